Source: an optimization exercise on an open RTL-to-GDS flow (aim: small area and a short achievable clock period). Production flows keep margins and buffers that such runs may drop.
RTL that was checked went through simulation tests only; none was proved equivalent to the original.
Runs are listed by start time; runs that overlapped did not see each other's results, and the first one shown may already differ from the original design.
Some runs may be left out. An edit can pass the tests and still lose a function that they never use.
Function not checked in runs 3 to 5 and 10: the RTL went through the layout flow alone.
The flow treats the clock pin as an ideal source, which a real chip does not have.

## flow/design.v

```verilog
module hq_dh_sequencer #(
  parameter int Q       = 8,
  parameter int N       = 16,
  parameter int HQ_ROWS = 4,
  parameter int HQ_COLS = 32,
  parameter int TIMEOUT = 64
) (
  input  logic                clk,
  input  logic                rst,
  input  logic                wr_en,
  input  logic signed [N-1:0] wr_real,
  input  logic signed [N-1:0] wr_im,
  input  logic                start,
  input  logic                Dh_result_valid,
  output logic                loaded,
  output logic                busy,
  output logic                Dh_en,
  output logic signed [N-1:0] out_real,
  output logic signed [N-1:0] out_im,
  output logic [3:0]          q_idx,
  output logic                done,
  output logic                err
);
  localparam int DEPTH  = HQ_ROWS * HQ_COLS;
  localparam int ADDR_W = $clog2(DEPTH);
  localparam int BURST  = 2 * HQ_ROWS;
  localparam int K_W    = $clog2(BURST);
  localparam int LAST_Q = HQ_COLS / 2 - 1;
  localparam int CNT_W  = $clog2(TIMEOUT + 1);
  if (((HQ_COLS % 2) != 0) || (HQ_COLS / 2 > 16) || (Q >= N)) begin : g_param_check
    $error("hq_dh_sequencer: unsupported parameter set");
  end
  typedef enum logic [1:0] {
    S_IDLE,
    S_FEED,
    S_WAIT,
    S_DONE
  } state_t;
  logic signed [N-1:0] r_mem_re [DEPTH];
  logic signed [N-1:0] r_mem_im [DEPTH];
  state_t              r_state,    w_state_nxt;
  logic [ADDR_W-1:0]   r_wr_ptr,   w_wr_ptr_nxt;
  logic                r_loaded,   w_loaded_nxt;
  logic                r_busy,     w_busy_nxt;
  logic                r_err,      w_err_nxt;
  logic                r_done,     w_done_nxt;
  logic                r_dh_en,    w_dh_en_nxt;
  logic [3:0]          r_q,        w_q_nxt;
  logic [K_W-1:0]      r_k,        w_k_nxt;
  logic [CNT_W-1:0]    r_wait_cnt, w_wait_cnt_nxt;
  logic signed [N-1:0] r_out_real, w_out_real_nxt;
  logic signed [N-1:0] r_out_im,   w_out_im_nxt;
  logic                r_valid_d;
  logic                w_accept;
  logic                w_wr_fire;
  logic                w_rd_en;
  logic [ADDR_W-1:0]   w_rd_addr;
  function automatic [ADDR_W-1:0] f_addr(input [3:0] q, input [K_W-1:0] k);
    f_addr = ADDR_W'(q) * ADDR_W'(BURST) + ADDR_W'(k);
  endfunction
  assign w_accept  = (r_state == S_WAIT) && Dh_result_valid && !r_valid_d;
  assign w_wr_fire = (r_state == S_IDLE) && !r_loaded && wr_en;
  always_comb begin
    w_state_nxt    = r_state;
    w_wr_ptr_nxt   = r_wr_ptr;
    w_loaded_nxt   = r_loaded;
    w_busy_nxt     = r_busy;
    w_err_nxt      = r_err;
    w_q_nxt        = r_q;
    w_k_nxt        = r_k;
    w_wait_cnt_nxt = r_wait_cnt;
    w_dh_en_nxt    = 1'b0;
    w_done_nxt     = 1'b0;
    w_rd_en        = 1'b0;
    w_rd_addr      = '0;
    case (r_state)
      S_IDLE: begin
        if (start && r_loaded) begin
          w_state_nxt = S_FEED;
          w_err_nxt   = 1'b0;
          w_busy_nxt  = 1'b1;
          w_q_nxt     = '0;
          w_k_nxt     = '0;
          w_dh_en_nxt = 1'b1;
          w_rd_en     = 1'b1;
          w_rd_addr   = f_addr(4'd0, '0);
        end else if (w_wr_fire) begin
          if (r_wr_ptr == ADDR_W'(DEPTH - 1)) begin
            w_wr_ptr_nxt = '0;
            w_loaded_nxt = 1'b1;
          end else begin
            w_wr_ptr_nxt = r_wr_ptr + ADDR_W'(1);
          end
        end
      end
      S_FEED: begin
        if (r_k == K_W'(BURST - 1)) begin
          w_state_nxt    = S_WAIT;
          w_wait_cnt_nxt = '0;
        end else begin
          w_k_nxt     = r_k + K_W'(1);
          w_dh_en_nxt = 1'b1;
          w_rd_en     = 1'b1;
          w_rd_addr   = f_addr(r_q, r_k + K_W'(1));
        end
      end
      S_WAIT: begin
        if (w_accept) begin
          if (r_q == 4'(LAST_Q)) begin
            w_state_nxt  = S_DONE;
            w_done_nxt   = 1'b1;
            w_busy_nxt   = 1'b0;
            w_loaded_nxt = 1'b0;
            w_wr_ptr_nxt = '0;
          end else begin
            w_state_nxt = S_FEED;
            w_q_nxt     = r_q + 4'd1;
            w_k_nxt     = '0;
            w_dh_en_nxt = 1'b1;
            w_rd_en     = 1'b1;
            w_rd_addr   = f_addr(r_q + 4'd1, '0);
          end
        end else if (r_wait_cnt == CNT_W'(TIMEOUT - 1)) begin
          w_state_nxt = S_IDLE;
          w_err_nxt   = 1'b1;
          w_busy_nxt  = 1'b0;
        end else begin
          w_wait_cnt_nxt = r_wait_cnt + CNT_W'(1);
        end
      end
      S_DONE: begin
        w_state_nxt = S_IDLE;
      end
      default: begin
        w_state_nxt = S_IDLE;
      end
    endcase
  end
  assign w_out_real_nxt = w_rd_en ? r_mem_re[w_rd_addr] : r_out_real;
  assign w_out_im_nxt   = w_rd_en ? r_mem_im[w_rd_addr] : r_out_im;
  always_ff @(posedge clk) begin
    if (rst) begin
      r_state    <= S_IDLE;
      r_wr_ptr   <= '0;
      r_loaded   <= 1'b0;
      r_busy     <= 1'b0;
      r_err      <= 1'b0;
      r_done     <= 1'b0;
      r_dh_en    <= 1'b0;
      r_q        <= '0;
      r_k        <= '0;
      r_wait_cnt <= '0;
      r_out_real <= '0;
      r_out_im   <= '0;
      r_valid_d  <= 1'b0;
    end else begin
      r_state    <= w_state_nxt;
      r_wr_ptr   <= w_wr_ptr_nxt;
      r_loaded   <= w_loaded_nxt;
      r_busy     <= w_busy_nxt;
      r_err      <= w_err_nxt;
      r_done     <= w_done_nxt;
      r_dh_en    <= w_dh_en_nxt;
      r_q        <= w_q_nxt;
      r_k        <= w_k_nxt;
      r_wait_cnt <= w_wait_cnt_nxt;
      r_out_real <= w_out_real_nxt;
      r_out_im   <= w_out_im_nxt;
      r_valid_d  <= Dh_result_valid;
    end
  end
  always_ff @(posedge clk) begin
    if (!rst && w_wr_fire) begin
      r_mem_re[r_wr_ptr] <= wr_real;
      r_mem_im[r_wr_ptr] <= wr_im;
    end
  end
  assign loaded   = r_loaded;
  assign busy     = r_busy;
  assign Dh_en    = r_dh_en;
  assign out_real = r_out_real;
  assign out_im   = r_out_im;
  assign q_idx    = r_q;
  assign done     = r_done;
  assign err      = r_err;
endmodule
```

## flow/run.sh

```bash
#!/bin/bash
# synth_recipe.tcl (not shown) runs the flow's synth.tcl, then flattens the netlist and writes it again
# the make line also repeats each setting of config.mk as NAME=value (left out here)
make -C /OpenROAD-flow-scripts/flow DESIGN_CONFIG=/design/flow/config.mk WORK_HOME=/design/flow/orfs CLKGATE_MAP_FILE= SYNTH_SCRIPT=/design/flow/synth_recipe.tcl finish
```

## flow/config.mk

```make
export PLATFORM = sky130hd
export DESIGN_NAME = hq_dh_sequencer
export DESIGN_NICKNAME = hq_dh_sequencer
export VERILOG_FILES = /design/flow/design.v
export SDC_FILE = /design/flow/constraint.sdc
export NUM_CORES = 4
export LEC_CHECK = 0
export CAP_MARGIN = 20
export CORE_MARGIN = 2
export CORE_UTILIZATION = 40
export SLEW_MARGIN = 20
```

## flow/constraint.sdc

```tcl
create_clock -name core_clock -period 6.0 [get_ports {clk}]
set_input_delay 1.2000 -clock core_clock [delete_from_list [all_inputs] [get_ports {clk}]]
set_output_delay 1.2000 -clock core_clock [all_outputs]
set_load 0.01 [all_outputs]
```

==> impl_metrics.env, run 1 <==
export IMPL_routabilityCongestion=0.947
export IMPL_num_vias=95335
export IMPL_dp_hpwl_um=316000
export IMPL_post_cts_resized=0
export IMPL_htreeDepth=5
export IMPL_yosys_top_cells_count="edfxtp_1 (4096), nand2_1 (986), mux4_2 (520)"
export IMPL_viasPerCell=6.19
export IMPL_crit_path_cell_trace="ha_4 -> ha_4 -> and2_4 -> buf_12 -> buf_12 -> buf_4 -> mux2i_1 -> a221oi_1 -> mux2i_1 -> a2111oi_0 -> a21oi_1 -> nand3_1 -> a221o_1"
export IMPL_cp_arrival_ns=6.19
export IMPL_cts_buffers=418
export IMPL_grt_overflow=0
export IMPL_fp_coreArea_um2=406000
export IMPL_area_growth_pct=15.2
export IMPL_yosys_top_cells_area="edfxtp_1 (76%), mux4_2 (7.2%), mux2i_1 (2.5%)"
export IMPL_first_global_vias=90890
export IMPL_period_share_pct=88.5
export IMPL_async_flop_share_pct=0
export IMPL_hold_buffers=0
export IMPL_max_stage_delay_ns=0.90
export IMPL_ant_nets=0
export IMPL_synth_area_um2=163000
export IMPL_startpoint="r_k[0]"
export IMPL_dr_first_iter_drc_count=15836
export IMPL_grt_pass1_wl_um=730000
export IMPL_hold_slack_ns=0.480
export IMPL_synth_nets=9255
export IMPL_portBuffers=77
export IMPL_synth_seq_cells=4157
export IMPL_synth_fa_ha_area_share_pct=0.0847
export IMPL_die_w_um=641
export IMPL_fill_cells=33926
export IMPL_cts_sinks=4157
export IMPL_tns_ns=0
export IMPL_r2r_end="r_out_im[7]"
export IMPL_crit_slowest_cell="and2_4"
export IMPL_fin_cells=15398
export IMPL_clk_pin_slew_ns=0.06
export IMPL_tightest_slew_ns=1.23
export IMPL_wl_per_cell_um=34.3
export IMPL_critPathKind="reg -> reg"
export IMPL_hold_path_class="reg -> reg"
export IMPL_relSlewSlack_pct=17.6
export IMPL_cts_tree="done"
export IMPL_hold_viol_final=0
export IMPL_drive_gt1_share_pct=19.5
export IMPL_endpoint_kind="flip-flop"
export IMPL_cp_start_kind="flip-flop"
export IMPL_ios=78
export IMPL_drv_slew=0
export IMPL_core_rowCount=234
export IMPL_synth_compound_area_share_pct=6.55
export IMPL_grtUsageTotal_pct=25.2
export IMPL_initial_core_util_pct=40.1
export IMPL_post_route_drc_count=0
export IMPL_max_freq_mhz=188
export IMPL_maxCapViolCount=0
export IMPL_placed_cells=14618
export IMPL_synth_area_mux_share_pct=10.3
export IMPL_critical_path_max_fanout=33
export IMPL_synth_ff_type="edfxtp_1"
export IMPL_min_period_ns=5.31
export IMPL_synth_comb_area_leader="multiplexers"
export IMPL_ff2ff_setup_slack_ns=0.69
export IMPL_r2r_start="r_k[0]"
export IMPL_yosys_warnings=1
export IMPL_setup_violations=0
export IMPL_synth_simple_gate_area_share_pct=4.84
export IMPL_synth_edff_count=4096
export IMPL_cp_endpoint="r_out_im[7]"
export IMPL_antenna_found_initial=50
export IMPL_die_h_um=641
export IMPL_clock_root_buffer="clkbuf_16"
export IMPL_final_net_count=9662
export IMPL_wirelength_um=529000
export IMPL_pre_cts_ws_ns=0.552
export IMPL_r2r_cells=13
export IMPL_yosysTopAreaCellShare_pct=75.7
export IMPL_cts_buffer_depth=4
export IMPL_grt_max_degree=138
export IMPL_clk_insertion_delay_late_ns=1.01
export IMPL_syn_area_per_cell_um2=17.7
export IMPL_post_route_worst_setup_slack_ns=0.690
export IMPL_rsz0062_at_grt="no"
export IMPL_firstDrtPassIters=7
export IMPL_status="no timing/DRC/antenna violations"
export IMPL_yosysSeqAreaShare_pct=76.4
export IMPL_synth_most_common_cell="edfxtp_1"
export IMPL_post_cts_buffers=0
export IMPL_die_area_um2=411000
export IMPL_synthDistinctLibCells=72
export IMPL_syn_instance_count=9207
export IMPL_synth_xor_area_share_pct=0.0431
export IMPL_skew_ns=0.0713
export IMPL_required_ns=6.88
export IMPL_synth_top_area_cell="edfxtp_1"
-- per-stage QoR --
step / area, um2 / utilization, %
finish: 187000 / 46.2
global route: 187000 / 46.2
CTS: 187000 / 46.1
detailed placement: 174000 / 42.8
global placement: 173000 / 42.8
floorplan: 163000 / -
-- worst min-delay path by stage --
stage	startpoint	cells past startpoint	end
after floorplan	r_wait_cnt[6]	2	r_wait_cnt[6]
after global placement	r_wait_cnt[6]	2	r_wait_cnt[6]
after detailed placement	r_wait_cnt[6]	2	r_wait_cnt[6]
after CTS	r_wait_cnt[6]	2	r_wait_cnt[6]
after global routing	r_wait_cnt[6]	2	r_wait_cnt[6]
final	r_wait_cnt[6]	2	r_wait_cnt[6]
-- metal layers --
| layer | part of all wire (%) | wire length, um | track usage [%] | vias to the layer above |
|---|---|---|---|---|
| li1 | - | - | - | 38115 |
| met1 | 38 | 203000 | 34.9 | 50056 |
| met2 | 45 | 238000 | 38.2 | 6171 |
| met3 | 11 | 58600 | 5.12 | 981 |
| met4 | 5.6 | 29500 | 11.9 | 12 |
| met5 | 0.013 | 67 | 0 | - |
-- area by class of cell --
class                           count  area, um2  share of cell area (%)
Tap cell                         5428       6790                    3.63
Sequential cell                  4157     124000                    66.4
Antenna cell                        8       20.0                  0.0107
Inverter                           44        170                  0.0909
Clock inverter                    257       2540                    1.36
Multi-Input combinational cell   4371      36700                    19.6
Clock buffer                      511      10900                    5.82
Timing Repair Buffer              622       5870                    3.14
-- critical path: cells and delay by family (launching register included) --
| family | cells | cell delay (ns) |
|---|---|---|
| flip-flops | 1 | 0.48 |
| AO/OA/AOI/OAI | 4 | 1.49 |
| buffers and inverters | 3 | 0.93 |
| adder cells (fa/ha/maj) | 2 | 0.53 |
| AND/OR/NAND/NOR | 2 | 1.31 |
| multiplexers | 2 | 0.41 |
-- placed cells by master (no fill, tap or decap), types with 39 or more instances in the layout --
master              n
edfxtp_1         4096
nand2_1           984
mux4_2            520
buf_4             493
clkbuf_16         421
mux2i_1           405
a21oi_1           276
nand3_1           254
o21ai_0           240
nor2_1            134
o22ai_1           133
nor2_4            130
a221oi_1          126
nor3_1            119
clkinv_1          118
a211oi_1          105
a31oi_1            94
clkbuf_1           87
mux2_2             84
a32oi_1            80
o221ai_1           76
buf_12             76
clkinv_2           64
o211ai_1           61
a221o_1            61
dfxtp_1            59
a311oi_1           46
or3_1              45
clkdlybuf4s50_1    44
inv_1              41
and3_1             39
-- flip-flops by register name, summed over array words and instances (netlist names) --
name and flops:
r_busy 1, r_dh_en 1, r_done 1, r_err 1, r_k 3, r_loaded 1
r_mem_im 2048, r_mem_re 2048, r_out_im 16, r_out_real 16, r_q 4, r_state 2
r_valid_d 1, r_wait_cnt 7, r_wr_ptr 7
-- logic make-up (layout without fill, tap and decap cells) --
family	Yosys count	in the layout
XOR/XNOR	8	8
flip-flops	4157	4157
adder cells (fa/ha/maj)	11	11
buffers and inverters	679	1434
other	0	8
AO/OA/AOI/OAI	1518	1518
AND/OR/NAND/NOR	1825	1825
multiplexers	1009	1009
Power of run 1 is not shown: the default activity estimate is doubtful for this run.
==> run 2: changes to the inputs <==
--- a/flow/design.v
+++ b/flow/design.v
@@ -27,6 +27,9 @@
   localparam int K_W    = $clog2(BURST);
   localparam int LAST_Q = HQ_COLS / 2 - 1;
   localparam int CNT_W  = $clog2(TIMEOUT + 1);
+  localparam int W      = 2 * N;                
+  localparam int NFIX   = 2 * BURST;            
+  localparam int CLEN   = LAST_Q + 1 - 2;       
   if (((HQ_COLS % 2) != 0) || (HQ_COLS / 2 > 16) || (Q >= N)) begin : g_param_check
     $error("hq_dh_sequencer: unsupported parameter set");
   end
@@ -36,8 +39,6 @@
     S_WAIT,
     S_DONE
   } state_t;
-  logic signed [N-1:0] r_mem_re [DEPTH];
-  logic signed [N-1:0] r_mem_im [DEPTH];
   state_t              r_state,    w_state_nxt;
   logic [ADDR_W-1:0]   r_wr_ptr,   w_wr_ptr_nxt;
   logic                r_loaded,   w_loaded_nxt;
@@ -48,16 +49,23 @@
   logic [3:0]          r_q,        w_q_nxt;
   logic [K_W-1:0]      r_k,        w_k_nxt;
   logic [CNT_W-1:0]    r_wait_cnt, w_wait_cnt_nxt;
-  logic signed [N-1:0] r_out_real, w_out_real_nxt;
-  logic signed [N-1:0] r_out_im,   w_out_im_nxt;
+  logic [W-1:0]        r_out,      w_out_nxt;
   logic                r_valid_d;
+  logic                r_wv;
+  logic [ADDR_W-1:0]   r_wa;
+  logic [W-1:0]        r_wd;
+  logic [3:0]          r_off;
   logic                w_accept;
   logic                w_wr_fire;
   logic                w_rd_en;
-  logic [ADDR_W-1:0]   w_rd_addr;
-  function automatic [ADDR_W-1:0] f_addr(input [3:0] q, input [K_W-1:0] k);
-    f_addr = ADDR_W'(q) * ADDR_W'(BURST) + ADDR_W'(k);
-  endfunction
+  logic                w_realign;
+  logic                w_chain_feed;
+  logic [K_W-1:0]      w_nk;
+  logic                w_from_fix;
+  logic [3:0]          w_fidx;
+  logic [W-1:0]        w_rd_data;
+  logic [W-1:0]        fix  [NFIX];
+  logic [W-1:0]        head [BURST];
   assign w_accept  = (r_state == S_WAIT) && Dh_result_valid && !r_valid_d;
   assign w_wr_fire = (r_state == S_IDLE) && !r_loaded && wr_en;
   always_comb begin
@@ -72,7 +80,6 @@
     w_dh_en_nxt    = 1'b0;
     w_done_nxt     = 1'b0;
     w_rd_en        = 1'b0;
-    w_rd_addr      = '0;
     case (r_state)
       S_IDLE: begin
         if (start && r_loaded) begin
@@ -83,7 +90,6 @@
           w_k_nxt     = '0;
           w_dh_en_nxt = 1'b1;
           w_rd_en     = 1'b1;
-          w_rd_addr   = f_addr(4'd0, '0);
         end else if (w_wr_fire) begin
           if (r_wr_ptr == ADDR_W'(DEPTH - 1)) begin
             w_wr_ptr_nxt = '0;
@@ -101,7 +107,6 @@
           w_k_nxt     = r_k + K_W'(1);
           w_dh_en_nxt = 1'b1;
           w_rd_en     = 1'b1;
-          w_rd_addr   = f_addr(r_q, r_k + K_W'(1));
         end
       end
       S_WAIT: begin
@@ -118,7 +123,6 @@
             w_k_nxt     = '0;
             w_dh_en_nxt = 1'b1;
             w_rd_en     = 1'b1;
-            w_rd_addr   = f_addr(r_q + 4'd1, '0);
           end
         end else if (r_wait_cnt == CNT_W'(TIMEOUT - 1)) begin
           w_state_nxt = S_IDLE;
@@ -136,8 +140,15 @@
       end
     endcase
   end
-  assign w_out_real_nxt = w_rd_en ? r_mem_re[w_rd_addr] : r_out_real;
-  assign w_out_im_nxt   = w_rd_en ? r_mem_im[w_rd_addr] : r_out_im;
+  assign w_nk       = (r_state == S_FEED) ? r_k + K_W'(1) : '0;
+  assign w_from_fix = (r_state == S_FEED) ? (r_q < 4'd2) :
+                      (r_state == S_WAIT) ? (r_q == 4'd0) : 1'b1;
+  assign w_fidx     = {(r_state == S_FEED) ? r_q[0] : (r_state == S_WAIT), w_nk};
+  assign w_rd_data  = w_from_fix ? fix[w_fidx] : head[w_nk];
+  assign w_out_nxt = w_rd_en ? w_rd_data : r_out;
+  assign w_chain_feed = (r_state == S_FEED) && (r_q >= 4'd2);
+  assign w_realign    = (r_off != 4'd0) &&
+                        ((r_state == S_IDLE) || (r_state == S_DONE) || (r_q < 4'd2));
   always_ff @(posedge clk) begin
     if (rst) begin
       r_state    <= S_IDLE;
@@ -150,9 +161,10 @@
       r_q        <= '0;
       r_k        <= '0;
       r_wait_cnt <= '0;
-      r_out_real <= '0;
-      r_out_im   <= '0;
+      r_out      <= '0;
       r_valid_d  <= 1'b0;
+      r_wv       <= 1'b0;
+      r_off      <= '0;
     end else begin
       r_state    <= w_state_nxt;
       r_wr_ptr   <= w_wr_ptr_nxt;
@@ -164,22 +176,41 @@
       r_q        <= w_q_nxt;
       r_k        <= w_k_nxt;
       r_wait_cnt <= w_wait_cnt_nxt;
-      r_out_real <= w_out_real_nxt;
-      r_out_im   <= w_out_im_nxt;
+      r_out      <= w_out_nxt;
       r_valid_d  <= Dh_result_valid;
+      r_wv       <= w_wr_fire;
+      if (w_realign || (w_chain_feed && r_k == K_W'(BURST - 1)))
+        r_off <= (r_off == 4'(CLEN - 1)) ? 4'd0 : r_off + 4'd1;
     end
   end
   always_ff @(posedge clk) begin
-    if (!rst && w_wr_fire) begin
-      r_mem_re[r_wr_ptr] <= wr_real;
-      r_mem_im[r_wr_ptr] <= wr_im;
+    r_wa <= r_wr_ptr;
+    r_wd <= {wr_real, wr_im};
+  end
+  for (genvar i = 0; i < NFIX; i++) begin : g_fix
+    logic [W-1:0] r_word;
+    always_ff @(posedge clk) begin
+      if (r_wv && (r_wa < ADDR_W'(NFIX)) && (r_wa[3:0] == 4'(i)))
+        r_word <= r_wd;
     end
+    assign fix[i] = r_word;
+  end
+  for (genvar k = 0; k < BURST; k++) begin : g_chain
+    logic [CLEN*W-1:0] r_ch;
+    logic              w_load, w_shift;
+    assign w_load  = r_wv && (r_wa >= ADDR_W'(NFIX)) && (r_wa[K_W-1:0] == K_W'(k));
+    assign w_shift = w_load || w_realign || (w_chain_feed && (r_k == K_W'(k)));
+    always_ff @(posedge clk) begin
+      if (w_shift)
+        r_ch <= {r_wv ? r_wd : r_ch[W-1:0], r_ch[CLEN*W-1:W]};
+    end
+    assign head[k] = r_ch[W-1:0];
   end
   assign loaded   = r_loaded;
   assign busy     = r_busy;
   assign Dh_en    = r_dh_en;
-  assign out_real = r_out_real;
-  assign out_im   = r_out_im;
+  assign out_real = r_out[W-1:N];
+  assign out_im   = r_out[N-1:0];
   assign q_idx    = r_q;
   assign done     = r_done;
   assign err      = r_err;
==> run 2 against run 1 <==
  * Hold slack got worse by 0.11 ns
  * Critical endpoint is now r_out[2]
  * Cell area decreased by 17%
  * Routed wire length decreased by 54%
  * Worst setup slack improved by 1.1 ns
  * Flip-flop and latch count increased by 44
  * Synthesized area decreased by 17%
  * Cell count decreased by 27%
  * Global-route usage decreased by 11 points
  * Largest cell class unchanged
  * Fmax increased by 27%
  * Utilization about the same
  * First-iteration DRC count decreased by 60%
==> impl_metrics.env, run 2 <==
export IMPL_status="no timing/DRC/antenna violations"
export IMPL_clk_pin_slew_ns=0.07
export IMPL_yosysTopAreaCellShare_pct=91.1
export IMPL_synth_nets=5964
export IMPL_cts_sinks=4201
export IMPL_hold_path_class="reg -> reg"
export IMPL_hold_viol_final=0
export IMPL_die_w_um=585
export IMPL_async_flop_share_pct=0
export IMPL_first_global_vias=54544
export IMPL_post_cts_buffers=0
export IMPL_required_ns=6.72
export IMPL_drive_gt1_share_pct=11.4
export IMPL_synth_most_common_cell="edfxtp_1"
export IMPL_synth_edff_count=4096
export IMPL_clk_insertion_delay_late_ns=0.90
export IMPL_final_cell_mix="edfxtp_1 (4096), clkbuf_16 (405), o21ai_0 (345)"
export IMPL_min_period_ns=4.17
export IMPL_syn_area_per_cell_um2=22.9
export IMPL_post_route_drc_count=0
export IMPL_skew_ns=0.0865
export IMPL_maxCapViolCount=0
export IMPL_wl_per_cell_um=21.6
export IMPL_relSlewSlack_pct=20.9
export IMPL_tightest_slew_ns=1.18
export IMPL_cts_buffers=397
export IMPL_fp_coreArea_um2=336000
export IMPL_tns_ns=0
export IMPL_synth_seq_cells=4201
export IMPL_synth_area_um2=135000
export IMPL_critical_path_max_fanout=32
export IMPL_synthDistinctLibCells=65
export IMPL_synth_compound_area_share_pct=3.69
export IMPL_rsz0062_at_grt="no"
export IMPL_core_rowCount=213
export IMPL_cp_start_kind="flip-flop"
export IMPL_num_vias=55414
export IMPL_routabilityCongestion=0.842
export IMPL_yosys_top_cells_area="edfxtp_1 (91%), dfxtp_1 (1.6%), o21ai_0 (1.3%)"
export IMPL_multi_input_area_um2=8550
export IMPL_cp_arrival_ns=4.89
export IMPL_synth_area_mux_share_pct=0.934
export IMPL_layout_commonest_cell="edfxtp_1"
export IMPL_cts_buffer_depth=4
export IMPL_synth_top_area_cell="edfxtp_1"
export IMPL_endpoint_kind="flip-flop"
export IMPL_synth_xor_area_share_pct=0.0648
export IMPL_grt_pass1_wl_um=357000
export IMPL_clock_root_buffer="clkbuf_16"
export IMPL_initial_core_util_pct=40.2
export IMPL_max_freq_mhz=240
export IMPL_htreeDepth=5
export IMPL_setup_violations=0
export IMPL_hold_buffers=0
export IMPL_drv_slew=0
export IMPL_ant_nets=0
export IMPL_period_share_pct=69.5
export IMPL_grtUsageTotal_pct=13.8
export IMPL_syn_instance_count=5910
export IMPL_post_cts_resized=0
export IMPL_fill_cells=27538
export IMPL_ios=78
export IMPL_largestRegisters="g_chain.r_ch x3584, g_fix.r_word x512"
export IMPL_synth_simple_gate_area_share_pct=1.26
export IMPL_portBuffers=77
export IMPL_cts_tree="done"
export IMPL_synth_fa_ha_area_share_pct=0.157
export IMPL_grt_overflow=0
export IMPL_wirelength_um=242000
export IMPL_synth_comb_area_leader="compound AO/OA/AOI/OAI gates"
export IMPL_regArea_um2=125000
export IMPL_yosysSeqAreaShare_pct=92.6
export IMPL_yosys_warnings=3
export IMPL_grt_max_degree=141
export IMPL_antenna_found_initial=4
export IMPL_synth_ff_type="edfxtp_1"
export IMPL_yosys_top_cells_count="edfxtp_1 (4096), o21ai_0 (345), inv_1 (276)"
export IMPL_regMostFlops="g_chain.r_ch"
export IMPL_final_util_pct=46.2
export IMPL_critPathKind="reg -> reg"
export IMPL_die_area_um2=342000
export IMPL_viasPerCell=4.94
export IMPL_die_h_um=585
export IMPL_area_growth_pct=15.0
export IMPL_firstDrtPassIters=7
export IMPL_largest_reg_flops=3584
export IMPL_dp_hpwl_um=135000
export IMPL_dr_first_iter_drc_count=6306
export IMPL_final_net_count=6417
run 2: cell types whose count changed in the layout (fill, tap and decap cells not counted), moves of 197 or more:
cell	delta
mux4_2	-497
a21oi_1	-198
mux2i_1	-333
inv_1	+235
nand3_1	-197
buf_4	-393
nand2_1	-835
run 2: cell type report:
type | instances | area share (%)
clock buffer | 489 | 6.76
multi-input combinational | 1282 | 5.50
sequential | 4201 | 80.5
timing repair buffer | 204 | 1.32
tap | 4515 | 3.64
antenna | 4 | 0.00644
inverter | 277 | 0.669
clock inverter | 236 | 1.57
run 2: worst paths after layout:
kind | start | end | slack [ns] | cells past startpoint
max reg2reg | r_k[0] | r_out[2] | 1.83 | 10
min | g_chain[7].r_ch[444] | g_chain[7].r_ch[412] | 0.37 | 0
max | r_k[0] | r_out[2] | 1.83 | 10
min reg2reg | g_chain[7].r_ch[444] | g_chain[7].r_ch[412] | 0.37 | 0
run 2: critical path: stages (launching register included):
cell	delay, ns
dfxtp_4	0.65
inv_1	0.29
ha_4	0.68
buf_4	0.48
nand3b_1	0.69
buf_4	0.44
o22ai_1	0.15
a21oi_1	0.20
nand2_1	0.07
a211oi_1	0.23
o21ai_0	0.12
run 2: logic make-up after synthesis:
logic type               Yosys count
flip-flops                      4201
AO/OA/AOI/OAI                    785
buffers and inverters            427
AND/OR/NAND/NOR                  373
multiplexers                      97
adder cells (fa/ha/maj)           17
XOR/XNOR                          10
run 2: layer usage:
metal / part of all wire, % / vias up / global-route usage [%]
met5: 0.0054 / - / 0
met4: 3.9 / 2 / 5.50
met3: 5.9 / 513 / 2.42
met2: 44 / 1837 / 20.1
met1: 47 / 28658 / 20.8
li1: - / 24404 / -
run 2: through the flow:
stage | area, um2 | cells | hold slack, ns | worst slack (ns)
6_report | 155000 | 11208 | 0.365 | 1.83
4_1_cts | 155000 | 11203 | 0.351 | 1.85
2_1_floorplan | 135000 | 5910 | 0.351 | -1.50
5_1_grt | 155000 | 11204 | 0.363 | 1.62
3_3_place_gp | 142000 | 10475 | 0.360 | 1.92
3_5_place_dp | 142000 | 10478 | 0.367 | 1.91
Power of run 2 is not shown: the default activity estimate is doubtful for this run.
==> run 3: changes to the inputs <==
--- a/flow/design.v
+++ b/flow/design.v
@@ -60,12 +60,10 @@
   logic                w_rd_en;
   logic                w_realign;
   logic                w_chain_feed;
-  logic [K_W-1:0]      w_nk;
-  logic                w_from_fix;
-  logic [3:0]          w_fidx;
   logic [W-1:0]        w_rd_data;
-  logic [W-1:0]        fix  [NFIX];
-  logic [W-1:0]        head [BURST];
+  logic [W-1:0]        b_pos0 [2];
+  logic [W-1:0]        b_pos1 [2];
+  logic [W-1:0]        head   [BURST];
   assign w_accept  = (r_state == S_WAIT) && Dh_result_valid && !r_valid_d;
   assign w_wr_fire = (r_state == S_IDLE) && !r_loaded && wr_en;
   always_comb begin
@@ -140,11 +138,31 @@
       end
     endcase
   end
-  assign w_nk       = (r_state == S_FEED) ? r_k + K_W'(1) : '0;
-  assign w_from_fix = (r_state == S_FEED) ? (r_q < 4'd2) :
-                      (r_state == S_WAIT) ? (r_q == 4'd0) : 1'b1;
-  assign w_fidx     = {(r_state == S_FEED) ? r_q[0] : (r_state == S_WAIT), w_nk};
-  assign w_rd_data  = w_from_fix ? fix[w_fidx] : head[w_nk];
+  typedef enum logic [3:0] {
+    R_HEAD0 = 4'd0,    
+    R_B0P0  = 4'd8,
+    R_B0P1  = 4'd9,
+    R_B1P0  = 4'd10,
+    R_B1P1  = 4'd11
+  } rsel_t;
+  rsel_t r_rsel, w_rsel_nxt;
+  always_comb begin
+    case (w_state_nxt)
+      S_FEED:  w_rsel_nxt = (w_q_nxt == 4'd0) ? R_B0P1 :
+                            (w_q_nxt == 4'd1) ? R_B1P1 : rsel_t'({1'b0, w_k_nxt + K_W'(1)});
+      S_WAIT:  w_rsel_nxt = (w_q_nxt == 4'd0) ? R_B1P0 : R_HEAD0;
+      default: w_rsel_nxt = R_B0P0;
+    endcase
+  end
+  always_comb begin
+    case (r_rsel)
+      R_B0P0:  w_rd_data = b_pos0[0];
+      R_B0P1:  w_rd_data = b_pos1[0];
+      R_B1P0:  w_rd_data = b_pos0[1];
+      R_B1P1:  w_rd_data = b_pos1[1];
+      default: w_rd_data = head[r_rsel[K_W-1:0]];
+    endcase
+  end
   assign w_out_nxt = w_rd_en ? w_rd_data : r_out;
   assign w_chain_feed = (r_state == S_FEED) && (r_q >= 4'd2);
   assign w_realign    = (r_off != 4'd0) &&
@@ -165,6 +183,7 @@
       r_valid_d  <= 1'b0;
       r_wv       <= 1'b0;
       r_off      <= '0;
+      r_rsel     <= R_B0P0;
     end else begin
       r_state    <= w_state_nxt;
       r_wr_ptr   <= w_wr_ptr_nxt;
@@ -179,6 +198,7 @@
       r_out      <= w_out_nxt;
       r_valid_d  <= Dh_result_valid;
       r_wv       <= w_wr_fire;
+      r_rsel     <= w_rsel_nxt;
       if (w_realign || (w_chain_feed && r_k == K_W'(BURST - 1)))
         r_off <= (r_off == 4'(CLEN - 1)) ? 4'd0 : r_off + 4'd1;
     end
@@ -187,13 +207,17 @@
     r_wa <= r_wr_ptr;
     r_wd <= {wr_real, wr_im};
   end
-  for (genvar i = 0; i < NFIX; i++) begin : g_fix
-    logic [W-1:0] r_word;
+  for (genvar b = 0; b < 2; b++) begin : g_burst
+    logic [BURST*W-1:0] r_ch;
+    logic               w_load, w_shift;
+    assign w_load  = r_wv && (r_wa < ADDR_W'(NFIX)) && (r_wa[K_W] == 1'(b));
+    assign w_shift = w_load || ((r_state == S_FEED) && (r_q == 4'(b)));
     always_ff @(posedge clk) begin
-      if (r_wv && (r_wa < ADDR_W'(NFIX)) && (r_wa[3:0] == 4'(i)))
-        r_word <= r_wd;
+      if (w_shift)
+        r_ch <= {r_wv ? r_wd : r_ch[W-1:0], r_ch[BURST*W-1:W]};
     end
-    assign fix[i] = r_word;
+    assign b_pos0[b] = r_ch[W-1:0];
+    assign b_pos1[b] = r_ch[2*W-1:W];
   end
   for (genvar k = 0; k < BURST; k++) begin : g_chain
     logic [CLEN*W-1:0] r_ch;
--- a/flow/config.mk
+++ b/flow/config.mk
@@ -7,5 +7,6 @@
 export LEC_CHECK = 0
 export CAP_MARGIN = 20
 export CORE_MARGIN = 2
-export CORE_UTILIZATION = 40
+export CORE_UTILIZATION = 60
+export SETUP_SLACK_MARGIN = 3.0
 export SLEW_MARGIN = 20
==> run 3 against run 2 <==
  * Largest cell class unchanged
  * Fmax is 36% higher
  * Routed wire length is 9.9% lower
  * Critical path depth is 2 higher
  * Synthesized area is 1.4% lower
  * Cell area is 1.9% lower
  * Worst setup slack better by 1.1 ns
  * Flip-flop and latch count is 4 higher
  * Still clean
  * Register-to-register slack better by 1.2 ns
  * Die area is 34% lower
  * Global-route usage is 5.6 points higher
==> impl_metrics.env, run 3 <==
export IMPL_period_share_pct=51.1
export IMPL_critPathKind="in -> reg"
export IMPL_yosys_warnings=4
export IMPL_fp_coreArea_um2=220000
export IMPL_layout_commonest_cell="edfxtp_1"
export IMPL_yosys_top_cells_area="edfxtp_1 (92%), dfxtp_1 (1.6%), o21ai_0 (1.4%)"
export IMPL_num_vias=51726
export IMPL_antenna_found_initial=6
export IMPL_synth_ff_type="edfxtp_1"
export IMPL_ios=78
export IMPL_wirelength_um=219000
export IMPL_relSlewSlack_pct=38.9
export IMPL_critical_path_max_fanout=6
export IMPL_post_route_worst_setup_slack_ns=2.94
export IMPL_clock_root_buffer="clkbuf_16"
export IMPL_cts_buffer_depth=4
export IMPL_viasPerCell=5.52
export IMPL_yosys_top_cells_count="edfxtp_1 (4096), o21ai_0 (360), inv_1 (332)"
export IMPL_drive_gt1_share_pct=12.9
export IMPL_firstDrtPassIters=5
export IMPL_syn_instance_count=5578
export IMPL_max_freq_mhz=326
export IMPL_initial_core_util_pct=60.5
export IMPL_wl_per_cell_um=23.3
export IMPL_rsz0062_at_grt="yes"
export IMPL_pre_cts_ws_ns=2.10
export IMPL_stdcell_area_um2=152000
export IMPL_tightest_slew_ns=0.916
export IMPL_clk_pin_slew_ns=0.06
export IMPL_skew_ns=0.0329
export IMPL_final_util_pct=69.2
export IMPL_min_period_ns=3.06
export IMPL_clk_insertion_delay_late_ns=0.94
export IMPL_cts_sinks=4205
export IMPL_yosysSeqAreaShare_pct=94.0
export IMPL_core_rowCount=172
export IMPL_final_cell_mix="edfxtp_1 (4096), clkbuf_16 (414), o21ai_0 (359)"
export IMPL_cts_tree="done"
export IMPL_grt_overflow=0
export IMPL_drv_slew=0
export IMPL_largest_reg_flops=3584
export IMPL_endpoint_kind="flip-flop"
export IMPL_cts_buffers=408
export IMPL_final_net_count=6148
export IMPL_cp_start_kind="input pin"
export IMPL_synth_area_um2=133000
export IMPL_grt_pass1_wl_um=324000
export IMPL_cp_arrival_ns=3.92
export IMPL_die_w_um=475
export IMPL_grtUsageTotal_pct=19.4
export IMPL_hold_viol_final=0
export IMPL_hold_path_class="reg -> reg"
export IMPL_synth_seq_cells=4205
export IMPL_place_area_um2=138000
export IMPL_synth_edff_count=4096
export IMPL_hold_slack_ns=0.392
export IMPL_post_route_drc_count=0
export IMPL_synth_nets=5632
export IMPL_syn_area_per_cell_um2=23.9
export IMPL_async_flop_share_pct=0
export IMPL_maxCapViolCount=0
export IMPL_yosysTopAreaCellShare_pct=92.4
export IMPL_routabilityCongestion=0.784
export IMPL_first_global_vias=50363
export IMPL_dp_hpwl_um=109000
export IMPL_required_ns=6.86
export IMPL_area_growth_pct=14.5
export IMPL_largestRegisters="g_chain.r_ch x3584, g_burst.r_ch x512"
export IMPL_dr_first_iter_drc_count=5972
export IMPL_synth_most_common_cell="edfxtp_1"
export IMPL_regMostFlops="g_chain.r_ch"
export IMPL_synthDistinctLibCells=65
export IMPL_portBuffers=77
export IMPL_htreeDepth=5
export IMPL_die_area_um2=226000
export IMPL_die_h_um=475
export IMPL_setup_violations=0
export IMPL_ant_nets=0
export IMPL_grt_max_degree=133
export IMPL_status="no timing/DRC/antenna violations"
export IMPL_synth_top_area_cell="edfxtp_1"
==> run 3: changes by cell type after synthesis, sizes merged, moves of 45 or more <==
cell   before  now
nand2     150   87
o22ai      55   10
mux2i      72   23
inv       277  332
nand3      58   11
buf        75   16
a22oi     101   14
==> run 3: worst paths after layout <==
check | from | to | slack [ns] | cells after the start
max | Dh_result_valid | r_rsel[1] | 2.94 | 12
min | g_chain[4].r_ch[137] | g_chain[4].r_ch[105] | 0.39 | 0
max reg2reg | r_state[1] | r_rsel[1] | 2.99 | 8
min reg2reg | g_chain[4].r_ch[137] | g_chain[4].r_ch[105] | 0.39 | 0
==> run 3: layout make-up <==
type,instances,area [um2]
inverter,332,1250
tap,2958,3700
clock buffer,547,11200
timing repair buffer,201,2500
multi-input combinational,946,6650
fill,13348,67800
sequential,4205,125000
clock inverter,183,1830
antenna,3,7.51
==> run 3: per-stage QoR <==
step                setup TNS (ns)  std cells
floorplan                 -4941.97       5578
global placement                 0       8591
global route                     0       9373
finish                           0       9375
detailed placement               0       8593
CTS                              0       9364
==> run 3: layer usage <==
metal	global-route usage, %	wire [um]	part of all wire (%)
met5	0	17	0.0078
met3	3.00	10700	4.9
met1	31.2	105000	48
met4	6.91	6780	3.1
met2	27.6	96300	44
==> run 3: cells by family (layout without fill, tap and decap cells) <==
logic type / Yosys count / in the layout / synth area share, %
other: 0 / 3 / 0
adders and majority gates: 17 / 17 / 0.160
and+or+nand+nor: 245 / 245 / 0.860
buffers and inverters: 437 / 1263 / 1.25
DFF: 4205 / 4205 / 94.0
AOI/OAI and AO/OA: 588 / 598 / 2.58
xor gates and xnor gates: 10 / 10 / 0.0658
muxes: 76 / 76 / 1.05
==> run 3: critical path: stages <==
cell and delay (ns):
clkdlybuf4s50_1 0.54, nand2b_1 0.18, o21ai_0 0.24, o21bai_1 0.11, a211oi_1 0.31, a2bb2oi_1 0.33, inv_1 0.10, ha_1 0.28
nor2_1 0.26, nand3b_1 0.11, a21oi_1 0.15, a31o_1 0.11
==> run 3: timing repair <==
action,CTS,global route
setup buffers,25,8
pin swaps,6,4
gates cloned,16,0
hold buffers,0,0
resized for setup,104,13
endpoints found under the setup margin,2782,1710
Power of run 3 is not shown: the default activity estimate is doubtful for this run.
==> run 4: changes to the inputs <==
--- a/flow/config.mk
+++ b/flow/config.mk
@@ -8,5 +8,7 @@
 export CAP_MARGIN = 20
 export CORE_MARGIN = 2
 export CORE_UTILIZATION = 60
+export CTS_CLUSTER_DIAMETER = 80
+export CTS_CLUSTER_SIZE = 32
 export SETUP_SLACK_MARGIN = 3.0
 export SLEW_MARGIN = 20
==> run 4 against run 3 <==
  * Critical path depth fell by 5
  * Synthesized area did not move
  * Hold slack got worse by 0.0079 ns
  * Count of clock-buffer cells in the layout fell by 320
  * Cell area fell by 5.5%
  * Flip-flop and latch count did not move
  * Critical path type is now reg -> reg
==> impl_metrics.env, run 4 <==
export IMPL_max_freq_mhz=328
export IMPL_hold_path_class="reg -> reg"
export IMPL_final_cell_mix="edfxtp_1 (4096), o21ai_0 (359), inv_1 (332)"
export IMPL_endpoint_kind="flip-flop"
export IMPL_yosysSeqAreaShare_pct=94.0
export IMPL_synth_seq_cells=4205
export IMPL_crit_slowest_cell="a221o_4"
export IMPL_htreeDepth=4
export IMPL_worstHoldStart="r_wr_ptr[6]"
export IMPL_die_h_um=475
export IMPL_rsz0062_at_grt="yes"
export IMPL_largest_reg_flops=3584
export IMPL_die_w_um=475
export IMPL_max_stage_delay_ns=0.57
export IMPL_clk_insertion_delay_late_ns=0.84
export IMPL_largestRegisters="g_chain.r_ch x3584, g_burst.r_ch x512"
export IMPL_area_growth_pct=8.13
export IMPL_relSlewSlack_pct=23.9
export IMPL_viasPerCell=5.61
export IMPL_routabilityCongestion=0.784
export IMPL_pre_cts_ws_ns=2.10
export IMPL_holdPathStages=0
export IMPL_min_period_ns=3.05
export IMPL_r2r_cells=7
export IMPL_synth_ff_type="edfxtp_1"
export IMPL_r2r_end="g_chain[6].r_ch[422]"
export IMPL_cts_buffer_depth=3
export IMPL_hold_viol_final=0
export IMPL_clock_root_buffer="clkbuf_16"
export IMPL_yosysTopAreaCellShare_pct=92.4
export IMPL_yosys_warnings=4
export IMPL_grtUsageTotal_pct=18.5
export IMPL_portBuffers=77
export IMPL_dp_hpwl_um=109000
export IMPL_synth_top_area_cell="edfxtp_1"
export IMPL_maxCapViolCount=0
export IMPL_syn_area_per_cell_um2=23.9
export IMPL_first_global_vias=47441
export IMPL_post_route_worst_setup_slack_ns=2.95
export IMPL_cts_tree="done"
export IMPL_crit_path_cell_trace="inv_1 -> ha_1 -> o41ai_4 -> buf_4 -> nor2_4 -> a221o_4 -> buf_16"
export IMPL_hold_buffers=0
export IMPL_yosys_top_cells_count="edfxtp_1 (4096), o21ai_0 (360), inv_1 (332)"
export IMPL_synth_area_um2=133000
export IMPL_cts_sinks=4205
export IMPL_wl_per_cell_um=23.7
export IMPL_tns_ns=0
export IMPL_status="no timing/DRC/antenna violations"
export IMPL_stdcell_area_um2=144000
export IMPL_wirelength_um=211000
export IMPL_place_area_um2=138000
export IMPL_final_net_count=5882
export IMPL_die_area_um2=226000
export IMPL_post_route_drc_count=0
export IMPL_r2r_start="r_q[0]"
export IMPL_firstDrtPassIters=5
export IMPL_cp_num_buf_inv=3
export IMPL_drive_gt1_share_pct=7.17
export IMPL_synth_most_common_cell="edfxtp_1"
export IMPL_antenna_found_initial=8
export IMPL_cp_start_kind="flip-flop"
export IMPL_synthDistinctLibCells=65
export IMPL_skew_ns=0.0332
export IMPL_ios=78
export IMPL_min_to="r_wa[6]"
export IMPL_syn_instance_count=5578
export IMPL_cts_buffers=155
export IMPL_setup_violations=0
export IMPL_synth_nets=5632
export IMPL_grt_overflow=0
export IMPL_clk_pin_slew_ns=0.11
export IMPL_core_rowCount=172
export IMPL_critical_path_max_fanout=132
export IMPL_grt_max_degree=133
export IMPL_initial_core_util_pct=60.5
export IMPL_critPathTopFamily="compound AO/OA/AOI/OAI gates"
export IMPL_ff2ff_setup_slack_ns=2.95
export IMPL_regMostFlops="g_chain.r_ch"
export IMPL_critPathKind="reg -> reg"
export IMPL_synth_edff_count=4096
export IMPL_ant_nets=0
export IMPL_dr_first_iter_drc_count=5640
export IMPL_async_flop_share_pct=0
export IMPL_num_vias=49834
export IMPL_layout_commonest_cell="edfxtp_1"
export IMPL_required_ns=6.40
export IMPL_tightest_slew_ns=1.14
export IMPL_yosys_top_cells_area="edfxtp_1 (92%), dfxtp_1 (1.6%), o21ai_0 (1.4%)"
export IMPL_period_share_pct=50.8
export IMPL_fp_coreArea_um2=220000
export IMPL_cp_arrival_ns=3.45
export IMPL_drv_slew=0
export IMPL_grt_pass1_wl_um=309000
## run 4: cell types whose count changed in the layout (fill, tap and decap cells not counted), moves of 5 or more
| cell | delta |
|---|---|
| buf_12 | -8 |
| buf_4 | -10 |
| bufinv_16 | -28 |
| clkbuf_1 | -34 |
| clkbuf_16 | -248 |
| clkbuf_8 | -33 |
| clkinv_1 | -52 |
| clkinv_2 | -65 |
| clkinvlp_4 | -11 |
| dfxtp_1 | -5 |
| dfxtp_4 | +8 |
| dlygate4sd2_1 | +5 |
| inv_6 | -6 |
## run 4: through the flow
step	hold slack [ns]	instances	utilization (%)
5_1_grt	0.384	8886	65.4
6_report	0.384	8888	65.4
3_5_place_dp	0.383	8593	62.9
3_3_place_gp	0.370	8591	62.8
2_1_floorplan	0.351	5578	-
4_1_cts	0.390	8873	65.2
## run 4: worst max path at each step
stage                            to  cells past startpoint             from  slack [ns]
2_1_floorplan    g_chain[3].r_ch[0]                      4             r_wv       -2.72
5_1_grt                   r_rsel[1]                     12  Dh_result_valid        2.90
4_1_cts        g_chain[6].r_ch[230]                      4             r_wv        3.00
3_5_place_dp               r_out[7]                      7  Dh_result_valid        2.10
6_report       g_chain[6].r_ch[422]                      7           r_q[0]        2.95
3_3_place_gp              r_out[15]                      7  Dh_result_valid        2.16
## run 4: what timing repair did
item | in CTS | in global routing
pin swaps | 4 | 2
gates resized for setup | 98 | 21
gates cloned | 12 | 6
setup buffers | 12 | 6
endpoints found under the setup margin | 2807 | 1066
## run 4: final cells by class
type / instances / area (um2)
Inverter: 332 / 1250
Clock buffer: 227 / 4300
Fill cell: 14138 / 76200
Clock inverter: 29 / 465
Timing Repair Buffer: 187 / 2320
Antenna cell: 3 / 7.51
Multi-Input combinational cell: 947 / 6650
Tap cell: 2958 / 3700
Sequential cell: 4205 / 125000
## run 4: kinds of logic after synthesis
group	share of synthesized area, %
AO/OA/AOI/OAI	2.58
multiplexers	1.05
AND/OR/NAND/NOR	0.860
XOR/XNOR	0.0658
buffers and inverters	1.25
adder cells (fa/ha/maj)	0.160
flip-flops	94.0
## run 4: metal layers
| layer | wire [um] | share of wire, % | global-route usage [%] | vias to the layer above |
|---|---|---|---|---|
| met5 | 19 | 0.0090 | 0 | - |
| met4 | 4270 | 2.0 | 4.39 | 2 |
| met3 | 9060 | 4.3 | 2.44 | 256 |
| met2 | 94000 | 45 | 27.1 | 1084 |
| met1 | 103000 | 49 | 30.3 | 26292 |
| li1 | - | - | - | 22200 |
Power of run 4 is not shown: the default activity estimate is doubtful for this run.
==> run 5: changes to the inputs <==
--- a/flow/design.v
+++ b/flow/design.v
@@ -52,14 +52,16 @@
   logic [W-1:0]        r_out,      w_out_nxt;
   logic                r_valid_d;
   logic                r_wv;
-  logic [ADDR_W-1:0]   r_wa;
   logic [W-1:0]        r_wd;
-  logic [3:0]          r_off;
+  logic [3:0]          r_off,      w_off_nxt;
+  logic                r_ra;        
+  logic [BURST-1:0]    r_shf;       
+  logic [BURST-1:0]    r_sh;        
+  logic [1:0]          r_shb;       
   logic                w_accept;
   logic                w_wr_fire;
   logic                w_rd_en;
-  logic                w_realign;
-  logic                w_chain_feed;
+  logic                w_go;
   logic [W-1:0]        w_rd_data;
   logic [W-1:0]        b_pos0 [2];
   logic [W-1:0]        b_pos1 [2];
@@ -146,14 +148,28 @@
     R_B1P1  = 4'd11
   } rsel_t;
   rsel_t r_rsel, w_rsel_nxt;
-  always_comb begin
-    case (w_state_nxt)
-      S_FEED:  w_rsel_nxt = (w_q_nxt == 4'd0) ? R_B0P1 :
-                            (w_q_nxt == 4'd1) ? R_B1P1 : rsel_t'({1'b0, w_k_nxt + K_W'(1)});
-      S_WAIT:  w_rsel_nxt = (w_q_nxt == 4'd0) ? R_B1P0 : R_HEAD0;
-      default: w_rsel_nxt = R_B0P0;
-    endcase
-  end
+  rsel_t w_rsel_go, w_rsel_stay;
+  assign w_go = (r_state == S_IDLE) ? start : w_accept;
+  always_comb begin
+    case (r_state)
+      S_IDLE:  w_rsel_go = r_loaded ? R_B0P1 : R_B0P0;
+      S_WAIT:  w_rsel_go = (r_q == 4'd0) ? R_B1P1 :
+                           (r_q == 4'(LAST_Q)) ? R_B0P0 : rsel_t'(R_HEAD0 + 4'd1);
+      default: w_rsel_go = w_rsel_stay;
+    endcase
+  end
+  always_comb begin
+    case (r_state)
+      S_FEED:  w_rsel_stay = (r_k != K_W'(BURST - 1)) ?
+                             ((r_q == 4'd0) ? R_B0P1 :
+                              (r_q == 4'd1) ? R_B1P1 : rsel_t'({1'b0, r_k + K_W'(2)})) :
+                             ((r_q == 4'd0) ? R_B1P0 : R_HEAD0);
+      S_WAIT:  w_rsel_stay = (r_wait_cnt == CNT_W'(TIMEOUT - 1)) ? R_B0P0 :
+                             (r_q == 4'd0) ? R_B1P0 : R_HEAD0;
+      default: w_rsel_stay = R_B0P0;
+    endcase
+  end
+  assign w_rsel_nxt = w_go ? w_rsel_go : w_rsel_stay;
   always_comb begin
     case (r_rsel)
       R_B0P0:  w_rd_data = b_pos0[0];
@@ -164,9 +180,8 @@
     endcase
   end
   assign w_out_nxt = w_rd_en ? w_rd_data : r_out;
-  assign w_chain_feed = (r_state == S_FEED) && (r_q >= 4'd2);
-  assign w_realign    = (r_off != 4'd0) &&
-                        ((r_state == S_IDLE) || (r_state == S_DONE) || (r_q < 4'd2));
+  assign w_off_nxt = (r_ra || r_shf[BURST-1]) ?
+                     ((r_off == 4'(CLEN - 1)) ? 4'd0 : r_off + 4'd1) : r_off;
   always_ff @(posedge clk) begin
     if (rst) begin
       r_state    <= S_IDLE;
@@ -183,6 +198,10 @@
       r_valid_d  <= 1'b0;
       r_wv       <= 1'b0;
       r_off      <= '0;
+      r_ra       <= 1'b0;
+      r_shf      <= '0;
+      r_sh       <= '0;
+      r_shb      <= '0;
       r_rsel     <= R_B0P0;
     end else begin
       r_state    <= w_state_nxt;
@@ -199,21 +218,27 @@
       r_valid_d  <= Dh_result_valid;
       r_wv       <= w_wr_fire;
       r_rsel     <= w_rsel_nxt;
-      if (w_realign || (w_chain_feed && r_k == K_W'(BURST - 1)))
-        r_off <= (r_off == 4'(CLEN - 1)) ? 4'd0 : r_off + 4'd1;
+      r_off      <= w_off_nxt;
+      r_ra       <= (w_off_nxt != 4'd0) && (!r_busy || (r_q < 4'd2));
+      for (int k = 0; k < BURST; k++) begin
+        r_shf[k] <= (r_state == S_FEED) && (r_q >= 4'd2) && (r_k == K_W'(k));
+        r_sh[k]  <= (w_wr_fire && (r_wr_ptr >= ADDR_W'(NFIX)) && (r_wr_ptr[K_W-1:0] == K_W'(k))) ||
+                    ((w_off_nxt != 4'd0) && (!r_busy || (r_q < 4'd2))) ||
+                    ((r_state == S_FEED) && (r_q >= 4'd2) && (r_k == K_W'(k)));
+      end
+      for (int b = 0; b < 2; b++) begin
+        r_shb[b] <= (w_wr_fire && (r_wr_ptr < ADDR_W'(NFIX)) && (r_wr_ptr[K_W] == 1'(b))) ||
+                    ((w_state_nxt == S_FEED) && (w_q_nxt == 4'(b)));
+      end
     end
   end
   always_ff @(posedge clk) begin
-    r_wa <= r_wr_ptr;
     r_wd <= {wr_real, wr_im};
   end
   for (genvar b = 0; b < 2; b++) begin : g_burst
     logic [BURST*W-1:0] r_ch;
-    logic               w_load, w_shift;
-    assign w_load  = r_wv && (r_wa < ADDR_W'(NFIX)) && (r_wa[K_W] == 1'(b));
-    assign w_shift = w_load || ((r_state == S_FEED) && (r_q == 4'(b)));
     always_ff @(posedge clk) begin
-      if (w_shift)
+      if (r_shb[b])
         r_ch <= {r_wv ? r_wd : r_ch[W-1:0], r_ch[BURST*W-1:W]};
     end
     assign b_pos0[b] = r_ch[W-1:0];
@@ -221,11 +246,8 @@
   end
   for (genvar k = 0; k < BURST; k++) begin : g_chain
     logic [CLEN*W-1:0] r_ch;
-    logic              w_load, w_shift;
-    assign w_load  = r_wv && (r_wa >= ADDR_W'(NFIX)) && (r_wa[K_W-1:0] == K_W'(k));
-    assign w_shift = w_load || w_realign || (w_chain_feed && (r_k == K_W'(k)));
     always_ff @(posedge clk) begin
-      if (w_shift)
+      if (r_sh[k])
         r_ch <= {r_wv ? r_wd : r_ch[W-1:0], r_ch[CLEN*W-1:W]};
     end
     assign head[k] = r_ch[W-1:0];
==> run 5 against run 4 <==
  * Cell count grew 0.29%
  * Synthesized cell count is 0.75% higher
  * Die area is 0.34% higher
  * Synthesized area up 0.34%
  * Count of clock-buffer cells in the layout grew 9
  * Routed wire length increased by 0.74%
  * Register-to-register slack improved by 0.18 ns
  * Flip-flop and latch count rose by 5
  * Global-route usage up 0.17 points
  * Non-clock buffer count is 43 lower
  * Critical path type is now reg -> out
  * Highest routed layer is now met4
==> impl_metrics.env, run 5 <==
export IMPL_status="no timing/DRC/antenna violations"
export IMPL_drive_gt1_share_pct=6.51
export IMPL_synth_edff_count=4096
export IMPL_ant_nets=0
export IMPL_yosysSeqAreaShare_pct=93.8
export IMPL_tns_ns=0
export IMPL_wirelength_um=212000
export IMPL_clock_root_buffer="clkbuf_16"
export IMPL_post_route_drc_count=0
export IMPL_critical_path_max_fanout=2
export IMPL_portBuffers=77
export IMPL_clk_insertion_delay_late_ns=0.84
export IMPL_yosys_top_cells_count="edfxtp_1 (4096), inv_1 (338), o21ai_0 (337)"
export IMPL_max_stage_delay_ns=0.47
export IMPL_multi_input_area_um2=6530
export IMPL_largestRegisters="g_chain.r_ch x3584, g_burst.r_ch x512"
export IMPL_layout_commonest_cell="edfxtp_1"
export IMPL_cts_buffer_depth=3
export IMPL_ios=78
export IMPL_crit_path_cell_trace="dlygate4sd2_1"
export IMPL_wl_per_cell_um=23.8
export IMPL_core_rowCount=173
export IMPL_initial_core_util_pct=60.2
export IMPL_dr_first_iter_drc_count=5584
export IMPL_relSlewSlack_pct=17.9
export IMPL_die_h_um=476
export IMPL_cts_sinks=4210
export IMPL_die_w_um=476
export IMPL_cts_tree="done"
export IMPL_die_area_um2=226000
export IMPL_routabilityCongestion=0.785
export IMPL_cts_buffers=157
export IMPL_htreeDepth=4
export IMPL_min_period_ns=2.89
export IMPL_area_growth_pct=7.35
export IMPL_yosysTopAreaCellShare_pct=92.1
export IMPL_final_net_count=5872
export IMPL_synth_area_um2=134000
export IMPL_final_cell_mix="edfxtp_1 (4096), inv_1 (337), o21ai_0 (337)"
export IMPL_grt_max_degree=179
export IMPL_grt_overflow=0
export IMPL_period_share_pct=48.2
export IMPL_yosys_warnings=4
export IMPL_viasPerCell=5.58
export IMPL_endpoint_kind="output port"
export IMPL_tightest_slew_ns=1.23
export IMPL_synth_nets=5678
export IMPL_synthDistinctLibCells=63
export IMPL_regArea_um2=125000
export IMPL_syn_instance_count=5620
export IMPL_cp_num_buf_inv=1
export IMPL_drv_slew=0
export IMPL_hold_path_class="reg -> reg"
export IMPL_yosys_top_cells_area="edfxtp_1 (92%), dfxtp_1 (1.7%), o21ai_0 (1.3%)"
export IMPL_crit_slowest_cell="dlygate4sd2_1"
export IMPL_hold_viol_final=0
export IMPL_dp_hpwl_um=118000
export IMPL_regMostFlops="g_chain.r_ch"
export IMPL_setup_violations=0
export IMPL_synth_top_area_cell="edfxtp_1"
export IMPL_async_flop_share_pct=0
export IMPL_clk_pin_slew_ns=0.11
export IMPL_grt_pass1_wl_um=310000
export IMPL_critPathTopFamily="buffers and inverters"
export IMPL_maxCapViolCount=0
export IMPL_num_vias=49764
export IMPL_fp_coreArea_um2=222000
export IMPL_required_ns=4.80
export IMPL_synth_most_common_cell="edfxtp_1"
export IMPL_grtUsageTotal_pct=18.7
export IMPL_fill_cells=14555
export IMPL_rsz0062_at_grt="no"
export IMPL_syn_area_per_cell_um2=23.8
export IMPL_max_freq_mhz=346
export IMPL_cp_arrival_ns=1.69
export IMPL_largest_reg_flops=3584
export IMPL_cp_start_kind="flip-flop"
export IMPL_firstDrtPassIters=6
export IMPL_synth_seq_cells=4210
export IMPL_first_global_vias=46728
export IMPL_synth_ff_type="edfxtp_1"
export IMPL_antenna_found_initial=6
export IMPL_critPathKind="reg -> out"
export IMPL_skew_ns=0.0431
[run 5: cells by family (layout without fill, tap and decap cells)]
logic type | count (synthesis) | in the layout | synth area share (%)
DFF | 4210 | 4210 | 93.8
buffers and inverters | 448 | 759 | 1.35
AOI/OAI and AO/OA | 567 | 567 | 2.52
xor gates and xnor gates | 10 | 10 | 0.0656
other | 0 | 8 | 0
and+or+nand+nor | 278 | 278 | 0.982
adders and majority gates | 21 | 21 | 0.197
muxes | 86 | 86 | 1.10
[run 5: layout make-up]
type	instances	share of cell area, %
Antenna cell	8	0.0140
Clock buffer	236	3.09
Clock inverter	40	0.324
Inverter	339	0.889
Multi-Input combinational cell	962	4.55
Sequential cell	4210	87.4
Tap cell	2975	2.60
Timing Repair Buffer	144	1.10
[run 5: path summary, 6_finish.rpt]
check        depth (start not counted)                  from                   end  slack [ns]
max                                  1             r_out[24]           out_real[8]        3.11
min                                  0  g_chain[6].r_ch[432]  g_chain[6].r_ch[400]        0.40
max reg2reg                          8            r_state[0]             r_out[30]        3.13
min reg2reg                          0  g_chain[6].r_ch[432]  g_chain[6].r_ch[400]        0.40
[run 5: layer usage]
layer | routed length, um | GRT usage (%) | share of wire (%) | vias up
met5 | 0 | 0 | 0 | -
met4 | 4780 | 4.72 | 2.3 | 0
met3 | 9100 | 2.26 | 4.3 | 252
met2 | 92800 | 26.2 | 44 | 1100
met1 | 106000 | 31.7 | 50 | 26195
li1 | - | - | - | 22217
[run 5: stage by stage]
stage,hold slack [ns],instance area [um2],worst slack [ns],std cells,util [%]
after floorplan,0.400,134000,2.23,5620,-
after global placement,0.400,138000,2.22,8626,62.4
after detailed placement,0.405,138000,2.20,8626,62.4
after CTS,0.401,143000,2.78,8905,64.6
after global routing,0.409,143000,3.02,8911,64.6
final,0.404,143000,3.11,8914,64.6
[run 5: what timing repair did]
action / CTS / global route
setup endpoints to repair: 61 / 16
setup buffers: 3 / 0
gates resized for setup: 76 / 4
hold buffers: 0 / 0
pin swaps: 1 / 0
hold endpoints to repair: 0 / 0
Power of run 5 is not shown: the default activity estimate is doubtful for this run.
==> run 6: changes to the inputs <==
--- a/flow/design.v
+++ b/flow/design.v
@@ -26,7 +26,7 @@
   localparam int BURST  = 2 * HQ_ROWS;
   localparam int K_W    = $clog2(BURST);
   localparam int LAST_Q = HQ_COLS / 2 - 1;
-  localparam int CNT_W  = $clog2(TIMEOUT + 1);
+  localparam int CNT_W  = $clog2(TIMEOUT);
   localparam int W      = 2 * N;                
   localparam int NFIX   = 2 * BURST;            
   localparam int CLEN   = LAST_Q + 1 - 2;       
@@ -58,6 +58,9 @@
   logic [BURST-1:0]    r_shf;       
   logic [BURST-1:0]    r_sh;        
   logic [1:0]          r_shb;       
+  logic                r_rdf;       
+  logic                r_rds;       
+  logic                r_rda;       
   logic                w_accept;
   logic                w_wr_fire;
   logic                w_rd_en;
@@ -76,10 +79,9 @@
     w_err_nxt      = r_err;
     w_q_nxt        = r_q;
     w_k_nxt        = r_k;
-    w_wait_cnt_nxt = r_wait_cnt;
+    w_wait_cnt_nxt = (r_state == S_WAIT) ? r_wait_cnt + CNT_W'(1) : '0;
     w_dh_en_nxt    = 1'b0;
     w_done_nxt     = 1'b0;
-    w_rd_en        = 1'b0;
     case (r_state)
       S_IDLE: begin
         if (start && r_loaded) begin
@@ -89,7 +91,6 @@
           w_q_nxt     = '0;
           w_k_nxt     = '0;
           w_dh_en_nxt = 1'b1;
-          w_rd_en     = 1'b1;
         end else if (w_wr_fire) begin
           if (r_wr_ptr == ADDR_W'(DEPTH - 1)) begin
             w_wr_ptr_nxt = '0;
@@ -101,12 +102,10 @@
       end
       S_FEED: begin
         if (r_k == K_W'(BURST - 1)) begin
-          w_state_nxt    = S_WAIT;
-          w_wait_cnt_nxt = '0;
+          w_state_nxt = S_WAIT;
         end else begin
           w_k_nxt     = r_k + K_W'(1);
           w_dh_en_nxt = 1'b1;
-          w_rd_en     = 1'b1;
         end
       end
       S_WAIT: begin
@@ -122,14 +121,11 @@
             w_q_nxt     = r_q + 4'd1;
             w_k_nxt     = '0;
             w_dh_en_nxt = 1'b1;
-            w_rd_en     = 1'b1;
           end
         end else if (r_wait_cnt == CNT_W'(TIMEOUT - 1)) begin
           w_state_nxt = S_IDLE;
           w_err_nxt   = 1'b1;
           w_busy_nxt  = 1'b0;
-        end else begin
-          w_wait_cnt_nxt = r_wait_cnt + CNT_W'(1);
         end
       end
       S_DONE: begin
@@ -179,6 +175,7 @@
       default: w_rd_data = head[r_rsel[K_W-1:0]];
     endcase
   end
+  assign w_rd_en = r_rdf || (r_rds && start) || (r_rda && Dh_result_valid && !r_valid_d);
   assign w_out_nxt = w_rd_en ? w_rd_data : r_out;
   assign w_off_nxt = (r_ra || r_shf[BURST-1]) ?
                      ((r_off == 4'(CLEN - 1)) ? 4'd0 : r_off + 4'd1) : r_off;
@@ -203,6 +200,9 @@
       r_sh       <= '0;
       r_shb      <= '0;
       r_rsel     <= R_B0P0;
+      r_rdf      <= 1'b0;
+      r_rds      <= 1'b0;
+      r_rda      <= 1'b0;
     end else begin
       r_state    <= w_state_nxt;
       r_wr_ptr   <= w_wr_ptr_nxt;
@@ -218,6 +218,9 @@
       r_valid_d  <= Dh_result_valid;
       r_wv       <= w_wr_fire;
       r_rsel     <= w_rsel_nxt;
+      r_rdf      <= (w_state_nxt == S_FEED) && (w_k_nxt != K_W'(BURST - 1));
+      r_rds      <= (w_state_nxt == S_IDLE) && w_loaded_nxt;
+      r_rda      <= (w_state_nxt == S_WAIT) && (w_q_nxt != 4'(LAST_Q));
       r_off      <= w_off_nxt;
       r_ra       <= (w_off_nxt != 4'd0) && (!r_busy || (r_q < 4'd2));
       for (int k = 0; k < BURST; k++) begin
==> flow/flow/run.sh (new file) <==
#!/bin/bash
# The standard layout, with the port buffers made from plain buffers
# (buffer_ports otherwise picks a slow delay cell). Everything else,
# synthesis included, is the standard flow.
set -euo pipefail
bash standard.sh "BUFFER_PORTS_ARGS=-buffer_cell sky130_fd_sc_hd__buf_4" finish > standard_flow.log 2>&1
==> flow/standard.sh (new file) <==
#!/bin/bash
# synth_recipe.tcl (not shown) runs the flow's synth.tcl, then flattens the netlist and writes it again
# the make line also repeats each setting of config.mk as NAME=value (left out here)
make -C /OpenROAD-flow-scripts/flow DESIGN_CONFIG=/design/flow/config.mk WORK_HOME=/design/flow/orfs CLKGATE_MAP_FILE= SYNTH_SCRIPT=/design/flow/synth_recipe.tcl "${@:-finish}"
--- a/flow/config.mk
+++ b/flow/config.mk
@@ -7,8 +7,8 @@
 export LEC_CHECK = 0
 export CAP_MARGIN = 20
 export CORE_MARGIN = 2
-export CORE_UTILIZATION = 60
-export CTS_CLUSTER_DIAMETER = 80
-export CTS_CLUSTER_SIZE = 32
-export SETUP_SLACK_MARGIN = 3.0
+export CORE_UTILIZATION = 70
+export CTS_CLUSTER_DIAMETER = 60
+export CTS_CLUSTER_SIZE = 24
+export SETUP_SLACK_MARGIN = 3.6
 export SLEW_MARGIN = 20
removed: flow/run.sh
==> run 6 against run 5 <==
  * Still clean
  * Cell area up 1.0%
  * Flip-flop and latch count up 2
  * Cell count down 3.7%
  * Worst setup slack better by 0.26 ns
  * Synthesized cell count up 1.1%
  * Die area down 14%
  * Sequential share of layout area down 0.83 points
  * Utilization up 12 points
  * Critical path depth unchanged
  * First-iteration DRC count up 23%
==> impl_metrics.env, run 6 <==
export IMPL_clock_root_buffer="clkbuf_16"
export IMPL_synth_ff_type="edfxtp_1"
export IMPL_syn_instance_count=5681
export IMPL_layout_commonest_cell="edfxtp_1"
export IMPL_dr_first_iter_drc_count=6872
export IMPL_die_h_um=441
export IMPL_regMostFlops="g_chain.r_ch"
export IMPL_relSlewSlack_pct=8.51
export IMPL_yosysSeqAreaShare_pct=93.9
export IMPL_grt_max_degree=168
export IMPL_cts_buffer_depth=3
export IMPL_async_flop_share_pct=0
export IMPL_final_cell_mix="edfxtp_1 (4096), o21ai_0 (413), inv_1 (334)"
export IMPL_core_rowCount=160
export IMPL_synth_area_um2=133000
export IMPL_wl_per_cell_um=25.5
export IMPL_firstDrtPassIters=9
export IMPL_status="no timing/DRC/antenna violations"
export IMPL_critPathTopFamily="flip-flops"
export IMPL_cp_arrival_ns=1.43
export IMPL_yosys_warnings=4
export IMPL_tns_ns=0
export IMPL_synth_seq_cells=4212
export IMPL_antenna_found_initial=6
export IMPL_min_period_ns=2.63
export IMPL_portBuffers=77
export IMPL_rsz0062_at_grt="yes"
export IMPL_critPathKind="reg -> out"
export IMPL_yosys_top_cells_area="edfxtp_1 (92%), dfxtp_1 (1.7%), o21ai_0 (1.5%)"
export IMPL_clk_insertion_delay_late_ns=0.88
export IMPL_post_route_drc_count=0
export IMPL_max_freq_mhz=380
export IMPL_drv_slew=0
export IMPL_synth_most_common_cell="edfxtp_1"
export IMPL_viasPerCell=5.93
export IMPL_required_ns=4.80
export IMPL_die_w_um=441
export IMPL_maxCapViolCount=0
export IMPL_cts_sinks=4212
export IMPL_critical_path_max_fanout=2
export IMPL_syn_area_per_cell_um2=23.5
export IMPL_die_area_um2=194000
export IMPL_ant_nets=0
export IMPL_place_area_um2=137000
export IMPL_synthDistinctLibCells=73
export IMPL_period_share_pct=43.8
export IMPL_dp_hpwl_um=119000
export IMPL_endpoint_kind="output port"
export IMPL_htreeDepth=4
export IMPL_grt_pass1_wl_um=317000
export IMPL_synth_top_area_cell="edfxtp_1"
export IMPL_num_vias=50889
export IMPL_crit_path_cell_trace="buf_6"
export IMPL_wirelength_um=219000
export IMPL_grtUsageTotal_pct=22.6
export IMPL_skew_ns=0.0334
export IMPL_fp_coreArea_um2=190000
export IMPL_routabilityCongestion=0.817
export IMPL_ios=78
export IMPL_cp_num_buf_inv=1
export IMPL_drive_gt1_share_pct=9.70
export IMPL_largest_reg_flops=3584
export IMPL_stdcell_area_um2=145000
export IMPL_synth_nets=5737
export IMPL_hold_buffers=0
export IMPL_final_net_count=5990
export IMPL_largestRegisters="g_chain.r_ch x3584, g_burst.r_ch x512"
export IMPL_initial_core_util_pct=70.3
export IMPL_crit_slowest_cell="dfxtp_4"
export IMPL_yosys_top_cells_count="edfxtp_1 (4096), o21ai_0 (413), inv_1 (336)"
export IMPL_cp_start_kind="flip-flop"
export IMPL_setup_violations=0
export IMPL_first_global_vias=48189
export IMPL_hold_viol_final=0
export IMPL_cts_tree="done"
export IMPL_grt_overflow=0
export IMPL_tightest_slew_ns=1.37
export IMPL_max_stage_delay_ns=0.44
export IMPL_cts_buffers=209
export IMPL_area_growth_pct=8.58
export IMPL_synth_edff_count=4096
export IMPL_hold_path_class="reg -> reg"
export IMPL_clk_pin_slew_ns=0.09
export IMPL_fill_cells=9937
export IMPL_yosysTopAreaCellShare_pct=92.2
run 6: cell types whose count changed after synthesis, sizes merged, moves of 23 or more:
cell    change
nand2      +52
nor2       -31
o21ai      +77
clkbuf     +23
a21oi      +31
run 6: worst paths after layout:
check	startpoint	end	slack [ns]	depth (start not counted)
max	r_out[20]	out_real[4]	3.37	1
min	g_chain[5].r_ch[167]	g_chain[5].r_ch[135]	0.40	0
max reg2reg	r_state[0]	r_shb[0]	3.51	7
min reg2reg	g_chain[5].r_ch[167]	g_chain[5].r_ch[135]	0.40	0
run 6: final cells by class:
type	count	area, um2	share of cell area (%)
diodes	4	10.0	0.00691
flip-flops and latches	4212	125000	86.6
clock buffers	272	5700	3.93
well taps	2511	3140	2.17
repair buffers	159	1910	1.32
clock inverters	78	903	0.624
multi-input cells	1016	6470	4.47
inverters	336	1260	0.873
run 6: what timing repair did:
action	CTS	global route
resized for setup	138	17
cloned	2	3
setup endpoints to repair	382	351
pin swaps	2	1
endpoints found under the hold margin	0	0
setup buffers	19	6
run 6: cell families (layout without fill, tap and decap cells):
kind of cell	Yosys count	in the layout	share of synthesized area, %
adder cells (fa/ha/maj)	19	19	0.178
AND/OR/NAND/NOR	277	278	0.952
multiplexers	59	59	0.718
other	0	4	0
AO/OA/AOI/OAI	651	652	2.84
XOR/XNOR	8	8	0.0525
buffers and inverters	455	845	1.35
flip-flops	4212	4212	93.9
run 6: worst reg2reg max path, stage by stage, from the launching register on:
cell and delay (ns):
dfxtp_2 0.42, inv_2 0.13, ha_4 0.27, or2_2 0.36
a32oi_1 0.32, o311ai_1 0.23, or4_4 0.53, o22ai_1 0.17
run 6: per-stage QoR:
step	worst slack, ns	cells	hold slack [ns]	utilization [%]
final	3.37	8588	0.403	76.3
after detailed placement	2.12	8204	0.405	72.4
after CTS	3.29	8575	0.346	76.2
after global routing	3.32	8584	0.363	76.3
after floorplan	2.24	5681	0.400	-
after global placement	2.13	8203	0.400	72.4
run 6: layer usage:
layer,GRT usage [%],wire length [um],share of wire [%]
met5,0,0,0
met4,5.75,4870,2.2
met3,3.30,15000,6.8
met2,30.4,92800,42
met1,39.7,106000,48
Power of run 6 is not shown: the default activity estimate is doubtful for this run.
==> run 7: changes to the inputs <==
==> flow/run.sh (new file) <==
#!/bin/bash
# synth_recipe.tcl (not shown) runs the flow's synth.tcl, then flattens the netlist and writes it again
# the make line also repeats each setting of config.mk as NAME=value (left out here)
make -C /OpenROAD-flow-scripts/flow DESIGN_CONFIG=/design/flow/config.mk WORK_HOME=/design/flow/orfs CLKGATE_MAP_FILE= SYNTH_SCRIPT=/design/flow/synth_recipe.tcl finish
removed: flow/flow/run.sh
removed: flow/standard.sh
==> run 7 against run 6 <==
  * Clock skew decreased by 0.0062 ns
  * First-iteration DRC count decreased by 5.0%
  * Flip-flop and latch count unchanged
  * Non-clock buffer count increased by 14
  * Critical endpoint is now out_im[9]
  * Hold slack improved by 0.0012 ns
  * Via count decreased by 0.31%
  * Highest routed layer is now met5
  * Register-to-register slack improved by 0.17 ns
  * Routed wire length decreased by 1.9%
  * Fmax increased by 0.40%
  * Still clean on timing, DRC and antenna
==> impl_metrics.env, run 7 <==
export IMPL_cts_buffers=206
export IMPL_worstHoldStart="g_chain[3].r_ch[330]"
export IMPL_final_cell_mix="edfxtp_1 (4096), o21ai_0 (411), inv_1 (334)"
export IMPL_dp_hpwl_um=118000
export IMPL_cp_num_buf_inv=1
export IMPL_r2r_end="r_shb[1]"
export IMPL_grt_pass1_wl_um=311000
export IMPL_num_vias=50733
export IMPL_layout_commonest_cell="edfxtp_1"
export IMPL_synth_seq_cells=4212
export IMPL_holdPathStages=0
export IMPL_portBuffers=77
export IMPL_period_share_pct=43.6
export IMPL_rsz0062_at_grt="yes"
export IMPL_fill_cells=9954
export IMPL_syn_area_per_cell_um2=23.5
export IMPL_grt_max_degree=170
export IMPL_dr_first_iter_drc_count=6525
export IMPL_r2r_start="r_state[0]"
export IMPL_ant_nets=0
export IMPL_min_to="g_chain[3].r_ch[298]"
export IMPL_hold_viol_final=0
export IMPL_regMostFlops="g_chain.r_ch"
export IMPL_maxCapViolCount=0
export IMPL_critPathKind="reg -> out"
export IMPL_die_w_um=441
export IMPL_crit_path_cell_trace="buf_6"
export IMPL_setup_violations=0
export IMPL_tns_ns=0
export IMPL_wirelength_um=214000
export IMPL_area_growth_pct=8.53
export IMPL_grt_overflow=0
export IMPL_yosys_top_cells_area="edfxtp_1 (92%), dfxtp_1 (1.7%), o21ai_0 (1.5%)"
export IMPL_core_rowCount=160
export IMPL_htreeDepth=4
export IMPL_synthDistinctLibCells=73
export IMPL_largestRegisters="g_chain.r_ch x3584, g_burst.r_ch x512"
export IMPL_synth_top_area_cell="edfxtp_1"
export IMPL_synth_edff_count=4096
export IMPL_min_period_ns=2.62
export IMPL_syn_instance_count=5681
export IMPL_synth_nets=5737
export IMPL_viasPerCell=5.91
export IMPL_grtUsageTotal_pct=22.1
export IMPL_cp_arrival_ns=1.42
export IMPL_skew_ns=0.0273
export IMPL_routabilityCongestion=0.780
export IMPL_async_flop_share_pct=0
export IMPL_die_h_um=441
export IMPL_status="no timing/DRC/antenna violations"
export IMPL_yosys_top_cells_count="edfxtp_1 (4096), o21ai_0 (413), inv_1 (336)"
export IMPL_cts_sinks=4212
export IMPL_tightest_slew_ns=1.24
export IMPL_firstDrtPassIters=7
export IMPL_synth_ff_type="edfxtp_1"
export IMPL_endpoint_kind="output port"
export IMPL_crit_slowest_cell="dfxtp_4"
export IMPL_max_stage_delay_ns=0.44
export IMPL_cp_start_kind="flip-flop"
export IMPL_wl_per_cell_um=25.0
export IMPL_synth_area_um2=133000
export IMPL_relSlewSlack_pct=17.5
export IMPL_hold_buffers=0
export IMPL_critical_path_max_fanout=2
export IMPL_yosys_warnings=4
export IMPL_die_area_um2=194000
export IMPL_max_freq_mhz=382
export IMPL_initial_core_util_pct=70.3
export IMPL_fp_coreArea_um2=190000
export IMPL_required_ns=4.80
export IMPL_first_global_vias=47667
export IMPL_clk_pin_slew_ns=0.09
export IMPL_drive_gt1_share_pct=9.01
export IMPL_r2r_cells=7
export IMPL_yosysSeqAreaShare_pct=93.9
export IMPL_final_net_count=6000
export IMPL_drv_slew=0
export IMPL_critPathTopFamily="flip-flops"
export IMPL_cts_tree="done"
export IMPL_clk_insertion_delay_late_ns=0.86
export IMPL_antenna_found_initial=20
export IMPL_synth_most_common_cell="edfxtp_1"
export IMPL_post_route_drc_count=0
export IMPL_hold_path_class="reg -> reg"
export IMPL_largest_reg_flops=3584
export IMPL_ff2ff_setup_slack_ns=3.68
export IMPL_cts_buffer_depth=3
export IMPL_yosysTopAreaCellShare_pct=92.2
export IMPL_clock_root_buffer="clkbuf_16"
export IMPL_ios=78
run 7: changes by cell type in the layout (fill, tap and decap cells not counted), sizes merged, moves of 2 or more:
cell / change
clkinv: -2
buf: -20
bufinv: -4
clkbuf: -2
clkinvlp: -4
clkdlybuf4s50: +33
run 7: cells by family (layout without fill, tap and decap cells):
logic type / count (synthesis) / in the layout / share of synthesized area (%)
other: 0 / 5 / 0
DFF: 4212 / 4212 / 93.9
buffers and inverters: 455 / 847 / 1.35
adders and majority gates: 19 / 19 / 0.178
xor gates and xnor gates: 8 / 8 / 0.0525
and+or+nand+nor: 277 / 277 / 0.952
AOI/OAI and AO/OA: 651 / 652 / 2.84
muxes: 59 / 59 / 0.718
run 7: what timing repair did:
action	in CTS	in global routing
cloned	1	1
pin swaps	2	1
resized for setup	317	19
setup buffers	23	11
setup endpoints to repair	185	287
run 7: stage by stage:
stage	setup slack [ns]	cells	utilization, %	hold slack, ns	cell area, um2
2_1_floorplan	2.24	5681	-	0.400	133000
4_1_cts	3.30	8572	76.2	0.408	145000
3_5_place_dp	1.89	8210	72.5	0.405	138000
6_report	3.38	8590	76.3	0.404	145000
3_3_place_gp	1.90	8210	72.5	0.400	138000
5_1_grt	3.34	8586	76.3	0.410	145000
run 7: per-layer routing:
layer  part of all wire, %  vias to the layer above  track usage [%]
met5                0.0061                        -                0
met4                   2.1                        2             5.30
met3                   6.6                      297             3.19
met2                    42                     1671             29.7
met1                    49                    26174             39.3
li1                      -                    22589                -
run 7: layout make-up:
cell class	count	area [um2]	share of cell area, %
Multi-Input combinational cell	1015	6430	4.44
Clock buffer	270	5690	3.93
Clock inverter	68	703	0.486
Antenna cell	5	12.5	0.00864
Inverter	336	1260	0.874
Timing Repair Buffer	173	2070	1.43
Sequential cell	4212	125000	86.7
Tap cell	2511	3140	2.17
run 7: worst max-delay path by stage:
stage | from | end | slack, ns | depth (start not counted)
after global placement | Dh_result_valid | r_out[5] | 1.90 | 7
after detailed placement | Dh_result_valid | r_out[0] | 1.89 | 7
final | r_out[9] | out_im[9] | 3.38 | 1
after CTS | r_out[12] | out_im[12] | 3.30 | 1
after global routing | r_out[12] | out_im[12] | 3.34 | 1
after floorplan | r_sh[0] | g_chain[0].r_ch[0] | 2.24 | 0
Power of run 7 is not shown: the default activity estimate is doubtful for this run.
==> run 8: changes to the inputs <==
--- a/flow/config.mk
+++ b/flow/config.mk
@@ -7,7 +7,7 @@
 export LEC_CHECK = 0
 export CAP_MARGIN = 20
 export CORE_MARGIN = 2
-export CORE_UTILIZATION = 70
+export CORE_UTILIZATION = 80
 export CTS_CLUSTER_DIAMETER = 60
 export CTS_CLUSTER_SIZE = 24
 export SETUP_SLACK_MARGIN = 3.6
==> run 8 against run 7 <==
  * The run now fails in clock tree synthesis
  * Synthesized cell count did not move
  * Synthesized area did not move
==> impl_metrics.env, run 8 <==
export IMPL_status="aborted with a tool error"
export IMPL_failed_stage="clock tree synthesis"
export IMPL_error="[ERROR DPL-0033] detailed placement checks failed during check placement."
export IMPL_post_cts_buffers=67
export IMPL_synth_edff_count=4096
export IMPL_syn_area_per_cell_um2=23.5
export IMPL_synth_top_area_cell="edfxtp_1"
export IMPL_placed_cells=7877
export IMPL_ios=78
export IMPL_synth_nets=5737
export IMPL_pre_cts_ws_ns=1.91
export IMPL_routabilityCongestion=0.875
export IMPL_synth_seq_cells=4212
export IMPL_yosys_warnings=4
export IMPL_yosysSeqAreaShare_pct=93.9
export IMPL_hold_buffers=0
export IMPL_post_cts_resized=416
export IMPL_synthDistinctLibCells=73
export IMPL_yosysTopAreaCellShare_pct=92.2
export IMPL_synth_ff_type="edfxtp_1"
export IMPL_cts_sinks=4212
export IMPL_htreeDepth=4
export IMPL_core_rowCount=149
export IMPL_yosys_top_cells_count="edfxtp_1 (4096), o21ai_0 (413), inv_1 (336)"
export IMPL_cts_buffer_depth=3
export IMPL_dp_hpwl_um=131000
export IMPL_synth_area_um2=133000
export IMPL_async_flop_share_pct=0
export IMPL_initial_core_util_pct=80.7
export IMPL_cts_buffers=199
export IMPL_die_h_um=412
export IMPL_synth_most_common_cell="edfxtp_1"
export IMPL_clock_root_buffer="clkbuf_16"
export IMPL_syn_instance_count=5681
export IMPL_die_w_um=412
export IMPL_portBuffers=77
export IMPL_yosys_top_cells_area="edfxtp_1 (92%), dfxtp_1 (1.7%), o21ai_0 (1.5%)"
-- run 8: cell counts after synthesis --
No cell type changed its count.
-- run 8: per-stage QoR --
step | area [um2] | utilization, %
floorplan | 133000 | -
global placement | 137000 | 83.0
detailed placement | 137000 | 83.0
-- run 8: cells by family after synthesis --
kind of cell	Yosys count	share of synthesized area, %
xor+xnor	8	0.0525
simple gates	277	0.952
buf+inv	455	1.35
mux	59	0.718
compound gates	651	2.84
flops	4212	93.9
fa+ha+maj	19	0.178
-- run 8: worst max-delay path by stage --
stage	start	to	slack [ns]	cells past startpoint
3_3_place_gp	Dh_result_valid	r_out[11]	2.12	6
3_5_place_dp	Dh_result_valid	r_out[4]	1.91	6
2_1_floorplan	r_sh[0]	g_chain[0].r_ch[0]	2.24	0
==> run 9: changes to the inputs <==
==> flow/flow/run.sh (new file) <==
#!/bin/bash
# The standard layout, with one pin-placement constraint sourced just before
# place_pins (flow/io.tcl): the output ports are kept together on the bottom edge.
# Synthesis and every other step are the standard flow's.
set -euo pipefail
here=$(pwd)
bash standard.sh "PRE_IO_PLACEMENT_TCL=$here/flow/io.tcl" finish > standard_flow.log 2>&1
==> flow/flow/io.tcl (new file) <==
# Keep the output ports together on one edge, so the output registers and the
# read mux that feeds them can sit in one place next to their pins.
set outs {}
foreach p [get_ports -quiet {out_real[*] out_im[*] loaded busy Dh_en q_idx[*] done err}] {
  lappend outs [get_full_name $p]
}
set_io_pin_constraint -group -pin_names $outs -region bottom:*
==> flow/standard.sh (new file) <==
#!/bin/bash
# synth_recipe.tcl (not shown) runs the flow's synth.tcl, then flattens the netlist and writes it again
# the make line also repeats each setting of config.mk as NAME=value (left out here)
make -C /OpenROAD-flow-scripts/flow DESIGN_CONFIG=/design/flow/config.mk WORK_HOME=/design/flow/orfs CLKGATE_MAP_FILE= SYNTH_SCRIPT=/design/flow/synth_recipe.tcl "${@:-finish}"
--- a/flow/config.mk
+++ b/flow/config.mk
@@ -7,7 +7,7 @@
 export LEC_CHECK = 0
 export CAP_MARGIN = 20
 export CORE_MARGIN = 2
-export CORE_UTILIZATION = 80
+export CORE_UTILIZATION = 70
 export CTS_CLUSTER_DIAMETER = 60
 export CTS_CLUSTER_SIZE = 24
 export SETUP_SLACK_MARGIN = 3.6
removed: flow/run.sh
==> run 9 against run 8 <==
  * The run now finishes clean
  * Synthesized area did not move
  * Synthesized cell count did not move
==> impl_metrics.env, run 9 <==
export IMPL_yosys_warnings=4
export IMPL_cts_tree="done"
export IMPL_synth_edff_count=4096
export IMPL_synth_ff_type="edfxtp_1"
export IMPL_dp_hpwl_um=121000
export IMPL_syn_area_per_cell_um2=23.5
export IMPL_period_share_pct=44.6
export IMPL_rsz0062_at_grt="yes"
export IMPL_cts_buffers=207
export IMPL_tns_ns=0
export IMPL_cts_buffer_depth=3
export IMPL_largest_reg_flops=3584
export IMPL_crit_path_cell_trace="buf_6"
export IMPL_tightest_slew_ns=1.31
export IMPL_skew_ns=0.0365
export IMPL_min_period_ns=2.67
export IMPL_endpoint_kind="output port"
export IMPL_crit_slowest_cell="dfxtp_4"
export IMPL_first_global_vias=48077
export IMPL_cp_arrival_ns=1.47
export IMPL_clk_pin_slew_ns=0.11
export IMPL_routabilityCongestion=0.881
export IMPL_synth_seq_cells=4212
export IMPL_cp_num_buf_inv=1
export IMPL_post_route_drc_count=0
export IMPL_grt_overflow=0
export IMPL_hold_path_class="reg -> reg"
export IMPL_die_area_um2=194000
export IMPL_ios=78
export IMPL_synth_nets=5737
export IMPL_yosysSeqAreaShare_pct=93.9
export IMPL_hold_viol_final=0
export IMPL_synthDistinctLibCells=73
export IMPL_regMostFlops="g_chain.r_ch"
export IMPL_relSlewSlack_pct=12.8
export IMPL_antenna_found_initial=15
export IMPL_yosys_top_cells_count="edfxtp_1 (4096), o21ai_0 (413), inv_1 (336)"
export IMPL_fill_cells=9836
export IMPL_wirelength_um=219000
export IMPL_clk_insertion_delay_late_ns=0.88
export IMPL_async_flop_share_pct=0
export IMPL_required_ns=4.80
export IMPL_htreeDepth=4
export IMPL_clock_root_buffer="clkbuf_16"
export IMPL_largestRegisters="g_chain.r_ch x3584, g_burst.r_ch x512"
export IMPL_drive_gt1_share_pct=9.16
export IMPL_die_h_um=441
export IMPL_dr_first_iter_drc_count=6611
export IMPL_maxCapViolCount=0
export IMPL_wl_per_cell_um=25.5
export IMPL_max_freq_mhz=374
export IMPL_initial_core_util_pct=70.3
export IMPL_yosys_top_cells_area="edfxtp_1 (92%), dfxtp_1 (1.7%), o21ai_0 (1.5%)"
export IMPL_die_w_um=441
export IMPL_ant_nets=0
export IMPL_syn_instance_count=5681
export IMPL_critical_path_max_fanout=2
export IMPL_layout_commonest_cell="edfxtp_1"
export IMPL_fp_coreArea_um2=190000
export IMPL_critPathKind="reg -> out"
export IMPL_drv_slew=0
export IMPL_grtUsageTotal_pct=22.7
export IMPL_critPathTopFamily="flip-flops"
export IMPL_synth_area_um2=133000
export IMPL_area_growth_pct=8.61
export IMPL_grt_pass1_wl_um=317000
export IMPL_firstDrtPassIters=7
export IMPL_hold_slack_ns=0.402
export IMPL_synth_top_area_cell="edfxtp_1"
export IMPL_portBuffers=77
export IMPL_viasPerCell=5.91
export IMPL_max_stage_delay_ns=0.45
export IMPL_setup_violations=0
export IMPL_status="no timing/DRC/antenna violations"
export IMPL_num_vias=50796
export IMPL_grt_max_degree=200
export IMPL_synth_most_common_cell="edfxtp_1"
export IMPL_final_cell_mix="edfxtp_1 (4096), o21ai_0 (408), inv_1 (333)"
export IMPL_final_net_count=6000
export IMPL_cp_start_kind="flip-flop"
export IMPL_cts_sinks=4212
export IMPL_core_rowCount=160
export IMPL_yosysTopAreaCellShare_pct=92.2
==> run 9: cell counts after synthesis <==
No cell type changed its count.
==> run 9: final cells by class <==
| class | instances | area, um2 | share of cell area, % |
|---|---|---|---|
| flip-flops and latches | 4212 | 126000 | 86.6 |
| multi-input cells | 1015 | 6450 | 4.45 |
| clock buffers | 267 | 5650 | 3.90 |
| well taps | 2511 | 3140 | 2.17 |
| repair buffers | 171 | 2060 | 1.42 |
| inverters | 336 | 1270 | 0.875 |
| clock inverters | 71 | 795 | 0.548 |
| diodes | 12 | 30.0 | 0.0207 |
| repair inverters | 1 | 5.00 | 0.00345 |
==> run 9: path summary, 6_finish.rpt <==
kind	start	end	slack, ns	depth (start not counted)
setup reg to reg	r_rsel[2]	r_out[27]	3.57	7
hold / removal	g_chain[5].r_ch[79]	g_chain[5].r_ch[47]	0.40	0
hold reg to reg	g_chain[5].r_ch[79]	g_chain[5].r_ch[47]	0.40	0
setup / recovery	r_out[22]	out_real[6]	3.33	1
==> run 9: kinds of logic after synthesis <==
kind of cell	count (synthesis)	synth area share, %
simple gates	277	0.952
fa+ha+maj	19	0.178
buf+inv	455	1.35
compound gates	651	2.84
mux	59	0.718
flops	4212	93.9
xor+xnor	8	0.0525
==> run 9: repair_timing <==
item / in CTS / in global routing
hold endpoints to repair: 0 / 0
setup buffers: 15 / 8
pin swaps: 1 / 1
setup endpoints to repair: 222 / 360
gates cloned: 3 / 1
hold buffers: 0 / 0
resized for setup: 355 / 25
==> run 9: per-layer routing <==
layer | part of all wire, % | wire length [um] | global-route usage (%)
met4 | 3.2 | 6990 | 7.20
met2 | 43 | 94900 | 31.3
met5 | 0 | 0 | 0
met3 | 5.9 | 12900 | 2.89
met1 | 48 | 104000 | 38.8
==> run 9: through the flow <==
step | cells | worst slack [ns] | cell area (um2) | utilization, %
after floorplan | 5681 | 2.24 | 133000 | -
after global placement | 8215 | 2.05 | 138000 | 72.5
after detailed placement | 8216 | 2.06 | 138000 | 72.5
after CTS | 8572 | 3.28 | 145000 | 76.2
after global routing | 8584 | 3.29 | 145000 | 76.3
final | 8596 | 3.33 | 145000 | 76.4
Power of run 9 is not shown: the default activity estimate is doubtful for this run.
==> run 10: changes to the inputs <==
--- a/flow/design.v
+++ b/flow/design.v
@@ -51,8 +51,7 @@
   logic [CNT_W-1:0]    r_wait_cnt, w_wait_cnt_nxt;
   logic [W-1:0]        r_out,      w_out_nxt;
   logic                r_valid_d;
-  logic                r_wv;
-  logic [W-1:0]        r_wd;
+  logic [W-1:0]        w_wd;        
   logic [3:0]          r_off,      w_off_nxt;
   logic                r_ra;        
   logic [BURST-1:0]    r_shf;       
@@ -193,7 +192,6 @@
       r_wait_cnt <= '0;
       r_out      <= '0;
       r_valid_d  <= 1'b0;
-      r_wv       <= 1'b0;
       r_off      <= '0;
       r_ra       <= 1'b0;
       r_shf      <= '0;
@@ -216,7 +214,6 @@
       r_wait_cnt <= w_wait_cnt_nxt;
       r_out      <= w_out_nxt;
       r_valid_d  <= Dh_result_valid;
-      r_wv       <= w_wr_fire;
       r_rsel     <= w_rsel_nxt;
       r_rdf      <= (w_state_nxt == S_FEED) && (w_k_nxt != K_W'(BURST - 1));
       r_rds      <= (w_state_nxt == S_IDLE) && w_loaded_nxt;
@@ -225,33 +222,33 @@
       r_ra       <= (w_off_nxt != 4'd0) && (!r_busy || (r_q < 4'd2));
       for (int k = 0; k < BURST; k++) begin
         r_shf[k] <= (r_state == S_FEED) && (r_q >= 4'd2) && (r_k == K_W'(k));
-        r_sh[k]  <= (w_wr_fire && (r_wr_ptr >= ADDR_W'(NFIX)) && (r_wr_ptr[K_W-1:0] == K_W'(k))) ||
-                    ((w_off_nxt != 4'd0) && (!r_busy || (r_q < 4'd2))) ||
+        r_sh[k]  <= ((w_off_nxt != 4'd0) && (!r_busy || (r_q < 4'd2))) ||
                     ((r_state == S_FEED) && (r_q >= 4'd2) && (r_k == K_W'(k)));
       end
       for (int b = 0; b < 2; b++) begin
-        r_shb[b] <= (w_wr_fire && (r_wr_ptr < ADDR_W'(NFIX)) && (r_wr_ptr[K_W] == 1'(b))) ||
-                    ((w_state_nxt == S_FEED) && (w_q_nxt == 4'(b)));
+        r_shb[b] <= (w_state_nxt == S_FEED) && (w_q_nxt == 4'(b));
       end
     end
   end
-  always_ff @(posedge clk) begin
-    r_wd <= {wr_real, wr_im};
-  end
+  assign w_wd = {wr_real, wr_im};
   for (genvar b = 0; b < 2; b++) begin : g_burst
     logic [BURST*W-1:0] r_ch;
+    logic               w_load;
+    assign w_load = w_wr_fire && (r_wr_ptr < ADDR_W'(NFIX)) && (r_wr_ptr[K_W] == 1'(b));
     always_ff @(posedge clk) begin
-      if (r_shb[b])
-        r_ch <= {r_wv ? r_wd : r_ch[W-1:0], r_ch[BURST*W-1:W]};
+      if (r_shb[b] || w_load)
+        r_ch <= {w_wr_fire ? w_wd : r_ch[W-1:0], r_ch[BURST*W-1:W]};
     end
     assign b_pos0[b] = r_ch[W-1:0];
     assign b_pos1[b] = r_ch[2*W-1:W];
   end
   for (genvar k = 0; k < BURST; k++) begin : g_chain
     logic [CLEN*W-1:0] r_ch;
+    logic              w_load;
+    assign w_load = w_wr_fire && (r_wr_ptr >= ADDR_W'(NFIX)) && (r_wr_ptr[K_W-1:0] == K_W'(k));
     always_ff @(posedge clk) begin
-      if (r_sh[k])
-        r_ch <= {r_wv ? r_wd : r_ch[W-1:0], r_ch[CLEN*W-1:W]};
+      if (r_sh[k] || w_load)
+        r_ch <= {w_wr_fire ? w_wd : r_ch[W-1:0], r_ch[CLEN*W-1:W]};
     end
     assign head[k] = r_ch[W-1:0];
   end
==> flow/run.sh (new file) <==
#!/bin/bash
# synth_recipe.tcl (not shown) runs the flow's synth.tcl, then flattens the netlist and writes it again
# the make line also repeats each setting of config.mk as NAME=value (left out here)
make -C /OpenROAD-flow-scripts/flow DESIGN_CONFIG=/design/flow/config.mk WORK_HOME=/design/flow/orfs CLKGATE_MAP_FILE= SYNTH_SCRIPT=/design/flow/synth_recipe.tcl finish
removed: flow/flow/run.sh
removed: flow/flow/io.tcl
removed: flow/standard.sh
==> run 10 against run 9 <==
  * Critical path type unchanged
  * Global-route usage is 1.8 points higher
  * Via count is 3.0% higher
  * Still clean
  * Flip-flop and latch count is 33 lower
  * Fmax is 2.7% higher
  * Highest routed layer is now met5
  * Largest cell class unchanged
  * Count of clock-buffer cells in the layout is 12 lower
  * Synthesized cell count is 2.2% lower
  * Routed wire length is 7.1% higher
==> impl_metrics.env, run 10 <==
export IMPL_initial_core_util_pct=70.5
export IMPL_portBuffers=77
export IMPL_num_vias=52316
export IMPL_cp_num_buf_inv=1
export IMPL_yosys_warnings=4
export IMPL_final_cell_mix="edfxtp_1 (4096), nand2_1 (691), clkbuf_16 (218)"
export IMPL_crit_slowest_cell="dfxtp_4"
export IMPL_yosysTopAreaCellShare_pct=92.9
export IMPL_drive_gt1_share_pct=13.0
export IMPL_grt_max_degree=104
export IMPL_relSlewSlack_pct=43.9
export IMPL_regMostFlops="g_chain.r_ch"
export IMPL_synth_most_common_cell="edfxtp_1"
export IMPL_hold_viol_final=0
export IMPL_tns_ns=0
export IMPL_die_w_um=439
export IMPL_routabilityCongestion=0.804
export IMPL_area_growth_pct=10.7
export IMPL_ant_nets=0
export IMPL_cts_sinks=4179
export IMPL_post_route_drc_count=0
export IMPL_tightest_slew_ns=0.840
export IMPL_min_period_ns=2.60
export IMPL_core_rowCount=159
export IMPL_yosys_top_cells_count="edfxtp_1 (4096), nand2_1 (713), dfxtp_1 (83)"
export IMPL_synth_top_area_cell="edfxtp_1"
export IMPL_crit_path_cell_trace="buf_6"
export IMPL_clock_root_buffer="clkbuf_16"
export IMPL_synth_ff_type="edfxtp_1"
export IMPL_yosysSeqAreaShare_pct=94.2
export IMPL_final_net_count=6051
export IMPL_dp_hpwl_um=117000
export IMPL_first_global_vias=49789
export IMPL_layout_commonest_cell="edfxtp_1"
export IMPL_wirelength_um=235000
export IMPL_syn_area_per_cell_um2=23.8
export IMPL_cts_buffers=206
export IMPL_largestRegisters="g_chain.r_ch x3584, g_burst.r_ch x512, r_out x32"
export IMPL_period_share_pct=43.4
export IMPL_dr_first_iter_drc_count=6592
export IMPL_required_ns=4.80
export IMPL_viasPerCell=6.07
export IMPL_yosys_top_cells_area="edfxtp_1 (93%), nand2_1 (2.0%), dfxtp_1 (1.3%)"
export IMPL_cp_start_kind="flip-flop"
export IMPL_clk_pin_slew_ns=0.09
export IMPL_async_flop_share_pct=0
export IMPL_drv_slew=0
export IMPL_grtUsageTotal_pct=24.5
export IMPL_skew_ns=0.0343
export IMPL_hold_buffers=0
export IMPL_cts_tree="done"
export IMPL_status="no timing/DRC/antenna violations"
export IMPL_fp_coreArea_um2=188000
export IMPL_synth_seq_cells=4179
export IMPL_largest_reg_flops=3584
export IMPL_die_area_um2=193000
export IMPL_grt_overflow=0
export IMPL_critPathTopFamily="flip-flops"
export IMPL_ios=78
export IMPL_firstDrtPassIters=17
export IMPL_clk_insertion_delay_late_ns=0.87
export IMPL_critical_path_max_fanout=2
export IMPL_max_freq_mhz=384
export IMPL_die_h_um=439
export IMPL_htreeDepth=4
export IMPL_wl_per_cell_um=27.2
export IMPL_endpoint_kind="output port"
export IMPL_grt_pass1_wl_um=338000
export IMPL_hold_path_class="reg -> reg"
export IMPL_synthDistinctLibCells=76
export IMPL_rsz0062_at_grt="yes"
export IMPL_synth_area_um2=132000
export IMPL_maxCapViolCount=0
export IMPL_antenna_found_initial=11
export IMPL_syn_instance_count=5555
export IMPL_cts_buffer_depth=3
export IMPL_synth_nets=5612
export IMPL_cp_arrival_ns=1.40
export IMPL_critPathKind="reg -> out"
export IMPL_setup_violations=0
export IMPL_max_stage_delay_ns=0.41
export IMPL_synth_edff_count=4096
[run 10: cell types whose count changed after synthesis, moves of 33 or more]
cell | previous run | this run
a221oi_1 | 8 | 63
nand2_1 | 123 | 713
mux2_2 | 4 | 49
dfxtp_1 | 116 | 83
a21oi_1 | 85 | 21
inv_1 | 336 | 17
o21ai_0 | 413 | 43
[run 10: routing by layer]
| layer | vias up | global-route usage (%) | share of wire (%) |
|---|---|---|---|
| met3 | 329 | 3.84 | 7.5 |
| li1 | 22661 | - | - |
| met4 | 8 | 6.56 | 2.6 |
| met1 | 27252 | 40.7 | 45 |
| met5 | - | 0 | 0.023 |
| met2 | 2066 | 35.1 | 45 |
[run 10: through the flow]
step | cells | util, % | instance area (um2) | hold slack, ns | worst slack, ns
detailed placement | 8145 | 73.2 | 137000 | 0.405 | 1.44
global placement | 8145 | 73.2 | 137000 | 0.400 | 1.52
floorplan | 5555 | - | 133000 | 0.400 | 0.0733
global route | 8617 | 78.0 | 146000 | 0.406 | 3.34
finish | 8619 | 78.0 | 147000 | 0.391 | 3.40
CTS | 8603 | 77.8 | 146000 | 0.403 | 3.31
[run 10: final cells by class]
| class | count | area (um2) |
|---|---|---|
| Clock buffer | 255 | 5520 |
| Sequential cell | 4179 | 125000 |
| Inverter | 20 | 77.6 |
| Antenna cell | 3 | 7.51 |
| Multi-Input combinational cell | 1262 | 7680 |
| Timing Repair Buffer | 325 | 4460 |
| Tap cell | 2495 | 3120 |
| Clock inverter | 80 | 855 |
| Fill cell | 9368 | 41300 |
[run 10: final timing paths]
check,startpoint,endpoint,slack (ns),depth (start not counted)
max,r_out[5],out_im[5],3.40,1
min reg2reg,g_chain[5].r_ch[62],g_chain[5].r_ch[30],0.39,0
max reg2reg,r_state[0],g_chain[0].r_ch[15],3.65,9
min,g_chain[5].r_ch[62],g_chain[5].r_ch[30],0.39,0
[run 10: logic make-up (layout without fill, tap and decap cells)]
| logic type | Yosys count | after routing | share of synthesized area, % |
|---|---|---|---|
| simple gates | 858 | 858 | 2.60 |
| mux | 86 | 86 | 1.01 |
| fa+ha+maj | 20 | 20 | 0.189 |
| buf+inv | 127 | 680 | 0.439 |
| compound gates | 278 | 291 | 1.56 |
| flops | 4179 | 4179 | 94.2 |
| other cells | 0 | 3 | 0 |
| xor+xnor | 7 | 7 | 0.0463 |
[run 10: repair_timing]
action	in CTS	in global routing
pin swaps	16	5
resized for setup	397	36
cloned	36	6
setup buffers	87	7
setup endpoints to repair	4503	1231
Power of run 10 is not shown: the default activity estimate is doubtful for this run.
==> run 11: changes to the inputs <==
==> flow/design.v: back to that of run 6 <==
==> flow/flow/run.sh (new file) <==
#!/bin/bash
# The standard layout with one change: clock tree synthesis runs without
# dummy loads (the same clock_tree_synthesis arguments as the standard flow
# builds from config.mk, plus -dont_use_dummy_load). Synthesis and every other
# step are the standard flow's. make's full output goes to standard_flow.log.
set -euo pipefail
cts="-sink_clustering_enable -repair_clock_nets -sink_clustering_size 24 -sink_clustering_max_diameter 60 -dont_use_dummy_load"
bash standard.sh "CTS_ARGS=$cts" finish > standard_flow.log 2>&1
==> flow/standard.sh (new file) <==
#!/bin/bash
# synth_recipe.tcl (not shown) runs the flow's synth.tcl, then flattens the netlist and writes it again
# the make line also repeats each setting of config.mk as NAME=value (left out here)
make -C /OpenROAD-flow-scripts/flow DESIGN_CONFIG=/design/flow/config.mk WORK_HOME=/design/flow/orfs CLKGATE_MAP_FILE= SYNTH_SCRIPT=/design/flow/synth_recipe.tcl "${@:-finish}"
removed: flow/run.sh
==> run 11 against run 10 <==
  * Count of clock-buffer cells in the layout shrank 49
  * Flip-flop and latch count grew 33
  * Cell area shrank 2.0%
  * Non-clock buffer count shrank 155
  * Utilization shrank 2.4 points
  * Largest cell class unchanged
  * Clock skew shrank 0.0045 ns
  * Routed wire length shrank 9.3%
  * First-iteration DRC count shrank 4.3%
  * Register-to-register slack gained 0.02 ns
  * Hold slack gained 0.0081 ns
  * Critical path type unchanged
  * Still clean
  * Synthesized area grew 0.79%
==> impl_metrics.env, run 11 <==
export IMPL_status="no timing/DRC/antenna violations"
export IMPL_yosys_top_cells_area="edfxtp_1 (92%), dfxtp_1 (1.7%), o21ai_0 (1.5%)"
export IMPL_r2r_start="r_wv"
export IMPL_r2r_cells=3
export IMPL_wl_met3_um=13500
export IMPL_wl_met2_um=89500
export IMPL_final_cell_mix="edfxtp_1 (4096), o21ai_0 (411), inv_1 (334)"
export IMPL_yosysSeqAreaShare_pct=93.9
export IMPL_first_global_vias=47500
export IMPL_synth_most_common_cell="edfxtp_1"
export IMPL_regMostFlops="g_chain.r_ch"
export IMPL_startpoint="r_out[20]"
export IMPL_antenna_found_initial=18
export IMPL_maxCapViolCount=0
export IMPL_viasPerCell=5.97
export IMPL_r2r_end="g_chain[6].r_ch[442]"
export IMPL_top_layer="met4"
export IMPL_cts_sinks=4212
export IMPL_die_h_um=441
export IMPL_syn_area_per_cell_um2=23.5
export IMPL_grt_max_degree=170
export IMPL_cp_endpoint="out_real[4]"
export IMPL_firstDrtPassIters=8
export IMPL_max_freq_mhz=384
export IMPL_yosys_warnings=4
export IMPL_cp_depth=1
export IMPL_cts_buffers=206
export IMPL_critical_path_max_fanout=2
export IMPL_die_area_um2=194000
export IMPL_tns_ns=0
export IMPL_async_flop_share_pct=0
export IMPL_setup_violations=0
export IMPL_drv_slew=0
export IMPL_max_stage_delay_ns=0.43
export IMPL_synthDistinctLibCells=73
export IMPL_syn_instance_count=5681
export IMPL_required_ns=4.80
export IMPL_dp_hpwl_um=118000
export IMPL_grt_overflow=0
export IMPL_synth_area_um2=133000
export IMPL_drive_gt1_share_pct=7.91
export IMPL_rsz0062_at_grt="yes"
export IMPL_crit_path_cell_trace="buf_6"
export IMPL_wl_met1_um=105000
export IMPL_skew_ns=0.0299
export IMPL_cts_tree="done"
export IMPL_num_vias=50519
export IMPL_routabilityCongestion=0.780
export IMPL_endpoint_kind="output port"
export IMPL_critPathTopFamily="flip-flops"
export IMPL_clk_insertion_delay_late_ns=0.85
export IMPL_synth_seq_cells=4212
export IMPL_hold_path_class="reg -> reg"
export IMPL_grtUsageTotal_pct=22.0
export IMPL_critPathKind="reg -> out"
export IMPL_ios=78
export IMPL_dr_first_iter_drc_count=6309
export IMPL_post_route_drc_count=0
export IMPL_largestRegisters="g_chain.r_ch x3584, g_burst.r_ch x512"
export IMPL_synth_nets=5737
export IMPL_core_rowCount=160
export IMPL_largest_reg_flops=3584
export IMPL_cp_arrival_ns=1.40
export IMPL_initial_core_util_pct=70.3
export IMPL_wl_per_cell_um=25.2
export IMPL_ff2ff_setup_slack_ns=3.67
export IMPL_grt_pass1_wl_um=309000
export IMPL_hold_viol_final=0
export IMPL_yosys_top_cells_count="edfxtp_1 (4096), o21ai_0 (413), inv_1 (336)"
export IMPL_area_growth_pct=7.55
export IMPL_min_period_ns=2.60
export IMPL_relSlewSlack_pct=13.5
export IMPL_synth_edff_count=4096
export IMPL_yosysTopAreaCellShare_pct=92.2
export IMPL_period_share_pct=43.4
export IMPL_cp_start_kind="flip-flop"
export IMPL_layout_commonest_cell="edfxtp_1"
export IMPL_wirelength_um=213000
export IMPL_crit_slowest_cell="dfxtp_4"
export IMPL_tightest_slew_ns=1.30
export IMPL_ant_nets=0
export IMPL_die_w_um=441
export IMPL_synth_top_area_cell="edfxtp_1"
export IMPL_clk_pin_slew_ns=0.09
export IMPL_hold_buffers=0
export IMPL_final_net_count=5997
export IMPL_cp_num_buf_inv=1
export IMPL_portBuffers=77
export IMPL_fp_coreArea_um2=190000
export IMPL_synth_ff_type="edfxtp_1"
run 11: changes by cell type after synthesis, sizes merged, moves of 25 or more:
cell	delta
dfxtp	+33
a221oi	-54
o21ai	+359
nand2	-590
inv	+316
mux2	-49
a21oi	+63
mux2i	+25
run 11: worst min path at each step:
stage	slack, ns	start	cells past startpoint	to
after floorplan	0.40	g_burst[0].r_ch[132]	0	g_burst[0].r_ch[100]
after global placement	0.40	g_chain[7].r_ch[166]	0	g_chain[7].r_ch[134]
after detailed placement	0.40	g_burst[0].r_ch[147]	0	g_burst[0].r_ch[115]
after CTS	0.40	g_chain[1].r_ch[379]	0	g_chain[1].r_ch[347]
after global routing	0.41	g_chain[0].r_ch[256]	0	g_chain[0].r_ch[224]
final	0.40	g_chain[6].r_ch[45]	0	g_chain[6].r_ch[13]
run 11: routing by layer:
metal,vias up,global-route usage [%]
met4,0,5.27
li1,22434,-
met1,26152,39.3
met2,1639,29.5
met3,294,3.08
met5,-,0
run 11: kinds of logic (layout without fill, tap and decap cells):
family / count (synthesis) / count (layout) / synth area share (%)
compound gates: 651 / 652 / 2.84
simple gates: 277 / 277 / 0.952
buf+inv: 455 / 712 / 1.35
other cells: 0 / 7 / 0
fa+ha+maj: 19 / 19 / 0.178
flops: 4212 / 4212 / 93.9
xor+xnor: 8 / 8 / 0.0525
mux: 59 / 59 / 0.718
run 11: per-stage QoR:
stage | area [um2] | utilization, % | worst slack, ns | std cells | hold slack, ns
3_5_place_dp | 138000 | 72.5 | 1.89 | 8210 | 0.405
5_1_grt | 144000 | 75.6 | 3.35 | 8451 | 0.405
2_1_floorplan | 133000 | - | 2.24 | 5681 | 0.400
4_1_cts | 143000 | 75.5 | 3.31 | 8439 | 0.401
3_3_place_gp | 138000 | 72.5 | 1.90 | 8210 | 0.400
6_report | 144000 | 75.6 | 3.40 | 8457 | 0.399
run 11: cell type report:
class                      instances  area, um2
sequential                      4212     126000
clock buffer                     206       5150
antenna                            7       17.5
tap                             2511       3140
fill                           10128      46300
multi-input combinational       1015       6430
inverter                         336       1260
timing repair buffer             170       2000
run 11: repair_timing:
action / CTS / global route
setup endpoints to repair: 185 / 274
gates cloned: 1 / 1
hold endpoints to repair: 0 / 0
gates resized for setup: 319 / 19
pin swaps: 1 / 1
setup buffers: 22 / 9
Power of run 11 is not shown: the default activity estimate is doubtful for this run.
==> run 12: changes to the inputs <==
==> flow/run.sh (new file) <==
#!/bin/bash
# synth_recipe.tcl (not shown) runs the flow's synth.tcl, then flattens the netlist and writes it again
# the make line also repeats each setting of config.mk as NAME=value (left out here)
make -C /OpenROAD-flow-scripts/flow DESIGN_CONFIG=/design/flow/config.mk WORK_HOME=/design/flow/orfs CLKGATE_MAP_FILE= SYNTH_SCRIPT=/design/flow/synth_recipe.tcl finish
--- a/flow/config.mk
+++ b/flow/config.mk
@@ -7,7 +7,7 @@
 export LEC_CHECK = 0
 export CAP_MARGIN = 20
 export CORE_MARGIN = 2
-export CORE_UTILIZATION = 70
+export CORE_UTILIZATION = 75
 export CTS_CLUSTER_DIAMETER = 60
 export CTS_CLUSTER_SIZE = 24
 export SETUP_SLACK_MARGIN = 3.6
removed: flow/flow/run.sh
removed: flow/standard.sh
==> run 12 against run 11 <==
  * Still clean
  * Critical path depth unchanged
  * Fmax down 1.3%
  * Hold slack worse by 0.0042 ns
  * Die area down 6.6%
  * Worst setup slack worse by 0.034 ns
==> impl_metrics.env, run 12 <==
export IMPL_max_stage_delay_ns=0.45
export IMPL_tns_ns=0
export IMPL_skew_ns=0.0496
export IMPL_critical_path_max_fanout=2
export IMPL_synth_area_um2=133000
export IMPL_min_to="g_chain[6].r_ch[288]"
export IMPL_clk_pin_slew_ns=0.12
export IMPL_largestRegisters="g_chain.r_ch x3584, g_burst.r_ch x512"
export IMPL_synth_seq_cells=4212
export IMPL_drive_gt1_share_pct=9.04
export IMPL_layout_commonest_cell="edfxtp_1"
export IMPL_cp_num_buf_inv=1
export IMPL_setup_violations=0
export IMPL_r2r_start="r_q[0]"
export IMPL_syn_instance_count=5681
export IMPL_synth_ff_type="edfxtp_1"
export IMPL_period_share_pct=43.9
export IMPL_yosys_top_cells_area="edfxtp_1 (92%), dfxtp_1 (1.7%), o21ai_0 (1.5%)"
export IMPL_yosys_top_cells_count="edfxtp_1 (4096), o21ai_0 (413), inv_1 (336)"
export IMPL_area_growth_pct=8.46
export IMPL_post_route_drc_count=0
export IMPL_fill_cells=7619
export IMPL_hold_path_class="reg -> reg"
export IMPL_r2r_end="r_wr_ptr[4]"
export IMPL_cp_arrival_ns=1.44
export IMPL_tightest_slew_ns=1.41
export IMPL_num_vias=53034
export IMPL_grt_overflow=0
export IMPL_relSlewSlack_pct=6.06
export IMPL_fp_coreArea_um2=176000
export IMPL_synth_edff_count=4096
export IMPL_syn_area_per_cell_um2=23.5
export IMPL_die_h_um=426
export IMPL_dr_first_iter_drc_count=7261
export IMPL_viasPerCell=6.29
export IMPL_crit_slowest_cell="dfxtp_4"
export IMPL_synth_nets=5737
export IMPL_cts_buffers=206
export IMPL_cts_sinks=4212
export IMPL_status="no timing/DRC/antenna violations"
export IMPL_rsz0062_at_grt="yes"
export IMPL_max_freq_mhz=379
export IMPL_initial_core_util_pct=75.6
export IMPL_crit_path_cell_trace="buf_6"
export IMPL_synth_most_common_cell="edfxtp_1"
export IMPL_drv_slew=0
export IMPL_endpoint_kind="output port"
export IMPL_async_flop_share_pct=0
export IMPL_final_cell_mix="edfxtp_1 (4096), o21ai_0 (412), inv_1 (334)"
export IMPL_largest_reg_flops=3584
export IMPL_cp_start_kind="flip-flop"
export IMPL_final_net_count=6002
export IMPL_yosysSeqAreaShare_pct=93.9
export IMPL_clk_insertion_delay_late_ns=0.89
export IMPL_die_area_um2=181000
export IMPL_regMostFlops="g_chain.r_ch"
export IMPL_synthDistinctLibCells=73
export IMPL_min_period_ns=2.64
export IMPL_grt_max_degree=190
export IMPL_die_w_um=426
export IMPL_r2r_cells=9
export IMPL_portBuffers=77
export IMPL_grt_pass1_wl_um=350000
export IMPL_wirelength_um=243000
export IMPL_firstDrtPassIters=9
export IMPL_synth_top_area_cell="edfxtp_1"
export IMPL_cts_buffer_depth=3
export IMPL_wl_per_cell_um=28.9
export IMPL_required_ns=4.80
export IMPL_first_global_vias=52073
export IMPL_grtUsageTotal_pct=27.1
export IMPL_ff2ff_setup_slack_ns=3.61
export IMPL_worstHoldStart="g_chain[6].r_ch[320]"
export IMPL_clock_root_buffer="clkbuf_16"
export IMPL_hold_viol_final=0
export IMPL_yosys_warnings=4
export IMPL_critPathTopFamily="flip-flops"
export IMPL_ios=78
export IMPL_yosysTopAreaCellShare_pct=92.2
export IMPL_core_rowCount=154
export IMPL_ant_nets=0
export IMPL_holdPathStages=0
export IMPL_maxCapViolCount=0
export IMPL_critPathKind="reg -> out"
export IMPL_cts_tree="done"
export IMPL_htreeDepth=4
export IMPL_routabilityCongestion=0.836
export IMPL_antenna_found_initial=20
export IMPL_dp_hpwl_um=120000
run 12: cell count changes in the layout (fill, tap and decap cells not counted), sizes merged, moves of 3 or more:
cell	change
buf	+4
clkbuf	+76
clkinv	+23
bufbuf	+3
clkinvlp	+5
diode	+3
inv	+17
bufinv	+9
run 12: cell families (layout without fill, tap and decap cells):
kind of cell | after synthesis | count (layout) | synth area share (%)
AOI/OAI and AO/OA | 651 | 652 | 2.84
xor gates and xnor gates | 8 | 8 | 0.0525
adders and majority gates | 19 | 19 | 0.178
buffers and inverters | 455 | 849 | 1.35
DFF | 4212 | 4212 | 93.9
muxes | 59 | 59 | 0.718
other | 0 | 10 | 0
and+or+nand+nor | 277 | 277 | 0.952
run 12: through the flow:
stage	instances	hold WS, ns	cell area [um2]	utilization (%)	setup WS [ns]
after floorplan	5681	0.400	133000	-	2.24
after global placement	8034	0.400	137000	77.8	1.82
after detailed placement	8034	0.405	137000	77.8	1.85
after CTS	8401	0.398	144000	81.8	3.30
after global routing	8418	0.411	145000	82.0	3.32
final	8426	0.395	145000	82.0	3.36
run 12: layer usage:
| metal | vias up | routed length, um | GRT usage, % |
|---|---|---|---|
| li1 | 22562 | - | - |
| met2 | 2887 | 112000 | 40.1 |
| met1 | 27028 | 104000 | 43.5 |
| met3 | 551 | 19700 | 4.13 |
| met5 | - | 28 | 0 |
| met4 | 6 | 8110 | 8.22 |
run 12: layout make-up:
class	instances	area (um2)	share of cell area [%]
Antenna cell	10	25.0	0.0173
Clock buffer	284	5750	3.98
Clock inverter	54	658	0.455
Inverter	336	1260	0.874
Multi-Input combinational cell	1015	6480	4.48
Sequential cell	4212	126000	86.7
Tap cell	2340	2930	2.02
Timing Repair Buffer	175	2110	1.46
run 12: timing repair:
item	4_1_cts	5_1_grt
pin swaps	2	7
endpoints found under the setup margin	100	198
setup buffers	25	13
hold buffers	0	0
gates cloned	4	0
gates resized for setup	326	20
run 12: worst max-delay path by stage:
stage	from	slack [ns]	to	depth (start not counted)
6_report	r_out[22]	3.36	out_real[6]	1
5_1_grt	r_out[22]	3.32	out_real[6]	1
3_5_place_dp	Dh_result_valid	1.85	r_out[0]	6
4_1_cts	r_out[22]	3.30	out_real[6]	1
2_1_floorplan	r_sh[0]	2.24	g_chain[0].r_ch[0]	0
3_3_place_gp	Dh_result_valid	1.82	r_out[0]	6
Power of run 12 is not shown: the default activity estimate is doubtful for this run.
==> run 13: changes to the inputs <==
==> flow/flow/run.sh (new file) <==
#!/bin/bash
# The standard layout with one added step: before detailed placement,
# flow/pull_out.tcl moves each out_real/out_im register (with the logic that
# feeds only it, and its port buffer) next to its output pin; detailed
# placement then legalizes as usual. Synthesis, clock tree and every other step
# are the standard flow's. make's full output goes to standard_flow.log.
set -euo pipefail
here=$(pwd)
bash standard.sh "PRE_DETAIL_PLACE_TCL=$here/flow/pull_out.tcl" finish > standard_flow.log 2>&1
==> flow/flow/pull_out.tcl (new file) <==
# Pull each out_real/out_im register, the logic that feeds only it, and its
# port buffer to the port's pin before detailed placement legalizes them.
proc po_driver {net} {
  if {$net eq "NULL" || $net eq ""} { return "" }
  foreach it [$net getITerms] {
    if {[$it isOutputSignal]} { return [$it getInst] }
  }
  return ""
}
proc po_sinks {net} {
  set n 0
  foreach it [$net getITerms] { if {[$it isInputSignal]} { incr n } }
  return $n
}
proc po_in_nets {inst} {
  set nets {}
  foreach it [$inst getITerms] {
    if {[$it isInputSignal] && [$it getNet] ne "NULL"} { lappend nets [$it getNet] }
  }
  return $nets
}
proc po_out_net {inst} {
  foreach it [$inst getITerms] { if {[$it isOutputSignal]} { return [$it getNet] } }
  return "NULL"
}
set po_block [ord::get_db_block]
set po_core [$po_block getCoreArea]
set po_row [[lindex [$po_block getRows] 0] getSite]
set po_rowh [$po_row getHeight]
set po_moved 0
foreach bterm [$po_block getBTerms] {
  set name [$bterm getName]
  if {![string match {out_real*} $name] && ![string match {out_im*} $name]} { continue }
  set pbox [[lindex [$bterm getBPins] 0] getBBox]
  set px [expr {([$pbox xMin] + [$pbox xMax]) / 2}]
  set py [expr {([$pbox yMin] + [$pbox yMax]) / 2}]
  set x [expr {max([$po_core xMin], min([$po_core xMax] - 20000, $px))}]
  if {$py <= [$po_core yMin]} {
    set y [$po_core yMin]; set dy $po_rowh
  } elseif {$py >= [$po_core yMax]} {
    set y [expr {[$po_core yMax] - $po_rowh}]; set dy [expr {-$po_rowh}]
  } else {
    set y [expr {max([$po_core yMin], min([$po_core yMax] - $po_rowh, $py))}]; set dy $po_rowh
  }
  set chain {}
  set inst [po_driver [$bterm getNet]]
  # walk back through buffers to the register
  set guard 0
  while {$inst ne "" && ![string match {*df*} [[$inst getMaster] getName]] && $guard < 4} {
    lappend chain $inst
    set inst [po_driver [lindex [po_in_nets $inst] 0]]
    incr guard
  }
  if {$inst eq "" || ![string match {*df*} [[$inst getMaster] getName]]} { continue }
  set ff $inst
  lappend chain $ff
  # logic that feeds only this register's D, two levels deep
  set dnet "NULL"
  foreach it [$ff getITerms] { if {[[$it getMTerm] getName] eq "D"} { set dnet [$it getNet] } }
  set d1 [po_driver $dnet]
  if {$d1 ne "" && [po_sinks $dnet] == 1} {
    lappend chain $d1
    foreach n [po_in_nets $d1] {
      set d2 [po_driver $n]
      if {$d2 ne "" && [po_sinks $n] == 1 && ![string match {*df*} [[$d2 getMaster] getName]]} { lappend chain $d2 }
    }
  }
  set k 0
  foreach c $chain {
    $c setLocation $x [expr {$y + $k * $dy}]
    incr k
    incr po_moved
  }
}
puts "pull_out: moved $po_moved instances next to the output pins"
==> flow/standard.sh (new file) <==
#!/bin/bash
# synth_recipe.tcl (not shown) runs the flow's synth.tcl, then flattens the netlist and writes it again
# the make line also repeats each setting of config.mk as NAME=value (left out here)
make -C /OpenROAD-flow-scripts/flow DESIGN_CONFIG=/design/flow/config.mk WORK_HOME=/design/flow/orfs CLKGATE_MAP_FILE= SYNTH_SCRIPT=/design/flow/synth_recipe.tcl "${@:-finish}"
--- a/flow/config.mk
+++ b/flow/config.mk
@@ -7,7 +7,7 @@
 export LEC_CHECK = 0
 export CAP_MARGIN = 20
 export CORE_MARGIN = 2
-export CORE_UTILIZATION = 75
+export CORE_UTILIZATION = 70
 export CTS_CLUSTER_DIAMETER = 60
 export CTS_CLUSTER_SIZE = 24
 export SETUP_SLACK_MARGIN = 3.6
removed: flow/run.sh
==> run 13 against run 12 <==
  * Cell area is 0.55% higher
  * Critical path type unchanged
  * Global-route usage fell by 3.1 points
  * Die area grew 7.1%
  * Synthesized area stayed put
  * Worst setup slack improved by 0.055 ns
  * Highest routed layer is now met4
  * Cell count increased by 2.4%
  * Critical path depth unchanged
  * Fmax grew 2.1%
  * Register-to-register slack lost 0.16 ns
  * Count of clock-buffer cells in the layout decreased by 12
  * Via count fell by 2.3%
  * Synthesized cell count unchanged
==> impl_metrics.env, run 13 <==
export IMPL_yosysSeqAreaShare_pct=93.9
export IMPL_cts_buffer_depth=3
export IMPL_drive_gt1_share_pct=10.2
export IMPL_synth_edff_count=4096
export IMPL_grtUsageTotal_pct=24.0
export IMPL_routabilityCongestion=0.780
export IMPL_synthDistinctLibCells=73
export IMPL_die_h_um=441
export IMPL_final_cell_mix="edfxtp_1 (4096), o21ai_0 (396), inv_1 (334)"
export IMPL_crit_slowest_cell="dfxtp_2"
export IMPL_ant_nets=0
export IMPL_period_share_pct=43.0
export IMPL_max_freq_mhz=388
export IMPL_min_period_ns=2.58
export IMPL_post_route_drc_count=0
export IMPL_grt_overflow=0
export IMPL_yosysTopAreaCellShare_pct=92.2
export IMPL_final_net_count=6028
export IMPL_cp_num_buf_inv=1
export IMPL_viasPerCell=6.01
export IMPL_critPathTopFamily="flip-flops"
export IMPL_synth_nets=5737
export IMPL_endpoint_kind="output port"
export IMPL_synth_ff_type="edfxtp_1"
export IMPL_largestRegisters="g_chain.r_ch x3584, g_burst.r_ch x512"
export IMPL_hold_slack_ns=0.401
export IMPL_hold_viol_final=0
export IMPL_grt_pass1_wl_um=331000
export IMPL_dr_first_iter_drc_count=7027
export IMPL_status="no timing/DRC/antenna violations"
export IMPL_cp_endpoint="out_im[10]"
export IMPL_die_area_um2=194000
export IMPL_syn_instance_count=5681
export IMPL_post_route_worst_setup_slack_ns=3.42
export IMPL_tns_ns=0
export IMPL_setup_violations=0
export IMPL_critPathKind="reg -> out"
export IMPL_maxCapViolCount=0
export IMPL_core_rowCount=160
export IMPL_r2r_end="r_rda"
export IMPL_fp_coreArea_um2=190000
export IMPL_htreeDepth=4
export IMPL_synth_seq_cells=4212
export IMPL_cp_arrival_ns=1.38
export IMPL_cts_tree="done"
export IMPL_dp_hpwl_um=130000
export IMPL_initial_core_util_pct=70.3
export IMPL_largest_reg_flops=3584
export IMPL_wirelength_um=233000
export IMPL_first_global_vias=48620
export IMPL_worstHoldStart="g_chain[0].r_ch[421]"
export IMPL_yosys_top_cells_area="edfxtp_1 (92%), dfxtp_1 (1.7%), o21ai_0 (1.5%)"
export IMPL_clk_pin_slew_ns=0.10
export IMPL_cts_buffers=208
export IMPL_rsz0062_at_grt="yes"
export IMPL_num_vias=51828
export IMPL_relSlewSlack_pct=22.7
export IMPL_cts_sinks=4212
export IMPL_critical_path_max_fanout=2
export IMPL_cp_start_kind="flip-flop"
export IMPL_area_growth_pct=9.06
export IMPL_startpoint="r_out[10]"
export IMPL_synth_most_common_cell="edfxtp_1"
export IMPL_wl_per_cell_um=27.0
export IMPL_yosys_top_cells_count="edfxtp_1 (4096), o21ai_0 (413), inv_1 (336)"
export IMPL_die_w_um=441
export IMPL_max_stage_delay_ns=0.38
export IMPL_pre_cts_ws_ns=1.41
export IMPL_layout_commonest_cell="edfxtp_1"
export IMPL_hold_buffers=0
export IMPL_synth_top_area_cell="edfxtp_1"
export IMPL_async_flop_share_pct=0
export IMPL_drv_slew=0
export IMPL_r2r_cells=8
export IMPL_clock_root_buffer="clkbuf_16"
export IMPL_synth_area_um2=133000
export IMPL_skew_ns=0.0284
export IMPL_firstDrtPassIters=10
export IMPL_cp_depth=1
export IMPL_yosys_warnings=4
export IMPL_grt_max_degree=170
export IMPL_hold_path_class="reg -> reg"
export IMPL_ios=78
export IMPL_r2r_start="r_q[1]"
export IMPL_ff2ff_setup_slack_ns=3.45
export IMPL_required_ns=4.80
export IMPL_syn_area_per_cell_um2=23.5
export IMPL_crit_path_cell_trace="buf_6"
export IMPL_fill_cells=9810
export IMPL_tightest_slew_ns=1.16
export IMPL_antenna_found_initial=16
export IMPL_portBuffers=77
export IMPL_clk_insertion_delay_late_ns=0.87
export IMPL_regMostFlops="g_chain.r_ch"
run 13: area by class of cell:
class,count,area (um2),area share [%]
Sequential cell,4212,125000,86.2
Timing Repair Buffer,198,2340,1.61
Inverter,336,1260,0.869
Clock inverter,74,853,0.586
Clock buffer,272,5760,3.96
Multi-Input combinational cell,1016,6690,4.60
Antenna cell,11,27.5,0.0189
Tap cell,2511,3140,2.16
run 13: worst min-delay path by stage:
stage / endpoint / slack [ns] / cells past startpoint
finish: g_chain[0].r_ch[389] / 0.40 / 0
global route: g_chain[0].r_ch[389] / 0.41 / 0
CTS: g_burst[0].r_ch[50] / 0.41 / 0
detailed placement: g_burst[0].r_ch[140] / 0.40 / 0
global placement: g_chain[7].r_ch[134] / 0.40 / 0
floorplan: g_burst[0].r_ch[100] / 0.40 / 0
run 13: cell families after synthesis:
logic type      after synthesis  synth area share (%)
mux                          59                 0.718
buf+inv                     455                  1.35
simple gates                277                 0.952
xor+xnor                      8                0.0525
flops                      4212                  93.9
fa+ha+maj                    19                 0.178
compound gates              651                  2.84
run 13: metrics by stage:
stage,cells,area [um2],util (%)
floorplan,5681,133000,-
global placement,8210,138000,72.5
detailed placement,8210,138000,72.5
CTS,8605,145000,76.5
global route,8619,145000,76.7
finish,8630,146000,76.7
run 13: layer usage:
metal  GRT usage (%)  share of wire [%]
met5          0.0248                  0
met2            33.1                 43
met1            40.2                 46
met4            8.18                3.6
met3            3.76                6.9
run 13: timing repair:
action,CTS,global route
endpoints found under the hold margin,0,0
gates cloned,4,0
pin swaps,6,4
setup endpoints to repair,221,209
resized for setup,352,30
setup buffers,45,13
Power of run 13 is not shown: the default activity estimate is doubtful for this run.
==> run 14: changes to the inputs <==
--- a/flow/design.v
+++ b/flow/design.v
@@ -65,12 +65,18 @@
   logic                w_wr_fire;
   logic                w_rd_en;
   logic                w_go;
+  logic                w_start_ok;    
+  logic                w_feed_more;   
+  logic                w_wait_end;    
   logic [W-1:0]        w_rd_data;
   logic [W-1:0]        b_pos0 [2];
   logic [W-1:0]        b_pos1 [2];
   logic [W-1:0]        head   [BURST];
   assign w_accept  = (r_state == S_WAIT) && Dh_result_valid && !r_valid_d;
   assign w_wr_fire = (r_state == S_IDLE) && !r_loaded && wr_en;
+  assign w_start_ok  = (r_state == S_IDLE) && r_loaded && start;
+  assign w_feed_more = (r_state == S_FEED) && (r_k != K_W'(BURST - 1));
+  assign w_wait_end  = (r_state == S_WAIT) && (r_wait_cnt == CNT_W'(TIMEOUT - 1));
   always_comb begin
     w_state_nxt    = r_state;
     w_wr_ptr_nxt   = r_wr_ptr;
@@ -218,9 +224,14 @@
       r_valid_d  <= Dh_result_valid;
       r_wv       <= w_wr_fire;
       r_rsel     <= w_rsel_nxt;
-      r_rdf      <= (w_state_nxt == S_FEED) && (w_k_nxt != K_W'(BURST - 1));
-      r_rds      <= (w_state_nxt == S_IDLE) && w_loaded_nxt;
-      r_rda      <= (w_state_nxt == S_WAIT) && (w_q_nxt != 4'(LAST_Q));
+      r_rdf      <= w_start_ok || (w_feed_more && (r_k != K_W'(BURST - 2))) ||
+                    (w_accept && (r_q != 4'(LAST_Q)));
+      r_rds      <= ((r_state == S_IDLE) && r_loaded && !start) ||
+                    (w_wr_fire && (r_wr_ptr == ADDR_W'(DEPTH - 1))) ||
+                    (w_wait_end && !w_accept);
+      r_rda      <= (r_q != 4'(LAST_Q)) &&
+                    (((r_state == S_FEED) && !w_feed_more) ||
+                     ((r_state == S_WAIT) && !w_accept && !w_wait_end));
       r_off      <= w_off_nxt;
       r_ra       <= (w_off_nxt != 4'd0) && (!r_busy || (r_q < 4'd2));
       for (int k = 0; k < BURST; k++) begin
@@ -229,10 +240,10 @@
                     ((w_off_nxt != 4'd0) && (!r_busy || (r_q < 4'd2))) ||
                     ((r_state == S_FEED) && (r_q >= 4'd2) && (r_k == K_W'(k)));
       end
-      for (int b = 0; b < 2; b++) begin
-        r_shb[b] <= (w_wr_fire && (r_wr_ptr < ADDR_W'(NFIX)) && (r_wr_ptr[K_W] == 1'(b))) ||
-                    ((w_state_nxt == S_FEED) && (w_q_nxt == 4'(b)));
-      end
+      r_shb[0]   <= (w_wr_fire && (r_wr_ptr < ADDR_W'(NFIX)) && !r_wr_ptr[K_W]) ||
+                    w_start_ok || (w_feed_more && (r_q == 4'd0));
+      r_shb[1]   <= (w_wr_fire && (r_wr_ptr < ADDR_W'(NFIX)) && r_wr_ptr[K_W]) ||
+                    (w_accept && (r_q == 4'd0)) || (w_feed_more && (r_q == 4'd1));
     end
   end
   always_ff @(posedge clk) begin
==> flow/flow/run.sh (replaced) <==
#!/bin/bash
# The standard layout with two changes:
#  - before detailed placement, flow/pull_out.tcl moves each out_real/out_im
#    register (with the logic that feeds only it, and its port buffer) next to
#    its output pin; detailed placement then legalizes as usual;
#  - clock tree synthesis runs without dummy loads (the arguments the standard
#    flow builds from config.mk, plus -dont_use_dummy_load).
# Synthesis and every other step are the standard flow's. make's full output
# goes to standard_flow.log; each step's log is under orfs/logs.
set -euo pipefail
here=$(pwd)
cts="-sink_clustering_enable -repair_clock_nets -sink_clustering_size 24 -sink_clustering_max_diameter 60 -dont_use_dummy_load"
bash standard.sh "PRE_DETAIL_PLACE_TCL=$here/flow/pull_out.tcl" "CTS_ARGS=$cts" finish > standard_flow.log 2>&1
==> run 14 against run 13 <==
  * Worst setup slack gained 0.0049 ns
  * Cell count down 1.7%
  * Count of clock-buffer cells in the layout decreased by 64
  * Routed wire length rose by 10%
  * Cell area is 0.84% lower
  * Clock skew is 0.024 ns higher
  * Utilization shrank 0.72 points
  * Sequential share of layout area is 0.74 points higher
  * First-iteration DRC count rose by 2.7%
  * Die area grew 0.25%
  * Largest cell class unchanged
  * Highest routed layer unchanged
==> impl_metrics.env, run 14 <==
export IMPL_yosysSeqAreaShare_pct=93.7
export IMPL_max_freq_mhz=388
export IMPL_hold_viol_final=0
export IMPL_final_net_count=6030
export IMPL_area_growth_pct=7.86
export IMPL_grtUsageTotal_pct=26.7
export IMPL_clk_pin_slew_ns=0.09
export IMPL_regMostFlops="g_chain.r_ch"
export IMPL_fill_cells=9833
export IMPL_largestRegisters="g_chain.r_ch x3584, g_burst.r_ch x512"
export IMPL_yosysTopAreaCellShare_pct=91.9
export IMPL_cp_num_buf_inv=1
export IMPL_maxCapViolCount=0
export IMPL_critical_path_max_fanout=31
export IMPL_fp_coreArea_um2=190000
export IMPL_wl_met2_um=111000
export IMPL_tightest_slew_ns=1.30
export IMPL_wl_per_cell_um=30.2
export IMPL_drive_gt1_share_pct=8.58
export IMPL_period_share_pct=42.9
export IMPL_synth_most_common_cell="edfxtp_1"
export IMPL_setup_violations=0
export IMPL_grt_max_degree=174
export IMPL_synth_seq_cells=4212
export IMPL_status="no timing/DRC/antenna violations"
export IMPL_skew_ns=0.0522
export IMPL_synth_top_area_cell="edfxtp_1"
export IMPL_grt_overflow=0
export IMPL_yosys_top_cells_area="edfxtp_1 (92%), dfxtp_1 (1.7%), o21ai_0 (1.4%)"
export IMPL_dr_first_iter_drc_count=7217
export IMPL_die_area_um2=195000
export IMPL_max_stage_delay_ns=1.07
export IMPL_critPathKind="reg -> reg"
export IMPL_portBuffers=77
export IMPL_layout_commonest_cell="edfxtp_1"
export IMPL_viasPerCell=6.18
export IMPL_cts_tree="done"
export IMPL_wl_met3_um=18000
export IMPL_crit_slowest_cell="a211oi_1"
export IMPL_hold_path_class="reg -> reg"
export IMPL_yosys_warnings=4
export IMPL_synth_area_um2=134000
export IMPL_largest_reg_flops=3584
export IMPL_cts_buffer_depth=3
export IMPL_die_w_um=441
export IMPL_wl_met1_um=109000
export IMPL_antenna_found_initial=8
export IMPL_required_ns=6.76
export IMPL_ios=78
export IMPL_clock_root_buffer="clkbuf_16"
export IMPL_synth_edff_count=4096
export IMPL_min_period_ns=2.57
export IMPL_htreeDepth=4
export IMPL_first_global_vias=49093
export IMPL_post_route_drc_count=0
export IMPL_synth_ff_type="edfxtp_1"
export IMPL_final_cell_mix="edfxtp_1 (4096), o21ai_0 (360), inv_1 (347)"
export IMPL_routabilityCongestion=0.856
export IMPL_cts_sinks=4212
export IMPL_critPathTopFamily="compound AO/OA/AOI/OAI gates"
export IMPL_num_vias=52453
export IMPL_hold_buffers=0
export IMPL_dp_hpwl_um=159000
export IMPL_core_rowCount=160
export IMPL_tns_ns=0
export IMPL_initial_core_util_pct=70.4
export IMPL_rsz0062_at_grt="yes"
export IMPL_synthDistinctLibCells=73
export IMPL_cp_start_kind="flip-flop"
export IMPL_relSlewSlack_pct=13.0
export IMPL_wirelength_um=257000
export IMPL_syn_instance_count=5693
export IMPL_async_flop_share_pct=0
export IMPL_drv_slew=0
export IMPL_cts_buffers=208
export IMPL_firstDrtPassIters=8
export IMPL_synth_nets=5752
export IMPL_syn_area_per_cell_um2=23.5
export IMPL_crit_path_cell_trace="buf_8 -> nand2_1 -> a211oi_1 -> a221oi_1 -> o22ai_1"
export IMPL_top_layer="met4"
export IMPL_cp_arrival_ns=3.33
export IMPL_ant_nets=0
export IMPL_yosys_top_cells_count="edfxtp_1 (4096), o21ai_0 (381), inv_1 (348)"
export IMPL_grt_pass1_wl_um=358000
export IMPL_clk_insertion_delay_late_ns=0.85
export IMPL_die_h_um=441
export IMPL_endpoint_kind="flip-flop"
run 14: cell types whose count changed after synthesis, moves of 29 or more:
cell      before  now
nand2_1      123   63
mux2i_1       26   55
o21ai_0      413  381
a21oi_1       85   25
a211oi_1      10   40
run 14: final timing paths:
| path | from | to | slack, ns | depth (start not counted) |
|---|---|---|---|---|
| setup / recovery | r_rsel[2] | r_out[28] | 3.43 | 5 |
| hold / removal | g_burst[1].r_ch[173] | g_burst[1].r_ch[141] | 0.39 | 0 |
| setup reg to reg | r_rsel[2] | r_out[28] | 3.43 | 5 |
| hold reg to reg | g_burst[1].r_ch[173] | g_burst[1].r_ch[141] | 0.39 | 0 |
run 14: routing by layer:
metal  track usage [%]  vias to the layer above
met1              40.7                    26928
met3              4.67                      558
met2              37.2                     2297
met4              16.3                        0
met5                 0                        -
li1                  -                    22670
run 14: worst register-to-register path: stages, from the launching register on:
cell	delay (ns)
dfxtp_4	0.54
buf_8	0.33
nand2_1	0.15
a211oi_1	1.07
a221oi_1	0.17
o22ai_1	0.23
run 14: per-stage QoR:
stage | setup WS, ns | utilization, % | instance area, um2 | std cells | hold slack, ns
3_5_place_dp | 2.07 | 72.7 | 138000 | 8231 | 0.405
6_report | 3.43 | 76.0 | 144000 | 8485 | 0.386
5_1_grt | 3.41 | 75.9 | 144000 | 8480 | 0.384
3_3_place_gp | 2.34 | 72.7 | 138000 | 8231 | 0.400
4_1_cts | 3.40 | 75.8 | 144000 | 8473 | 0.373
2_1_floorplan | 2.24 | - | 134000 | 5693 | 0.400
run 14: cells by family after synthesis:
family / synth area share (%)
multiplexers: 0.445
AO/OA/AOI/OAI: 3.29
adder cells (fa/ha/maj): 0.206
flip-flops: 93.7
AND/OR/NAND/NOR: 0.935
buffers and inverters: 1.42
XOR/XNOR: 0.0327
run 14: layout make-up:
cell class / instances / area [um2] / area share, %
Tap cell: 2511 / 3140 / 2.18
Antenna cell: 5 / 12.5 / 0.00867
Multi-Input combinational cell: 1010 / 6980 / 4.84
Clock buffer: 208 / 5200 / 3.61
Inverter: 348 / 1310 / 0.906
Timing Repair Buffer: 191 / 2190 / 1.52
Sequential cell: 4212 / 125000 / 86.9
run 14: repair_timing:
action	CTS	global route
pin swaps	4	0
resized for setup	384	28
setup endpoints to repair	79	142
setup buffers	34	5
Power of run 14 is not shown: the default activity estimate is doubtful for this run.
==> run 15: changes to the inputs <==
==> flow/design.v: back to that of run 6 <==
==> run 15 against run 14 <==
  * Highest routed layer is now met5
  * Count of clock-buffer cells in the layout stayed put
  * Synthesized area decreased by 0.26%
  * Cell count grew 0.15%
  * Flip-flop and latch count unchanged
  * Fmax is 1.2% higher
  * Via count shrank 1.9%
  * Cell area shrank 0.16%
==> impl_metrics.env, run 15 <==
export IMPL_critPathTopFamily="flip-flops"
export IMPL_fp_coreArea_um2=190000
export IMPL_die_w_um=441
export IMPL_hold_path_class="reg -> reg"
export IMPL_cts_buffer_depth=3
export IMPL_regArea_um2=125000
export IMPL_synth_seq_cells=4212
export IMPL_largest_reg_flops=3584
export IMPL_dp_hpwl_um=130000
export IMPL_post_route_drc_count=0
export IMPL_hold_viol_final=0
export IMPL_hold_buffers=0
export IMPL_grt_use_met1_pct=40.2
export IMPL_r2r_start="r_rsel[0]"
export IMPL_yosys_warnings=4
export IMPL_cp_num_buf_inv=1
export IMPL_cts_sinks=4212
export IMPL_drv_slew=0
export IMPL_setup_violations=0
export IMPL_yosysSeqAreaShare_pct=93.9
export IMPL_tightest_slew_ns=1.30
export IMPL_period_share_pct=42.4
export IMPL_syn_instance_count=5681
export IMPL_critPathKind="reg -> out"
export IMPL_viasPerCell=6.06
export IMPL_clk_insertion_delay_late_ns=0.85
export IMPL_place_area_um2=138000
export IMPL_maxCapViolCount=0
export IMPL_startpoint="r_out[19]"
export IMPL_synth_ff_type="edfxtp_1"
export IMPL_fin_cells=8498
export IMPL_grt_overflow=0
export IMPL_cp_depth=1
export IMPL_largestRegisters="g_chain.r_ch x3584, g_burst.r_ch x512"
export IMPL_synth_edff_count=4096
export IMPL_htreeDepth=4
export IMPL_grt_use_met3_pct=3.90
export IMPL_cts_buffers=208
export IMPL_ios=78
export IMPL_grt_max_degree=170
export IMPL_worstHoldStart="g_chain[4].r_ch[269]"
export IMPL_tns_ns=0
export IMPL_grt_pass1_wl_um=328000
export IMPL_status="no timing/DRC/antenna violations"
export IMPL_endpoint_kind="output port"
export IMPL_area_growth_pct=7.96
export IMPL_critical_path_max_fanout=2
export IMPL_yosys_top_cells_count="edfxtp_1 (4096), o21ai_0 (413), inv_1 (336)"
export IMPL_max_stage_delay_ns=0.38
export IMPL_r2r_cells=9
export IMPL_crit_path_cell_trace="buf_6"
export IMPL_crit_slowest_cell="dfxtp_4"
export IMPL_num_vias=51466
export IMPL_firstDrtPassIters=8
export IMPL_wirelength_um=230000
export IMPL_yosys_top_cells_area="edfxtp_1 (92%), dfxtp_1 (1.7%), o21ai_0 (1.5%)"
export IMPL_regMostFlops="g_chain.r_ch"
export IMPL_final_net_count=6034
export IMPL_antenna_found_initial=16
export IMPL_die_area_um2=194000
export IMPL_syn_area_per_cell_um2=23.5
export IMPL_initial_core_util_pct=70.3
export IMPL_final_cell_mix="edfxtp_1 (4096), o21ai_0 (397), inv_1 (334)"
export IMPL_fill_cells=9999
export IMPL_stdcell_area_um2=144000
export IMPL_synth_top_area_cell="edfxtp_1"
export IMPL_routabilityCongestion=0.780
export IMPL_grtUsageTotal_pct=23.8
export IMPL_cts_tree="done"
export IMPL_drive_gt1_share_pct=9.09
export IMPL_async_flop_share_pct=0
export IMPL_synth_nets=5737
export IMPL_relSlewSlack_pct=13.3
export IMPL_portBuffers=77
export IMPL_rsz0062_at_grt="yes"
export IMPL_clock_root_buffer="clkbuf_16"
export IMPL_die_h_um=441
export IMPL_wl_per_cell_um=27.0
export IMPL_first_global_vias=48204
export IMPL_max_freq_mhz=393
export IMPL_core_rowCount=160
export IMPL_required_ns=4.80
export IMPL_synth_area_um2=133000
export IMPL_ant_nets=0
export IMPL_multi_input_area_um2=6640
export IMPL_yosysTopAreaCellShare_pct=92.2
export IMPL_top_usage_layer="met1"
export IMPL_cp_start_kind="flip-flop"
export IMPL_min_period_ns=2.54
export IMPL_dr_first_iter_drc_count=6664
export IMPL_clk_pin_slew_ns=0.10
export IMPL_cp_arrival_ns=1.34
export IMPL_skew_ns=0.0519
export IMPL_grt_use_met2_pct=32.4
export IMPL_synth_most_common_cell="edfxtp_1"
export IMPL_synthDistinctLibCells=73
export IMPL_holdPathStages=0
export IMPL_layout_commonest_cell="edfxtp_1"
export IMPL_placed_cells=8210
==> run 15: cell count changes after synthesis, sizes merged, moves of 27 or more <==
| cell | previous run | this run |
|---|---|---|
| a211oi | 40 | 11 |
| a21oi | 26 | 85 |
| a22o | 32 | 4 |
| mux2i | 55 | 26 |
| mux4 | 2 | 29 |
| nand2 | 64 | 124 |
| o21ai | 382 | 414 |
==> run 15: cell families (layout without fill, tap and decap cells) <==
| logic type | count (synthesis) | count (layout) | synth area share [%] |
|---|---|---|---|
| mux | 59 | 59 | 0.718 |
| other cells | 0 | 11 | 0 |
| flops | 4212 | 4212 | 93.9 |
| fa+ha+maj | 19 | 19 | 0.178 |
| xor+xnor | 8 | 8 | 0.0525 |
| buf+inv | 455 | 748 | 1.35 |
| simple gates | 277 | 278 | 0.952 |
| compound gates | 651 | 652 | 2.84 |
==> run 15: layout make-up <==
type                       instances  area share (%)
sequential                      4212            87.1
multi-input combinational       1016            4.61
timing repair buffer             204            1.62
antenna                           11          0.0191
inverter                         336           0.878
clock buffer                     208            3.61
tap                             2511            2.18
==> run 15: per-stage QoR <==
| step | hold slack (ns) | util, % | setup slack [ns] |
|---|---|---|---|
| floorplan | 0.400 | - | 2.24 |
| global placement | 0.400 | 72.5 | 1.90 |
| detailed placement | 0.405 | 72.5 | 1.41 |
| CTS | 0.389 | 75.7 | 3.42 |
| global route | 0.393 | 75.9 | 3.41 |
| finish | 0.392 | 75.9 | 3.46 |
==> run 15: final timing paths <==
path | to | slack, ns
hold reg to reg | g_chain[4].r_ch[237] | 0.39
setup / recovery | out_real[3] | 3.46
hold / removal | g_chain[4].r_ch[237] | 0.39
setup reg to reg | r_out[7] | 3.53
==> run 15: routing by layer <==
| metal | share of wire, % | up-vias | wire (um) |
|---|---|---|---|
| li1 | - | 22492 | - |
| met1 | 47 | 26460 | 107000 |
| met2 | 43 | 2043 | 98200 |
| met5 | 0.0044 | - | 10 |
| met3 | 7.1 | 469 | 16300 |
| met4 | 3.5 | 2 | 8130 |
==> run 15: repair_timing <==
action                                  4_1_cts  5_1_grt
setup buffers                                47       18
endpoints found under the setup margin      195      195
cloned                                        3        1
pin swaps                                     5        3
resized for setup                           341       32
Power of run 15 is not shown: the default activity estimate is doubtful for this run.
==> run 16: changes to the inputs <==
==> flow/design.v: back to that of run 14 <==
--- a/flow/flow/run.sh
+++ b/flow/flow/run.sh
@@ -1,5 +1,6 @@
 #!/bin/bash
-# The standard layout with two changes:
+# The standard layout with three changes:
+#  - pins are placed at least 5 um apart (place_pins -min_distance 5);
 #  - before detailed placement, flow/pull_out.tcl moves each out_real/out_im
 #    register (with the logic that feeds only it, and its port buffer) next to
 #    its output pin; detailed placement then legalizes as usual;
@@ -10,4 +11,4 @@
 set -euo pipefail
 here=$(pwd)
 cts="-sink_clustering_enable -repair_clock_nets -sink_clustering_size 24 -sink_clustering_max_diameter 60 -dont_use_dummy_load"
-bash standard.sh "PRE_DETAIL_PLACE_TCL=$here/flow/pull_out.tcl" "CTS_ARGS=$cts" finish > standard_flow.log 2>&1
+bash standard.sh "PLACE_PINS_ARGS=-min_distance 5" "PRE_DETAIL_PLACE_TCL=$here/flow/pull_out.tcl" "CTS_ARGS=$cts" finish > standard_flow.log 2>&1
==> run 16 against run 15 <==
  * Synthesized cell count rose by 0.21%
  * Utilization grew 0.21 points
  * Clock skew is 0.016 ns lower
  * Global-route usage rose by 2.8 points
  * Critical path type unchanged
  * Highest routed layer unchanged
==> impl_metrics.env, run 16 <==
export IMPL_synth_edff_count=4096
export IMPL_wirelength_um=257000
export IMPL_die_w_um=441
export IMPL_required_ns=4.80
export IMPL_cts_tree="done"
export IMPL_regMostFlops="g_chain.r_ch"
export IMPL_layout_commonest_cell="edfxtp_1"
export IMPL_drv_slew=0
export IMPL_yosys_top_cells_count="edfxtp_1 (4096), o21ai_0 (381), inv_1 (348)"
export IMPL_tightest_slew_ns=1.18
export IMPL_cts_sinks=4212
export IMPL_max_stage_delay_ns=0.36
export IMPL_setup_violations=0
export IMPL_dr_first_iter_drc_count=8151
export IMPL_min_period_ns=2.54
export IMPL_hold_path_class="reg -> reg"
export IMPL_ios=78
export IMPL_cts_buffers=208
export IMPL_min_to="g_burst[1].r_ch[161]"
export IMPL_endpoint_kind="output port"
export IMPL_syn_instance_count=5693
export IMPL_grt_max_degree=167
export IMPL_firstDrtPassIters=6
export IMPL_r2r_start="r_rsel[1]"
export IMPL_synth_seq_cells=4212
export IMPL_synth_nets=5752
export IMPL_holdPathStages=0
export IMPL_async_flop_share_pct=0
export IMPL_viasPerCell=6.24
export IMPL_cp_num_buf_inv=1
export IMPL_yosys_warnings=4
export IMPL_ant_nets=0
export IMPL_skew_ns=0.0361
export IMPL_hold_viol_final=0
export IMPL_yosys_top_cells_area="edfxtp_1 (92%), dfxtp_1 (1.7%), o21ai_0 (1.4%)"
export IMPL_synth_most_common_cell="edfxtp_1"
export IMPL_largest_reg_flops=3584
export IMPL_synthDistinctLibCells=73
export IMPL_cp_start_kind="flip-flop"
export IMPL_htreeDepth=4
export IMPL_syn_area_per_cell_um2=23.5
export IMPL_grt_overflow=0
export IMPL_drive_gt1_share_pct=8.93
export IMPL_synth_area_um2=134000
export IMPL_portBuffers=77
export IMPL_period_share_pct=42.3
export IMPL_rsz0062_at_grt="yes"
export IMPL_critical_path_max_fanout=2
export IMPL_clock_root_buffer="clkbuf_16"
export IMPL_status="no timing/DRC/antenna violations"
export IMPL_max_freq_mhz=394
export IMPL_synth_top_area_cell="edfxtp_1"
export IMPL_first_global_vias=49381
export IMPL_clk_insertion_delay_late_ns=0.87
export IMPL_largestRegisters="g_chain.r_ch x3584, g_burst.r_ch x512"
export IMPL_r2r_end="r_out[4]"
export IMPL_critPathKind="reg -> out"
export IMPL_crit_slowest_cell="dfxtp_4"
export IMPL_maxCapViolCount=0
export IMPL_tns_ns=0
export IMPL_wl_per_cell_um=30.2
export IMPL_grtUsageTotal_pct=26.5
export IMPL_cp_depth=1
export IMPL_critPathTopFamily="flip-flops"
export IMPL_final_cell_mix="edfxtp_1 (4096), o21ai_0 (355), inv_1 (346)"
export IMPL_core_rowCount=160
export IMPL_worstHoldStart="g_burst[1].r_ch[193]"
export IMPL_grt_pass1_wl_um=358000
export IMPL_ff2ff_setup_slack_ns=3.58
export IMPL_area_growth_pct=8.10
export IMPL_clk_pin_slew_ns=0.09
export IMPL_post_route_drc_count=0
export IMPL_initial_core_util_pct=70.4
export IMPL_yosysSeqAreaShare_pct=93.7
export IMPL_antenna_found_initial=16
export IMPL_num_vias=53183
export IMPL_cp_arrival_ns=1.34
export IMPL_die_h_um=441
export IMPL_crit_path_cell_trace="buf_6"
export IMPL_routabilityCongestion=0.809
export IMPL_final_net_count=6063
export IMPL_dp_hpwl_um=156000
export IMPL_die_area_um2=195000
export IMPL_r2r_cells=4
export IMPL_yosysTopAreaCellShare_pct=91.9
export IMPL_cts_buffer_depth=3
export IMPL_relSlewSlack_pct=21.4
export IMPL_synth_ff_type="edfxtp_1"
export IMPL_fill_cells=9824
export IMPL_fp_coreArea_um2=190000
[run 16: metal layers]
metal / GRT usage [%] / vias to the layer above / part of all wire [%]
met2: 35.8 / 2563 / 42
met5: 0 / - / 0.013
met4: 9.90 / 6 / 4.1
met3: 4.69 / 440 / 9.1
met1: 44.5 / 27453 / 45
li1: - / 22721 / -
[run 16: worst max path at each step]
stage	start	end
after global routing	r_q[1]	q_idx[1]
after global placement	start	r_out[29]
after floorplan	r_sh[0]	g_chain[0].r_ch[0]
after CTS	r_q[1]	q_idx[1]
final	r_q[1]	q_idx[1]
after detailed placement	start	r_out[5]
[run 16: layout make-up]
| class | count | area (um2) | share of cell area (%) |
|---|---|---|---|
| sequential | 4212 | 125000 | 86.7 |
| tap | 2511 | 3140 | 2.17 |
| antenna | 5 | 12.5 | 0.00865 |
| multi-input combinational | 1013 | 6950 | 4.81 |
| timing repair buffer | 221 | 2540 | 1.76 |
| inverter | 348 | 1310 | 0.905 |
| clock buffer | 208 | 5200 | 3.60 |
[run 16: timing repair]
item / 4_1_cts / 5_1_grt
cloned: 4 / 1
resized for setup: 362 / 16
hold endpoints to repair: 0 / 0
hold buffers: 0 / 0
pin swaps: 5 / 1
endpoints found under the setup margin: 83 / 237
setup buffers: 56 / 18
[run 16: metrics by stage]
stage	std cells	util, %	setup slack [ns]	instance area, um2	hold slack [ns]
after floorplan	5693	-	2.24	134000	0.400
after global placement	8224	72.6	2.41	138000	0.400
after detailed placement	8224	72.6	1.77	138000	0.405
after CTS	8492	75.9	3.39	144000	0.392
after global routing	8514	76.1	3.39	145000	0.395
final	8518	76.1	3.46	145000	0.390
[run 16: kinds of logic after synthesis]
| group | Yosys count | share of synthesized area (%) |
|---|---|---|
| fa+ha+maj | 22 | 0.206 |
| flops | 4212 | 93.7 |
| compound gates | 696 | 3.29 |
| simple gates | 230 | 0.935 |
| mux | 57 | 0.445 |
| buf+inv | 471 | 1.42 |
| xor+xnor | 5 | 0.0327 |
Power of run 16 is not shown: the default activity estimate is doubtful for this run.

-- port drivers added, routing unchanged --
In the flow no input, the clock included, has a driving cell. The finished layouts below were timed again as built, in two steps. Step 1 (the two cells are an assumption about what drives the block):
set clk [get_ports {clk}]
set_driving_cell -lib_cell sky130_fd_sc_hd__clkbuf_16 $clk
set_driving_cell -lib_cell sky130_fd_sc_hd__buf_2 [delete_from_list [all_inputs] $clk]
Step 2 moves the port delays by t, midway between the first and last clock arrival at a register: inputs arrive t later, outputs are due t later. That takes back most of the time a late clock gives input paths. Slacks: no drivers / after step 1 / after step 2; pairs: no drivers / after step 1.
run	t (ns)	setup slack, ns	slew at the worst register clock pin (ns)
run 1	1.094	0.690 / 0.690 / 0.210	0.07 / 0.07
run 2	0.954	1.829 / 1.829 / 1.829	0.07 / 0.07
run 3	1.012	2.937 / 2.990 / 1.991	0.07 / 0.07
run 4	0.909	2.950 / 2.950 / 2.152	0.12 / 0.12
run 5	0.914	3.107 / 3.018 / 2.509	0.12 / 0.12
run 6	0.958	3.371 / 3.275 / 2.812	0.10 / 0.10
run 7	0.934	3.381 / 3.300 / 2.791	0.10 / 0.10
run 9	0.943	3.326 / 3.244 / 2.777	0.11 / 0.11
run 10	0.940	3.396 / 3.308 / 2.752	0.11 / 0.11
run 11	0.922	3.399 / 3.316 / 2.779	0.09 / 0.09
run 12	0.954	3.365 / 3.277 / 2.639	0.13 / 0.13
run 13	0.939	3.420 / 3.335 / 2.679	0.11 / 0.11
run 14	0.914	3.425 / 3.373 / 2.659	0.09 / 0.09
run 15	0.911	3.455 / 3.373 / 2.758	0.10 / 0.10
run 16	0.943	3.461 / 3.369 / 2.793	0.10 / 0.10
After both steps every run listed still meets setup and hold. For run 3, which loses most, drivers alone change the setup slack by +0.053 ns; drivers and shift together by -0.946 ns.
